Context: an optimization exercise on an open-source flow, tuned for small area, a short achievable clock period and few clock cycles per item. The choices shown serve that exercise and are no tape-out recipe. RTL that was checked went through simulation tests only; none was proved equivalent to the original. Runs are listed by start time; runs that overlapped did not see each other's results, and the first one shown may already differ from the original design. Some runs may be left out. An edit can pass the tests and still lose a function that they never use. The RTL of runs 3 to 7, 9, 11, 18, 20, 21 and 24 was laid out without a check of its function.

$ cat design.v
package lct_pkg;
  localparam int DEPTH_DEFAULT = 16;
  localparam int CMD_W         = 2;
  localparam int KEY_W         = 16;
  localparam int VALUE_W       = 32;
  localparam logic [VALUE_W-1:0] MISS_WORD = 32'hBF80_0000;
  typedef enum logic [CMD_W-1:0] {
    CMD_LOOKUP = 2'd0,
    CMD_INSERT = 2'd1,
    CMD_CLEAR  = 2'd2
  } cmd_t;
  typedef struct packed {
    logic [KEY_W-1:0]   key;
    logic [VALUE_W-1:0] value;
  } entry_t;
  function automatic int addr_w(input int depth);
    addr_w = (depth > 1) ? $clog2(depth) : 1;
  endfunction
endpackage
module lct_ram #(
  parameter int DEPTH = lct_pkg::DEPTH_DEFAULT
) (
  input  logic                              clk,
  input  logic                              rd_en,
  input  logic [lct_pkg::addr_w(DEPTH)-1:0] rd_addr,
  output lct_pkg::entry_t                   rd_data,
  input  logic                              wr_en,
  input  logic [lct_pkg::addr_w(DEPTH)-1:0] wr_addr,
  input  lct_pkg::entry_t                   wr_data
);
  logic [lct_pkg::KEY_W+lct_pkg::VALUE_W-1:0] mem [0:DEPTH-1];
  always_ff @(posedge clk) begin
    if (wr_en) begin
      mem[wr_addr] <= wr_data;
    end
  end
  always_ff @(posedge clk) begin
    if (rd_en) begin
      rd_data <= mem[rd_addr];
    end
  end
endmodule
module lru_cache_table #(
  parameter int DEPTH = lct_pkg::DEPTH_DEFAULT
) (
  input  logic                        clk,
  input  logic                        rst,
  input  logic                        in_valid,
  output logic                        in_ready,
  input  logic [lct_pkg::CMD_W-1:0]   command,
  input  logic [lct_pkg::KEY_W-1:0]   key,
  input  logic [lct_pkg::VALUE_W-1:0] value,
  output logic                        out_valid,
  input  logic                        out_ready,
  output logic                        hit,
  output logic [lct_pkg::VALUE_W-1:0] read_data
);
  localparam int IW = lct_pkg::addr_w(DEPTH);
  localparam int CW = $clog2(DEPTH + 1);
  localparam logic [CW-1:0] FULL = CW'(DEPTH);
  typedef enum logic [2:0] {
    S_IDLE,
    S_SCAN,
    S_SHIFT_UP,
    S_SHIFT_DN,
    S_HEAD,
    S_RESP
  } state_t;
  state_t               state;
  logic                 op_lookup;
  logic [lct_pkg::KEY_W-1:0]     key_q;
  logic [lct_pkg::VALUE_W-1:0]   val_q;
  logic [CW-1:0]        count;
  logic [IW-1:0]        issue_addr;
  logic                 issuing;
  logic                 rd_ok;
  logic [IW-1:0]        rd_pos;
  logic [lct_pkg::VALUE_W-1:0]   found_data;
  logic                 hit_res;
  logic [lct_pkg::VALUE_W-1:0]   data_res;
  logic                 ram_rd_en;
  logic                 ram_wr_en;
  logic [IW-1:0]        ram_wr_addr;
  lct_pkg::entry_t               ram_wr_data;
  lct_pkg::entry_t               rd_entry;
  logic                 rd_match;
  logic                 rd_last;
  logic                 issue_last;
  logic [CW-1:0]        fill_top;
  lct_ram #(
    .DEPTH(DEPTH)
  ) u_ram (
    .clk    (clk),
    .rd_en  (ram_rd_en),
    .rd_addr(issue_addr),
    .rd_data(rd_entry),
    .wr_en  (ram_wr_en),
    .wr_addr(ram_wr_addr),
    .wr_data(ram_wr_data)
  );
  assign in_ready   = (state == S_IDLE);
  assign rd_match   = (rd_entry.key == key_q);
  assign rd_last    = ((CW'(rd_pos) + CW'(1)) == count);
  assign issue_last = ((CW'(issue_addr) + CW'(1)) == count);
  assign fill_top   = (count == FULL) ? (FULL - CW'(1)) : count;
  always_comb begin
    ram_rd_en   = 1'b0;
    ram_wr_en   = 1'b0;
    ram_wr_addr = '0;
    ram_wr_data = rd_entry;
    unique case (state)
      S_SCAN: begin
        ram_rd_en = issuing && !(rd_ok && rd_match);
      end
      S_SHIFT_UP: begin
        ram_rd_en   = issuing;
        ram_wr_en   = rd_ok;
        ram_wr_addr = rd_pos + IW'(1);
      end
      S_SHIFT_DN: begin
        ram_rd_en   = issuing;
        ram_wr_en   = rd_ok;
        ram_wr_addr = rd_pos - IW'(1);
      end
      S_HEAD: begin
        ram_wr_en         = 1'b1;
        ram_wr_addr       = '0;
        ram_wr_data.key   = key_q;
        ram_wr_data.value = op_lookup ? found_data : val_q;
      end
      default: begin
      end
    endcase
  end
  always_ff @(posedge clk) begin
    if (rst) begin
      state     <= S_IDLE;
      count     <= '0;
      issuing   <= 1'b0;
      rd_ok     <= 1'b0;
      out_valid <= 1'b0;
    end else begin
      rd_ok  <= ram_rd_en;
      rd_pos <= issue_addr;
      if (out_valid && out_ready) begin
        out_valid <= 1'b0;
      end
      unique case (state)
        S_IDLE: begin
          if (in_valid) begin
            key_q     <= key;
            val_q     <= value;
            op_lookup <= (command == lct_pkg::CMD_LOOKUP);
            unique case (command)
              lct_pkg::CMD_LOOKUP, lct_pkg::CMD_CLEAR: begin
                if (count == '0) begin
                  hit_res  <= 1'b0;
                  data_res <= (command == lct_pkg::CMD_LOOKUP) ? lct_pkg::MISS_WORD : '0;
                  state    <= S_RESP;
                end else begin
                  issue_addr <= '0;
                  issuing    <= 1'b1;
                  state      <= S_SCAN;
                end
              end
              lct_pkg::CMD_INSERT: begin
                if (fill_top == '0) begin
                  state <= S_HEAD;
                end else begin
                  issue_addr <= IW'(fill_top - CW'(1));
                  issuing    <= 1'b1;
                  state      <= S_SHIFT_UP;
                end
              end
              default: begin
                hit_res  <= 1'b0;
                data_res <= '0;
                state    <= S_RESP;
              end
            endcase
          end
        end
        S_SCAN: begin
          if (issuing) begin
            if (issue_last) begin
              issuing <= 1'b0;
            end else begin
              issue_addr <= issue_addr + IW'(1);
            end
          end
          if (rd_ok) begin
            if (rd_match) begin
              issuing <= 1'b0;
              if (op_lookup) begin
                found_data <= rd_entry.value;
                if (rd_pos == '0) begin
                  state <= S_HEAD;
                end else begin
                  issue_addr <= rd_pos - IW'(1);
                  issuing    <= 1'b1;
                  state      <= S_SHIFT_UP;
                end
              end else if (rd_last) begin
                count    <= count - CW'(1);
                hit_res  <= 1'b0;
                data_res <= '0;
                state    <= S_RESP;
              end else begin
                issue_addr <= rd_pos + IW'(1);
                issuing    <= 1'b1;
                state      <= S_SHIFT_DN;
              end
            end else if (rd_last) begin
              hit_res  <= 1'b0;
              data_res <= op_lookup ? lct_pkg::MISS_WORD : '0;
              state    <= S_RESP;
            end
          end
        end
        S_SHIFT_UP: begin
          if (issuing) begin
            if (issue_addr == '0) begin
              issuing <= 1'b0;
            end else begin
              issue_addr <= issue_addr - IW'(1);
            end
          end
          if (rd_ok && (rd_pos == '0)) begin
            state <= S_HEAD;
          end
        end
        S_SHIFT_DN: begin
          if (issuing) begin
            if (issue_last) begin
              issuing <= 1'b0;
            end else begin
              issue_addr <= issue_addr + IW'(1);
            end
          end
          if (rd_ok && rd_last) begin
            count    <= count - CW'(1);
            hit_res  <= 1'b0;
            data_res <= '0;
            state    <= S_RESP;
          end
        end
        S_HEAD: begin
          if (!op_lookup && (count != FULL)) begin
            count <= count + CW'(1);
          end
          hit_res  <= op_lookup;
          data_res <= op_lookup ? found_data : '0;
          state    <= S_RESP;
        end
        S_RESP: begin
          if (!out_valid || out_ready) begin
            out_valid <= 1'b1;
            hit       <= hit_res;
            read_data <= data_res;
            state     <= S_IDLE;
          end
        end
        default: begin
          state <= S_IDLE;
        end
      endcase
    end
  end
endmodule
$ cat run.sh
#!/bin/bash
# synth_recipe.tcl (not shown) runs the flow's synth.tcl, then flattens the netlist and writes it again
# the make line also repeats each setting of config.mk as NAME=value (left out here)
make -C /OpenROAD-flow-scripts/flow DESIGN_CONFIG=/design/flow/config.mk WORK_HOME=/design/flow/orfs CLKGATE_MAP_FILE= SYNTH_SCRIPT=/design/flow/synth_recipe.tcl finish
$ cat config.mk
export PLATFORM = sky130hd
export DESIGN_NAME = lru_cache_table
export DESIGN_NICKNAME = lru_cache_table
export VERILOG_FILES = /design/flow/design.v
export SDC_FILE = /design/flow/constraint.sdc
export NUM_CORES = 4
export LEC_CHECK = 0
export CAP_MARGIN = 20
export CORE_MARGIN = 2
export CORE_UTILIZATION = 40
export SLEW_MARGIN = 20
$ cat constraint.sdc
create_clock -name core_clock -period 5.0 [get_ports {clk}]
set_input_delay 1.0000 -clock core_clock [delete_from_list [all_inputs] [get_ports {clk}]]
set_output_delay 1.0000 -clock core_clock [all_outputs]
set_load 0.01 [all_outputs]
==> out/results.tsv, run 1 <==
metric	value	unit
synthesis.area	37900	um^2
holdBufCountCts	0	
synth-simple-area-share	0.0293	
synth_area_leader_cell	edfxtp_1	
cts_made_buffers	99	
clockRootBuffer	clkbuf_16	
crit_arrival	3850	ps
critical_path_class	reg -> reg	
yosys.area.top_type_share	0.770	
htreeDepth	3	
via_per_inst	5.44	
syn_inst	1753	
crit_path_start_kind	register	
drv_cap	0	
finalClockSkew	43.2	ps
clkLatencyLatePin	670	ps
initial_utilization	0.405	
grt_pass1_vias	18500	
gp_congestion	0.811	
slew_headroom	0.229	
final.period_utilization	0.717	
tightest_slew	1160	ps
required	5260	ps
layout_min_cycle_time	3590	ps
ant_nets	0	
cts_resized	0	
synth.most_common_cell	edfxtp_1	
drt_iter0_drc	1738	
vias	17700	
rsz0062_at_grt	no	
drt_wl_total	83500	um
grt_usage	0.172	
synth_area_leaders	edfxtp_1 77%, mux4_2 14%, nand2_1 1.2%, mux2i_1 0.98%, xnor2_1 0.72%	
wl_per_cell	25.7	um
io_buffer_count	88	
grt_overflow_total	0	
hold_violations	0	
antenna_found_initial	0	
fillers	7795	
drv_slew	0	
critical_path.max_fanout	26	
grt_max_degree	145	
holdCritPathClass	reg -> reg	
clock_sinks	982	
rr_worst_depth	5	
setup-violations-final	0	
clk_path_buf_depth	3	
end_kind	register	
die_h	312	um
die_area	97200	um^2
timing.fmax	0.279	GHz
ios	89	
cts_tree	done	
post_cts_buffers	0	
syn_nets	1817	
synth-compound-area-share	0.0176	
synthAdderAreaFrac	0.00350	
muxShareOfSynthArea	0.153	
hpwl	42100	um
outcome	no timing/DRC/antenna violations	
async_reset_ff_frac	0	
syn_avg_cell_area	21.6	um^2
drc_errors	0	
grt_pass1_wl	123000	um
synthXorXnorAreaFrac	0.00948	
clk_pin_slew_worst_paths	70	ps
yosysWarnings	2	
nets	1983	
setup_tns	0	ps
synth_seq_cells	982	
synth_seq_area_share	0.776	
synthDistinctLibCells	63	
drt-pass1-iter-count	5	
reg2reg_slack	1410	ps
synthFlopType	edfxtp_1	
core-area	93600	um^2
synth_comb_area_leader	multiplexers	
hold_path_depth	0	
area_delta_synth_final	15.9	%
dieWidth	312	um
synth-edff-count	971	
diodes	0	
synth_commonest_cells	971 x edfxtp_1, 240 x mux4_2, 123 x nand2_1	
drive_gt1_frac	0.239	
placementRows	112	
-- final cells by class --
type | count | area (um^2) | area share
timing repair buffer | 155 | 1560 | 0.0355
multi-input combinational | 671 | 8230 | 0.187
clock buffer | 128 | 2650 | 0.0603
sequential | 982 | 29400 | 0.669
tap | 1254 | 1570 | 0.0357
inverter | 10 | 37.5 | 0.000855
clock inverter | 56 | 473 | 0.0108
-- sequential cells by signal, indices dropped and copies added, names as in the netlist, 3 cells and up --
signal,count
read_data,32
found_data,32
count,5
u_ram.rd_data,48
issue_addr,4
val_q,32
state,3
u_ram.mem,768
rd_pos,4
data_res,32
key_q,16
-- per-stage QoR --
stage                      util  hold WS (ps)  instance area (um^2)  worst slack (ps)  instances
final                     0.469           408                 43900              1410       3256
after global routing      0.469           411                 43900              1280       3256
after CTS                 0.469           410                 43900              1500       3254
after detailed placement  0.435           405                 40800              1450       3070
after global placement    0.435           401                 40800              1530       3070
after floorplan               -           400                 37900              11.1       1753
-- kinds of logic after synthesis --
family	after synthesis
DFF	982
muxes	279
and+or+nand+nor	242
buffers and inverters	100
AOI/OAI and AO/OA	99
xor gates and xnor gates	41
adders and majority gates	10
-- worst max-delay path, cell delays in order, from the launching register on --
cell      delay, ps
dfxtp_1         750
nand2b_1        430
nor2_1          380
a21oi_1         190
nor2b_4         770
buf_4           640
-- worst paths after layout --
kind / startpoint / to
hold reg to reg: data_res[19] / read_data[19]
setup reg to reg: state[0] / u_ram.rd_data[16]
hold / removal: data_res[19] / read_data[19]
setup / recovery: state[0] / u_ram.rd_data[16]
-- cell usage in the layout, fill, tap and decap left out, types with 4 or more instances in the layout --
cell and n:
edfxtp_1 971, mux4_2 240, nand2_1 123, clkbuf_16 100
clkdlybuf4s50_1 88, buf_4 52, mux2i_1 37, o21ai_0 32
xnor2_1 31, and2_1 28, nor2_1 28, clkbuf_1 24
clkinv_2 23, clkinv_1 20, nor2_4 18, a21oi_1 18
buf_12 14, dfxtp_1 11, xor2_1 10, ha_1 9
inv_1 8, o21ai_1 8, nor3_1 7, nand4_1 7
a21o_1 7, nand3_1 6, and3_1 5, bufinv_16 5
nand2b_1 4, or3_1 4, clkbuf_8 4
-- per-layer routing --
| layer | track usage | up-vias | wire length, um |
|---|---|---|---|
| li1 | - | 7549 | - |
| met1 | 0.239 | 9435 | 35800 |
| met2 | 0.275 | 604 | 40400 |
| met3 | 0.0401 | 113 | 6050 |
| met4 | 0.0402 | 0 | 1280 |
| met5 | 0 | - | 0 |
Testbench counts, summed over its fixed seeds: cycles 283,986, requests 16,000.
Power of run 1 is not shown: the default activity estimate is doubtful for this run.
==> run 2, diff against run 1 <==
==> design.v (replaced) <==
package lct_pkg;
  localparam int DEPTH_DEFAULT = 16;
  localparam int CMD_W         = 2;
  localparam int KEY_W         = 16;
  localparam int VALUE_W       = 32;
  localparam logic [VALUE_W-1:0] MISS_WORD = 32'hBF80_0000;
  typedef enum logic [CMD_W-1:0] {
    CMD_LOOKUP = 2'd0,
    CMD_INSERT = 2'd1,
    CMD_CLEAR  = 2'd2
  } cmd_t;
  typedef struct packed {
    logic [KEY_W-1:0]   key;
    logic [VALUE_W-1:0] value;
  } entry_t;
  function automatic int addr_w(input int depth);
    addr_w = (depth > 1) ? $clog2(depth) : 1;
  endfunction
endpackage
module lct_ram #(
  parameter int DEPTH = lct_pkg::DEPTH_DEFAULT
) (
  input  logic                              clk,
  input  logic                              rd_en,
  input  logic [lct_pkg::addr_w(DEPTH)-1:0] rd_addr,
  output lct_pkg::entry_t                   rd_data,
  input  logic                              wr_en,
  input  logic [lct_pkg::addr_w(DEPTH)-1:0] wr_addr,
  input  lct_pkg::entry_t                   wr_data
);
  logic [lct_pkg::KEY_W+lct_pkg::VALUE_W-1:0] mem [0:DEPTH-1];
  always_ff @(posedge clk) begin
    if (wr_en) begin
      mem[wr_addr] <= wr_data;
    end
  end
  always_ff @(posedge clk) begin
    if (rd_en) begin
      rd_data <= mem[rd_addr];
    end
  end
endmodule
module lru_cache_table #(
  parameter int DEPTH = lct_pkg::DEPTH_DEFAULT
) (
  input  logic                        clk,
  input  logic                        rst,
  input  logic                        in_valid,
  output logic                        in_ready,
  input  logic [lct_pkg::CMD_W-1:0]   command,
  input  logic [lct_pkg::KEY_W-1:0]   key,
  input  logic [lct_pkg::VALUE_W-1:0] value,
  output logic                        out_valid,
  input  logic                        out_ready,
  output logic                        hit,
  output logic [lct_pkg::VALUE_W-1:0] read_data
);
  localparam int N  = DEPTH;
  localparam int KW = lct_pkg::KEY_W;
  localparam int VW = lct_pkg::VALUE_W;
  logic                      req_v;
  logic [lct_pkg::CMD_W-1:0] req_cmd;
  logic [KW-1:0]             req_key;
  logic [VW-1:0]             req_val;
  logic [KW-1:0] tk [N];
  logic [VW-1:0] tv [N];
  logic [N-1:0]  vld;
  logic res_hit;
  logic res_miss;
  logic          go;
  logic [N-1:0]  m;
  logic [N:0]    ahead;    
  logic          any;
  logic          is_lk, is_ins, is_clr;
  logic          do_hit, do_ins, do_clr;
  logic [N-1:0]  sel_prev, sel_next;
  logic [VW-1:0] hit_val;
  assign go       = req_v && (!out_valid || out_ready);
  assign in_ready = !req_v || !out_valid || out_ready;
  always_comb begin
    for (int p = 0; p < N; p++) begin
      m[p] = vld[p] && (tk[p] == req_key);
    end
    ahead[0] = 1'b0;
    for (int p = 0; p < N; p++) begin
      ahead[p+1] = ahead[p] || m[p];
    end
    any = ahead[N];
    hit_val = '0;
    for (int p = 0; p < N; p++) begin
      hit_val = hit_val | ({VW{m[p] && !ahead[p]}} & tv[p]);
    end
  end
  assign is_lk  = (req_cmd == lct_pkg::CMD_LOOKUP);
  assign is_ins = (req_cmd == lct_pkg::CMD_INSERT);
  assign is_clr = (req_cmd == lct_pkg::CMD_CLEAR);
  assign do_hit = go && is_lk && any;
  assign do_ins = go && is_ins;
  assign do_clr = go && is_clr && any;
  always_comb begin
    for (int p = 0; p < N; p++) begin
      sel_prev[p] = do_ins || (do_hit && !ahead[p]);
      sel_next[p] = do_clr && ahead[p+1];
    end
  end
  always_ff @(posedge clk) begin
    if (sel_prev[0]) begin
      tk[0] <= req_key;
      tv[0] <= do_ins ? req_val : hit_val;
    end else if (sel_next[0]) begin
      tk[0] <= tk[1];
      tv[0] <= tv[1];
    end
    for (int p = 1; p < N - 1; p++) begin
      if (sel_prev[p]) begin
        tk[p] <= tk[p-1];
        tv[p] <= tv[p-1];
      end else if (sel_next[p]) begin
        tk[p] <= tk[p+1];
        tv[p] <= tv[p+1];
      end
    end
    if (sel_prev[N-1]) begin
      tk[N-1] <= tk[N-2];
      tv[N-1] <= tv[N-2];
    end
  end
  always_ff @(posedge clk) begin
    if (in_ready) begin
      req_cmd <= command;
      req_key <= key;
      req_val <= value;
    end
  end
  always_ff @(posedge clk) begin
    if (rst) begin
      req_v     <= 1'b0;
      vld       <= '0;
      out_valid <= 1'b0;
    end else begin
      if (in_ready) begin
        req_v <= in_valid;
      end
      if (do_ins) begin
        vld <= {vld[N-2:0], 1'b1};
      end else if (do_clr) begin
        vld <= {1'b0, vld[N-1:1]};
      end
      if (go) begin
        out_valid <= 1'b1;
      end else if (out_ready) begin
        out_valid <= 1'b0;
      end
    end
  end
  always_ff @(posedge clk) begin
    if (go) begin
      res_hit  <= is_lk && any;
      res_miss <= is_lk && !any;
    end
  end
  assign hit       = res_hit;
  assign read_data = res_hit ? tv[0] : (res_miss ? lct_pkg::MISS_WORD : '0);
endmodule
==> run 2 against run 1 <==
Still clean on timing, DRC and antenna. Utilization shrank 0.34 points. First-iteration DRC count is 150% higher. Hold slack better by 81 ps. Design area increased by 14%. Sequential share of layout area fell by 17 points. Synthesized area increased by 15%. Worst setup slack lost 1200 ps.
==> out/results.tsv, run 2 <==
metric	value	unit	change
synth_seq_area_share	0.576		-0.200
grt_pass1_wl	194000	um	+58%
slew_headroom	0.176		-0.0535
wl_per_cell	28.0	um	+9.2%
ios	89		unchanged
async_reset_ff_frac	0		unchanged
timing.fmax	0.208	GHz	-25%
synthesis.area	43400	um^2	+15%
setup-violations-final	0		unchanged
drc_errors	0		unchanged
outcome	no timing/DRC/antenna violations		
clk_pin_slew_worst_paths	60	ps	about the same
diodes	0		unchanged
top_register	tv		
synth_area_leaders	edfxtp_1 57%, mux2_2 16%, xnor2_1 3.6%, mux2_4 1.9%, xor2_1 1.6%		
reg2reg_slack	190	ps	-1220 ps
crit_arrival	5180	ps	+1330 ps
initial_utilization	0.404		-0.000505
area_delta_synth_final	15.2	%	
drt-pass1-iter-count	8		+3
hold_path_depth	0		unchanged
core-area	107000	um^2	+15%
critical_path.max_fanout	13		-50%
finalClockSkew	36.9	ps	-6.32 ps
drt_wl_total	132000	um	+59%
synthFlopType	edfxtp_1		
dieWidth	333	um	+6.9%
grt_pass1_vias	27600		+49%
final_common_cell	edfxtp_1		
vias	28800		+63%
final_cells	4725		+45%
synth_commonest_cells	820 x edfxtp_1, 619 x mux2_2, 180 x xnor2_1		
cts_tree	done		
final.period_utilization	0.961		+0.244
top_regs	tv x512, tk x256, req_val x32		
drt_iter0_drc	4298		+150%
die_h	333	um	+6.9%
drv_slew	0		unchanged
hold_violations	0		unchanged
io_buffer_count	88		unchanged
synth.most_common_cell	edfxtp_1		
clockRootBuffer	clkbuf_16		
hold_slack	490	ps	+81.2 ps
place_worst_setup_slack	152	ps	-1290 ps
synthDistinctLibCells	79		+25%
grt_usage	0.234		+0.0629
syn_nets	3165		+74%
ant_nets	0		unchanged
clk_path_buf_depth	3		unchanged
critical_path_class	reg -> reg		
rsz0062_at_grt	no		
synth_seq_cells	838		-15%
drive_gt1_frac	0.314		+0.0752
holdBufCountCts	0		unchanged
placed_cells	4559		+49%
clkLatencyLatePin	670	ps	about the same
final_cell_mix	820 x edfxtp_1, 619 x mux2_2, 180 x xnor2_1		
yosysWarnings	3		+1
cts_resized	0		unchanged
required	5370	ps	+110 ps
syn_inst	3111		+77%
holdCritPathClass	reg -> reg		
layout_min_cycle_time	4810	ps	+1220 ps
rr_worst_depth	11		+6
die_area	111000	um^2	+14%
holdCritStartpoint	tv[14][9]		
hold_end	tv[15][9]		
largest_reg_flops	512		-33%
r2r_start	req_key[11]		
yosys.area.top_type_share	0.568		-0.202
drv_cap	0		unchanged
tightest_slew	1210	ps	+49.1 ps
clock_sinks	838		-15%
grt_overflow_total	0		unchanged
worst_slack	193	ps	-1220 ps
syn_avg_cell_area	13.9	um^2	-35%
cts_made_buffers	91		-8.1%
post_cts_buffers	0		unchanged
synth-edff-count	820		-16%
grt_max_degree	49		-66%
nets	3304		+67%
gp_congestion	0.907		+12%
antenna_found_initial	3		+3
r2r_end	tv[0][4]		
placementRows	120		+7.1%
via_per_inst	6.09		+12%
htreeDepth	3		unchanged
synth_area_leader_cell	edfxtp_1		
end_kind	register		
crit_path_start_kind	register		
hpwl	96300	um	+130%
-- run 2: cell count changes after synthesis, sizes merged, moves of 68 or more --
cell    before  now
xnor2       31  180
nand3        6   96
mux4       240    0
xor2        10   78
edfxtp     971  820
buf         49  117
mux2         2  673
-- run 2: worst max-delay path by stage --
stage                     depth (start not counted)        start  slack, ps        end
after floorplan                                   9  req_key[11]      -1230   tk[1][0]
after global placement                           12    out_ready       -240  tv[0][31]
after detailed placement                         10  req_key[11]        150   tv[0][2]
after CTS                                        10  req_key[11]        150   tv[0][2]
after global routing                             10  req_key[11]         30   tv[0][1]
final                                            11  req_key[11]        190   tv[0][4]
-- run 2: stage by stage --
stage / TNS [ps] / cell area (um^2) / util
after floorplan: -683600 / 43400 / -
after global placement: -355 / 46900 / 0.437
after detailed placement: 0 / 46900 / 0.437
after CTS: 0 / 50000 / 0.465
after global routing: 0 / 50000 / 0.465
final: 0 / 50000 / 0.465
-- run 2: cell families after synthesis --
kind of cell              share of synthesized area
xor gates and xnor gates                     0.0521
and+or+nand+nor                              0.0811
muxes                                         0.183
AOI/OAI and AO/OA                            0.0790
buffers and inverters                        0.0289
DFF                                           0.576
-- run 2: critical path, stage by stage (launching register included) --
cell       delay (ps)
edfxtp_1          870
buf_4             290
xnor2_1           160
nand4_1           170
nor2_1            110
or4b_2            680
and4b_1           410
buf_4             260
a22oi_1           190
a41oi_1           190
a2111oi_0         980
o21ai_0           200
-- run 2: final cells by class --
class	count	area, um^2
clock inverter	54	566
fill	9410	57400
timing repair buffer	248	2470
multi-input combinational	2024	17600
clock buffer	111	2450
tap	1403	1760
sequential	838	25000
inverter	47	176
-- run 2: metal layers --
layer / global-route usage / up-vias / part of all wire
li1: - / 12600 / -
met1: 0.362 / 14700 / 0.46
met2: 0.337 / 1336 / 0.42
met3: 0.0414 / 171 / 0.091
met4: 0.0595 / 2 / 0.023
met5: 0 / - / 0.000076
Testbench counts for the RTL of run 2, summed over its fixed seeds: cycles 16,016, requests 16,000.
Power of run 2 is not shown: the default activity estimate is doubtful for this run.
==> run 3, diff against run 2 <==
--- a/design.v
+++ b/design.v
@@ -57,4 +57,5 @@
 );
   localparam int N  = DEPTH;
+  localparam int IW = lct_pkg::addr_w(DEPTH);
   localparam int KW = lct_pkg::KEY_W;
   localparam int VW = lct_pkg::VALUE_W;
@@ -63,22 +64,32 @@
   logic [KW-1:0]             req_key;
   logic [VW-1:0]             req_val;
-  logic [KW-1:0] tk [N];
-  logic [VW-1:0] tv [N];
+  logic [KW-1:0] sk [N];
+  logic [VW-1:0] sv [N];
+  logic [IW-1:0] order [N];
   logic [N-1:0]  vld;
   logic res_hit;
   logic res_miss;
   logic          go;
-  logic [N-1:0]  m;
-  logic [N:0]    ahead;    
+  logic [N-1:0]  ms;        
+  logic [N-1:0]  ms_d;
+  logic [N-1:0]  m;         
+  logic [N:0]    ahead;     
   logic          any;
+  logic [IW-1:0] hslot;
+  logic [IW-1:0] wslot;
   logic          is_lk, is_ins, is_clr;
   logic          do_hit, do_ins, do_clr;
-  logic [N-1:0]  sel_prev, sel_next;
-  logic [VW-1:0] hit_val;
   assign go       = req_v && (!out_valid || out_ready);
   assign in_ready = !req_v || !out_valid || out_ready;
   always_comb begin
+    for (int s = 0; s < N; s++) begin
+      if (do_ins && (wslot == IW'(s))) begin
+        ms_d[s] = (req_key == key);
+      end else begin
+        ms_d[s] = (sk[s] == key);
+      end
+    end
     for (int p = 0; p < N; p++) begin
-      m[p] = vld[p] && (tk[p] == req_key);
+      m[p] = vld[p] && ms[order[p]];
     end
     ahead[0] = 1'b0;
@@ -87,9 +98,10 @@
     end
     any = ahead[N];
-    hit_val = '0;
+    hslot = '0;
     for (int p = 0; p < N; p++) begin
-      hit_val = hit_val | ({VW{m[p] && !ahead[p]}} & tv[p]);
+      hslot = hslot | ({IW{m[p] && !ahead[p]}} & order[p]);
     end
   end
+  assign wslot  = order[N-1];
   assign is_lk  = (req_cmd == lct_pkg::CMD_LOOKUP);
   assign is_ins = (req_cmd == lct_pkg::CMD_INSERT);
@@ -98,34 +110,42 @@
   assign do_ins = go && is_ins;
   assign do_clr = go && is_clr && any;
-  always_comb begin
-    for (int p = 0; p < N; p++) begin
-      sel_prev[p] = do_ins || (do_hit && !ahead[p]);
-      sel_next[p] = do_clr && ahead[p+1];
+  always_ff @(posedge clk) begin
+    for (int s = 0; s < N; s++) begin
+      if (do_ins && (wslot == IW'(s))) begin
+        sk[s] <= req_key;
+        sv[s] <= req_val;
+      end
     end
   end
   always_ff @(posedge clk) begin
-    if (sel_prev[0]) begin
-      tk[0] <= req_key;
-      tv[0] <= do_ins ? req_val : hit_val;
-    end else if (sel_next[0]) begin
-      tk[0] <= tk[1];
-      tv[0] <= tv[1];
-    end
-    for (int p = 1; p < N - 1; p++) begin
-      if (sel_prev[p]) begin
-        tk[p] <= tk[p-1];
-        tv[p] <= tv[p-1];
-      end else if (sel_next[p]) begin
-        tk[p] <= tk[p+1];
-        tv[p] <= tv[p+1];
+    if (rst) begin
+      for (int p = 0; p < N; p++) begin
+        order[p] <= IW'(p);
       end
-    end
-    if (sel_prev[N-1]) begin
-      tk[N-1] <= tk[N-2];
-      tv[N-1] <= tv[N-2];
+    end else begin
+      if (do_ins) begin
+        order[0] <= wslot;
+      end else if (do_hit) begin
+        order[0] <= hslot;
+      end else if (do_clr && m[0]) begin
+        order[0] <= order[1];
+      end
+      for (int p = 1; p < N - 1; p++) begin
+        if (do_ins || (do_hit && !ahead[p])) begin
+          order[p] <= order[p-1];
+        end else if (do_clr && ahead[p+1]) begin
+          order[p] <= order[p+1];
+        end
+      end
+      if (do_ins || (do_hit && !ahead[N-1])) begin
+        order[N-1] <= order[N-2];
+      end else if (do_clr) begin
+        order[N-1] <= hslot;
+      end
     end
   end
   always_ff @(posedge clk) begin
     if (in_ready) begin
+      ms      <= ms_d;
       req_cmd <= command;
       req_key <= key;
@@ -161,4 +181,4 @@
   end
   assign hit       = res_hit;
-  assign read_data = res_hit ? tv[0] : (res_miss ? lct_pkg::MISS_WORD : '0);
+  assign read_data = res_hit ? sv[order[0]] : (res_miss ? lct_pkg::MISS_WORD : '0);
 endmodule
--- a/config.mk
+++ b/config.mk
@@ -8,4 +8,5 @@
 export CAP_MARGIN = 20
 export CORE_MARGIN = 2
-export CORE_UTILIZATION = 40
+export CORE_UTILIZATION = 60
+export SETUP_SLACK_MARGIN = 2.5
 export SLEW_MARGIN = 20
==> run 3 against run 2 <==
Global-route usage increased by 13 points. Sequential cell count increased by 80. Non-clock buffer count increased by 263. Sequential share of layout area increased by 3.5 points. Via count decreased by 3.1%. Die area decreased by 40%. Worst setup slack improved by 1000 ps. Count of clock-buffer cells in the layout increased by 4. Hold slack improved by 70 ps. Critical path type is now reg -> out. Critical endpoint is now read_data[26].
==> out/results.tsv, run 3 <==
metric	value	unit	change
wl_per_cell	32.5	um	+16%
drt_wl_total	129000	um	-2.5%
syn_inst	2622		-16%
yosysWarnings	4		+1
syn_avg_cell_area	14.7	um^2	+5.5%
drv_slew	0		unchanged
drt-pass1-iter-count	7		-1
ant_nets	0		unchanged
finalClockSkew	47.1	ps	+10.2 ps
antenna_found_initial	0		-3
synth_seq_cells	918		+9.5%
crit_family	compound AO/OA/AOI/OAI gates		
htreeDepth	3		unchanged
synth-edff-count	836		+2.0%
grt_usage	0.369		+0.135
via_per_inst	7.02		+15%
final_cell_mix	836 x edfxtp_1, 272 x xor2_1, 218 x buf_4		
io_buffer_count	88		unchanged
hold_violations	0		unchanged
drt_iter0_drc	4342		+1.0%
drv_cap	0		unchanged
grt_pass1_wl	178000	um	-8.5%
max_stage_delay	400	ps	-580 ps
top_regs	sv x512, sk x256, order x64		
final_common_cell	edfxtp_1		
top_register	sv		
synth_area_leader_cell	edfxtp_1		
crit_arrival	2770	ps	-2410 ps
synth.most_common_cell	edfxtp_1		
crit_path_frequent_cell	buf_6		
vias	27900		-3.1%
nets	3107		-6.0%
synth_seq_area_share	0.694		+0.118
clk_path_buf_depth	3		unchanged
cp_slowest_cell	dfxtp_4		
holdCritPathClass	reg -> reg		
placementRows	92		-23%
outcome	no timing/DRC/antenna violations		
area_delta_synth_final	29.9	%	
crit_chain	buf_6 > buf_6 > nor3_4 > buf_12 > buf_12 > a22o_1 > a221oi_2 > nand3_2 > o221ai_4 > nand2_2 > buf_6		
ios	89		unchanged
clockRootBuffer	clkbuf_16		
syn_nets	2676		-15%
gp_congestion	0.929		+2.5%
critical_path_class	reg -> out		
final.period_utilization	0.755		-0.207
yosys.area.top_type_share	0.651		+0.0834
drive_gt1_frac	0.326		+0.0118
reg2reg_slack	1420	ps	+1230 ps
path_buf_inv	5		+3
grt_pass1_vias	26600		-3.6%
synthDistinctLibCells	83		+5.1%
synth_commonest_cells	836 x edfxtp_1, 272 x xor2_1, 218 x a22oi_1		
die_h	258	um	-23%
synth_area_leaders	edfxtp_1 65%, xor2_1 6.2%, dfxtp_1 4.3%, a22oi_1 4.2%, mux2i_1 2.1%		
setup-violations-final	0		unchanged
cts_tree	done		
die_area	66300	um^2	-40%
synthFlopType	edfxtp_1		
setup_tns	0	ps	unchanged
crit_path_start_kind	register		
rsz0062_at_grt	yes		
timing.fmax	0.265	GHz	+27%
slew_headroom	0.188		+0.0123
end_kind	primary output		
diodes	0		unchanged
dieWidth	258	um	-23%
hpwl	60600	um	-37%
grt_max_degree	43		-12%
clkLatencyLatePin	670	ps	about the same
initial_utilization	0.609		+0.205
grt_overflow_total	0		unchanged
largest_reg_flops	512		unchanged
tightest_slew	1220	ps	+11.3 ps
drc_errors	0		unchanged
clock_sinks	918		+9.5%
core-area	63300	um^2	-41%
required	4000	ps	-1370 ps
cts_made_buffers	92		+1.1%
clk_pin_slew_worst_paths	60	ps	about the same
synthesis.area	38600	um^2	-11%
critical_path.max_fanout	5		-8
layout_min_cycle_time	3770	ps	-1030 ps
async_reset_ff_frac	0		unchanged
run 3: cell count changes after synthesis, moves of 54 or more:
| cell | previous run | this run |
|---|---|---|
| mux2_4 | 54 | 0 |
| xnor2_1 | 180 | 0 |
| mux2i_1 | 16 | 80 |
| a22oi_1 | 40 | 218 |
| mux2_2 | 619 | 16 |
| a21oi_1 | 14 | 97 |
| clkbuf_1 | 85 | 146 |
| dfxtp_1 | 18 | 82 |
| xor2_1 | 78 | 272 |
run 3: cells by family after synthesis:
logic type      after synthesis  share of synthesized area
flops                       918                      0.694
simple gates                556                     0.0755
compound gates              549                      0.106
xor+xnor                    272                     0.0618
buf+inv                     200                     0.0207
mux                         127                     0.0430
run 3: worst min-delay path, delay by kind of cell, from the launching register on:
kind / cells / cell delay, ps
flops: 1 / 360
buf+inv: 1 / 90
compound gates: 1 / 70
run 3: stage by stage:
stage	std cells	worst slack (ps)	utilization	hold WS, ps	area (um^2)
3_5_place_dp	3473	781	0.648	523	41000
4_1_cts	3903	1340	0.761	544	48200
6_report	3968	1230	0.791	559	50100
3_3_place_gp	3473	899	0.648	501	41000
5_1_grt	3968	1200	0.791	572	50100
2_1_floorplan	2622	1320	-	466	38800
run 3: timing repair:
action                     4_1_cts  5_1_grt
pin swaps                      134      166
setup endpoints to repair      921      466
hold buffers                     0        0
gates cloned                    18        4
gates resized for setup        517      285
setup buffers                  249       61
hold endpoints to repair         0        0
run 3: area by class of cell:
class                   instances  area, um^2
flip-flops and latches        918       26800
clock buffers                 115        2420
repair buffers                511        5840
well taps                     846        1060
clock inverters                48         494
multi-input cells            1506       13400
inverters                      24        95.1
fillers                      3388       13200
run 3: final timing paths:
kind / endpoint / depth (start not counted) / from
setup / recovery: read_data[26] / 11 / order[0][0]
hold / removal: order[10][3] / 2 / order[10][3]
setup reg to reg: order[11][1] / 13 / ms[13]
hold reg to reg: order[10][3] / 2 / order[10][3]
run 3: metal layers:
layer  wire length [um]  share of wire  GRT usage
met4               6770          0.052      0.151
met5                  0              0          0
met2              59600           0.46      0.580
met1              47200           0.37      0.509
met3              15600           0.12     0.0753
Power of run 3 is not shown: the default activity estimate is doubtful for this run.
==> run 4, diff against run 3 <==
--- a/design.v
+++ b/design.v
@@ -64,54 +64,110 @@
   logic [KW-1:0]             req_key;
   logic [VW-1:0]             req_val;
-  logic [KW-1:0] sk [N];
-  logic [VW-1:0] sv [N];
-  logic [IW-1:0] order [N];
+  logic [N-1:0]              req_m;     
+  logic [KW-1:0] tk  [N];
+  logic [IW-1:0] ptr [N];
   logic [N-1:0]  vld;
+  logic [VW-1:0] sv  [N];
   logic res_hit;
   logic res_miss;
   logic          go;
-  logic [N-1:0]  ms;        
-  logic [N-1:0]  ms_d;
-  logic [N-1:0]  m;         
   logic [N:0]    ahead;     
   logic          any;
-  logic [IW-1:0] hslot;
+  logic [IW-1:0] hptr;
   logic [IW-1:0] wslot;
   logic          is_lk, is_ins, is_clr;
   logic          do_hit, do_ins, do_clr;
+  logic [N-1:0]  sel_prev, sel_next;
+  logic [N-1:0]  eq;
+  logic          eq_req;
+  logic [N-1:0]  m_d;
   assign go       = req_v && (!out_valid || out_ready);
   assign in_ready = !req_v || !out_valid || out_ready;
-  always_comb begin
-    for (int s = 0; s < N; s++) begin
-      if (do_ins && (wslot == IW'(s))) begin
-        ms_d[s] = (req_key == key);
-      end else begin
-        ms_d[s] = (sk[s] == key);
-      end
-    end
-    for (int p = 0; p < N; p++) begin
-      m[p] = vld[p] && ms[order[p]];
-    end
-    ahead[0] = 1'b0;
-    for (int p = 0; p < N; p++) begin
-      ahead[p+1] = ahead[p] || m[p];
-    end
-    any = ahead[N];
-    hslot = '0;
-    for (int p = 0; p < N; p++) begin
-      hslot = hslot | ({IW{m[p] && !ahead[p]}} & order[p]);
-    end
-  end
-  assign wslot  = order[N-1];
   assign is_lk  = (req_cmd == lct_pkg::CMD_LOOKUP);
   assign is_ins = (req_cmd == lct_pkg::CMD_INSERT);
   assign is_clr = (req_cmd == lct_pkg::CMD_CLEAR);
+  always_comb begin
+    ahead[0] = 1'b0;
+    for (int p = 0; p < N; p++) begin
+      ahead[p+1] = ahead[p] || req_m[p];
+    end
+    any = ahead[N];
+    hptr = '0;
+    for (int p = 0; p < N; p++) begin
+      hptr = hptr | ({IW{req_m[p] && !ahead[p]}} & ptr[p]);
+    end
+  end
+  assign wslot  = ptr[N-1];
   assign do_hit = go && is_lk && any;
   assign do_ins = go && is_ins;
   assign do_clr = go && is_clr && any;
+  always_comb begin
+    for (int p = 0; p < N; p++) begin
+      sel_prev[p] = do_ins || (do_hit && !ahead[p]);
+      sel_next[p] = do_clr && ahead[p+1];
+    end
+  end
+  always_comb begin
+    for (int p = 0; p < N; p++) begin
+      eq[p] = vld[p] && (tk[p] == key);
+    end
+    eq_req = (req_key == key);
+    for (int p = 0; p < N; p++) begin
+      if (sel_prev[p]) begin
+        m_d[p] = (p == 0) ? eq_req : eq[(p + N - 1) % N];
+      end else if (sel_next[p]) begin
+        m_d[p] = (p == N - 1) ? 1'b0 : eq[(p + 1) % N];
+      end else begin
+        m_d[p] = eq[p];
+      end
+    end
+  end
+  always_ff @(posedge clk) begin
+    if (sel_prev[0]) begin
+      tk[0] <= req_key;
+    end else if (sel_next[0]) begin
+      tk[0] <= tk[1];
+    end
+    for (int p = 1; p < N - 1; p++) begin
+      if (sel_prev[p]) begin
+        tk[p] <= tk[p-1];
+      end else if (sel_next[p]) begin
+        tk[p] <= tk[p+1];
+      end
+    end
+    if (sel_prev[N-1]) begin
+      tk[N-1] <= tk[N-2];
+    end
+  end
+  always_ff @(posedge clk) begin
+    if (rst) begin
+      for (int p = 0; p < N; p++) begin
+        ptr[p] <= IW'(p);
+      end
+    end else begin
+      if (do_ins) begin
+        ptr[0] <= wslot;
+      end else if (do_hit) begin
+        ptr[0] <= hptr;
+      end else if (sel_next[0]) begin
+        ptr[0] <= ptr[1];
+      end
+      for (int p = 1; p < N - 1; p++) begin
+        if (sel_prev[p]) begin
+          ptr[p] <= ptr[p-1];
+        end else if (sel_next[p]) begin
+          ptr[p] <= ptr[p+1];
+        end
+      end
+      if (sel_prev[N-1]) begin
+        ptr[N-1] <= ptr[N-2];
+      end else if (do_clr) begin
+        ptr[N-1] <= hptr;
+      end
+    end
+  end
   always_ff @(posedge clk) begin
     for (int s = 0; s < N; s++) begin
       if (do_ins && (wslot == IW'(s))) begin
-        sk[s] <= req_key;
         sv[s] <= req_val;
       end
@@ -119,36 +175,9 @@
   end
   always_ff @(posedge clk) begin
-    if (rst) begin
-      for (int p = 0; p < N; p++) begin
-        order[p] <= IW'(p);
-      end
-    end else begin
-      if (do_ins) begin
-        order[0] <= wslot;
-      end else if (do_hit) begin
-        order[0] <= hslot;
-      end else if (do_clr && m[0]) begin
-        order[0] <= order[1];
-      end
-      for (int p = 1; p < N - 1; p++) begin
-        if (do_ins || (do_hit && !ahead[p])) begin
-          order[p] <= order[p-1];
-        end else if (do_clr && ahead[p+1]) begin
-          order[p] <= order[p+1];
-        end
-      end
-      if (do_ins || (do_hit && !ahead[N-1])) begin
-        order[N-1] <= order[N-2];
-      end else if (do_clr) begin
-        order[N-1] <= hslot;
-      end
-    end
-  end
-  always_ff @(posedge clk) begin
     if (in_ready) begin
-      ms      <= ms_d;
       req_cmd <= command;
       req_key <= key;
       req_val <= value;
+      req_m   <= m_d;
     end
   end
@@ -181,4 +210,4 @@
   end
   assign hit       = res_hit;
-  assign read_data = res_hit ? sv[order[0]] : (res_miss ? lct_pkg::MISS_WORD : '0);
+  assign read_data = res_hit ? sv[ptr[0]] : (res_miss ? lct_pkg::MISS_WORD : '0);
 endmodule
==> run 4 against run 3 <==
Sequential cell count stayed put. Design area is 4.6% higher. Global-route usage is 0.51 points higher. First-iteration DRC count is 8.6% higher. Die area is 3.5% higher. Clock skew is 27 ps lower. Critical path depth is 2 lower. Largest cell class unchanged. Synthesized cell count is 15% higher. Wire length is 11% higher. Utilization is 0.43 points higher.
==> out/results.tsv, run 4 <==
metric	value	unit	change
outcome	no timing/DRC/antenna violations		
critical_path.max_fanout	6		+1
final_cell_mix	836 x edfxtp_1, 436 x nand2_1, 288 x buf_4		
top_register	sv		
syn_inst	3005		+15%
clk_path_buf_depth	3		unchanged
synth_area_leaders	edfxtp_1 63%, nand2_1 4.8%, dfxtp_1 4.1%, xnor2_1 3.7%, mux2_2 3.7%		
final_cells	4489		+13%
hpwl	75500	um	+25%
critical_path_class	reg -> out		
clk_pin_slew_worst_paths	60	ps	about the same
holdBufCountCts	0		unchanged
via_per_inst	6.82		-2.8%
synth.most_common_cell	edfxtp_1		
final_common_cell	edfxtp_1		
die_area	68600	um^2	+3.5%
layout_min_cycle_time	3910	ps	+141 ps
synthFlopType	edfxtp_1		
drt-pass1-iter-count	9		+2
holdCritPathClass	reg -> reg		
synth_area_leader_cell	edfxtp_1		
antenna_found_initial	3		+3
grt_pass1_vias	28800		+8.5%
grt_overflow_total	0		unchanged
async_reset_ff_frac	0		unchanged
synth_commonest_cells	836 x edfxtp_1, 515 x nand2_1, 170 x xnor2_1		
io_buffer_count	88		unchanged
cts_tree	done		
ant_nets	0		unchanged
synthDistinctLibCells	76		-8.4%
drive_gt1_frac	0.332		+0.00592
slew_headroom	0.402		+0.214
initial_utilization	0.606		-0.00282
clkLatencyLatePin	670	ps	about the same
hold_violations	0		unchanged
grt_max_degree	64		+49%
crit_arrival	2910	ps	+140 ps
core-area	65900	um^2	+4.0%
synth-compound-area-share	0.0944		-0.0112
required	4000	ps	about the same
muxShareOfSynthArea	0.0565		+0.0135
ios	89		unchanged
grt_usage	0.374		+0.00513
vias	30600		+9.9%
drv_cap	0		unchanged
wl_per_cell	31.8	um	-2.3%
synth_seq_cells	918		unchanged
top_regs	sv x512, tk x256, ptr x64		
drv_slew	0		unchanged
synth_seq_area_share	0.670		-0.0238
dieWidth	262	um	+1.7%
synthAdderAreaFrac	0		unchanged
synthXorXnorAreaFrac	0.0597		-0.00212
finalClockSkew	20.3	ps	-26.8 ps
setup_tns	0	ps	unchanged
gp_congestion	0.874		-5.9%
nets	3599		+16%
placementRows	94		+2.2%
area_delta_synth_final	31.2	%	
timing.fmax	0.255	GHz	-3.6%
yosysWarnings	4		unchanged
cts_made_buffers	93		+1.1%
end_kind	primary output		
yosys.area.top_type_share	0.629		-0.0223
final.period_utilization	0.783		+0.0282
tightest_slew	896	ps	-320 ps
rsz0062_at_grt	yes		
synth_comb_area_leader	simple AND/OR/NAND/NOR gates		
grt_pass1_wl	187000	um	+5.3%
die_h	262	um	+1.7%
syn_nets	3059		+14%
placed_cells	3879		+12%
setup-violations-final	0		unchanged
synthesis.area	39900	um^2	+3.5%
crit_path_start_kind	register		
synth-simple-area-share	0.0996		+0.0242
drc_errors	0		unchanged
syn_avg_cell_area	13.3	um^2	-9.6%
clock_sinks	918		unchanged
drt_iter0_drc	4714		+8.6%
synth-edff-count	836		unchanged
htreeDepth	3		unchanged
clockRootBuffer	clkbuf_16		
largest_reg_flops	512		unchanged
drt_wl_total	143000	um	+11%
[run 4: final timing paths]
| path | from | end | slack [ps] | cells after the start |
|---|---|---|---|---|
| setup / recovery | ptr[0][1] | read_data[6] | 1090 | 9 |
| hold / removal | tk[14][1] | tk[15][1] | 510 | 0 |
| setup reg to reg | req_m[11] | tk[14][1] | 2250 | 8 |
| hold reg to reg | tk[14][1] | tk[15][1] | 510 | 0 |
[run 4: worst max-delay path: stages, from the launching register on]
cell and delay (ps):
dfxtp_4 390, buf_6 130, or2_4 300, buf_12 150, nor2_4 300, buf_12 210, a222oi_1 100, and3_1 190
a41oi_2 270, buf_2 190
[run 4: what timing repair did]
item / 4_1_cts / 5_1_grt
setup endpoints to repair: 1193 / 1046
cloned: 15 / 32
setup buffers: 225 / 163
pin swaps: 101 / 169
resized for setup: 400 / 446
[run 4: cell type report]
| type | count | area (um^2) |
|---|---|---|
| flip-flops and latches | 918 | 26800 |
| clock inverters | 50 | 551 |
| repair buffers | 617 | 6630 |
| well taps | 864 | 1080 |
| inverters | 11 | 60.1 |
| clock buffers | 124 | 2520 |
| fillers | 3677 | 13500 |
| diodes | 1 | 2.50 |
| multi-input cells | 1904 | 14800 |
[run 4: cell families after synthesis]
family / after synthesis
xor gates and xnor gates: 272
AOI/OAI and AO/OA: 514
and+or+nand+nor: 897
buffers and inverters: 195
muxes: 209
DFF: 918
[run 4: routing by layer]
metal  vias to the layer above  wire, um  global-route usage
met1                     15100     50000               0.470
met5                         -        30                   0
met3                       707     15100              0.0744
met2                      2324     65700               0.612
met4                         4     11700               0.211
li1                      12500         -                   -
[run 4: per-stage QoR]
step | hold slack, ps | utilization | setup slack, ps | instance area [um^2]
floorplan | 457 | - | 1800 | 41100
CTS | 502 | 0.742 | 1150 | 48900
global placement | 483 | 0.648 | 665 | 42700
detailed placement | 487 | 0.648 | 604 | 42700
global route | 516 | 0.795 | 1060 | 52400
finish | 506 | 0.795 | 1090 | 52400
Power of run 4 is not shown: the default activity estimate is doubtful for this run.
==> run 5, diff against run 4 <==
--- a/design.v
+++ b/design.v
@@ -69,6 +69,11 @@
   logic [N-1:0]  vld;
   logic [VW-1:0] sv  [N];
-  logic res_hit;
-  logic res_miss;
+  logic [1:0]    rq_n;
+  logic          rq_hit  [2];
+  logic          rq_miss [2];
+  logic [IW-1:0] rq_slot [2];
+  logic          o_free;
+  logic          rq_pop;
+  logic          r_hit, r_miss;
   logic          go;
   logic [N:0]    ahead;     
@@ -82,6 +87,10 @@
   logic          eq_req;
   logic [N-1:0]  m_d;
-  assign go       = req_v && (!out_valid || out_ready);
-  assign in_ready = !req_v || !out_valid || out_ready;
+  assign go       = req_v && !rq_n[1];
+  assign in_ready = !req_v || !rq_n[1];
+  assign o_free   = !out_valid || out_ready;
+  assign rq_pop   = o_free && (rq_n != 2'd0);
+  assign r_hit    = is_lk && any;
+  assign r_miss   = is_lk && !any;
   assign is_lk  = (req_cmd == lct_pkg::CMD_LOOKUP);
   assign is_ins = (req_cmd == lct_pkg::CMD_INSERT);
@@ -185,4 +194,5 @@
     if (rst) begin
       req_v     <= 1'b0;
+      rq_n      <= 2'd0;
       vld       <= '0;
       out_valid <= 1'b0;
@@ -196,18 +206,32 @@
         vld <= {1'b0, vld[N-1:1]};
       end
-      if (go) begin
-        out_valid <= 1'b1;
-      end else if (out_ready) begin
-        out_valid <= 1'b0;
-      end
-    end
-  end
-  always_ff @(posedge clk) begin
+      if (o_free) begin
+        out_valid <= (rq_n != 2'd0);
+      end
+      rq_n <= rq_n + {1'b0, go} - {1'b0, rq_pop};
+    end
+  end
+  always_ff @(posedge clk) begin
+    if (rq_pop) begin
+      rq_hit[0]  <= rq_hit[1];
+      rq_miss[0] <= rq_miss[1];
+      rq_slot[0] <= rq_slot[1];
+    end
+    if (go && (rq_n == (rq_pop ? 2'd1 : 2'd0))) begin
+      rq_hit[0]  <= r_hit;
+      rq_miss[0] <= r_miss;
+      rq_slot[0] <= hptr;
+    end
     if (go) begin
-      res_hit  <= is_lk && any;
-      res_miss <= is_lk && !any;
-    end
-  end
-  assign hit       = res_hit;
-  assign read_data = res_hit ? sv[ptr[0]] : (res_miss ? lct_pkg::MISS_WORD : '0);
+      rq_hit[1]  <= r_hit;
+      rq_miss[1] <= r_miss;
+      rq_slot[1] <= hptr;
+    end
+  end
+  always_ff @(posedge clk) begin
+    if (o_free) begin
+      hit       <= rq_hit[0];
+      read_data <= rq_hit[0] ? sv[rq_slot[0]] : (rq_miss[0] ? lct_pkg::MISS_WORD : '0);
+    end
+  end
 endmodule
==> run 5 against run 4 <==
Via count shrank 7.5%. First-iteration DRC count shrank 20%. Synthesized area grew 3.8%. Register-to-register slack is essentially flat. Sequential cell count grew 45. Die area grew 3.7%. Still clean. Fmax grew 42%. Largest cell class unchanged. Utilization shrank 3.5 points.
==> out/results.tsv, run 5 <==
metric	value	unit	change
end_kind	register		
yosysWarnings	7		+3
layout_min_cycle_time	2760	ps	-1150 ps
synth_area_leaders	edfxtp_1 64%, mux2_2 7.1%, xnor2_1 4.1%, dfxtp_1 4.1%, nand2_1 2.7%		
nets	3291		-8.6%
clk_path_buf_depth	3		unchanged
drt_wl_total	133000	um	-7.0%
final_cell_mix	879 x edfxtp_1, 253 x nand2_1, 193 x xnor2_1		
clock_sinks	963		+4.9%
grt_max_degree	56		-13%
grt_pass1_vias	27900		-3.2%
io_buffer_count	88		unchanged
drv_slew	0		unchanged
top_regs	sv x512, tk x256, ptr x64		
drc_errors	0		unchanged
drt_iter0_drc	3793		-20%
setup_tns	0	ps	unchanged
final.period_utilization	0.552		-0.231
largest_reg_flops	512		unchanged
crit_path_start	req_m[10]		
dieWidth	267	um	+1.8%
gp_congestion	0.901		+3.1%
via_per_inst	6.75		-1.0%
antenna_found_initial	1		-2
die_area	71200	um^2	+3.7%
grt_overflow_total	0		unchanged
synth_area_leader_cell	edfxtp_1		
top_register	sv		
grt_use_met2	0.605		-0.00755
holdBufCountCts	0		unchanged
ant_nets	0		unchanged
grt_usage	0.355		-0.0188
syn_avg_cell_area	14.4	um^2	+8.2%
timing.fmax	0.362	GHz	+42%
synthAdderAreaFrac	0.000604		+0.000604
cts_made_buffers	99		+6.5%
tightest_slew	1160	ps	+259 ps
synthFlopType	edfxtp_1		
htreeDepth	3		unchanged
synth_seq_area_share	0.678		+0.00788
use_met1	0.450		-0.0199
yosys.area.top_type_share	0.637		+0.00840
grt_pass1_wl	184000	um	-1.6%
die_h	267	um	+1.8%
slew_headroom	0.225		-0.177
cts_tree	done		
syn_nets	2937		-4.0%
finalClockSkew	25.2	ps	+4.93 ps
synth_seq_cells	963		+4.9%
area_delta_synth_final	25.6	%	
ios	89		unchanged
synthXorXnorAreaFrac	0.0579		-0.00174
drv_cap	0		unchanged
synthDistinctLibCells	73		-3.9%
synth.most_common_cell	edfxtp_1		
clkLatencyLatePin	660	ps	about the same
initial_utilization	0.605		-0.00113
core-area	68500	um^2	+4.0%
rsz0062_at_grt	yes		
setup-violations-final	0		unchanged
syn_inst	2881		-4.1%
required	5400	ps	+1400 ps
async_reset_ff_frac	0		unchanged
r2r_start	req_m[10]		
grt_util_met3	0.0562		-0.0182
synth_commonest_cells	879 x edfxtp_1, 300 x nand2_1, 260 x mux2_2		
synth-edff-count	879		+5.1%
drt-pass1-iter-count	6		-3
synth_comb_area_leader	multiplexers		
clockRootBuffer	clkbuf_16		
holdCritPathClass	reg -> reg		
busiest_layer	met2		
final_common_cell	edfxtp_1		
clk_pin_slew_worst_paths	60	ps	about the same
utilization	0.760		-0.0352
diodes	0		-1
outcome	no timing/DRC/antenna violations		
holdCritStartpoint	ptr[3][0]		
hpwl	76800	um	+1.7%
wl_per_cell	31.6	um	-0.45%
critical_path.max_fanout	6		unchanged
critical_path_class	reg -> reg		
synthesis.area	41400	um^2	+3.8%
drive_gt1_frac	0.296		-0.0355
crit_arrival	3160	ps	+250 ps
synth-compound-area-share	0.0848		-0.00955
placementRows	96		+2.1%
vias	28300		-7.5%
muxShareOfSynthArea	0.0850		+0.0285
synth-simple-area-share	0.0743		-0.0254
crit_path_start_kind	register		
hold_violations	0		unchanged
run 5: final cells by class:
| cell class | count | area [um^2] |
|---|---|---|
| multi-input cells | 1743 | 14900 |
| flip-flops and latches | 963 | 28100 |
| well taps | 882 | 1100 |
| clock buffers | 134 | 2690 |
| repair buffers | 412 | 4660 |
| fillers | 4111 | 16400 |
| clock inverters | 44 | 589 |
| inverters | 16 | 60.1 |
run 5: layer usage:
metal / up-vias / part of all wire / routed length (um)
met3: 410 / 0.086 / 11400
met5: - / 0.000068 / 9
li1: 11900 / - / -
met2: 1667 / 0.49 / 65100
met4: 2 / 0.054 / 7120
met1: 14400 / 0.37 / 49100
run 5: path summary, 6_finish.rpt:
kind	to	slack [ps]	cells past startpoint
hold reg to reg	ptr[2][0]	500	2
setup / recovery	tk[7][5]	2240	9
hold / removal	ptr[2][0]	500	2
setup reg to reg	tk[7][5]	2240	9
run 5: cell families after synthesis:
group	Yosys count
AO/OA/AOI/OAI	480
XOR/XNOR	274
adder cells (fa/ha/maj)	2
buffers and inverters	193
flip-flops	963
multiplexers	318
AND/OR/NAND/NOR	651
run 5: through the flow:
step | setup slack (ps) | hold slack [ps] | instances | cell area, um^2
final | 2240 | 497 | 4194 | 52000
after global routing | 2240 | 528 | 4194 | 52000
after CTS | 2290 | 494 | 4111 | 50000
after detailed placement | 1160 | 492 | 3789 | 44100
after global placement | 1180 | 492 | 3789 | 44100
after floorplan | 2330 | 459 | 2881 | 42100
run 5: what timing repair did:
action / 4_1_cts / 5_1_grt
gates cloned: 20 / 20
resized for setup: 359 / 253
pin swaps: 55 / 74
setup buffers: 124 / 63
endpoints found under the setup margin: 1188 / 983
run 5: worst max-delay path, cell delays in order, from the launching register on:
cell	delay, ps
edfxtp_1	460
or4_4	590
nor4_4	200
buf_4	190
buf_8	130
a211oi_4	70
o21ai_2	200
buf_6	170
buf_12	140
mux2_2	330
Power of run 5 is not shown: the default activity estimate is doubtful for this run.
==> run 6, diff against run 5 <==
--- a/design.v
+++ b/design.v
@@ -65,5 +65,5 @@
   logic [VW-1:0]             req_val;
   logic [N-1:0]              req_m;     
-  logic [KW-1:0] tk  [N];
+  logic [KW-1:0] sk  [N];
   logic [IW-1:0] ptr [N];
   logic [N-1:0]  vld;
@@ -84,4 +84,5 @@
   logic          do_hit, do_ins, do_clr;
   logic [N-1:0]  sel_prev, sel_next;
+  logic [N-1:0]  ms;
   logic [N-1:0]  eq;
   logic          eq_req;
@@ -118,8 +119,15 @@
   end
   always_comb begin
-    for (int p = 0; p < N; p++) begin
-      eq[p] = vld[p] && (tk[p] == key);
-    end
     eq_req = (req_key == key);
+    for (int s = 0; s < N; s++) begin
+      if (do_ins && (wslot == IW'(s))) begin
+        ms[s] = eq_req;
+      end else begin
+        ms[s] = (sk[s] == key);
+      end
+    end
+    for (int p = 0; p < N; p++) begin
+      eq[p] = vld[p] && ms[ptr[p]];
+    end
     for (int p = 0; p < N; p++) begin
       if (sel_prev[p]) begin
@@ -130,21 +138,4 @@
         m_d[p] = eq[p];
       end
-    end
-  end
-  always_ff @(posedge clk) begin
-    if (sel_prev[0]) begin
-      tk[0] <= req_key;
-    end else if (sel_next[0]) begin
-      tk[0] <= tk[1];
-    end
-    for (int p = 1; p < N - 1; p++) begin
-      if (sel_prev[p]) begin
-        tk[p] <= tk[p-1];
-      end else if (sel_next[p]) begin
-        tk[p] <= tk[p+1];
-      end
-    end
-    if (sel_prev[N-1]) begin
-      tk[N-1] <= tk[N-2];
     end
   end
@@ -179,4 +170,5 @@
     for (int s = 0; s < N; s++) begin
       if (do_ins && (wslot == IW'(s))) begin
+        sk[s] <= req_key;
         sv[s] <= req_val;
       end
==> run 6 against run 5 <==
Still clean. Sequential cell count did not move. Hold slack improved by 27 ps. Utilization rose by 0.33 points. First-iteration DRC count fell by 2.0%. Clock skew rose by 14 ps. Synthesized area fell by 0.34%. Final cell count rose by 3.6%. Global-route usage rose by 0.73 points. Design area rose by 0.25%. Register-to-register slack got worse by 520 ps. Count of clock-buffer cells in the layout fell by 13.
==> out/results.tsv, run 6 <==
metric	value	unit	change
outcome	no timing/DRC/antenna violations		
cp_slowest_cell	o32a_1		
htreeDepth	3		unchanged
cts_tree	done		
diodes	0		unchanged
final_common_cell	edfxtp_1		
via_per_inst	6.71		-0.58%
drt-pass1-iter-count	6		unchanged
synthFlopType	edfxtp_1		
die_h	266	um	-0.17%
seq_area	28100	um^2	about the same
crit_arrival	3850	ps	+690 ps
grt_max_degree	51		-8.9%
drv_slew	0		unchanged
grt_usage	0.363		+0.00731
fillers	4063		-1.2%
grt_pass1_wl	186000	um	+0.98%
required	5510	ps	+110 ps
placementRows	96		unchanged
place_area	43700	um^2	-0.83%
worst_slack	1670	ps	-575 ps
ant_nets	0		unchanged
cts_made_buffers	98		-1.0%
vias	29200		+3.0%
gp_congestion	0.954		+5.8%
core-area	68300	um^2	-0.18%
synth_seq_area_share	0.680		+0.00232
crit_path_frequent_cell	buf_4		
drv_cap	0		unchanged
clockRootBuffer	clkbuf_16		
grt_overflow_total	0		unchanged
critical_path.max_fanout	6		unchanged
ios	89		unchanged
async_reset_ff_frac	0		unchanged
synth_seq_cells	963		unchanged
final_area	52200	um^2	+0.25%
layout_min_cycle_time	3330	ps	+575 ps
multi_input_area	14300	um^2	-4.1%
drt_wl_total	132000	um	-0.52%
place_worst_setup_slack	303	ps	-861 ps
end_kind	register		
crit_family	compound AO/OA/AOI/OAI gates		
hold_violations	0		unchanged
synth.most_common_cell	edfxtp_1		
setup_tns	0	ps	unchanged
clk_pin_slew_worst_paths	60	ps	about the same
drive_gt1_frac	0.285		-0.0112
crit_chain	clkbuf_4 > buf_12 > buf_4 > xnor2_1 > nand4_1 > nor4_2 > buf_4 > mux2i_4 > o2bb2ai_1 > o32a_1 > a311oi_2 > a31oi_2 > buf_4 > a21bo_1 > o22ai_1		
synth-edff-count	879		unchanged
wl_per_cell	30.4	um	-4.0%
dieWidth	266	um	-0.17%
drc_errors	0		unchanged
synthDistinctLibCells	96		+32%
hpwl	66700	um	-13%
nets	3439		+4.5%
synthesis.area	41300	um^2	-0.34%
final.period_utilization	0.667		+0.115
synth_area_leader_cell	edfxtp_1		
syn_nets	3006		+2.3%
initial_utilization	0.604		-0.00101
yosys.area.top_type_share	0.639		+0.00218
area_delta_synth_final	26.4	%	
rsz0062_at_grt	yes		
die_area	70900	um^2	-0.34%
yosysWarnings	7		unchanged
final_cell_mix	879 x edfxtp_1, 288 x buf_4, 179 x a22oi_1		
clkLatencyLatePin	670	ps	about the same
largest_reg_flops	512		unchanged
setup-violations-final	0		unchanged
max_stage_delay	340	ps	-250 ps
synth_commonest_cells	879 x edfxtp_1, 193 x xor2_1, 180 x nand2_1		
syn_inst	2950		+2.4%
synth_area_leaders	edfxtp_1 64%, xor2_1 4.1%, dfxtp_1 4.1%, a22oi_1 3.3%, xnor2_1 1.7%		
crit_path_start_kind	primary input		
tightest_slew	1200	ps	+44.3 ps
finalClockSkew	39.7	ps	+14.5 ps
holdCritPathClass	reg -> reg		
io_buffer_count	88		unchanged
antenna_found_initial	2		+1
grt_pass1_vias	27700		-0.83%
top_regs	sv x512, sk x256, ptr x64		
clock_sinks	963		unchanged
clk_path_buf_depth	3		unchanged
critical_path_class	in -> reg		
slew_headroom	0.199		-0.0256
drt_iter0_drc	3718		-2.0%
timing.fmax	0.300	GHz	-17%
syn_avg_cell_area	14.0	um^2	-2.7%
path_buf_inv	5		+1
top_register	sv		
## run 6: timing repair
action	4_1_cts	5_1_grt
hold buffers	0	0
setup buffers	210	92
setup endpoints to repair	894	314
cloned	21	4
resized for setup	395	237
pin swaps	111	105
## run 6: tightest hold or removal path, delay by kind of cell, from the launching register on
kind,cells,cell delay [ps]
AOI/OAI and AO/OA,1,40
and+or+nand+nor,1,80
DFF,1,360
## run 6: logic make-up (layout without fill, tap and decap cells)
logic type / Yosys count / after routing / synth area share
AO/OA/AOI/OAI: 623 / 627 / 0.111
multiplexers: 89 / 90 / 0.0251
buffers and inverters: 235 / 734 / 0.0267
adder cells (fa/ha/maj): 2 / 2 / 0.000606
flip-flops: 963 / 963 / 0.680
AND/OR/NAND/NOR: 764 / 773 / 0.0986
XOR/XNOR: 274 / 274 / 0.0581
## run 6: routing by layer
metal,routed length [um],track usage,up-vias,share of wire
li1,-,-,12400,-
met1,50400,0.490,14600,0.38
met2,62600,0.588,1852,0.47
met3,13300,0.0693,350,0.10
met4,5720,0.138,4,0.043
met5,29,0,-,0.00022
## run 6: cell type report
class | count | area share
tap | 882 | 0.0211
clock inverter | 59 | 0.0102
clock buffer | 121 | 0.0502
multi-input combinational | 1766 | 0.273
sequential | 963 | 0.538
timing repair buffer | 524 | 0.104
timing repair inverter | 1 | 0.0000959
inverter | 29 | 0.00259
## run 6: final timing paths
path | start | to | slack, ps | cells after the start
worst max-delay path | key[8] | req_m[4] | 1670 | 15
worst min-delay path | vld[15] | vld[15] | 520 | 2
worst max register to register | req_key[6] | req_m[4] | 1720 | 13
worst min register to register | vld[15] | vld[15] | 520 | 2
## run 6: per-stage QoR
step	hold WS, ps	util	instances
6_report	524	0.763	4345
5_1_grt	541	0.763	4345
4_1_cts	509	0.736	4249
3_5_place_dp	510	0.640	3838
3_3_place_gp	507	0.640	3838
2_1_floorplan	424	-	2950
Power of run 6 is not shown: the default activity estimate is doubtful for this run.
==> run 7, diff against run 6 <==
--- a/design.v
+++ b/design.v
@@ -18,25 +18,36 @@
   endfunction
 endpackage
-module lct_ram #(
-  parameter int DEPTH = lct_pkg::DEPTH_DEFAULT
+module lct_scan #(
+  parameter int N = lct_pkg::DEPTH_DEFAULT
 ) (
-  input  logic                              clk,
-  input  logic                              rd_en,
-  input  logic [lct_pkg::addr_w(DEPTH)-1:0] rd_addr,
-  output lct_pkg::entry_t                   rd_data,
-  input  logic                              wr_en,
-  input  logic [lct_pkg::addr_w(DEPTH)-1:0] wr_addr,
-  input  lct_pkg::entry_t                   wr_data
+  input  logic [N-1:0] m,
+  output logic [N+1:0] e1,
+  output logic [N+1:0] e2
 );
-  logic [lct_pkg::KEY_W+lct_pkg::VALUE_W-1:0] mem [0:DEPTH-1];
-  always_ff @(posedge clk) begin
-    if (wr_en) begin
-      mem[wr_addr] <= wr_data;
-    end
-  end
-  always_ff @(posedge clk) begin
-    if (rd_en) begin
-      rd_data <= mem[rd_addr];
-    end
+  localparam int L = $clog2(N);
+  logic [N-1:0] o [L+1];
+  logic [N-1:0] t [L+1];
+  always_comb begin
+    o[0] = m;
+    t[0] = '0;
+    for (int k = 0; k < L; k++) begin
+      for (int i = 0; i < N; i++) begin
+        if (i >= (1 << k)) begin
+          o[k+1][i] = o[k][i] || o[k][i-(1<<k)];
+          t[k+1][i] = t[k][i] || t[k][i-(1<<k)] || (o[k][i] && o[k][i-(1<<k)]);
+        end else begin
+          o[k+1][i] = o[k][i];
+          t[k+1][i] = t[k][i];
+        end
+      end
+    end
+    e1[0] = 1'b0;
+    e2[0] = 1'b0;
+    for (int p = 1; p <= N; p++) begin
+      e1[p] = o[L][p-1];
+      e2[p] = t[L][p-1];
+    end
+    e1[N+1] = o[L][N-1];
+    e2[N+1] = t[L][N-1];
   end
 endmodule
@@ -64,6 +75,6 @@
   logic [KW-1:0]             req_key;
   logic [VW-1:0]             req_val;
-  logic [N-1:0]              req_m;     
-  logic [KW-1:0] sk  [N];
+  logic [N:1]                req_a;     
+  logic [KW-1:0] tk  [N];
   logic [IW-1:0] ptr [N];
   logic [N-1:0]  vld;
@@ -77,5 +88,5 @@
   logic          r_hit, r_miss;
   logic          go;
-  logic [N:0]    ahead;     
+  logic [N:0]    ahead;
   logic          any;
   logic [IW-1:0] hptr;
@@ -84,8 +95,10 @@
   logic          do_hit, do_ins, do_clr;
   logic [N-1:0]  sel_prev, sel_next;
-  logic [N-1:0]  ms;
   logic [N-1:0]  eq;
   logic          eq_req;
-  logic [N-1:0]  m_d;
+  logic [N+1:0]  e1;        
+  logic [N+1:0]  e2;        
+  logic [N:1]    a_d;
+  logic          front;
   assign go       = req_v && !rq_n[1];
   assign in_ready = !req_v || !rq_n[1];
@@ -98,12 +111,9 @@
   assign is_clr = (req_cmd == lct_pkg::CMD_CLEAR);
   always_comb begin
-    ahead[0] = 1'b0;
-    for (int p = 0; p < N; p++) begin
-      ahead[p+1] = ahead[p] || req_m[p];
-    end
+    ahead = {req_a, 1'b0};
     any = ahead[N];
     hptr = '0;
     for (int p = 0; p < N; p++) begin
-      hptr = hptr | ({IW{req_m[p] && !ahead[p]}} & ptr[p]);
+      hptr = hptr | ({IW{ahead[p+1] && !ahead[p]}} & ptr[p]);
     end
   end
@@ -118,24 +128,40 @@
     end
   end
-  always_comb begin
+  lct_scan #(.N(N)) u_scan (
+    .m (eq),
+    .e1(e1),
+    .e2(e2)
+  );
+  assign front = do_ins || do_hit;
+  always_comb begin
+    for (int p = 0; p < N; p++) begin
+      eq[p] = vld[p] && (tk[p] == key);
+    end
     eq_req = (req_key == key);
-    for (int s = 0; s < N; s++) begin
-      if (do_ins && (wslot == IW'(s))) begin
-        ms[s] = eq_req;
+    for (int p = 1; p <= N; p++) begin
+      if (do_ins || (do_hit && !ahead[p])) begin
+        a_d[p] = eq_req || e1[p-1];
+      end else if (do_clr && ahead[p]) begin
+        a_d[p] = eq_req ? e2[p+1] : e1[p+1];
       end else begin
-        ms[s] = (sk[s] == key);
-      end
-    end
-    for (int p = 0; p < N; p++) begin
-      eq[p] = vld[p] && ms[ptr[p]];
-    end
-    for (int p = 0; p < N; p++) begin
+        a_d[p] = (front && eq_req) || e1[p];
+      end
+    end
+  end
+  always_ff @(posedge clk) begin
+    if (sel_prev[0]) begin
+      tk[0] <= req_key;
+    end else if (sel_next[0]) begin
+      tk[0] <= tk[1];
+    end
+    for (int p = 1; p < N - 1; p++) begin
       if (sel_prev[p]) begin
-        m_d[p] = (p == 0) ? eq_req : eq[(p + N - 1) % N];
+        tk[p] <= tk[p-1];
       end else if (sel_next[p]) begin
-        m_d[p] = (p == N - 1) ? 1'b0 : eq[(p + 1) % N];
-      end else begin
-        m_d[p] = eq[p];
-      end
+        tk[p] <= tk[p+1];
+      end
+    end
+    if (sel_prev[N-1]) begin
+      tk[N-1] <= tk[N-2];
     end
   end
@@ -170,5 +196,4 @@
     for (int s = 0; s < N; s++) begin
       if (do_ins && (wslot == IW'(s))) begin
-        sk[s] <= req_key;
         sv[s] <= req_val;
       end
@@ -180,5 +205,5 @@
       req_key <= key;
       req_val <= value;
-      req_m   <= m_d;
+      req_a   <= a_d;
     end
   end
==> run 7 against run 6 <==
Still clean. Utilization is 1.6 points lower. Design area is 0.38% higher. Non-clock buffer count is 108 lower. Register-to-register slack better by 320 ps. Critical endpoint is now req_a[16]. Largest cell class unchanged. Global-route usage is 0.62 points higher.
==> out/results.tsv, run 7 <==
metric	value	unit	change
outcome	no timing/DRC/antenna violations		
synthesis.area	42400	um^2	+2.7%
placed_cells	4294		+12%
drt-pass1-iter-count	7		+1
synthFlopType	edfxtp_1		
setup_tns	0	ps	unchanged
setup-violations-final	0		unchanged
synth_commonest_cells	879 x edfxtp_1, 746 x nand2_1, 191 x a22oi_1		
drc_errors	0		unchanged
area_delta_synth_final	23.5	%	
final.period_utilization	0.613		-0.0542
synth.most_common_cell	edfxtp_1		
synthAdderAreaFrac	0.00254		+0.00193
async_reset_ff_frac	0		unchanged
hold_slack	498	ps	-25.5 ps
clk_pin_slew_worst_paths	60	ps	about the same
hold_violations	0		unchanged
final_cell_mix	879 x edfxtp_1, 728 x nand2_1, 243 x buf_4		
via_per_inst	6.66		-0.78%
syn_inst	3340		+13%
antenna_found_initial	1		-1
synth-compound-area-share	0.0966		-0.0144
dieWidth	270	um	+1.3%
crit_arrival	3470	ps	-380 ps
synth_comb_area_leader	simple AND/OR/NAND/NOR gates		
synth-simple-area-share	0.144		+0.0454
tightest_slew	1120	ps	-81.1 ps
grt_use_met2	0.621		+0.0331
holdBufCountCts	0		unchanged
layout_min_cycle_time	3060	ps	-271 ps
io_buffer_count	88		unchanged
muxShareOfSynthArea	0.0143		-0.0108
clk_path_buf_depth	3		unchanged
synth_area_leader_cell	edfxtp_1		
cts_tree	done		
hpwl	79600	um	+19%
drt_iter0_drc	3886		+4.5%
required	5400	ps	-110 ps
reg2reg_slack	2040	ps	+320 ps
htreeDepth	3		unchanged
holdCritPathClass	reg -> reg		
grt_usage	0.369		+0.00619
wl_per_cell	29.0	um	-4.5%
drv_slew	0		unchanged
ant_nets	0		unchanged
critical_path_class	in -> reg		
end_kind	register		
synth_seq_cells	963		unchanged
final_cells	4705		+8.3%
clockRootBuffer	clkbuf_16		
largest_reg_flops	512		unchanged
use_met1	0.469		-0.0211
core-area	70000	um^2	+2.5%
synthDistinctLibCells	96		unchanged
gp_congestion	0.970		+1.7%
cts_made_buffers	97		-1.0%
synth_area_leaders	edfxtp_1 62%, nand2_1 6.6%, dfxtp_1 4.0%, xor2_1 3.4%, a22oi_1 3.4%		
initial_utilization	0.606		+0.00165
grt_pass1_wl	200000	um	+7.2%
final_common_cell	edfxtp_1		
yosysWarnings	10		+3
nets	3738		+8.7%
finalClockSkew	31.7	ps	-8.02 ps
drt_wl_total	136000	um	+3.4%
grt_max_degree	60		+18%
top_regs	sv x512, tk x256, ptr x64		
clock_sinks	963		unchanged
grt_pass1_vias	31100		+12%
synth_seq_area_share	0.662		-0.0181
diodes	0		unchanged
drive_gt1_frac	0.242		-0.0428
critical_path.max_fanout	6		unchanged
syn_nets	3396		+13%
crit_path_start_kind	primary input		
top_register	sv		
die_area	72800	um^2	+2.7%
grt_overflow_total	0		unchanged
rsz0062_at_grt	yes		
slew_headroom	0.254		+0.0549
synth-edff-count	879		unchanged
clkLatencyLatePin	680	ps	about the same
synthXorXnorAreaFrac	0.0572		-0.000932
die_h	270	um	+1.3%
yosys.area.top_type_share	0.622		-0.0171
ios	89		unchanged
syn_avg_cell_area	12.7	um^2	-9.3%
vias	31300		+7.4%
drv_cap	0		unchanged
grt_util_met3	0.0573		-0.0121
timing.fmax	0.326	GHz	+8.8%
placementRows	97		+1.0%
busiest_layer	met2		
[run 7: repair_timing]
action / CTS / global route
endpoints found under the setup margin: 979 / 448
setup buffers: 186 / 26
cloned: 17 / 0
gates resized for setup: 471 / 69
pin swaps: 124 / 32
[run 7: kinds of logic (layout without fill, tap and decap cells)]
| family | after synthesis | count (layout) |
|---|---|---|
| fa+ha+maj | 10 | 10 |
| buf+inv | 200 | 619 |
| simple gates | 1284 | 1290 |
| compound gates | 555 | 555 |
| flops | 963 | 963 |
| xor+xnor | 274 | 274 |
| mux | 54 | 54 |
[run 7: final timing paths]
kind,from,to,cells after the start
setup / recovery,key[4],req_a[16],14
setup reg to reg,tk[8][4],req_a[16],12
hold reg to reg,ptr[11][1],ptr[11][1],2
hold / removal,ptr[11][1],ptr[11][1],2
[run 7: worst max-delay path: stages]
cell and delay (ps):
buf_12 110, buf_12 140, buf_12 150, buf_12 140, xnor2_2 140, and4_1 170, nand4_1 70, nor4b_1 60
buf_4 160, or2_4 260, a311o_2 430, nor2b_2 210, nor3_2 90, a221o_1 310
[run 7: per-layer routing]
metal,routed length (um),vias up
met1,49700,15700
met5,13,-
li1,-,13200
met4,7320,2
met2,67000,2003
met3,12400,448
[run 7: metrics by stage]
step                instance area [um^2]  worst slack [ps]   util
floorplan                          42800              1600      -
global placement                   44900               130  0.641
detailed placement                 44900               117  0.641
CTS                                51800              2060  0.740
global route                       52400              1890  0.748
finish                             52400              1940  0.748
[run 7: final cells by class]
class | instances | area, um^2
Sequential cell | 963 | 28100
Fill cell | 4462 | 17700
Multi-Input combinational cell | 2183 | 15500
Timing Repair Buffer | 416 | 4260
Clock buffer | 145 | 2820
Tap cell | 940 | 1180
Clock inverter | 37 | 393
Inverter | 21 | 114
Power of run 7 is not shown: the default activity estimate is doubtful for this run.
==> run 8, diff against run 7 <==
--- a/design.v
+++ b/design.v
@@ -18,36 +18,25 @@
   endfunction
 endpackage
-module lct_scan #(
-  parameter int N = lct_pkg::DEPTH_DEFAULT
+module lct_ram #(
+  parameter int DEPTH = lct_pkg::DEPTH_DEFAULT
 ) (
-  input  logic [N-1:0] m,
-  output logic [N+1:0] e1,
-  output logic [N+1:0] e2
+  input  logic                              clk,
+  input  logic                              rd_en,
+  input  logic [lct_pkg::addr_w(DEPTH)-1:0] rd_addr,
+  output lct_pkg::entry_t                   rd_data,
+  input  logic                              wr_en,
+  input  logic [lct_pkg::addr_w(DEPTH)-1:0] wr_addr,
+  input  lct_pkg::entry_t                   wr_data
 );
-  localparam int L = $clog2(N);
-  logic [N-1:0] o [L+1];
-  logic [N-1:0] t [L+1];
-  always_comb begin
-    o[0] = m;
-    t[0] = '0;
-    for (int k = 0; k < L; k++) begin
-      for (int i = 0; i < N; i++) begin
-        if (i >= (1 << k)) begin
-          o[k+1][i] = o[k][i] || o[k][i-(1<<k)];
-          t[k+1][i] = t[k][i] || t[k][i-(1<<k)] || (o[k][i] && o[k][i-(1<<k)]);
-        end else begin
-          o[k+1][i] = o[k][i];
-          t[k+1][i] = t[k][i];
-        end
-      end
-    end
-    e1[0] = 1'b0;
-    e2[0] = 1'b0;
-    for (int p = 1; p <= N; p++) begin
-      e1[p] = o[L][p-1];
-      e2[p] = t[L][p-1];
-    end
-    e1[N+1] = o[L][N-1];
-    e2[N+1] = t[L][N-1];
+  logic [lct_pkg::KEY_W+lct_pkg::VALUE_W-1:0] mem [0:DEPTH-1];
+  always_ff @(posedge clk) begin
+    if (wr_en) begin
+      mem[wr_addr] <= wr_data;
+    end
+  end
+  always_ff @(posedge clk) begin
+    if (rd_en) begin
+      rd_data <= mem[rd_addr];
+    end
   end
 endmodule
@@ -75,18 +64,16 @@
   logic [KW-1:0]             req_key;
   logic [VW-1:0]             req_val;
-  logic [N:1]                req_a;     
+  logic [N-1:0]              req_m;     
   logic [KW-1:0] tk  [N];
   logic [IW-1:0] ptr [N];
   logic [N-1:0]  vld;
   logic [VW-1:0] sv  [N];
-  logic [1:0]    rq_n;
-  logic          rq_hit  [2];
-  logic          rq_miss [2];
-  logic [IW-1:0] rq_slot [2];
-  logic          o_free;
-  logic          rq_pop;
-  logic          r_hit, r_miss;
+  logic res_v;
+  logic res_hit;
+  logic res_miss;
+  logic o_free;
+  logic res_free;
   logic          go;
-  logic [N:0]    ahead;
+  logic [N:0]    ahead;     
   logic          any;
   logic [IW-1:0] hptr;
@@ -97,23 +84,21 @@
   logic [N-1:0]  eq;
   logic          eq_req;
-  logic [N+1:0]  e1;        
-  logic [N+1:0]  e2;        
-  logic [N:1]    a_d;
-  logic          front;
-  assign go       = req_v && !rq_n[1];
-  assign in_ready = !req_v || !rq_n[1];
+  logic [N-1:0]  m_d;
   assign o_free   = !out_valid || out_ready;
-  assign rq_pop   = o_free && (rq_n != 2'd0);
-  assign r_hit    = is_lk && any;
-  assign r_miss   = is_lk && !any;
+  assign res_free = !res_v || o_free;
+  assign go       = req_v && res_free;
+  assign in_ready = !req_v || res_free;
   assign is_lk  = (req_cmd == lct_pkg::CMD_LOOKUP);
   assign is_ins = (req_cmd == lct_pkg::CMD_INSERT);
   assign is_clr = (req_cmd == lct_pkg::CMD_CLEAR);
   always_comb begin
-    ahead = {req_a, 1'b0};
+    ahead[0] = 1'b0;
+    for (int p = 0; p < N; p++) begin
+      ahead[p+1] = ahead[p] || req_m[p];
+    end
     any = ahead[N];
     hptr = '0;
     for (int p = 0; p < N; p++) begin
-      hptr = hptr | ({IW{ahead[p+1] && !ahead[p]}} & ptr[p]);
+      hptr = hptr | ({IW{req_m[p] && !ahead[p]}} & ptr[p]);
     end
   end
@@ -128,10 +113,4 @@
     end
   end
-  lct_scan #(.N(N)) u_scan (
-    .m (eq),
-    .e1(e1),
-    .e2(e2)
-  );
-  assign front = do_ins || do_hit;
   always_comb begin
     for (int p = 0; p < N; p++) begin
@@ -139,11 +118,11 @@
     end
     eq_req = (req_key == key);
-    for (int p = 1; p <= N; p++) begin
-      if (do_ins || (do_hit && !ahead[p])) begin
-        a_d[p] = eq_req || e1[p-1];
-      end else if (do_clr && ahead[p]) begin
-        a_d[p] = eq_req ? e2[p+1] : e1[p+1];
+    for (int p = 0; p < N; p++) begin
+      if (sel_prev[p]) begin
+        m_d[p] = (p == 0) ? eq_req : eq[(p + N - 1) % N];
+      end else if (sel_next[p]) begin
+        m_d[p] = (p == N - 1) ? 1'b0 : eq[(p + 1) % N];
       end else begin
-        a_d[p] = (front && eq_req) || e1[p];
+        m_d[p] = eq[p];
       end
     end
@@ -205,5 +184,5 @@
       req_key <= key;
       req_val <= value;
-      req_a   <= a_d;
+      req_m   <= m_d;
     end
   end
@@ -211,5 +190,5 @@
     if (rst) begin
       req_v     <= 1'b0;
-      rq_n      <= 2'd0;
+      res_v     <= 1'b0;
       vld       <= '0;
       out_valid <= 1'b0;
@@ -223,31 +202,22 @@
         vld <= {1'b0, vld[N-1:1]};
       end
+      if (go) begin
+        res_v <= 1'b1;
+      end else if (o_free) begin
+        res_v <= 1'b0;
+      end
       if (o_free) begin
-        out_valid <= (rq_n != 2'd0);
-      end
-      rq_n <= rq_n + {1'b0, go} - {1'b0, rq_pop};
-    end
-  end
-  always_ff @(posedge clk) begin
-    if (rq_pop) begin
-      rq_hit[0]  <= rq_hit[1];
-      rq_miss[0] <= rq_miss[1];
-      rq_slot[0] <= rq_slot[1];
-    end
-    if (go && (rq_n == (rq_pop ? 2'd1 : 2'd0))) begin
-      rq_hit[0]  <= r_hit;
-      rq_miss[0] <= r_miss;
-      rq_slot[0] <= hptr;
-    end
+        out_valid <= res_v;
+      end
+    end
+  end
+  always_ff @(posedge clk) begin
     if (go) begin
-      rq_hit[1]  <= r_hit;
-      rq_miss[1] <= r_miss;
-      rq_slot[1] <= hptr;
-    end
-  end
-  always_ff @(posedge clk) begin
+      res_hit  <= is_lk && any;
+      res_miss <= is_lk && !any;
+    end
     if (o_free) begin
-      hit       <= rq_hit[0];
-      read_data <= rq_hit[0] ? sv[rq_slot[0]] : (rq_miss[0] ? lct_pkg::MISS_WORD : '0);
+      hit       <= res_hit;
+      read_data <= res_hit ? sv[ptr[0]] : (res_miss ? lct_pkg::MISS_WORD : '0);
     end
   end
==> run 8 against run 7 <==
Hold slack got worse by 15 ps. Utilization increased by 0.26 points. Die area decreased by 3.3%. Fmax increased by 15%. Wire length decreased by 4.3%. Non-clock buffer count decreased by 26. Worst setup slack improved by 400 ps. Critical path type is now in -> out. Largest cell class unchanged.
==> out/results.tsv, run 8 <==
metric	value	unit	change
fillers	4183		-6.3%
ios	89		unchanged
r2r_end	req_m[12]		
synth_commonest_cells	869 x edfxtp_1, 470 x nand2_1, 197 x xnor2_1		
required	4000	ps	-1400 ps
core-area	67400	um^2	-3.8%
synthesis.area	41000	um^2	-3.3%
outcome	no timing/DRC/antenna violations		
grt_pass1_vias	27700		-11%
final_common_cell	edfxtp_1		
clk_pin_slew_worst_paths	60	ps	about the same
async_reset_ff_frac	0		unchanged
final.period_utilization	0.532		-0.0808
hold_slack	483	ps	-15.1 ps
reg2reg_slack	2350	ps	+310 ps
hold_violations	0		unchanged
htreeDepth	3		unchanged
yosysWarnings	4		-6
syn_avg_cell_area	13.7	um^2	+8.3%
nets	3363		-10%
hold_path_depth	2		unchanged
seq_area	27800	um^2	-1.1%
final_cell_mix	869 x edfxtp_1, 451 x nand2_1, 197 x xnor2_1		
slew_headroom	0.406		+0.151
grt_usage	0.359		-0.00938
setup-violations-final	0		unchanged
layout_min_cycle_time	2660	ps	-404 ps
critical_path_class	in -> out		
drt_wl_total	131000	um	-4.3%
critical_path.max_fanout	2		-4
crit_path_start_kind	primary input		
hold_end	ptr[7][3]		
vias	28600		-8.6%
rsz0062_at_grt	yes		
synth.most_common_cell	edfxtp_1		
rr_worst_depth	8		-4
die_h	265	um	-1.6%
gp_congestion	0.887		-8.6%
crit_arrival	1660	ps	-1810 ps
tightest_slew	891	ps	-227 ps
antenna_found_initial	2		+1
drt-pass1-iter-count	8		+1
grt_max_degree	48		-20%
holdCritPathClass	reg -> reg		
r2r_start	req_m[0]		
via_per_inst	6.72		+0.89%
die_area	70500	um^2	-3.3%
setup_tns	0	ps	unchanged
wl_per_cell	30.6	um	+5.6%
holdCritStartpoint	ptr[8][3]		
placementRows	95		-2.1%
cts_made_buffers	97		unchanged
cts_tree	done		
area_delta_synth_final	23.3	%	
synth-edff-count	869		-1.1%
syn_inst	2983		-11%
synthDistinctLibCells	83		-14%
io_buffer_count	88		unchanged
hpwl	74900	um	-5.9%
synth_area_leader_cell	edfxtp_1		
clock_sinks	952		-1.1%
multi_input_area	14400	um^2	-7.5%
grt_overflow_total	0		unchanged
drc_errors	0		unchanged
ant_nets	0		unchanged
drt_iter0_drc	4078		+4.9%
holdBufCountCts	0		unchanged
end_kind	primary output		
drv_cap	0		unchanged
drv_slew	0		unchanged
yosys.area.top_type_share	0.636		+0.0140
synth_seq_cells	952		-1.1%
syn_nets	3037		-11%
drive_gt1_frac	0.241		-0.000791
grt_pass1_wl	186000	um	-6.9%
top_register	sv		
finalClockSkew	31.5	ps	-0.214 ps
clkLatencyLatePin	680	ps	about the same
clockRootBuffer	clkbuf_16		
synth_area_leaders	edfxtp_1 64%, nand2_1 4.3%, xnor2_1 4.2%, dfxtp_1 4.1%, mux2_2 2.8%		
clk_path_buf_depth	3		unchanged
synth_seq_area_share	0.677		+0.0149
dieWidth	265	um	-1.6%
top_regs	sv x512, tk x256, ptr x64		
timing.fmax	0.376	GHz	+15%
largest_reg_flops	512		unchanged
initial_utilization	0.609		+0.00278
synthFlopType	edfxtp_1		
diodes	0		unchanged
-- run 8: timing repair --
item | in CTS | in global routing
resized for setup | 256 | 144
pin swaps | 34 | 44
setup buffers | 127 | 60
setup endpoints to repair | 1166 | 716
gates cloned | 19 | 15
-- run 8: area by class of cell --
cell class | count | share of cell area
multi-input combinational | 1851 | 0.284
tap | 873 | 0.0216
clock inverter | 61 | 0.0141
timing repair buffer | 390 | 0.0793
sequential | 952 | 0.549
clock buffer | 117 | 0.0507
inverter | 17 | 0.00136
-- run 8: cells by family after synthesis --
| family | synth area share |
|---|---|
| DFF | 0.677 |
| and+or+nand+nor | 0.0932 |
| AOI/OAI and AO/OA | 0.0919 |
| xor gates and xnor gates | 0.0581 |
| muxes | 0.0583 |
| buffers and inverters | 0.0218 |
-- run 8: metal layers --
| layer | part of all wire | global-route usage | up-vias |
|---|---|---|---|
| met5 | 0.000084 | 0 | - |
| met4 | 0.044 | 0.147 | 2 |
| met3 | 0.099 | 0.0567 | 347 |
| met2 | 0.48 | 0.588 | 1879 |
| met1 | 0.38 | 0.485 | 14400 |
| li1 | - | - | 12000 |
-- run 8: critical path, stage by stage --
cell and delay (ps):
buf_8 110, nand2b_4 150, nor2_4 150, nand2_8 100
buf_6 140
-- run 8: per-stage QoR --
stage / instance area [um^2] / cells / utilization / setup WS [ps]
finish: 50600 / 4261 / 0.751 / 2340
detailed placement: 43800 / 3862 / 0.650 / 701
global placement: 43800 / 3861 / 0.650 / 846
floorplan: 42000 / 2983 / - / 1730
CTS: 49300 / 4186 / 0.731 / 2320
global route: 50600 / 4261 / 0.751 / 2320
-- run 8: how the worst max path moves through the flow --
stage,from,endpoint
4_1_cts,out_ready,in_ready
5_1_grt,out_ready,in_ready
3_3_place_gp,out_ready,tk[10][9]
3_5_place_dp,out_ready,tk[10][3]
6_report,out_ready,in_ready
2_1_floorplan,out_ready,sv[1][0]
Testbench counts for the RTL of run 8, summed over its fixed seeds: cycles 16,024, requests 16,000.
Power of run 8 is not shown: the default activity estimate is doubtful for this run.
==> run 9, diff against run 8 <==
--- a/design.v
+++ b/design.v
@@ -69,9 +69,11 @@
   logic [N-1:0]  vld;
   logic [VW-1:0] sv  [N];
-  logic res_v;
-  logic res_hit;
-  logic res_miss;
-  logic o_free;
-  logic res_free;
+  logic [1:0]    rq_n;
+  logic          rq_hit  [2];
+  logic          rq_miss [2];
+  logic [IW-1:0] rq_slot [2];
+  logic          o_free;
+  logic          rq_pop;
+  logic          r_hit, r_miss;
   logic          go;
   logic [N:0]    ahead;     
@@ -85,8 +87,10 @@
   logic          eq_req;
   logic [N-1:0]  m_d;
+  assign go       = req_v && !rq_n[1];
+  assign in_ready = !req_v || !rq_n[1];
   assign o_free   = !out_valid || out_ready;
-  assign res_free = !res_v || o_free;
-  assign go       = req_v && res_free;
-  assign in_ready = !req_v || res_free;
+  assign rq_pop   = o_free && (rq_n != 2'd0);
+  assign r_hit    = is_lk && any;
+  assign r_miss   = is_lk && !any;
   assign is_lk  = (req_cmd == lct_pkg::CMD_LOOKUP);
   assign is_ins = (req_cmd == lct_pkg::CMD_INSERT);
@@ -190,5 +194,5 @@
     if (rst) begin
       req_v     <= 1'b0;
-      res_v     <= 1'b0;
+      rq_n      <= 2'd0;
       vld       <= '0;
       out_valid <= 1'b0;
@@ -202,22 +206,31 @@
         vld <= {1'b0, vld[N-1:1]};
       end
-      if (go) begin
-        res_v <= 1'b1;
-      end else if (o_free) begin
-        res_v <= 1'b0;
-      end
       if (o_free) begin
-        out_valid <= res_v;
-      end
-    end
-  end
-  always_ff @(posedge clk) begin
+        out_valid <= (rq_n != 2'd0);
+      end
+      rq_n <= rq_n + {1'b0, go} - {1'b0, rq_pop};
+    end
+  end
+  always_ff @(posedge clk) begin
+    if (rq_pop) begin
+      rq_hit[0]  <= rq_hit[1];
+      rq_miss[0] <= rq_miss[1];
+      rq_slot[0] <= rq_slot[1];
+    end
+    if (go && (rq_n == (rq_pop ? 2'd1 : 2'd0))) begin
+      rq_hit[0]  <= r_hit;
+      rq_miss[0] <= r_miss;
+      rq_slot[0] <= hptr;
+    end
     if (go) begin
-      res_hit  <= is_lk && any;
-      res_miss <= is_lk && !any;
-    end
+      rq_hit[1]  <= r_hit;
+      rq_miss[1] <= r_miss;
+      rq_slot[1] <= hptr;
+    end
+  end
+  always_ff @(posedge clk) begin
     if (o_free) begin
-      hit       <= res_hit;
-      read_data <= res_hit ? sv[ptr[0]] : (res_miss ? lct_pkg::MISS_WORD : '0);
+      hit       <= rq_hit[0];
+      read_data <= rq_hit[0] ? sv[rq_slot[0]] : (rq_miss[0] ? lct_pkg::MISS_WORD : '0);
     end
   end
--- a/config.mk
+++ b/config.mk
@@ -8,5 +8,6 @@
 export CAP_MARGIN = 20
 export CORE_MARGIN = 2
-export CORE_UTILIZATION = 60
+export CORE_UTILIZATION = 70
+export CTS_CLUSTER_SIZE = 20
 export SETUP_SLACK_MARGIN = 2.5
 export SLEW_MARGIN = 20
==> run 9 against run 8 <==
Die area is 13% lower. Critical path depth up 4. Non-clock buffer count rose by 40. Wire length is 15% higher. Final cell count shrank 3.8%. Worst setup slack worse by 510 ps. Sequential cell count up 11. Synthesized area up 1.0%. Synthesized cell count is 3.4% lower. Sequential share of layout area decreased by 0.86 points. Global-route usage is 6.9 points higher. Fmax is 16% lower. Critical endpoint is now tk[7][14].
==> out/results.tsv, run 9 <==
metric	value	unit	change
dieWidth	247	um	-6.8%
clockRootBuffer	clkbuf_16		
finalClockSkew	50.5	ps	+19.0 ps
initial_utilization	0.705		+0.0961
synth_commonest_cells	879 x edfxtp_1, 300 x nand2_1, 260 x mux2_2		
holdBufCountCts	0		unchanged
critical_path.max_fanout	13		+11
clock_sinks	963		+1.2%
drv_cap	0		unchanged
required	5420	ps	+1420 ps
holdCritPathClass	reg -> reg		
crit_chain	nor3_2 > and3_4 > buf_4 > a211oi_2 > o21ai_2 > buf_6 > buf_12 > buf_12 > mux2_4		
hold_violations	0		unchanged
gp_congestion	0.918		+3.5%
crit_arrival	3590	ps	+1930 ps
ios	89		unchanged
yosys.area.top_type_share	0.637		+0.000850
muxShareOfSynthArea	0.0850		+0.0267
grt_pass1_wl	189000	um	+1.8%
ant_nets	0		unchanged
hold_slack	510	ps	+27.1 ps
drive_gt1_frac	0.295		+0.0531
synthDistinctLibCells	73		-12%
top_regs	sv x512, tk x256, ptr x64		
grt_max_degree	56		+17%
area_delta_synth_final	25.4	%	
drt_wl_total	150000	um	+15%
tightest_slew	1250	ps	+361 ps
drv_slew	0		unchanged
synth_area_leaders	edfxtp_1 64%, mux2_2 7.1%, xnor2_1 4.1%, dfxtp_1 4.1%, nand2_1 2.7%		
synth_area_leader_cell	edfxtp_1		
top_register	sv		
async_reset_ff_frac	0		unchanged
grt_pass1_vias	29100		+5.1%
seq_area	28100	um^2	+1.1%
slew_headroom	0.160		-0.246
htreeDepth	3		unchanged
drc_errors	0		unchanged
final_cell_mix	879 x edfxtp_1, 278 x nand2_1, 193 x xnor2_1		
die_area	61100	um^2	-13%
nets	3300		-1.9%
final_common_cell	edfxtp_1		
layout_min_cycle_time	3170	ps	+508 ps
cts_tree	done		
synth.most_common_cell	edfxtp_1		
synth-simple-area-share	0.0743		-0.0189
grt_overflow_total	0		unchanged
io_buffer_count	88		unchanged
multi_input_area	14800	um^2	+2.9%
rsz0062_at_grt	yes		
syn_avg_cell_area	14.4	um^2	+4.6%
cts_made_buffers	94		-3.1%
yosysWarnings	7		+3
end_kind	register		
synth_seq_area_share	0.678		+0.000926
path_buf_inv	4		+2
core-area	58800	um^2	-13%
placementRows	89		-6.3%
syn_inst	2881		-3.4%
crit_family	simple AND/OR/NAND/NOR gates		
cp_slowest_cell	nor3_2		
crit_path_frequent_cell	buf_12		
clk_pin_slew_worst_paths	70	ps	about the same
fillers	2233		-47%
utilization	0.884		+0.133
timing.fmax	0.316	GHz	-16%
crit_path_start_kind	register		
synth_seq_cells	963		+1.2%
wl_per_cell	36.6	um	+20%
critical_path_class	reg -> reg		
max_stage_delay	720	ps	+570 ps
setup_tns	0	ps	unchanged
vias	31700		+11%
outcome	no timing/DRC/antenna violations		
clkLatencyLatePin	730	ps	+50 ps
drt_iter0_drc	5686		+39%
synthesis.area	41400	um^2	+1.0%
via_per_inst	7.73		+15%
antenna_found_initial	2		unchanged
setup-violations-final	0		unchanged
syn_nets	2937		-3.3%
synth-edff-count	879		+1.2%
drt-pass1-iter-count	9		+1
largest_reg_flops	512		unchanged
synthFlopType	edfxtp_1		
hpwl	73100	um	-2.4%
synthXorXnorAreaFrac	0.0579		-0.000161
synth_comb_area_leader	multiplexers		
die_h	247	um	-6.8%
synthAdderAreaFrac	0.000604		+0.000604
synth-compound-area-share	0.0848		-0.00712
final.period_utilization	0.634		+0.102
grt_usage	0.428		+0.0688
clk_path_buf_depth	3		unchanged
## run 9: cell types whose count changed in the layout (fill, tap and decap cells not counted), moves of 13 or more
cell      previous run  this run
buf_6               46        65
nor2_1             105        78
mux2_2              40        97
buf_4              194       178
a221oi_1            41        20
a22oi_1            108        95
mux2_4             116       164
o21ai_0             50        66
nand2_1            451       278
## run 9: area by class of cell
cell class                      count  area share
Clock inverter                     54      0.0126
Antenna cell                        4    0.000193
Inverter                           16     0.00130
Timing Repair Buffer              430      0.0941
Clock buffer                      118      0.0486
Tap cell                          773      0.0186
Multi-Input combinational cell   1739       0.284
Sequential cell                   963       0.541
## run 9: worst paths after layout
kind / to / from / slack [ps] / depth (start not counted)
worst min-delay path: tk[15][11] / tk[14][11] / 510 / 0
worst max register to register: tk[7][14] / req_m[6] / 1830 / 9
worst min register to register: tk[15][11] / tk[14][11] / 510 / 0
worst max-delay path: tk[7][14] / req_m[6] / 1830 / 9
## run 9: kinds of logic after synthesis
| kind of cell | after synthesis |
|---|---|
| compound gates | 480 |
| mux | 318 |
| flops | 963 |
| fa+ha+maj | 2 |
| simple gates | 651 |
| xor+xnor | 274 |
| buf+inv | 193 |
## run 9: per-layer routing
metal,GRT usage,part of all wire
met1,0.519,0.30
met2,0.707,0.45
met3,0.0863,0.14
met4,0.273,0.10
met5,0,0
## run 9: repair_timing
action	CTS	global route
setup buffers	110	107
pin swaps	39	75
cloned	21	23
endpoints found under the setup margin	1178	842
endpoints found under the hold margin	0	0
resized for setup	321	291
## run 9: worst register-to-register path: stages, from the launching register on
cell and delay (ps):
edfxtp_1 510, nor3_2 720, and3_4 400, buf_4 260, a211oi_2 110, o21ai_2 190
buf_6 150, buf_12 100, buf_12 140, mux2_4 330
## run 9: metrics by stage
stage / setup slack [ps] / instances / instance area, um^2
after floorplan: 2330 / 2881 / 42100
after global placement: 997 / 3660 / 43800
after detailed placement: 908 / 3660 / 43800
after CTS: 2300 / 3963 / 49400
after global routing: 1870 / 4096 / 52000
final: 1830 / 4097 / 52000
Power of run 9 is not shown: the default activity estimate is doubtful for this run.
==> run 10, diff against run 9 <==
--- a/design.v
+++ b/design.v
@@ -78,10 +78,13 @@
   logic          go;
   logic [N:0]    ahead;     
+  logic [N:0]    full;      
   logic          any;
+  logic [N-1:0]  first;     
+  logic [N-1:0]  hole;      
   logic [IW-1:0] hptr;
   logic [IW-1:0] wslot;
   logic          is_lk, is_ins, is_clr;
   logic          do_hit, do_ins, do_clr;
-  logic [N-1:0]  sel_prev, sel_next;
+  logic [N-1:0]  rot;       
   logic [N-1:0]  eq;
   logic          eq_req;
@@ -91,6 +94,4 @@
   assign o_free   = !out_valid || out_ready;
   assign rq_pop   = o_free && (rq_n != 2'd0);
-  assign r_hit    = is_lk && any;
-  assign r_miss   = is_lk && !any;
   assign is_lk  = (req_cmd == lct_pkg::CMD_LOOKUP);
   assign is_ins = (req_cmd == lct_pkg::CMD_INSERT);
@@ -98,21 +99,29 @@
   always_comb begin
     ahead[0] = 1'b0;
+    full[0]  = 1'b1;
     for (int p = 0; p < N; p++) begin
       ahead[p+1] = ahead[p] || req_m[p];
+      full[p+1]  = full[p] && vld[p];
     end
     any = ahead[N];
-    hptr = '0;
-    for (int p = 0; p < N; p++) begin
-      hptr = hptr | ({IW{req_m[p] && !ahead[p]}} & ptr[p]);
-    end
-  end
-  assign wslot  = ptr[N-1];
+    for (int p = 0; p < N; p++) begin
+      first[p] = req_m[p] && !ahead[p];
+      hole[p]  = full[p] && (!vld[p] || (p == N - 1));
+    end
+    hptr  = '0;
+    wslot = '0;
+    for (int p = 0; p < N; p++) begin
+      hptr  = hptr | ({IW{first[p]}} & ptr[p]);
+      wslot = wslot | ({IW{hole[p]}} & ptr[p]);
+    end
+  end
   assign do_hit = go && is_lk && any;
   assign do_ins = go && is_ins;
   assign do_clr = go && is_clr && any;
+  assign r_hit  = is_lk && any;
+  assign r_miss = is_lk && !any;
   always_comb begin
     for (int p = 0; p < N; p++) begin
-      sel_prev[p] = do_ins || (do_hit && !ahead[p]);
-      sel_next[p] = do_clr && ahead[p+1];
+      rot[p] = (do_ins && full[p]) || (do_hit && !ahead[p]);
     end
   end
@@ -123,28 +132,19 @@
     eq_req = (req_key == key);
     for (int p = 0; p < N; p++) begin
-      if (sel_prev[p]) begin
+      if (rot[p]) begin
         m_d[p] = (p == 0) ? eq_req : eq[(p + N - 1) % N];
-      end else if (sel_next[p]) begin
-        m_d[p] = (p == N - 1) ? 1'b0 : eq[(p + 1) % N];
       end else begin
-        m_d[p] = eq[p];
-      end
-    end
-  end
-  always_ff @(posedge clk) begin
-    if (sel_prev[0]) begin
+        m_d[p] = eq[p] && !(do_clr && first[p]);
+      end
+    end
+  end
+  always_ff @(posedge clk) begin
+    if (rot[0]) begin
       tk[0] <= req_key;
-    end else if (sel_next[0]) begin
-      tk[0] <= tk[1];
-    end
-    for (int p = 1; p < N - 1; p++) begin
-      if (sel_prev[p]) begin
+    end
+    for (int p = 1; p < N; p++) begin
+      if (rot[p]) begin
         tk[p] <= tk[p-1];
-      end else if (sel_next[p]) begin
-        tk[p] <= tk[p+1];
-      end
-    end
-    if (sel_prev[N-1]) begin
-      tk[N-1] <= tk[N-2];
+      end
     end
   end
@@ -155,22 +155,29 @@
       end
     end else begin
-      if (do_ins) begin
-        ptr[0] <= wslot;
-      end else if (do_hit) begin
-        ptr[0] <= hptr;
-      end else if (sel_next[0]) begin
-        ptr[0] <= ptr[1];
-      end
-      for (int p = 1; p < N - 1; p++) begin
-        if (sel_prev[p]) begin
+      if (rot[0]) begin
+        ptr[0] <= do_ins ? wslot : hptr;
+      end
+      for (int p = 1; p < N; p++) begin
+        if (rot[p]) begin
           ptr[p] <= ptr[p-1];
-        end else if (sel_next[p]) begin
-          ptr[p] <= ptr[p+1];
         end
       end
-      if (sel_prev[N-1]) begin
-        ptr[N-1] <= ptr[N-2];
-      end else if (do_clr) begin
-        ptr[N-1] <= hptr;
+    end
+  end
+  always_ff @(posedge clk) begin
+    if (rst) begin
+      vld <= '0;
+    end else begin
+      if (rot[0]) begin
+        vld[0] <= 1'b1;
+      end else if (do_clr && first[0]) begin
+        vld[0] <= 1'b0;
+      end
+      for (int p = 1; p < N; p++) begin
+        if (rot[p]) begin
+          vld[p] <= vld[p-1];
+        end else if (do_clr && first[p]) begin
+          vld[p] <= 1'b0;
+        end
       end
     end
@@ -195,5 +202,4 @@
       req_v     <= 1'b0;
       rq_n      <= 2'd0;
-      vld       <= '0;
       out_valid <= 1'b0;
     end else begin
@@ -201,9 +207,4 @@
         req_v <= in_valid;
       end
-      if (do_ins) begin
-        vld <= {vld[N-2:0], 1'b1};
-      end else if (do_clr) begin
-        vld <= {1'b0, vld[N-1:1]};
-      end
       if (o_free) begin
         out_valid <= (rq_n != 2'd0);
--- a/config.mk
+++ b/config.mk
@@ -8,6 +8,5 @@
 export CAP_MARGIN = 20
 export CORE_MARGIN = 2
-export CORE_UTILIZATION = 70
-export CTS_CLUSTER_SIZE = 20
+export CORE_UTILIZATION = 60
 export SETUP_SLACK_MARGIN = 2.5
 export SLEW_MARGIN = 20
==> run 10 against run 9 <==
Still clean on timing, DRC and antenna. Via count fell by 18%. Critical path depth is 2 higher. Wire length shrank 16%. Sequential share of layout area rose by 3.0 points. First-iteration DRC count decreased by 37%. Final cell count decreased by 5.4%. Clock skew decreased by 25 ps. Synthesized cell count fell by 12%. Register-to-register slack gained 400 ps.
==> out/results.tsv, run 10 <==
metric	value	unit	change
hold_slack	456	ps	-54.2 ps
core-area	63200	um^2	+7.5%
placementRows	92		+3.4%
cts_made_buffers	96		+2.1%
diodes	0		-4
critical_path_class	reg -> reg		
setup-violations-final	0		unchanged
wl_per_cell	32.4	um	-11%
top_register	sv		
drv_cap	0		unchanged
worst_slack	2230	ps	+399 ps
crit_path_start_kind	register		
synth.most_common_cell	edfxtp_1		
timing.fmax	0.361	GHz	+14%
largest_reg_flops	512		unchanged
yosysWarnings	7		unchanged
final_common_cell	edfxtp_1		
gp_congestion	0.903		-1.6%
outcome	no timing/DRC/antenna violations		
clk_path_buf_depth	3		unchanged
clock_sinks	963		unchanged
final_cell_mix	879 x edfxtp_1, 224 x xnor2_1, 193 x buf_4		
synth-edff-count	879		unchanged
grt_pass1_vias	25400		-13%
final_area	49300	um^2	-5.1%
place_worst_setup_slack	1100	ps	+190 ps
die_h	257	um	+4.0%
via_per_inst	6.71		-13%
drv_slew	0		unchanged
synthDistinctLibCells	93		+27%
yosys.area.top_type_share	0.686		+0.0491
drt_iter0_drc	3592		-37%
antenna_found_initial	1		-1
place_area	40900	um^2	-6.6%
layout_min_cycle_time	2770	ps	-399 ps
grt_pass1_wl	169000	um	-11%
drive_gt1_frac	0.251		-0.0440
hold_violations	0		unchanged
ant_nets	0		unchanged
drt_wl_total	126000	um	-16%
grt_overflow_total	0		unchanged
synth_commonest_cells	879 x edfxtp_1, 225 x xnor2_1, 139 x nand2_1		
die_area	66200	um^2	+8.2%
drt-pass1-iter-count	6		-3
synth_area_leader_cell	edfxtp_1		
rsz0062_at_grt	yes		
vias	26000		-18%
async_reset_ff_frac	0		unchanged
hpwl	65400	um	-11%
initial_utilization	0.609		-0.0960
end_kind	register		
ios	89		unchanged
setup_tns	0	ps	unchanged
cts_tree	done		
syn_avg_cell_area	15.2	um^2	+6.0%
nets	3006		-8.9%
htreeDepth	3		unchanged
synth_seq_cells	963		unchanged
dieWidth	257	um	+4.0%
syn_inst	2524		-12%
synthFlopType	edfxtp_1		
synthesis.area	38500	um^2	-7.2%
drc_errors	0		unchanged
clk_pin_slew_worst_paths	60	ps	about the same
top_regs	sv x512, tk x256, ptr x64		
synth_seq_area_share	0.730		+0.0523
holdCritPathClass	reg -> reg		
critical_path.max_fanout	16		+3
final.period_utilization	0.554		-0.0798
clockRootBuffer	clkbuf_16		
syn_nets	2580		-12%
slew_headroom	0.292		+0.131
io_buffer_count	88		unchanged
clkLatencyLatePin	660	ps	-70 ps
grt_max_degree	54		-3.6%
synth_area_leaders	edfxtp_1 69%, xnor2_1 5.1%, dfxtp_1 4.4%, a22oi_1 2.1%, mux2i_1 1.4%		
area_delta_synth_final	28.1	%	
tightest_slew	1060	ps	-189 ps
grt_usage	0.352		-0.0767
crit_arrival	3120	ps	-470 ps
required	5350	ps	-70 ps
finalClockSkew	25.0	ps	-25.5 ps
## run 10: kinds of logic (layout without fill, tap and decap cells)
group / Yosys count / after routing / synth area share
XOR/XNOR: 274 / 274 / 0.0624
adder cells (fa/ha/maj): 2 / 2 / 0.000650
flip-flops: 963 / 963 / 0.730
multiplexers: 72 / 72 / 0.0193
AND/OR/NAND/NOR: 569 / 571 / 0.0785
buffers and inverters: 172 / 675 / 0.0176
AO/OA/AOI/OAI: 472 / 472 / 0.0917
## run 10: cell type report
| class | count | area, um^2 |
|---|---|---|
| fill | 3485 | 13900 |
| timing repair inverter | 1 | 7.51 |
| tap | 846 | 1060 |
| sequential | 963 | 28100 |
| clock inverter | 73 | 966 |
| multi-input combinational | 1391 | 10800 |
| clock buffer | 104 | 2470 |
| inverter | 28 | 150 |
| timing repair buffer | 469 | 5720 |
## run 10: what timing repair did
| action | CTS | global route |
|---|---|---|
| setup buffers | 162 | 76 |
| endpoints found under the setup margin | 939 | 685 |
| hold buffers | 0 | 0 |
| gates cloned | 26 | 26 |
| pin swaps | 52 | 51 |
| gates resized for setup | 352 | 121 |
## run 10: worst max-delay path, cell delays in order, from the launching register on
cell and delay (ps):
dfxtp_2 330, buf_6 130, nor2b_1 50, a221o_1 350
a31oi_4 190, o211ai_1 130, buf_4 180, buf_6 120
or3b_4 450, nor2_4 140, buf_12 150, buf_12 190
## run 10: final timing paths
path | depth (start not counted) | start | to | slack [ps]
worst max-delay path | 11 | vld[6] | sv[4][9] | 2230
worst min-delay path | 0 | tk[14][7] | tk[15][7] | 460
worst max register to register | 11 | vld[6] | sv[4][9] | 2230
worst min register to register | 0 | tk[14][7] | tk[15][7] | 460
## run 10: routing by layer
metal  vias up  GRT usage  part of all wire
met4         0      0.183             0.076
met1     12800      0.416              0.32
met3       527     0.0540              0.11
li1      10700          -                 -
met5         -          0                 0
met2      1940      0.622              0.50
## run 10: metrics by stage
stage               utilization  std cells
floorplan                     -       2524
global placement          0.648       3408
detailed placement        0.648       3408
CTS                       0.753       3773
global route              0.780       3875
finish                    0.780       3875
Testbench counts for the RTL of run 10, summed over its fixed seeds: cycles 16,024, requests 16,000.
Power of run 10 is not shown: the default activity estimate is doubtful for this run.
==> run 11, diff against run 10 <==
--- a/design.v
+++ b/design.v
@@ -18,24 +18,33 @@
   endfunction
 endpackage
-module lct_ram #(
-  parameter int DEPTH = lct_pkg::DEPTH_DEFAULT
+module lct_holes #(
+  parameter int N = lct_pkg::DEPTH_DEFAULT
 ) (
-  input  logic                              clk,
-  input  logic                              rd_en,
-  input  logic [lct_pkg::addr_w(DEPTH)-1:0] rd_addr,
-  output lct_pkg::entry_t                   rd_data,
-  input  logic                              wr_en,
-  input  logic [lct_pkg::addr_w(DEPTH)-1:0] wr_addr,
-  input  lct_pkg::entry_t                   wr_data
+  input  logic [N-1:0] vld,
+  output logic [N:0]   z1,
+  output logic [N:0]   z2
 );
-  logic [lct_pkg::KEY_W+lct_pkg::VALUE_W-1:0] mem [0:DEPTH-1];
-  always_ff @(posedge clk) begin
-    if (wr_en) begin
-      mem[wr_addr] <= wr_data;
-    end
-  end
-  always_ff @(posedge clk) begin
-    if (rd_en) begin
-      rd_data <= mem[rd_addr];
+  localparam int L = $clog2(N);
+  logic [N-1:0] o [L+1];
+  logic [N-1:0] t [L+1];
+  always_comb begin
+    o[0] = ~vld;
+    t[0] = '0;
+    for (int k = 0; k < L; k++) begin
+      for (int i = 0; i < N; i++) begin
+        if (i >= (1 << k)) begin
+          o[k+1][i] = o[k][i] || o[k][i-(1<<k)];
+          t[k+1][i] = t[k][i] || t[k][i-(1<<k)] || (o[k][i] && o[k][i-(1<<k)]);
+        end else begin
+          o[k+1][i] = o[k][i];
+          t[k+1][i] = t[k][i];
+        end
+      end
+    end
+    z1[0] = 1'b0;
+    z2[0] = 1'b0;
+    for (int p = 1; p <= N; p++) begin
+      z1[p] = o[L][p-1];
+      z2[p] = t[L][p-1];
     end
   end
@@ -60,13 +69,9 @@
   localparam int KW = lct_pkg::KEY_W;
   localparam int VW = lct_pkg::VALUE_W;
-  logic                      req_v;
-  logic [lct_pkg::CMD_W-1:0] req_cmd;
-  logic [KW-1:0]             req_key;
-  logic [VW-1:0]             req_val;
-  logic [N-1:0]              req_m;     
   logic [KW-1:0] tk  [N];
   logic [IW-1:0] ptr [N];
   logic [N-1:0]  vld;
   logic [VW-1:0] sv  [N];
+  logic [IW-1:0] free_slot;
   logic [1:0]    rq_n;
   logic          rq_hit  [2];
@@ -77,41 +82,58 @@
   logic          r_hit, r_miss;
   logic          go;
+  logic [N-1:0]  m;         
   logic [N:0]    ahead;     
   logic [N:0]    full;      
+  logic [N:0]    z1, z2;    
   logic          any;
   logic [N-1:0]  first;     
-  logic [N-1:0]  hole;      
   logic [IW-1:0] hptr;
-  logic [IW-1:0] wslot;
+  logic          first_full;
+  logic [IW-1:0] next_free;
   logic          is_lk, is_ins, is_clr;
   logic          do_hit, do_ins, do_clr;
   logic [N-1:0]  rot;       
-  logic [N-1:0]  eq;
-  logic          eq_req;
-  logic [N-1:0]  m_d;
-  assign go       = req_v && !rq_n[1];
-  assign in_ready = !req_v || !rq_n[1];
+  assign go       = in_valid && !rq_n[1];
+  assign in_ready = !rq_n[1];
   assign o_free   = !out_valid || out_ready;
   assign rq_pop   = o_free && (rq_n != 2'd0);
-  assign is_lk  = (req_cmd == lct_pkg::CMD_LOOKUP);
-  assign is_ins = (req_cmd == lct_pkg::CMD_INSERT);
-  assign is_clr = (req_cmd == lct_pkg::CMD_CLEAR);
+  assign is_lk  = (command == lct_pkg::CMD_LOOKUP);
+  assign is_ins = (command == lct_pkg::CMD_INSERT);
+  assign is_clr = (command == lct_pkg::CMD_CLEAR);
+  lct_holes #(.N(N)) u_holes (
+    .vld(vld),
+    .z1 (z1),
+    .z2 (z2)
+  );
   always_comb begin
+    for (int p = 0; p < N; p++) begin
+      m[p] = vld[p] && (tk[p] == key);
+    end
     ahead[0] = 1'b0;
-    full[0]  = 1'b1;
-    for (int p = 0; p < N; p++) begin
-      ahead[p+1] = ahead[p] || req_m[p];
-      full[p+1]  = full[p] && vld[p];
-    end
-    any = ahead[N];
-    for (int p = 0; p < N; p++) begin
-      first[p] = req_m[p] && !ahead[p];
-      hole[p]  = full[p] && (!vld[p] || (p == N - 1));
-    end
-    hptr  = '0;
-    wslot = '0;
-    for (int p = 0; p < N; p++) begin
-      hptr  = hptr | ({IW{first[p]}} & ptr[p]);
-      wslot = wslot | ({IW{hole[p]}} & ptr[p]);
+    for (int p = 0; p < N; p++) begin
+      ahead[p+1] = ahead[p] || m[p];
+    end
+    full = ~z1;
+    any  = ahead[N];
+    for (int p = 0; p < N; p++) begin
+      first[p] = m[p] && !ahead[p];
+    end
+    hptr       = '0;
+    first_full = 1'b0;
+    for (int p = 0; p < N; p++) begin
+      hptr       = hptr | ({IW{first[p]}} & ptr[p]);
+      first_full = first_full || (first[p] && full[p]);
+    end
+    if (z2[N]) begin
+      next_free = '0;
+      for (int p = 0; p < N; p++) begin
+        if (!vld[p] && z1[p] && !z2[p]) begin
+          next_free = next_free | ptr[p];
+        end
+      end
+    end else if (z1[N-1]) begin
+      next_free = ptr[N-1];
+    end else begin
+      next_free = ptr[N-2];
     end
   end
@@ -126,20 +148,7 @@
     end
   end
-  always_comb begin
-    for (int p = 0; p < N; p++) begin
-      eq[p] = vld[p] && (tk[p] == key);
-    end
-    eq_req = (req_key == key);
-    for (int p = 0; p < N; p++) begin
-      if (rot[p]) begin
-        m_d[p] = (p == 0) ? eq_req : eq[(p + N - 1) % N];
-      end else begin
-        m_d[p] = eq[p] && !(do_clr && first[p]);
-      end
-    end
-  end
   always_ff @(posedge clk) begin
     if (rot[0]) begin
-      tk[0] <= req_key;
+      tk[0] <= key;
     end
     for (int p = 1; p < N; p++) begin
@@ -154,7 +163,8 @@
         ptr[p] <= IW'(p);
       end
+      free_slot <= '0;
     end else begin
       if (rot[0]) begin
-        ptr[0] <= do_ins ? wslot : hptr;
+        ptr[0] <= do_ins ? free_slot : hptr;
       end
       for (int p = 1; p < N; p++) begin
@@ -162,4 +172,11 @@
           ptr[p] <= ptr[p-1];
         end
+      end
+      if (do_ins) begin
+        free_slot <= next_free;
+      end else if (do_hit && full[N] && first[N-1]) begin
+        free_slot <= ptr[N-2];
+      end else if (do_clr && first_full) begin
+        free_slot <= hptr;
       end
     end
@@ -185,26 +202,14 @@
   always_ff @(posedge clk) begin
     for (int s = 0; s < N; s++) begin
-      if (do_ins && (wslot == IW'(s))) begin
-        sv[s] <= req_val;
-      end
-    end
-  end
-  always_ff @(posedge clk) begin
-    if (in_ready) begin
-      req_cmd <= command;
-      req_key <= key;
-      req_val <= value;
-      req_m   <= m_d;
+      if (do_ins && (free_slot == IW'(s))) begin
+        sv[s] <= value;
+      end
     end
   end
   always_ff @(posedge clk) begin
     if (rst) begin
-      req_v     <= 1'b0;
       rq_n      <= 2'd0;
       out_valid <= 1'b0;
     end else begin
-      if (in_ready) begin
-        req_v <= in_valid;
-      end
       if (o_free) begin
         out_valid <= (rq_n != 2'd0);
==> run 11 against run 10 <==
Design area shrank 0.32%. Synthesized cell count grew 3.5%. Global-route usage grew 2.2 points. Critical path depth grew 3.
==> out/results.tsv, run 11 <==
metric	value	unit	change
clockRootBuffer	clkbuf_16		
max_stage_delay	590	ps	+140 ps
crit_path_start_kind	primary input		
htreeDepth	3		unchanged
hold_path_depth	0		unchanged
rsz0062_at_grt	yes		
holdCritPathClass	reg -> reg		
yosys.area.top_type_share	0.643		-0.0435
drt_iter0_drc	3619		+0.75%
required	5410	ps	+60 ps
drt-pass1-iter-count	5		-1
final.period_utilization	0.699		+0.145
cp_slowest_cell	or4_4		
cts_tree	done		
crit_family	simple AND/OR/NAND/NOR gates		
critical_path_class	in -> reg		
synthFlopType	edfxtp_1		
ios	89		unchanged
drt_wl_total	127000	um	+1.2%
core-area	62900	um^2	-0.55%
grt_max_degree	56		+3.7%
synth_seq_cells	900		-6.5%
largest_reg_flops	512		unchanged
grt_pass1_vias	26700		+5.1%
drive_gt1_frac	0.298		+0.0473
area_delta_synth_final	29.3	%	
layout_min_cycle_time	3490	ps	+725 ps
r2r_end	free_slot[0]		
slew_headroom	0.316		+0.0247
holdBufCountCts	0		unchanged
clock_sinks	900		-6.5%
fillers	3544		+1.7%
yosysWarnings	10		+3
drc_errors	0		unchanged
synth-edff-count	813		-7.5%
holdCritStartpoint	tk[2][9]		
via_per_inst	6.84		+1.8%
grt_pass1_wl	178000	um	+5.6%
final_cell_mix	813 x edfxtp_1, 244 x buf_4, 182 x a22oi_1		
r2r_start	tk[10][0]		
finalClockSkew	36.6	ps	+11.6 ps
top_regs	sv x512, tk x256, ptr x64		
placementRows	92		unchanged
drv_cap	0		unchanged
critical_path.max_fanout	8		-8
ant_nets	0		unchanged
crit_arrival	3900	ps	+780 ps
hold_end	tk[3][9]		
clkLatencyLatePin	660	ps	about the same
syn_avg_cell_area	14.5	um^2	-4.6%
synthesis.area	38000	um^2	-1.2%
clk_pin_slew_worst_paths	60	ps	about the same
synth_seq_area_share	0.689		-0.0414
syn_nets	2669		+3.4%
grt_usage	0.374		+0.0222
die_h	256	um	-0.62%
tightest_slew	1020	ps	-43.3 ps
synth.most_common_cell	edfxtp_1		
synth_area_leader_cell	edfxtp_1		
path_buf_inv	7		+2
timing.fmax	0.286	GHz	-21%
hpwl	70800	um	+8.2%
die_area	65300	um^2	-1.2%
crit_chain	buf_2 > buf_12 > xor2_1 > nor4_2 > nand2_2 > or4_4 > buf_6 > nand2b_4 > buf_6 > nor3b_4 > buf_12 > a22oi_4 > clkinvlp_4 > clkbuf_16		
async_reset_ff_frac	0		unchanged
reg2reg_slack	1610	ps	-620 ps
vias	27200		+4.5%
grt_overflow_total	0		unchanged
synth_commonest_cells	813 x edfxtp_1, 193 x xnor2_1, 186 x a22oi_1		
cts_made_buffers	88		-8.3%
nets	3112		+3.5%
setup-violations-final	0		unchanged
clk_path_buf_depth	3		unchanged
end_kind	register		
path_depth	14		+3
antenna_found_initial	1		unchanged
drv_slew	0		unchanged
rr_worst_depth	11		unchanged
outcome	no timing/DRC/antenna violations		
synthDistinctLibCells	108		+16%
syn_inst	2613		+3.5%
hold_violations	0		unchanged
dieWidth	256	um	-0.62%
gp_congestion	0.978		+8.3%
top_register	sv		
initial_utilization	0.604		-0.00428
wl_per_cell	32.0	um	-1.3%
final_common_cell	edfxtp_1		
synth_area_leaders	edfxtp_1 64%, dfxtp_1 4.6%, xnor2_1 4.4%, a22oi_1 3.7%, nand4_1 1.9%		
hold_slack	466	ps	+9.69 ps
io_buffer_count	88		unchanged
[run 11: cell types whose count changed after synthesis, sizes merged, moves of 22 or more]
cell	previous run	this run
clkbuf	122	85
xnor2	225	193
o21ai	66	24
nor2	99	128
nand4	61	118
xor2	49	74
edfxtp	879	813
nand3b	28	6
buf	22	61
a22oi	110	188
[run 11: how the worst max path moves through the flow]
stage	slack (ps)	end	start
2_1_floorplan	1200	tk[15][0]	key[8]
3_3_place_gp	-6	free_slot[2]	key[8]
3_5_place_dp	50	free_slot[2]	key[8]
4_1_cts	1580	free_slot[0]	vld[0]
5_1_grt	1470	free_slot[0]	key[13]
6_report	1510	tk[13][0]	key[3]
[run 11: metal layers]
layer | routed length, um | share of wire | vias to the layer above | track usage
met1 | 43600 | 0.34 | 13500 | 0.457
li1 | - | - | 11200 | -
met5 | 0 | 0 | - | 0
met4 | 8670 | 0.068 | 0 | 0.215
met2 | 62800 | 0.49 | 1956 | 0.639
met3 | 12100 | 0.095 | 478 | 0.0547
[run 11: cell families (layout without fill, tap and decap cells)]
kind of cell | count (synthesis) | after routing | share of synthesized area
AO/OA/AOI/OAI | 505 | 506 | 0.105
XOR/XNOR | 267 | 267 | 0.0616
adder cells (fa/ha/maj) | 3 | 3 | 0.000922
buffers and inverters | 178 | 679 | 0.0234
flip-flops | 900 | 900 | 0.689
multiplexers | 74 | 74 | 0.0197
other | 0 | 4 | 0
AND/OR/NAND/NOR | 686 | 696 | 0.101
[run 11: repair_timing]
action                     in CTS  in global routing
pin swaps                     122                 99
setup endpoints to repair     931                751
setup buffers                 161                 70
resized for setup             431                173
gates cloned                   25                  9
[run 11: stage by stage]
stage | worst slack [ps] | area [um^2] | std cells | TNS (ps) | util
3_3_place_gp | -5.53 | 41000 | 3547 | -5.53 | 0.653
5_1_grt | 1470 | 49100 | 3971 | 0 | 0.782
2_1_floorplan | 1200 | 38500 | 2613 | 0 | -
6_report | 1510 | 49100 | 3975 | 0 | 0.782
4_1_cts | 1580 | 47400 | 3892 | 0 | 0.755
3_5_place_dp | 50.8 | 41000 | 3547 | 0 | 0.653
[run 11: area by class of cell]
class,instances,area (um^2),area share
sequential,900,26200,0.532
multi-input combinational,1546,13500,0.274
timing repair buffer,488,5410,0.110
clock buffer,104,2320,0.0473
tap,846,1060,0.0215
clock inverter,55,536,0.0109
inverter,32,155,0.00316
antenna,4,10.0,0.000204
Power of run 11 is not shown: the default activity estimate is doubtful for this run.
==> run 12, diff against run 11 <==
==> design.v: back to that of run 10 <==
--- a/config.mk
+++ b/config.mk
@@ -9,4 +9,4 @@
 export CORE_MARGIN = 2
 export CORE_UTILIZATION = 60
-export SETUP_SLACK_MARGIN = 2.5
+export SETUP_SLACK_MARGIN = 2.2
 export SLEW_MARGIN = 20
==> run 12 against run 11 <==
Still clean. Synthesized cell count decreased by 3.4%. Critical path depth decreased by 8. Utilization decreased by 6.3 points. Sequential share of layout area increased by 8.6 points. Sequential cell count increased by 63. Fmax increased by 22%. Count of clock-buffer cells in the layout increased by 14. Non-clock buffer count decreased by 230. Wire length decreased by 15%. Clock skew decreased by 23 ps. Via count decreased by 12%. First-iteration DRC count decreased by 25%.
==> out/results.tsv, run 12 <==
metric	value	unit	change
vias	23900		-12%
htreeDepth	3		unchanged
crit_arrival	3250	ps	-650 ps
initial_utilization	0.609		+0.00428
finalClockSkew	13.2	ps	-23.4 ps
clkLatencyLatePin	650	ps	about the same
crit_chain	or4_4 > nor4_4 > buf_4 > a2111oi_0 > nand4_1 > mux2_2		
setup-violations-final	0		unchanged
die_h	257	um	+0.62%
synth_seq_cells	963		+7.0%
utilization	0.719		-0.0629
hold_path_depth	0		unchanged
holdBufCountCts	0		unchanged
hold_violations	0		unchanged
required	5390	ps	-20 ps
core-area	63200	um^2	+0.55%
placementRows	92		unchanged
layout_min_cycle_time	2860	ps	-639 ps
holdCritPathClass	reg -> reg		
clockRootBuffer	clkbuf_16		
placed_cells	3409		-3.9%
synth.most_common_cell	edfxtp_1		
async_reset_ff_frac	0		unchanged
drt_wl_total	109000	um	-15%
synthesis.area	38500	um^2	+1.3%
reg2reg_slack	2140	ps	+530 ps
rr_worst_depth	6		-5
syn_nets	2580		-3.3%
cts_tree	done		
drt-pass1-iter-count	8		+3
gp_congestion	0.930		-4.9%
synth_area_leaders	edfxtp_1 69%, xnor2_1 5.1%, dfxtp_1 4.4%, a22oi_1 2.1%, mux2i_1 1.4%		
cts_made_buffers	96		+9.1%
drv_slew	0		unchanged
multi_input_area	10400	um^2	-23%
clk_path_buf_depth	3		unchanged
grt_pass1_vias	23800		-11%
rsz0062_at_grt	yes		
grt_overflow_total	0		unchanged
diodes	0		-4
path_depth	6		-8
synth-edff-count	879		+8.1%
ios	89		unchanged
largest_reg_flops	512		unchanged
drc_errors	0		unchanged
grt_max_degree	67		+20%
crit_path_start	req_m[2]		
syn_inst	2524		-3.4%
via_per_inst	6.52		-4.6%
final_cell_mix	879 x edfxtp_1, 224 x xnor2_1, 137 x nand2_1		
yosys.area.top_type_share	0.686		+0.0435
final.period_utilization	0.571		-0.128
hpwl	66700	um	-5.7%
slew_headroom	0.436		+0.120
final_cells	3662		-7.9%
grt_pass1_wl	156000	um	-13%
max_stage_delay	620	ps	+30 ps
setup_tns	0	ps	unchanged
synthDistinctLibCells	93		-14%
cp_slowest_cell	a2111oi_0		
seq_area	28100	um^2	+7.5%
grt_usage	0.322		-0.0513
nets	2793		-10%
crit_family	simple AND/OR/NAND/NOR gates		
ant_nets	0		unchanged
path_buf_inv	1		-6
critical_path.max_fanout	13		+5
synth_commonest_cells	879 x edfxtp_1, 225 x xnor2_1, 139 x nand2_1		
end_kind	register		
r2r_start	req_m[2]		
final_common_cell	edfxtp_1		
syn_avg_cell_area	15.2	um^2	+4.8%
clock_sinks	963		+7.0%
antenna_found_initial	1		unchanged
area_delta_synth_final	18.1	%	
synth_seq_area_share	0.730		+0.0414
drv_cap	0		unchanged
die_area	66200	um^2	+1.2%
io_buffer_count	88		unchanged
fillers	4091		+15%
wl_per_cell	29.6	um	-7.4%
synthFlopType	edfxtp_1		
synth_area_leader_cell	edfxtp_1		
drt_iter0_drc	2722		-25%
drive_gt1_frac	0.167		-0.131
crit_path_start_kind	register		
clk_pin_slew_worst_paths	60	ps	about the same
top_regs	sv x512, tk x256, ptr x64		
holdCritStartpoint	tk[5][13]		
outcome	no timing/DRC/antenna violations		
critical_path_class	reg -> reg		
yosysWarnings	7		-3
timing.fmax	0.350	GHz	+22%
top_register	sv		
dieWidth	257	um	+0.62%
tightest_slew	846	ps	-174 ps
==> run 12: changes by cell type in the layout (fill, tap and decap cells not counted), moves of 41 or more <==
cell             change
xnor2_1            +101
clkdlybuf4s50_1     +41
o21ai_0             +48
buf_4              -115
edfxtp_1            +66
buf_12              -41
a22oi_1             -72
buf_6               -57
xnor2_2             -54
nand4_1             -57
==> run 12: area by class of cell <==
| cell class | count | area share |
|---|---|---|
| Timing Repair Buffer | 258 | 0.0565 |
| Tap cell | 846 | 0.0233 |
| Clock inverter | 59 | 0.0130 |
| Inverter | 28 | 0.00311 |
| Clock buffer | 118 | 0.0561 |
| Sequential cell | 963 | 0.619 |
| Multi-Input combinational cell | 1390 | 0.229 |
==> run 12: timing repair <==
action	4_1_cts	5_1_grt
hold endpoints to repair	0	0
setup buffers	52	20
gates cloned	1	3
gates resized for setup	131	60
endpoints found under the setup margin	858	681
pin swaps	14	12
==> run 12: final timing paths <==
check,end
max,rq_slot[0][1]
min,tk[6][13]
max reg2reg,rq_slot[0][1]
min reg2reg,tk[6][13]
==> run 12: cells by family after synthesis <==
logic type                 count (synthesis)  synth area share
DFF                                      963             0.730
and+or+nand+nor                          569            0.0785
AOI/OAI and AO/OA                        472            0.0917
xor gates and xnor gates                 274            0.0624
buffers and inverters                    172            0.0176
muxes                                     72            0.0193
adders and majority gates                  2          0.000650
==> run 12: worst register-to-register path, cell delays in order (launching register included) <==
cell       delay, ps
edfxtp_1         590
or4_4            380
nor4_4            80
buf_4            170
a2111oi_0        620
nand4_1          400
mux2_2           390
==> run 12: per-stage QoR <==
step           hold WS, ps  setup slack, ps  cell area [um^2]
6_report               470             2140             45400
2_1_floorplan          447             1930             38600
3_3_place_gp           450              887             40800
5_1_grt                470             2120             45400
4_1_cts                466             2200             44900
3_5_place_dp           456              892             40800
==> run 12: metal layers <==
| layer | routed length [um] | vias up | track usage |
|---|---|---|---|
| met1 | 39000 | 12000 | 0.397 |
| met2 | 55800 | 1341 | 0.565 |
| met4 | 5190 | 2 | 0.150 |
| li1 | - | 10300 | - |
| met5 | 13 | - | 0 |
| met3 | 8540 | 307 | 0.0456 |
Testbench counts for the RTL of run 12, summed over its fixed seeds: cycles 16,024, requests 16,000.
Power of run 12 is not shown: the default activity estimate is doubtful for this run.
==> run 13, diff against run 12 <==
==> design.v: back to that of run 8 <==
--- a/config.mk
+++ b/config.mk
@@ -9,4 +9,6 @@
 export CORE_MARGIN = 2
 export CORE_UTILIZATION = 60
-export SETUP_SLACK_MARGIN = 2.2
+export CTS_CLUSTER_DIAMETER = 110
+export CTS_CLUSTER_SIZE = 24
+export SETUP_SLACK_MARGIN = 2.5
 export SLEW_MARGIN = 20
==> run 13 against run 12 <==
Die area up 6.5%. First-iteration DRC count up 49%. Final cell count up 15%. Sequential share of layout area down 5.6 points. Wire length up 20%. Worst setup slack better by 140 ps. Register-to-register slack better by 140 ps. Critical endpoint is now tk[13][4]. Clock skew up 11 ps. Fmax up 5.1%. Via count up 19%. Still clean. Global-route usage up 3.0 points. Non-clock buffer count up 163.
==> out/results.tsv, run 13 <==
metric	value	unit	change
grt_pass1_wl	182000	um	+17%
holdCritPathClass	reg -> reg		
grt_usage	0.352		+0.0295
yosysWarnings	4		-3
fillers	4335		+6.0%
grt_max_degree	48		-28%
synth_area_leader_cell	edfxtp_1		
synthDistinctLibCells	83		-11%
initial_utilization	0.609		about the same
cts_made_buffers	45		-53%
drive_gt1_frac	0.246		+0.0788
crit_arrival	3240	ps	about the same
tightest_slew	904	ps	+58.1 ps
crit_family	buffers and inverters		
required	5530	ps	+140 ps
synth_area_leaders	edfxtp_1 64%, nand2_1 4.3%, xnor2_1 4.2%, dfxtp_1 4.1%, mux2_2 2.8%		
syn_avg_cell_area	13.7	um^2	-9.8%
ios	89		unchanged
clk_pin_slew_worst_paths	110	ps	+50 ps
diodes	0		unchanged
synth-edff-count	869		-1.1%
finalClockSkew	23.8	ps	+10.6 ps
hold_violations	0		unchanged
syn_inst	2983		+18%
clockRootBuffer	clkbuf_16		
ant_nets	0		unchanged
drc_errors	0		unchanged
final_cell_mix	869 x edfxtp_1, 390 x nand2_1, 213 x buf_4		
synth_seq_area_share	0.677		-0.0532
die_h	265	um	+3.2%
drv_slew	0		unchanged
area_delta_synth_final	20.2	%	
end_kind	register		
clock_sinks	952		-1.1%
hpwl	74900	um	+12%
r2r_start	req_m[5]		
synthFlopType	edfxtp_1		
clk_path_buf_depth	3		unchanged
dieWidth	265	um	+3.2%
grt_pass1_vias	27000		+14%
final.period_utilization	0.543		-0.0276
critical_path_class	reg -> reg		
async_reset_ff_frac	0		unchanged
crit_chain	buf_4 > nor4_2 > nand2_2 > buf_6 > buf_6 > o31ai_4 > buf_6 > a21o_4 > clkbuf_16 > nand2_1 > nand2_1		
core-area	67400	um^2	+6.6%
gp_congestion	0.887		-4.6%
cts_tree	done		
path_buf_inv	5		+4
crit_path_start_kind	register		
max_stage_delay	470	ps	-150 ps
vias	28500		+19%
synth_seq_cells	952		-1.1%
via_per_inst	6.78		+4.0%
wl_per_cell	31.1	um	+5.1%
top_regs	sv x512, tk x256, ptr x64		
outcome	no timing/DRC/antenna violations		
htreeDepth	2		-1
setup_tns	0	ps	unchanged
holdCritStartpoint	ptr[8][3]		
drt-pass1-iter-count	6		-2
largest_reg_flops	512		unchanged
slew_headroom	0.397		-0.0387
clkLatencyLatePin	650	ps	about the same
rr_worst_depth	11		+5
synthesis.area	41000	um^2	+6.6%
yosys.area.top_type_share	0.636		-0.0500
cp_slowest_cell	edfxtp_1		
placed_cells	3862		+13%
layout_min_cycle_time	2720	ps	-138 ps
drv_cap	0		unchanged
synth_commonest_cells	869 x edfxtp_1, 470 x nand2_1, 197 x xnor2_1		
hold_end	ptr[7][3]		
grt_overflow_total	0		unchanged
io_buffer_count	88		unchanged
reg2reg_slack	2280	ps	+140 ps
rsz0062_at_grt	yes		
timing.fmax	0.368	GHz	+5.1%
die_area	70500	um^2	+6.5%
syn_nets	3037		+18%
drt_iter0_drc	4048		+49%
critical_path.max_fanout	7		-6
placementRows	95		+3.3%
r2r_end	tk[13][4]		
drt_wl_total	131000	um	+20%
nets	3342		+20%
crit_path_frequent_cell	buf_6		
final_common_cell	edfxtp_1		
setup-violations-final	0		unchanged
antenna_found_initial	1		unchanged
hold_path_depth	2		+2
final_cells	4198		+15%
synth.most_common_cell	edfxtp_1		
top_register	sv		
run 13: cell count changes after synthesis, moves of 16 or more:
cell | before | now
nor2_1 | 98 | 138
nand3_1 | 71 | 31
nand2_1 | 139 | 470
a311oi_1 | 3 | 26
xnor2_1 | 225 | 197
clkbuf_1 | 122 | 103
buf_2 | 10 | 56
mux2_1 | 1 | 65
nand3b_1 | 28 | 6
mux2_2 | 16 | 103
xor2_1 | 49 | 75
a211oi_1 | 4 | 20
run 13: layer usage:
layer  routed length, um  GRT usage  vias up
met4                5720      0.131        0
met1               49800      0.480    14400
met2               62500      0.581     1796
met5                   0          0        -
met3               12700     0.0482      318
li1                    -          -    11900
run 13: what timing repair did:
action	CTS	global route
gates cloned	18	26
resized for setup	239	257
setup buffers	120	88
endpoints found under the setup margin	1166	693
pin swaps	35	84
hold buffers	0	0
run 13: how the worst max path moves through the flow:
stage              start   endpoint  slack (ps)  cells after the start
2_1_floorplan  out_ready   sv[1][0]        1730                      6
3_3_place_gp   out_ready  tk[10][9]         850                      7
3_5_place_dp   out_ready  tk[10][3]         700                      7
4_1_cts        out_ready   in_ready        2320                      5
5_1_grt         req_m[5]  tk[13][4]        2260                     11
6_report        req_m[5]  tk[13][4]        2280                     11
run 13: logic make-up after synthesis:
kind of cell	count (synthesis)	synth area share
DFF	952	0.677
and+or+nand+nor	843	0.0932
AOI/OAI and AO/OA	496	0.0919
xor gates and xnor gates	272	0.0581
muxes	218	0.0583
buffers and inverters	202	0.0218
run 13: worst register-to-register path: cells and delay by family (launching register included):
kind / cells / cell delay [ps]
buffers and inverters: 5 / 870
DFF: 1 / 470
AOI/OAI and AO/OA: 2 / 580
and+or+nand+nor: 4 / 670
run 13: cell type report:
type | count | area (um^2) | area share
Clock buffer | 81 | 1290 | 0.0262
Clock inverter | 3 | 45.0 | 0.000913
Inverter | 17 | 63.8 | 0.00129
Multi-Input combinational cell | 1851 | 14700 | 0.297
Sequential cell | 952 | 27800 | 0.563
Tap cell | 873 | 1090 | 0.0221
Timing Repair Buffer | 421 | 4390 | 0.0891
run 13: stage by stage:
stage	cell area, um^2	setup slack [ps]	utilization	hold slack [ps]
global placement	43800	846	0.650	477
floorplan	42000	1730	-	455
CTS	47200	2320	0.700	490
global route	49300	2260	0.732	522
finish	49300	2280	0.732	495
detailed placement	43800	701	0.650	476
Testbench counts for the RTL of run 13, summed over its fixed seeds: cycles 16,024, requests 16,000.
Power of run 13 is not shown: the default activity estimate is doubtful for this run.
==> run 14, diff against run 13 <==
--- a/config.mk
+++ b/config.mk
@@ -11,4 +11,4 @@
 export CTS_CLUSTER_DIAMETER = 110
 export CTS_CLUSTER_SIZE = 24
-export SETUP_SLACK_MARGIN = 2.5
+export SETUP_SLACK_MARGIN = 2.2
 export SLEW_MARGIN = 20
==> run 14 against run 13 <==
Still clean on timing, DRC and antenna. Critical path depth is 4 lower. Global-route usage down 2.4 points. Synthesized area stayed put. Hold slack gained 2.8 ps. Fmax down 1.6%. Utilization shrank 5.7 points. Count of clock-buffer cells in the layout fell by 1. First-iteration DRC count fell by 16%. Wire length down 11%. Non-clock buffer count is 177 lower. Sequential share of layout area up 4.7 points. Critical path type is now in -> reg.
==> out/results.tsv, run 14 <==
metric	value	unit	change
outcome	no timing/DRC/antenna violations		
drv_slew	0		unchanged
synthDistinctLibCells	83		unchanged
diodes	0		unchanged
gp_congestion	0.892		+0.61%
antenna_found_initial	1		unchanged
setup_tns	0	ps	unchanged
synth-edff-count	869		unchanged
clock_sinks	952		unchanged
nets	3145		-5.9%
end_kind	register		
area_delta_synth_final	10.9	%	
drv_cap	0		unchanged
synthFlopType	edfxtp_1		
final_cell_mix	869 x edfxtp_1, 457 x nand2_1, 197 x xnor2_1		
hold_slack	498	ps	+2.80 ps
timing.fmax	0.362	GHz	-1.6%
synth_seq_area_share	0.677		unchanged
io_buffer_count	88		unchanged
yosysWarnings	4		unchanged
clk_path_buf_depth	3		unchanged
final_area	45500	um^2	-7.7%
crit_path_start_kind	primary input		
drt_wl_total	116000	um	-11%
utilization	0.675		-0.0567
place_area	43300	um^2	-1.1%
holdBufCountCts	0		unchanged
placementRows	95		unchanged
clkLatencyLatePin	660	ps	about the same
grt_overflow_total	0		unchanged
synth_area_leaders	edfxtp_1 64%, nand2_1 4.3%, xnor2_1 4.2%, dfxtp_1 4.1%, mux2_2 2.8%		
core-area	67400	um^2	unchanged
grt_pass1_wl	171000	um	-6.3%
grt_pass1_vias	26100		-3.4%
syn_avg_cell_area	13.7	um^2	unchanged
cts_made_buffers	45		unchanged
die_h	265	um	unchanged
ios	89		unchanged
drt_iter0_drc	3401		-16%
holdCritPathClass	reg -> reg		
synth_seq_cells	952		unchanged
initial_utilization	0.609		unchanged
required	5510	ps	-20 ps
synth_commonest_cells	869 x edfxtp_1, 470 x nand2_1, 197 x xnor2_1		
rsz0062_at_grt	yes		
final_common_cell	edfxtp_1		
layout_min_cycle_time	2760	ps	+45.2 ps
clk_pin_slew_worst_paths	100	ps	about the same
largest_reg_flops	512		unchanged
drc_errors	0		unchanged
async_reset_ff_frac	0		unchanged
finalClockSkew	33.5	ps	+9.69 ps
vias	26400		-7.3%
drive_gt1_frac	0.141		-0.105
wl_per_cell	29.1	um	-6.5%
hpwl	74500	um	-0.57%
critical_path.max_fanout	9		+2
synth.most_common_cell	edfxtp_1		
top_regs	sv x512, tk x256, ptr x64		
cp_slowest_cell	dlygate4sd2_1		
synth_area_leader_cell	edfxtp_1		
via_per_inst	6.59		-2.8%
crit_arrival	3270	ps	+30 ps
grt_usage	0.328		-0.0242
syn_nets	3037		unchanged
clockRootBuffer	clkbuf_16		
crit_chain	dlygate4sd2_1 > buf_4 > xnor2_1 > nand4_1 > nor4_2 > mux2_2 > mux2_1		
final.period_utilization	0.552		+0.00905
ant_nets	0		unchanged
max_stage_delay	660	ps	+190 ps
top_register	sv		
htreeDepth	2		unchanged
synthesis.area	41000	um^2	unchanged
syn_inst	2983		unchanged
cts_tree	done		
grt_max_degree	46		-4.2%
critical_path_class	in -> reg		
dieWidth	265	um	unchanged
hold_violations	0		unchanged
tightest_slew	877	ps	-27.4 ps
slew_headroom	0.416		+0.0182
yosys.area.top_type_share	0.636		unchanged
die_area	70500	um^2	unchanged
setup-violations-final	0		unchanged
drt-pass1-iter-count	6		unchanged
-- run 14: layout make-up --
class | instances | area (um^2)
Clock buffer | 80 | 1260
Sequential cell | 952 | 27800
Inverter | 17 | 63.8
Fill cell | 4828 | 21900
Multi-Input combinational cell | 1831 | 13000
Tap cell | 873 | 1090
Timing Repair Buffer | 244 | 2200
Clock inverter | 4 | 77.6
-- run 14: critical path, delay by kind of cell --
family                    cells  cell delay [ps]
buffers and inverters         2             1000
and+or+nand+nor               2              680
muxes                         2              390
xor gates and xnor gates      1              180
-- run 14: final timing paths --
check	startpoint	to	slack, ps	cells after the start
worst max-delay path	key[2]	req_m[11]	2240	7
worst min-delay path	vld[15]	vld[15]	500	2
worst max register to register	ptr[0][1]	read_data[21]	2250	7
worst min register to register	vld[15]	vld[15]	500	2
-- run 14: metal layers --
layer | track usage | part of all wire
met2 | 0.561 | 0.50
met5 | 0 | 0.00011
met4 | 0.0951 | 0.030
met1 | 0.444 | 0.40
met3 | 0.0406 | 0.077
-- run 14: kinds of logic after synthesis --
logic type             share of synthesized area
flip-flops                                 0.677
AND/OR/NAND/NOR                           0.0932
AO/OA/AOI/OAI                             0.0919
XOR/XNOR                                  0.0581
multiplexers                              0.0583
buffers and inverters                     0.0218
-- run 14: metrics by stage --
| stage | setup WS, ps | instances |
|---|---|---|
| global route | 2170 | 4001 |
| CTS | 2040 | 3973 |
| finish | 2240 | 4001 |
| global placement | 582 | 3866 |
| floorplan | 1730 | 2983 |
| detailed placement | 553 | 3867 |
-- run 14: what timing repair did --
item                       4_1_cts  5_1_grt
pin swaps                        6        5
setup buffers                   20       28
gates cloned                     2        0
resized for setup              108       30
setup endpoints to repair     1109      693
Power of run 14 is not shown: the default activity estimate is doubtful for this run.
==> run 15, diff against run 14 <==
==> design.v: back to that of run 10 <==
==> run 15 against run 14 <==
Clock skew decreased by 5.1 ps. Critical path depth unchanged. Synthesized cell count decreased by 15%. Wire length decreased by 8.4%. Register-to-register slack got worse by 50 ps. Still clean on timing, DRC and antenna. Utilization increased by 1.4 points. Die area decreased by 6.1%. Sequential cell count increased by 11. Critical endpoint is now sv[0][9]. First-iteration DRC count decreased by 19%.
==> out/results.tsv, run 15 <==
metric	value	unit	change
outcome	no timing/DRC/antenna violations		
gp_congestion	0.930		+4.2%
crit_path_start_kind	register		
synthFlopType	edfxtp_1		
clockRootBuffer	clkbuf_16		
hold_slack	464	ps	-34.1 ps
wl_per_cell	30.1	um	+3.2%
final_common_cell	edfxtp_1		
crit_family	simple AND/OR/NAND/NOR gates		
placementRows	92		-3.2%
finalClockSkew	28.4	ps	-5.06 ps
grt_pass1_wl	154000	um	-10%
cts_made_buffers	46		+2.2%
syn_avg_cell_area	15.2	um^2	+11%
synth_area_leader_cell	edfxtp_1		
largest_reg_flops	512		unchanged
yosys.area.top_type_share	0.686		+0.0500
core-area	63200	um^2	-6.2%
critical_path.max_fanout	32		+23
required	5290	ps	-220 ps
setup_tns	0	ps	unchanged
top_register	sv		
r2r_end	sv[0][9]		
drv_slew	0		unchanged
grt_usage	0.317		-0.0103
syn_inst	2524		-15%
final.period_utilization	0.560		+0.00726
hold_end	tk[3][6]		
final_cell_mix	879 x edfxtp_1, 224 x xnor2_1, 137 x nand2_1		
hold_violations	0		unchanged
synthesis.area	38500	um^2	-6.2%
timing.fmax	0.357	GHz	-1.3%
clkLatencyLatePin	640	ps	-20 ps
synth_seq_cells	963		+1.2%
holdCritStartpoint	tk[2][6]		
worst_slack	2200	ps	-36.3 ps
max_stage_delay	500	ps	-160 ps
drt-pass1-iter-count	7		+1
initial_utilization	0.609		about the same
nets	2740		-13%
setup-violations-final	0		unchanged
die_h	257	um	-3.1%
die_area	66200	um^2	-6.1%
synthDistinctLibCells	93		+12%
fillers	4325		-10%
slew_headroom	0.425		+0.00977
htreeDepth	2		unchanged
reg2reg_slack	2200	ps	-50 ps
async_reset_ff_frac	0		unchanged
io_buffer_count	88		unchanged
ant_nets	0		unchanged
hold_path_depth	0		-2
drt_iter0_drc	2751		-19%
synth.most_common_cell	edfxtp_1		
rr_worst_depth	7		unchanged
cts_tree	done		
critical_path_class	reg -> reg		
crit_chain	mux2i_1 > a21oi_1 > o21ai_0 > and4b_1 > or3b_4 > nor2_4 > buf_8		
synth_area_leaders	edfxtp_1 69%, xnor2_1 5.1%, dfxtp_1 4.4%, a22oi_1 2.1%, mux2i_1 1.4%		
drv_cap	0		unchanged
syn_nets	2580		-15%
vias	23400		-11%
clk_pin_slew_worst_paths	90	ps	about the same
area_delta_synth_final	13.2	%	
antenna_found_initial	1		unchanged
synth_seq_area_share	0.730		+0.0532
layout_min_cycle_time	2800	ps	+36.3 ps
hpwl	66700	um	-10%
place_worst_setup_slack	892	ps	+339 ps
r2r_start	vld[14]		
crit_arrival	3090	ps	-180 ps
holdCritPathClass	reg -> reg		
top_regs	sv x512, tk x256, ptr x64		
clk_path_buf_depth	3		unchanged
path_depth	7		unchanged
drt_wl_total	107000	um	-8.4%
yosysWarnings	7		+3
rsz0062_at_grt	yes		
grt_overflow_total	0		unchanged
dieWidth	257	um	-3.1%
cp_slowest_cell	dfxtp_2		
via_per_inst	6.59		-0.11%
end_kind	register		
grt_pass1_vias	23200		-11%
diodes	0		unchanged
drive_gt1_frac	0.139		-0.00230
tightest_slew	860	ps	-16.6 ps
synth-edff-count	879		+1.2%
grt_max_degree	67		+46%
ios	89		unchanged
path_buf_inv	1		-1
clock_sinks	963		+1.2%
drc_errors	0		unchanged
synth_commonest_cells	879 x edfxtp_1, 225 x xnor2_1, 139 x nand2_1		
## run 15: cell count changes after synthesis, sizes merged, moves of 10 or more
cell / change
nand2: -332
and3: +12
xor2: -26
xnor2: +28
clkbuf: +19
mux2: -151
a211oi: -17
nor2b: +11
nor2: -40
buf: -60
a311oi: -23
nand3: +41
nand3b: +22
edfxtp: +10
## run 15: layout make-up
cell class                      count  area (um^2)  area share
Clock buffer                       65         1240      0.0286
Clock inverter                      3         58.8     0.00135
Inverter                           28          138     0.00316
Multi-Input combinational cell   1390        10400       0.239
Sequential cell                   963        28100       0.646
Tap cell                          846         1060      0.0243
Timing Repair Buffer              254         2500      0.0575
Timing Repair inverter              1         7.51    0.000172
## run 15: through the flow
stage          cells   util  area (um^2)
2_1_floorplan   2524      -        38600
3_3_place_gp    3409  0.646        40800
3_5_place_dp    3409  0.646        40800
4_1_cts         3529  0.682        43100
5_1_grt         3550  0.689        43500
6_report        3550  0.689        43500
## run 15: worst max-delay path by stage
stage	end	slack, ps	start
after detailed placement	req_m[4]	890	key[0]
final	sv[0][9]	2200	vld[14]
after global placement	req_m[4]	890	key[0]
after global routing	ptr[15][2]	2150	req_m[5]
after CTS	vld[11]	2160	req_m[8]
after floorplan	sv[12][0]	1930	vld[5]
## run 15: cells by family after synthesis
logic type,share of synthesized area
adders and majority gates,0.000650
AOI/OAI and AO/OA,0.0917
and+or+nand+nor,0.0785
buffers and inverters,0.0176
DFF,0.730
xor gates and xnor gates,0.0624
muxes,0.0193
## run 15: what timing repair did
action	CTS	global route
cloned	1	3
gates resized for setup	132	56
setup buffers	51	18
setup endpoints to repair	862	664
hold buffers	0	0
pin swaps	14	12
## run 15: per-layer routing
metal / vias to the layer above / share of wire / GRT usage
met4: 2 / 0.045 / 0.127
met5: - / 0.00017 / 0
met2: 1160 / 0.52 / 0.566
met1: 11900 / 0.36 / 0.395
li1: 10100 / - / -
met3: 241 / 0.071 / 0.0391
Testbench counts for the RTL of run 15, summed over its fixed seeds: cycles 16,024, requests 16,000.
Power of run 15 is not shown: the default activity estimate is doubtful for this run.
==> run 16, diff against run 15 <==
--- a/config.mk
+++ b/config.mk
@@ -11,4 +11,4 @@
 export CTS_CLUSTER_DIAMETER = 110
 export CTS_CLUSTER_SIZE = 24
-export SETUP_SLACK_MARGIN = 2.2
+export SETUP_SLACK_MARGIN = 2.4
 export SLEW_MARGIN = 20
==> run 16 against run 15 <==
Sequential share of layout area down 3.0 points. Utilization rose by 3.4 points. Hold slack improved by 2.7 ps. Critical path type unchanged.
==> out/results.tsv, run 16 <==
metric	value	unit	change
clock_sinks	963		unchanged
hold_violations	0		unchanged
drive_gt1_frac	0.193		+0.0543
syn_inst	2524		unchanged
holdBufCountCts	0		unchanged
ant_nets	0		unchanged
final_cells	3680		+3.7%
synthFlopType	edfxtp_1		
max_stage_delay	500	ps	about the same
synth_seq_cells	963		unchanged
die_h	257	um	unchanged
die_area	66200	um^2	unchanged
timing.fmax	0.363	GHz	+1.6%
holdCritPathClass	reg -> reg		
core-area	63200	um^2	unchanged
slew_headroom	0.369		-0.0563
antenna_found_initial	5		+4
multi_input_area	10600	um^2	+1.6%
top_regs	sv x512, tk x256, ptr x64		
final.period_utilization	0.551		-0.00884
synthDistinctLibCells	93		unchanged
hpwl	67000	um	+0.47%
grt_usage	0.323		+0.00542
outcome	no timing/DRC/antenna violations		
required	5320	ps	+30 ps
drc_errors	0		unchanged
wl_per_cell	31.0	um	+3.3%
final_cell_mix	879 x edfxtp_1, 223 x xnor2_1, 181 x buf_4		
clk_pin_slew_worst_paths	100	ps	about the same
placed_cells	3412		+0.088%
drt-pass1-iter-count	9		+2
rsz0062_at_grt	yes		
vias	24300		+3.9%
area_delta_synth_final	18.7	%	
drv_slew	0		unchanged
grt_pass1_vias	23800		+2.6%
setup-violations-final	0		unchanged
grt_overflow_total	0		unchanged
crit_path_start_kind	register		
async_reset_ff_frac	0		unchanged
yosysWarnings	7		unchanged
gp_congestion	0.905		-2.6%
finalClockSkew	37.9	ps	+9.47 ps
placementRows	92		unchanged
drv_cap	0		unchanged
cts_tree	done		
synth.most_common_cell	edfxtp_1		
synth_commonest_cells	879 x edfxtp_1, 225 x xnor2_1, 139 x nand2_1		
clk_path_buf_depth	3		unchanged
layout_min_cycle_time	2750	ps	-44.2 ps
synth-edff-count	879		unchanged
drt_wl_total	114000	um	+7.1%
tightest_slew	937	ps	+76.6 ps
cp_slowest_cell	or3b_4		
clkLatencyLatePin	650	ps	about the same
syn_avg_cell_area	15.2	um^2	unchanged
io_buffer_count	88		unchanged
end_kind	register		
ios	89		unchanged
synth_area_leader_cell	edfxtp_1		
largest_reg_flops	512		unchanged
nets	2872		+4.8%
grt_max_degree	67		unchanged
synthesis.area	38500	um^2	unchanged
fillers	4039		-6.6%
clockRootBuffer	clkbuf_16		
htreeDepth	2		unchanged
cts_made_buffers	46		unchanged
setup_tns	0	ps	unchanged
critical_path.max_fanout	32		unchanged
via_per_inst	6.60		+0.26%
top_register	sv		
seq_area	28100	um^2	about the same
crit_arrival	3080	ps	about the same
synth_area_leaders	edfxtp_1 69%, xnor2_1 5.1%, dfxtp_1 4.4%, a22oi_1 2.1%, mux2i_1 1.4%		
diodes	0		unchanged
critical_path_class	reg -> reg		
dieWidth	257	um	unchanged
drt_iter0_drc	3105		+13%
grt_pass1_wl	155000	um	+1.2%
crit_path_frequent_cell	buf_12		
final_common_cell	edfxtp_1		
synth_seq_area_share	0.730		unchanged
crit_chain	buf_6 > nor2b_1 > a221o_1 > a31oi_4 > o211ai_1 > or3b_4 > buf_12 > nor2_4 > buf_12		
syn_nets	2580		unchanged
yosys.area.top_type_share	0.686		unchanged
initial_utilization	0.609		unchanged
[run 16: cell counts after synthesis]
Identical to the previous run, type by type.
[run 16: timing repair]
action / 4_1_cts / 5_1_grt
setup buffers: 108 / 62
gates cloned: 4 / 28
pin swaps: 26 / 40
setup endpoints to repair: 926 / 638
gates resized for setup: 210 / 105
[run 16: critical path, delay by kind of cell, from the launching register on]
kind | cells | cell delay (ps)
buffers and inverters | 3 | 540
AOI/OAI and AO/OA | 3 | 700
and+or+nand+nor | 3 | 720
DFF | 1 | 390
[run 16: final timing paths]
path / start / to / slack [ps] / cells past startpoint
setup / recovery: vld[5] / sv[12][15] / 2250 / 9
hold / removal: tk[6][7] / tk[7][7] / 470 / 0
setup reg to reg: vld[5] / sv[12][15] / 2250 / 9
hold reg to reg: tk[6][7] / tk[7][7] / 470 / 0
[run 16: layout make-up]
type,instances,share of cell area
repair inverters,1,0.000164
multi-input cells,1389,0.231
flip-flops and latches,963,0.616
inverters,28,0.00334
clock buffers,62,0.0270
clock inverters,4,0.00118
repair buffers,387,0.0974
well taps,846,0.0232
[run 16: metrics by stage]
step | util | setup slack (ps) | cell area [um^2] | hold slack [ps]
after floorplan | - | 2250 | 38700 | 447
after global placement | 0.647 | 1040 | 40900 | 450
after detailed placement | 0.647 | 1050 | 40900 | 456
after CTS | 0.696 | 2260 | 44000 | 472
after global routing | 0.722 | 2220 | 45600 | 481
final | 0.722 | 2250 | 45600 | 467
[run 16: metal layers]
layer / share of wire / up-vias / routed length (um) / global-route usage
li1: - / 10400 / - / -
met2: 0.51 / 1366 / 58500 / 0.580
met4: 0.062 / 6 / 7090 / 0.138
met3: 0.081 / 342 / 9260 / 0.0434
met1: 0.34 / 12200 / 39400 / 0.391
met5: 0.00034 / - / 39 / 0
[run 16: cell families after synthesis]
family,synth area share
buffers and inverters,0.0176
multiplexers,0.0193
AND/OR/NAND/NOR,0.0785
flip-flops,0.730
XOR/XNOR,0.0624
adder cells (fa/ha/maj),0.000650
AO/OA/AOI/OAI,0.0917
Power of run 16 is not shown: the default activity estimate is doubtful for this run.
==> run 17, diff against run 16 <==
--- a/config.mk
+++ b/config.mk
@@ -11,4 +11,4 @@
 export CTS_CLUSTER_DIAMETER = 110
 export CTS_CLUSTER_SIZE = 24
-export SETUP_SLACK_MARGIN = 2.4
+export SETUP_SLACK_MARGIN = 2.0
 export SLEW_MARGIN = 20
==> run 17 against run 16 <==
Still clean on timing, DRC and antenna. Synthesized area did not move. Design area fell by 6.1%. Wire length fell by 9.8%. Largest cell class unchanged. First-iteration DRC count fell by 17%. Critical endpoint is now req_m[15]. Count of clock-buffer cells in the layout did not move.
==> out/results.tsv, run 17 <==
metric	value	unit	change
outcome	no timing/DRC/antenna violations		
nets	2719		-5.3%
via_per_inst	6.48		-1.8%
r2r_start	req_m[5]		
grt_max_degree	54		-19%
finalClockSkew	40.9	ps	+2.98 ps
drv_slew	0		unchanged
synth_area_leader_cell	edfxtp_1		
final_cell_mix	879 x edfxtp_1, 225 x xnor2_1, 137 x nand2_1		
crit_path_start_kind	register		
crit_chain	buf_4 > or4_1 > nor4_4 > buf_4 > a21oi_1 > nor3_2 > buf_6 > mux2i_1		
grt_usage	0.310		-0.0128
synth.most_common_cell	edfxtp_1		
clkLatencyLatePin	640	ps	about the same
top_regs	sv x512, tk x256, ptr x64		
crit_family	simple AND/OR/NAND/NOR gates		
clk_path_buf_depth	3		unchanged
grt_overflow_total	0		unchanged
place_worst_setup_slack	1070	ps	+26.9 ps
holdCritPathClass	reg -> reg		
wl_per_cell	29.2	um	-6.0%
setup_tns	0	ps	unchanged
syn_nets	2580		unchanged
drv_cap	0		unchanged
slew_headroom	0.295		-0.0736
die_area	66200	um^2	unchanged
dieWidth	257	um	unchanged
drt_iter0_drc	2575		-17%
synthFlopType	edfxtp_1		
antenna_found_initial	2		-3
cts_tree	done		
path_buf_inv	3		unchanged
final_area	42900	um^2	-6.1%
synth_area_leaders	edfxtp_1 69%, xnor2_1 5.1%, dfxtp_1 4.4%, a22oi_1 2.1%, mux2i_1 1.4%		
largest_reg_flops	512		unchanged
synth_seq_area_share	0.730		unchanged
syn_inst	2524		unchanged
yosysWarnings	7		unchanged
fillers	4373		+8.3%
crit_path_frequent_cell	buf_4		
hold_violations	0		unchanged
top_register	sv		
timing.fmax	0.339	GHz	-6.7%
drt_wl_total	103000	um	-9.8%
setup-violations-final	0		unchanged
crit_path_start	req_m[5]		
final.period_utilization	0.590		+0.0393
ios	89		unchanged
die_h	257	um	unchanged
async_reset_ff_frac	0		unchanged
syn_avg_cell_area	15.2	um^2	unchanged
yosys.area.top_type_share	0.686		unchanged
vias	22900		-5.9%
synth-edff-count	879		unchanged
cts_made_buffers	46		unchanged
drt-pass1-iter-count	8		-1
htreeDepth	2		unchanged
area_delta_synth_final	11.5	%	
tightest_slew	1050	ps	+112 ps
layout_min_cycle_time	2950	ps	+197 ps
grt_pass1_vias	22900		-3.7%
crit_arrival	3440	ps	+360 ps
synthesis.area	38500	um^2	unchanged
grt_pass1_wl	150000	um	-3.5%
core-area	63200	um^2	unchanged
final_common_cell	edfxtp_1		
initial_utilization	0.609		unchanged
placementRows	92		unchanged
critical_path.max_fanout	17		-47%
max_stage_delay	730	ps	+230 ps
synth_commonest_cells	879 x edfxtp_1, 225 x xnor2_1, 139 x nand2_1		
cp_slowest_cell	or4_1		
holdCritStartpoint	tk[1][9]		
synth_seq_cells	963		unchanged
hpwl	65800	um	-1.8%
ant_nets	0		unchanged
synthDistinctLibCells	93		unchanged
drive_gt1_frac	0.119		-0.0737
required	5490	ps	+170 ps
clockRootBuffer	clkbuf_16		
io_buffer_count	88		unchanged
rsz0062_at_grt	yes		
drc_errors	0		unchanged
end_kind	register		
place_area	40800	um^2	-0.20%
clk_pin_slew_worst_paths	100	ps	about the same
gp_congestion	0.906		about the same
worst_slack	2050	ps	-197 ps
clock_sinks	963		unchanged
critical_path_class	reg -> reg		
## run 17: cell families after synthesis
group	after synthesis	synth area share
and+or+nand+nor	569	0.0785
xor gates and xnor gates	274	0.0624
muxes	72	0.0193
AOI/OAI and AO/OA	472	0.0917
adders and majority gates	2	0.000650
DFF	963	0.730
buffers and inverters	172	0.0176
## run 17: layout make-up
type / count / area [um^2] / share of cell area
Timing Repair Buffer: 234 / 2180 / 0.0509
Inverter: 28 / 124 / 0.00289
Multi-Input combinational cell: 1390 / 10100 / 0.236
Sequential cell: 963 / 28100 / 0.655
Antenna cell: 1 / 2.50 / 0.0000584
Tap cell: 846 / 1060 / 0.0247
Clock inverter: 4 / 53.8 / 0.00125
Clock buffer: 62 / 1230 / 0.0287
## run 17: repair_timing
action,4_1_cts,5_1_grt
pin swaps,11,2
gates resized for setup,86,21
setup buffers,39,5
hold buffers,0,0
endpoints found under the setup margin,804,515
cloned,1,0
## run 17: final timing paths
kind                             endpoint  slack (ps)  depth (start not counted)
worst max register to register  req_m[15]        2050                          8
worst min-delay path             tk[2][9]         460                          0
worst max-delay path            req_m[15]        2050                          8
worst min register to register   tk[2][9]         460                          0
## run 17: through the flow
stage,util,cells,hold WS [ps]
2_1_floorplan,-,2524,447
3_3_place_gp,0.646,3416,450
3_5_place_dp,0.646,3416,456
4_1_cts,0.677,3522,454
5_1_grt,0.679,3527,471
6_report,0.679,3528,463
## run 17: per-layer routing
metal | wire length, um | vias to the layer above | track usage
li1 | - | 10000 | -
met1 | 37300 | 11600 | 0.386
met2 | 54600 | 1004 | 0.562
met5 | 0 | - | 0
met4 | 4090 | 0 | 0.113
met3 | 6980 | 214 | 0.0315
Power of run 17 is not shown: the default activity estimate is doubtful for this run.
==> run 18, diff against run 17 <==
--- a/design.v
+++ b/design.v
@@ -73,4 +73,6 @@
   logic          rq_miss [2];
   logic [IW-1:0] rq_slot [2];
+  logic          hd_hit, hd_miss;
+  logic [IW-1:0] hd_slot;
   logic          o_free;
   logic          rq_pop;
@@ -213,14 +215,12 @@
     end
   end
-  always_ff @(posedge clk) begin
-    if (rq_pop) begin
+  assign hd_hit  = rq_n[1] ? rq_hit[0]  : rq_hit[1];
+  assign hd_miss = rq_n[1] ? rq_miss[0] : rq_miss[1];
+  assign hd_slot = rq_n[1] ? rq_slot[0] : rq_slot[1];
+  always_ff @(posedge clk) begin
+    if (go && !rq_pop) begin
       rq_hit[0]  <= rq_hit[1];
       rq_miss[0] <= rq_miss[1];
       rq_slot[0] <= rq_slot[1];
-    end
-    if (go && (rq_n == (rq_pop ? 2'd1 : 2'd0))) begin
-      rq_hit[0]  <= r_hit;
-      rq_miss[0] <= r_miss;
-      rq_slot[0] <= hptr;
     end
     if (go) begin
@@ -232,6 +232,6 @@
   always_ff @(posedge clk) begin
     if (o_free) begin
-      hit       <= rq_hit[0];
-      read_data <= rq_hit[0] ? sv[rq_slot[0]] : (rq_miss[0] ? lct_pkg::MISS_WORD : '0);
+      hit       <= hd_hit;
+      read_data <= hd_hit ? sv[hd_slot] : (hd_miss ? lct_pkg::MISS_WORD : '0);
     end
   end
--- a/config.mk
+++ b/config.mk
@@ -11,4 +11,4 @@
 export CTS_CLUSTER_DIAMETER = 110
 export CTS_CLUSTER_SIZE = 24
-export SETUP_SLACK_MARGIN = 2.0
+export SETUP_SLACK_MARGIN = 2.2
 export SLEW_MARGIN = 20
==> run 18 against run 17 <==
Utilization up 1.3 points. Clock skew decreased by 22 ps. Non-clock buffer count is 38 higher. First-iteration DRC count increased by 33%. Die area grew 0.29%. Synthesized area increased by 0.30%. Worst setup slack better by 110 ps. Design area increased by 2.1%. Synthesized cell count is 1.5% higher. Count of clock-buffer cells in the layout fell by 8. Fmax grew 3.9%. Critical path depth grew 1. Highest routed layer is now met5.
==> out/results.tsv, run 18 <==
metric	value	unit	change
holdCritPathClass	reg -> reg		
clockRootBuffer	clkbuf_16		
wl_per_cell	31.3	um	+7.4%
hold_end	rq_hit[0]		
holdBufCountCts	0		unchanged
grt_pass1_wl	160000	um	+6.4%
cp_slowest_cell	or4_4		
largest_reg_flops	512		unchanged
async_reset_ff_frac	0		unchanged
crit_chain	buf_8 > or4_4 > nor4_4 > buf_4 > nand2_1 > o21ai_1 > buf_4 > clkinvlp_4 > buf_4		
final_cell_mix	879 x edfxtp_1, 201 x xnor2_1, 130 x nand2_1, 130 x buf_4, 117 x a22oi_1		
io_buffer_count	88		unchanged
place_area	40900	um^2	+0.20%
setup-violations-final	0		unchanged
top_register	sv		
final_common_cell	edfxtp_1		
path_depth	9		+1
synth_seq_area_share	0.728		-0.00218
drc_errors	0		unchanged
cts_made_buffers	46		unchanged
grt_pass1_vias	23400		+2.4%
area_delta_synth_final	13.4	%	
top_regs	sv x512, tk x256, ptr x64		
clk_path_buf_depth	3		unchanged
hold_violations	0		unchanged
critical_path.max_fanout	16		-1
synth_area_leaders	edfxtp_1 68%, xnor2_1 4.6%, dfxtp_1 4.4%, a22oi_1 2.3%, xor2_1 1.7%		
crit_path_frequent_cell	buf_4		
finalClockSkew	19.1	ps	-21.8 ps
synth.most_common_cell	edfxtp_1		
gp_congestion	0.989		+9.3%
hpwl	68200	um	+3.6%
required	5350	ps	-140 ps
end_kind	register		
synthFlopType	edfxtp_1		
grt_usage	0.330		+0.0204
placementRows	92		unchanged
initial_utilization	0.609		+0.000711
crit_path_start_kind	register		
fillers	4326		-1.1%
synthDistinctLibCells	87		-6.5%
r2r_end	tk[0][15]		
crit_arrival	3200	ps	-240 ps
synth_commonest_cells	879 x edfxtp_1, 201 x xnor2_1, 138 x nand2_1		
synth-edff-count	879		unchanged
ios	89		unchanged
drv_slew	0		unchanged
r2r_start	req_m[9]		
crit_family	simple AND/OR/NAND/NOR gates		
nets	2792		+2.7%
grt_max_degree	52		-3.7%
die_h	258	um	+0.15%
dieWidth	258	um	+0.15%
layout_min_cycle_time	2840	ps	-110 ps
die_area	66300	um^2	+0.29%
final.period_utilization	0.568		-0.0219
synth_seq_cells	963		unchanged
max_stage_delay	580	ps	-150 ps
via_per_inst	6.74		+4.0%
yosys.area.top_type_share	0.684		-0.00205
core-area	63300	um^2	+0.18%
reg2reg_slack	2160	ps	+110 ps
tightest_slew	813	ps	-235 ps
yosysWarnings	7		unchanged
syn_nets	2618		+1.5%
clkLatencyLatePin	630	ps	about the same
grt_overflow_total	0		unchanged
syn_avg_cell_area	15.1	um^2	-1.1%
timing.fmax	0.352	GHz	+3.9%
path_buf_inv	5		+2
drt-pass1-iter-count	8		unchanged
htreeDepth	2		unchanged
outcome	no timing/DRC/antenna violations		
antenna_found_initial	2		unchanged
drive_gt1_frac	0.141		+0.0220
vias	24200		+5.9%
holdCritStartpoint	rq_hit[1]		
synthesis.area	38600	um^2	+0.30%
rr_worst_depth	9		+1
final_area	43800	um^2	+2.1%
hold_path_depth	0		unchanged
diodes	0		-1
clock_sinks	963		unchanged
drt_iter0_drc	3428		+33%
setup_tns	0	ps	unchanged
drv_cap	0		unchanged
drt_wl_total	112000	um	+9.2%
clk_pin_slew_worst_paths	100	ps	about the same
syn_inst	2561		+1.5%
utilization	0.691		+0.0128
critical_path_class	reg -> reg		
cts_tree	done		
synth_area_leader_cell	edfxtp_1		
rsz0062_at_grt	yes		
slew_headroom	0.458		+0.162
ant_nets	0		unchanged
## run 18: changes by cell type after synthesis, sizes merged, moves of 12 or more
cell,previous run,this run
a22oi,110,123
a221oi,43,11
o22ai,7,39
a222oi,11,31
xnor2,225,201
mux2,17,5
xor2,49,73
nand3,72,45
nor2,99,111
a21oi,70,87
## run 18: how the worst max path moves through the flow
stage                        start  slack (ps)   endpoint
after floorplan            vld[14]        1880   sv[4][0]
after global placement      key[2]        1130  req_m[12]
after detailed placement    key[2]        1100  req_m[12]
after CTS                  rq_n[1]        2170   in_ready
after global routing      req_m[9]        2080     vld[2]
final                     req_m[9]        2160  tk[0][15]
## run 18: what timing repair did
action | CTS | global route
gates cloned | 3 | 7
setup buffers | 50 | 29
resized for setup | 132 | 71
hold endpoints to repair | 0 | 0
setup endpoints to repair | 896 | 596
pin swaps | 18 | 15
## run 18: area by class of cell
type	instances	area (um^2)	area share
sequential	963	28100	0.642
multi-input combinational	1425	10400	0.238
timing repair buffer	272	2770	0.0633
clock buffer	54	1200	0.0275
tap	846	1060	0.0242
inverter	25	119	0.00272
clock inverter	3	58.8	0.00134
timing repair inverter	2	15.0	0.000343
## run 18: metrics by stage
step	setup slack, ps	hold slack, ps	cells
3_3_place_gp	1130	438	3444
6_report	2160	457	3590
2_1_floorplan	1880	422	2561
4_1_cts	2170	466	3554
5_1_grt	2080	478	3590
3_5_place_dp	1100	441	3444
## run 18: per-layer routing
metal	vias up	track usage	share of wire
met2	1415	0.565	0.50
met3	275	0.0421	0.083
met4	4	0.139	0.050
met1	12200	0.431	0.36
met5	-	0	0.00030
li1	10300	-	-
## run 18: kinds of logic (layout without fill, tap and decap cells)
group / after synthesis / in the layout / synth area share
buffers and inverters: 178 / 356 / 0.0185
flip-flops: 963 / 963 / 0.728
adder cells (fa/ha/maj): 3 / 3 / 0.000973
XOR/XNOR: 274 / 274 / 0.0622
AO/OA/AOI/OAI: 547 / 549 / 0.103
AND/OR/NAND/NOR: 536 / 539 / 0.0716
multiplexers: 60 / 60 / 0.0157
Power of run 18 is not shown: the default activity estimate is doubtful for this run.
==> run 19, diff against run 18 <==
--- a/design.v
+++ b/design.v
@@ -73,6 +73,4 @@
   logic          rq_miss [2];
   logic [IW-1:0] rq_slot [2];
-  logic          hd_hit, hd_miss;
-  logic [IW-1:0] hd_slot;
   logic          o_free;
   logic          rq_pop;
@@ -215,12 +213,14 @@
     end
   end
-  assign hd_hit  = rq_n[1] ? rq_hit[0]  : rq_hit[1];
-  assign hd_miss = rq_n[1] ? rq_miss[0] : rq_miss[1];
-  assign hd_slot = rq_n[1] ? rq_slot[0] : rq_slot[1];
-  always_ff @(posedge clk) begin
-    if (go && !rq_pop) begin
+  always_ff @(posedge clk) begin
+    if (rq_pop) begin
       rq_hit[0]  <= rq_hit[1];
       rq_miss[0] <= rq_miss[1];
       rq_slot[0] <= rq_slot[1];
+    end
+    if (go && (rq_n == (rq_pop ? 2'd1 : 2'd0))) begin
+      rq_hit[0]  <= r_hit;
+      rq_miss[0] <= r_miss;
+      rq_slot[0] <= hptr;
     end
     if (go) begin
@@ -232,6 +232,6 @@
   always_ff @(posedge clk) begin
     if (o_free) begin
-      hit       <= hd_hit;
-      read_data <= hd_hit ? sv[hd_slot] : (hd_miss ? lct_pkg::MISS_WORD : '0);
+      hit       <= rq_hit[0];
+      read_data <= rq_hit[0] ? sv[rq_slot[0]] : (rq_miss[0] ? lct_pkg::MISS_WORD : '0);
     end
   end
--- a/config.mk
+++ b/config.mk
@@ -11,4 +11,4 @@
 export CTS_CLUSTER_DIAMETER = 110
 export CTS_CLUSTER_SIZE = 24
-export SETUP_SLACK_MARGIN = 2.2
+export SETUP_SLACK_MARGIN = 2.3
 export SLEW_MARGIN = 20
==> run 19 against run 18 <==
Critical path depth increased by 2. Wire length is 1.8% lower. Final cell count rose by 0.11%. Still clean. Via count decreased by 1.1%. Worst setup slack better by 30 ps. Non-clock buffer count rose by 39. Synthesized cell count decreased by 1.4%.
==> out/results.tsv, run 19 <==
metric	value	unit	change
gp_congestion	0.923		-6.7%
clk_pin_slew_worst_paths	100	ps	about the same
dieWidth	257	um	-0.15%
grt_pass1_wl	159000	um	-0.72%
wl_per_cell	30.7	um	-1.9%
hold_violations	0		unchanged
grt_max_degree	67		+29%
cts_made_buffers	46		unchanged
grt_usage	0.329		-0.00102
ios	89		unchanged
crit_arrival	3160	ps	-40 ps
synth_commonest_cells	879 x edfxtp_1, 225 x xnor2_1, 139 x nand2_1		
holdBufCountCts	0		unchanged
drv_slew	0		unchanged
diodes	0		unchanged
finalClockSkew	27.5	ps	+8.39 ps
synthFlopType	edfxtp_1		
critical_path.max_fanout	8		-8
placed_cells	3402		-1.2%
critical_path_class	reg -> reg		
antenna_found_initial	2		unchanged
grt_overflow_total	0		unchanged
area_delta_synth_final	15.4	%	
syn_inst	2524		-1.4%
crit_path_start_kind	register		
largest_reg_flops	512		unchanged
required	5350	ps	about the same
clock_sinks	963		unchanged
drc_errors	0		unchanged
drt_iter0_drc	3156		-7.9%
end_kind	register		
synthesis.area	38500	um^2	-0.30%
syn_nets	2580		-1.5%
cts_tree	done		
synth-edff-count	879		unchanged
yosysWarnings	7		unchanged
io_buffer_count	88		unchanged
rsz0062_at_grt	yes		
placementRows	92		unchanged
final_cells	3594		+0.11%
timing.fmax	0.356	GHz	+1.1%
drv_cap	0		unchanged
hpwl	65300	um	-4.3%
drt_wl_total	111000	um	-1.8%
grt_pass1_vias	23600		+0.84%
final.period_utilization	0.562		-0.00597
async_reset_ff_frac	0		unchanged
synth_seq_cells	963		unchanged
top_register	sv		
die_h	257	um	-0.15%
top_regs	sv x512, tk x256, ptr x64		
tightest_slew	845	ps	+32.0 ps
synth_seq_area_share	0.730		+0.00218
synthDistinctLibCells	93		+6.9%
initial_utilization	0.609		-0.000711
nets	2797		+0.18%
outcome	no timing/DRC/antenna violations		
vias	23900		-1.1%
core-area	63200	um^2	-0.18%
clockRootBuffer	clkbuf_16		
synth.most_common_cell	edfxtp_1		
final_common_cell	edfxtp_1		
clk_path_buf_depth	3		unchanged
die_area	66200	um^2	-0.29%
htreeDepth	2		unchanged
synth_area_leader_cell	edfxtp_1		
drive_gt1_frac	0.167		+0.0256
setup_tns	0	ps	unchanged
yosys.area.top_type_share	0.686		+0.00205
drt-pass1-iter-count	9		+1
fillers	4181		-3.4%
reg2reg_slack	2190	ps	+30 ps
holdCritPathClass	reg -> reg		
syn_avg_cell_area	15.2	um^2	+1.2%
clkLatencyLatePin	630	ps	about the same
setup-violations-final	0		unchanged
final_cell_mix	879 x edfxtp_1, 225 x xnor2_1, 151 x buf_4		
synth_area_leaders	edfxtp_1 69%, xnor2_1 5.1%, dfxtp_1 4.4%, a22oi_1 2.1%, mux2i_1 1.4%		
slew_headroom	0.430		-0.0272
ant_nets	0		unchanged
via_per_inst	6.66		-1.2%
layout_min_cycle_time	2810	ps	-29.9 ps
[run 19: cell types whose count changed in the layout (fill, tap and decap cells not counted), moves of 15 or more]
cell,before,now
a222oi_1,31,11
xnor2_1,201,225
a21oi_1,83,68
a221oi_1,11,39
nand3_1,41,67
xor2_1,73,49
o22ai_1,37,5
buf_4,130,151
[run 19: cells by family after synthesis]
| group | count (synthesis) | synth area share |
|---|---|---|
| DFF | 963 | 0.730 |
| muxes | 72 | 0.0193 |
| buffers and inverters | 172 | 0.0176 |
| xor gates and xnor gates | 274 | 0.0624 |
| AOI/OAI and AO/OA | 472 | 0.0917 |
| adders and majority gates | 2 | 0.000650 |
| and+or+nand+nor | 569 | 0.0785 |
[run 19: cell type report]
| class | count | area (um^2) | share of cell area |
|---|---|---|---|
| sequential | 963 | 28100 | 0.633 |
| multi-input combinational | 1390 | 10500 | 0.235 |
| timing repair buffer | 311 | 3390 | 0.0764 |
| clock buffer | 53 | 1180 | 0.0265 |
| tap | 846 | 1060 | 0.0238 |
| inverter | 28 | 140 | 0.00316 |
| clock inverter | 2 | 46.3 | 0.00104 |
| timing repair inverter | 1 | 7.51 | 0.000169 |
[run 19: path summary, 6_finish.rpt]
path	startpoint	to	cells past startpoint
worst max-delay path	vld[3]	sv[0][22]	11
worst max register to register	vld[3]	sv[0][22]	11
worst min-delay path	tk[2][3]	tk[3][3]	0
worst min register to register	tk[2][3]	tk[3][3]	0
[run 19: critical path, cell delays in order (launching register included)]
cell and delay (ps):
dfxtp_2 350, buf_6 120, buf_4 150, nor2_1 110, a21oi_1 60, a31oi_2 240, o211ai_1 210, buf_4 200
or3b_4 470, nor2_4 270, buf_6 180, clkbuf_16 180
[run 19: stage by stage]
step / hold slack (ps) / setup WS, ps / utilization / cell area [um^2]
3_5_place_dp: 456 / 965 / 0.646 / 40800
4_1_cts: 460 / 2160 / 0.689 / 43600
3_3_place_gp: 450 / 1050 / 0.646 / 40800
6_report: 459 / 2190 / 0.703 / 44400
2_1_floorplan: 447 / 2240 / - / 38700
5_1_grt: 468 / 2160 / 0.703 / 44400
[run 19: metal layers]
layer	wire (um)	global-route usage
met1	39100	0.414
met2	57500	0.582
met3	8040	0.0371
met4	5840	0.140
met5	28	0
[run 19: repair_timing]
| action | in CTS | in global routing |
|---|---|---|
| endpoints found under the setup margin | 863 | 726 |
| gates resized for setup | 179 | 78 |
| gates cloned | 12 | 10 |
| hold endpoints to repair | 0 | 0 |
| setup buffers | 68 | 47 |
| pin swaps | 18 | 30 |
Testbench counts for the RTL of run 19, summed over its fixed seeds: cycles 16,024, requests 16,000.
Power of run 19 is not shown: the default activity estimate is doubtful for this run.
==> run 20, diff against run 19 <==
--- a/design.v
+++ b/design.v
@@ -90,8 +90,9 @@
   logic          eq_req;
   logic [N-1:0]  m_d;
-  assign go       = req_v && !rq_n[1];
-  assign in_ready = !req_v || !rq_n[1];
+  assign go       = req_v;
   assign o_free   = !out_valid || out_ready;
   assign rq_pop   = o_free && (rq_n != 2'd0);
+  assign in_ready = req_v ? (!rq_n[1] && (rq_pop || (rq_n == 2'd0)))
+                          : (!rq_n[1] || rq_pop);
   assign is_lk  = (req_cmd == lct_pkg::CMD_LOOKUP);
   assign is_ins = (req_cmd == lct_pkg::CMD_INSERT);
@@ -191,10 +192,8 @@
   end
   always_ff @(posedge clk) begin
-    if (in_ready) begin
-      req_cmd <= command;
-      req_key <= key;
-      req_val <= value;
-      req_m   <= m_d;
-    end
+    req_cmd <= command;
+    req_key <= key;
+    req_val <= value;
+    req_m   <= m_d;
   end
   always_ff @(posedge clk) begin
@@ -204,7 +203,5 @@
       out_valid <= 1'b0;
     end else begin
-      if (in_ready) begin
-        req_v <= in_valid;
-      end
+      req_v <= in_valid && in_ready;
       if (o_free) begin
         out_valid <= (rq_n != 2'd0);
--- a/config.mk
+++ b/config.mk
@@ -11,4 +11,4 @@
 export CTS_CLUSTER_DIAMETER = 110
 export CTS_CLUSTER_SIZE = 24
-export SETUP_SLACK_MARGIN = 2.3
+export SETUP_SLACK_MARGIN = 2.2
 export SLEW_MARGIN = 20
==> run 20 against run 19 <==
Largest cell class unchanged. Worst setup slack worse by 73 ps. Critical endpoint is now sv[8][13]. Register-to-register slack got worse by 70 ps. Utilization increased by 0.66 points. Still clean. Non-clock buffer count is 2 lower.
==> out/results.tsv, run 20 <==
metric	value	unit	change
initial_utilization	0.609		about the same
clkLatencyLatePin	630	ps	about the same
synthXorXnorAreaFrac	0.0636		+0.00121
core-area	61900	um^2	-2.0%
layout_min_cycle_time	2880	ps	+72.6 ps
final_common_cell	edfxtp_1		
hold_violations	0		unchanged
required	5340	ps	about the same
die_area	64900	um^2	-1.9%
synth_area_leaders	edfxtp_1 65%, dfxtp_1 8.0%, xnor2_1 4.2%, xor2_1 2.2%, a22o_1 1.5%		
drt-pass1-iter-count	6		-3
clock_sinks	963		unchanged
nets	2771		-0.93%
synth_area_leader_cell	edfxtp_1		
slew_headroom	0.310		-0.120
synth_seq_area_share	0.727		-0.00335
grt_max_degree	76		+13%
yosysWarnings	7		unchanged
cts_made_buffers	46		unchanged
synth-simple-area-share	0.0734		-0.00504
grt_overflow_total	0		unchanged
clk_path_buf_depth	3		unchanged
ios	89		unchanged
synthFlopType	edfxtp_1		
reg2reg_slack	2120	ps	-70 ps
crit_arrival	3220	ps	+60 ps
ant_nets	0		unchanged
grt_pass1_wl	155000	um	-2.4%
grt_pass1_vias	23000		-2.9%
synth.most_common_cell	edfxtp_1		
via_per_inst	6.67		+0.13%
top_regs	sv x512, tk x256, ptr x64		
outcome	no timing/DRC/antenna violations		
async_reset_ff_frac	0		unchanged
wl_per_cell	30.9	um	+0.64%
top_register	sv		
final_cell_mix	813 x edfxtp_1, 181 x xnor2_1, 150 x buf_4		
critical_path.max_fanout	8		unchanged
drive_gt1_frac	0.166		-0.00139
synth-edff-count	813		-7.5%
drv_cap	0		unchanged
io_buffer_count	88		unchanged
dieWidth	255	um	-0.94%
placed_cells	3372		-0.88%
antenna_found_initial	1		-1
largest_reg_flops	512		unchanged
clk_pin_slew_worst_paths	100	ps	about the same
hpwl	66400	um	+1.6%
r2r_start	vld[6]		
synthesis.area	37700	um^2	-1.9%
crit_path_start_kind	register		
vias	23900		+0.042%
finalClockSkew	29.3	ps	+1.85 ps
cts_tree	done		
synth-compound-area-share	0.0990		+0.00732
synth_comb_area_leader	compound AO/OA/AOI/OAI gates		
die_h	255	um	-0.94%
gp_congestion	0.907		-1.8%
utilization	0.709		+0.00663
drt_wl_total	111000	um	+0.56%
htreeDepth	2		unchanged
drv_slew	0		unchanged
final_cells	3591		-0.083%
yosys.area.top_type_share	0.647		-0.0392
synthAdderAreaFrac	0.000663		+0.0000126
setup-violations-final	0		unchanged
syn_avg_cell_area	15.1	um^2	-0.84%
synthDistinctLibCells	80		-14%
final.period_utilization	0.577		+0.0145
setup_tns	0	ps	unchanged
placementRows	91		-1.1%
synth_seq_cells	963		unchanged
critical_path_class	reg -> reg		
hold_end	tk[0][5]		
muxShareOfSynthArea	0.0182		-0.00108
drc_errors	0		unchanged
crit_path_start	vld[6]		
tightest_slew	1030	ps	+189 ps
hold_path_depth	0		unchanged
rr_worst_depth	8		-3
syn_nets	2553		-1.0%
clockRootBuffer	clkbuf_16		
holdCritStartpoint	req_key[5]		
timing.fmax	0.347	GHz	-2.5%
end_kind	register		
rsz0062_at_grt	yes		
holdCritPathClass	reg -> reg		
synth_commonest_cells	813 x edfxtp_1, 181 x xnor2_1, 150 x dfxtp_1		
area_delta_synth_final	16.4	%	
syn_inst	2497		-1.1%
r2r_end	sv[8][13]		
grt_usage	0.333		+0.00351
fillers	4165		-0.38%
drt_iter0_drc	3178		+0.70%
[run 20: cell count changes after synthesis, moves of 21 or more]
cell,before,now
a211o_1,1,22
a22o_1,42,65
a22oi_1,110,73
dfxtp_1,84,150
edfxtp_1,879,813
nand2_1,139,86
xnor2_1,225,181
xor2_1,49,93
[run 20: stage by stage]
stage / instance area (um^2) / hold WS [ps] / setup slack (ps)
6_report: 43900 / 461 / 2120
5_1_grt: 43900 / 475 / 2010
4_1_cts: 42900 / 463 / 2110
3_5_place_dp: 40200 / 439 / 1040
3_3_place_gp: 40200 / 439 / 1020
2_1_floorplan: 38000 / 428 / 1200
[run 20: kinds of logic after synthesis]
kind of cell    Yosys count
compound gates          496
xor+xnor                274
fa+ha+maj                 2
buf+inv                 181
flops                   963
mux                      67
simple gates            514
[run 20: routing by layer]
layer,up-vias,share of wire,GRT usage
met2,1452,0.51,0.587
met4,0,0.053,0.150
met1,12000,0.35,0.414
li1,10200,-,-
met3,296,0.087,0.0393
met5,-,0,0
[run 20: cell type report]
cell class | instances | area (um^2) | area share
clock buffers | 82 | 1310 | 0.0298
inverters | 40 | 193 | 0.00439
diodes | 1 | 2.50 | 0.0000570
clock inverters | 4 | 78.8 | 0.00179
well taps | 837 | 1050 | 0.0238
flip-flops and latches | 963 | 27500 | 0.625
repair inverters | 1 | 7.51 | 0.000171
multi-input cells | 1354 | 10400 | 0.238
repair buffers | 309 | 3380 | 0.0769
[run 20: repair_timing]
item | in CTS | in global routing
setup buffers | 65 | 43
cloned | 8 | 16
gates resized for setup | 177 | 93
pin swaps | 22 | 24
hold buffers | 0 | 0
endpoints found under the setup margin | 818 | 642
[run 20: worst max-delay path by stage]
stage,to,slack [ps],depth (start not counted)
after detailed placement,req_m[0],1040,9
after global placement,req_m[0],1020,9
after CTS,sv[8][13],2110,8
after floorplan,sv[5][0],1200,7
after global routing,sv[0][26],2010,9
final,sv[8][13],2120,8
[run 20: worst max-delay path: stages, from the launching register on]
cell and delay (ps):
dfxtp_4 430, nand4_1 140, o32a_1 360, o211ai_1 350
or3b_4 460, buf_6 140, nor4_4 300, buf_4 210
clkbuf_16 190
Power of run 20 is not shown: the default activity estimate is doubtful for this run.
==> run 21, diff against run 20 <==
--- a/config.mk
+++ b/config.mk
@@ -11,4 +11,4 @@
 export CTS_CLUSTER_DIAMETER = 110
 export CTS_CLUSTER_SIZE = 24
-export SETUP_SLACK_MARGIN = 2.2
+export SETUP_SLACK_MARGIN = 2.3
 export SLEW_MARGIN = 20
==> run 21 against run 20 <==
Highest routed layer unchanged. Non-clock buffer count grew 37. Design area grew 1.6%. Critical path depth rose by 1. Utilization rose by 1.2 points. Via count grew 1.2%. Register-to-register slack got worse by 40 ps. Clock skew is 2.8 ps higher. Critical path type unchanged. Still clean. Die area is the same. Fmax decreased by 1.4%. Largest cell class unchanged. First-iteration DRC count grew 8.8%. Hold slack hardly changed.
==> out/results.tsv, run 21 <==
metric	value	unit	change
setup_tns	0	ps	unchanged
tightest_slew	1070	ps	+37.6 ps
ant_nets	0		unchanged
place_area	40200	um^2	unchanged
clkLatencyLatePin	650	ps	+20 ps
multi_input_area	10600	um^2	+1.5%
async_reset_ff_frac	0		unchanged
endpoint	sv[8][31]		
grt_util_met3	0.0405		+0.00122
seq_area	27500	um^2	about the same
cts_made_buffers	46		unchanged
end_kind	register		
clockRootBuffer	clkbuf_16		
crit_path_frequent_cell	buf_6		
die_area	64900	um^2	unchanged
final_common_cell	edfxtp_1		
drt-pass1-iter-count	6		unchanged
synth-compound-area-share	0.0990		unchanged
grt_use_met2	0.593		+0.00590
r2r_start	vld[5]		
area_delta_synth_final	18.3	%	
outcome	no timing/DRC/antenna violations		
place_worst_setup_slack	1040	ps	unchanged
syn_inst	2497		unchanged
hold_violations	0		unchanged
antenna_found_initial	1		unchanged
core-area	61900	um^2	unchanged
io_buffer_count	88		unchanged
rr_worst_depth	9		+1
placementRows	91		unchanged
vias	24200		+1.2%
required	5340	ps	about the same
grt_overflow_total	0		unchanged
synth_comb_area_leader	compound AO/OA/AOI/OAI gates		
rsz0062_at_grt	yes		
ios	89		unchanged
use_met1	0.423		+0.00916
holdCritPathClass	reg -> reg		
worst_slack	2080	ps	-40.3 ps
htreeDepth	2		unchanged
drive_gt1_frac	0.184		+0.0185
drc_errors	0		unchanged
hpwl	66400	um	unchanged
muxShareOfSynthArea	0.0182		unchanged
crit_path_start_kind	register		
grt_pass1_vias	23200		+1.1%
via_per_inst	6.68		+0.16%
grt_max_degree	76		unchanged
critical_path_class	reg -> reg		
timing.fmax	0.342	GHz	-1.4%
nets	2810		+1.4%
wl_per_cell	32.0	um	+3.3%
initial_utilization	0.609		unchanged
synth_area_leader_cell	edfxtp_1		
top_regs	sv x512, tk x256, ptr x64		
grt_pass1_wl	157000	um	+1.7%
synthesis.area	37700	um^2	unchanged
final_area	44600	um^2	+1.6%
setup-violations-final	0		unchanged
slew_headroom	0.285		-0.0251
synth.most_common_cell	edfxtp_1		
dieWidth	255	um	unchanged
yosys.area.top_type_share	0.647		unchanged
synthXorXnorAreaFrac	0.0636		unchanged
synth-simple-area-share	0.0734		unchanged
yosysWarnings	7		unchanged
synth_seq_cells	963		unchanged
synth_commonest_cells	813 x edfxtp_1, 181 x xnor2_1, 150 x dfxtp_1		
r2r_end	sv[8][31]		
synthFlopType	edfxtp_1		
top_register	sv		
syn_avg_cell_area	15.1	um^2	unchanged
reg2reg_slack	2080	ps	-40 ps
drt_wl_total	116000	um	+4.5%
critical_path.max_fanout	8		unchanged
clk_path_buf_depth	3		unchanged
busiest_layer	met2		
syn_nets	2553		unchanged
final_cell_mix	813 x edfxtp_1, 180 x xnor2_1, 165 x buf_4		
die_h	255	um	unchanged
clock_sinks	963		unchanged
layout_min_cycle_time	2920	ps	+40.3 ps
drv_cap	0		unchanged
max_stage_delay	430	ps	-30 ps
fillers	4028		-3.3%
drt_iter0_drc	3458		+8.8%
grt_usage	0.339		+0.00616
largest_reg_flops	512		unchanged
synthDistinctLibCells	80		unchanged
synth-edff-count	813		unchanged
final.period_utilization	0.585		+0.00805
clk_pin_slew_worst_paths	100	ps	about the same
crit_path_start	vld[5]		
crit_arrival	3260	ps	+40 ps
gp_congestion	0.907		unchanged
synth_seq_area_share	0.727		unchanged
synth_area_leaders	edfxtp_1 65%, dfxtp_1 8.0%, xnor2_1 4.2%, xor2_1 2.2%, a22o_1 1.5%		
cp_slowest_cell	dfxtp_4		
synthAdderAreaFrac	0.000663		unchanged
cts_tree	done		
drv_slew	0		unchanged
crit_chain	nand4_1 > o32a_1 > o211ai_1 > buf_4 > or3b_4 > buf_6 > nor4_4 > buf_6 > buf_16		
finalClockSkew	32.1	ps	+2.80 ps
## run 21: worst max-delay path: cells and delay by family, from the launching register on
kind            cells  cell delay (ps)
buf+inv             4              750
compound gates      2              710
simple gates        3              710
flops               1              430
## run 21: repair_timing
| item | in CTS | in global routing |
|---|---|---|
| setup buffers | 92 | 42 |
| endpoints found under the hold margin | 0 | 0 |
| pin swaps | 32 | 34 |
| gates cloned | 14 | 23 |
| setup endpoints to repair | 850 | 706 |
| hold buffers | 0 | 0 |
| gates resized for setup | 252 | 80 |
## run 21: cells by family after synthesis
| group | Yosys count |
|---|---|
| adder cells (fa/ha/maj) | 2 |
| XOR/XNOR | 274 |
| AND/OR/NAND/NOR | 514 |
| buffers and inverters | 181 |
| multiplexers | 67 |
| AO/OA/AOI/OAI | 496 |
| flip-flops | 963 |
## run 21: layer usage
layer / vias up / routed length (um) / share of wire
li1: 10200 / - / -
met1: 12100 / 39400 / 0.34
met2: 1588 / 58600 / 0.50
met3: 346 / 11100 / 0.096
met4: 0 / 6980 / 0.060
met5: - / 0 / 0
## run 21: through the flow
step                std cells  utilization  hold WS, ps
global route             3629        0.721          475
floorplan                2497            -          428
global placement         3372        0.649          439
detailed placement       3372        0.649          439
finish                   3630        0.721          461
CTS                      3564        0.703          463
## run 21: worst min-delay path by stage
stage                      startpoint   endpoint  slack, ps  cells past startpoint
final                      req_key[5]   tk[0][5]        460                      0
after global routing      req_key[12]  tk[0][12]        480                      0
after CTS                  req_key[9]   tk[0][9]        460                      0
after detailed placement  req_key[12]  tk[0][12]        440                      0
after global placement     req_key[9]   tk[0][9]        440                      0
after floorplan            req_key[0]   tk[0][0]        430                      0
## run 21: layout make-up
type / instances / share of cell area
antenna: 1 / 0.0000561
clock buffer: 82 / 0.0293
clock inverter: 4 / 0.00177
inverter: 40 / 0.00432
multi-input combinational: 1356 / 0.237
sequential: 963 / 0.616
tap: 837 / 0.0235
timing repair buffer: 346 / 0.0880
timing repair inverter: 1 / 0.000168
Power of run 21 is not shown: the default activity estimate is doubtful for this run.
==> run 22, diff against run 21 <==
--- a/design.v
+++ b/design.v
@@ -90,9 +90,8 @@
   logic          eq_req;
   logic [N-1:0]  m_d;
-  assign go       = req_v;
+  assign go       = req_v && !rq_n[1];
+  assign in_ready = !req_v || !rq_n[1];
   assign o_free   = !out_valid || out_ready;
   assign rq_pop   = o_free && (rq_n != 2'd0);
-  assign in_ready = req_v ? (!rq_n[1] && (rq_pop || (rq_n == 2'd0)))
-                          : (!rq_n[1] || rq_pop);
   assign is_lk  = (req_cmd == lct_pkg::CMD_LOOKUP);
   assign is_ins = (req_cmd == lct_pkg::CMD_INSERT);
@@ -192,8 +191,10 @@
   end
   always_ff @(posedge clk) begin
-    req_cmd <= command;
-    req_key <= key;
-    req_val <= value;
-    req_m   <= m_d;
+    if (in_ready) begin
+      req_cmd <= command;
+      req_key <= key;
+      req_val <= value;
+      req_m   <= m_d;
+    end
   end
   always_ff @(posedge clk) begin
@@ -203,5 +204,7 @@
       out_valid <= 1'b0;
     end else begin
-      req_v <= in_valid && in_ready;
+      if (in_ready) begin
+        req_v <= in_valid;
+      end
       if (o_free) begin
         out_valid <= (rq_n != 2'd0);
--- a/config.mk
+++ b/config.mk
@@ -8,7 +8,7 @@
 export CAP_MARGIN = 20
 export CORE_MARGIN = 2
-export CORE_UTILIZATION = 60
+export CORE_UTILIZATION = 65
 export CTS_CLUSTER_DIAMETER = 110
 export CTS_CLUSTER_SIZE = 24
-export SETUP_SLACK_MARGIN = 2.3
+export SETUP_SLACK_MARGIN = 2.2
 export SLEW_MARGIN = 20
==> run 22 against run 21 <==
Design area shrank 3.0%. Critical path depth grew 2. Final cell count shrank 4.8%. Register-to-register slack gained 70 ps. Critical endpoint is now sv[7][31].
==> out/results.tsv, run 22 <==
metric	value	unit	change
slew_headroom	0.453		+0.168
reg2reg_slack	2140	ps	+70 ps
cts_made_buffers	46		unchanged
dieWidth	247	um	-2.9%
synth.most_common_cell	edfxtp_1		
cts_tree	done		
ant_nets	0		unchanged
synth_commonest_cells	879 x edfxtp_1, 225 x xnor2_1, 139 x nand2_1		
vias	23500		-3.1%
drc_errors	0		unchanged
ios	89		unchanged
final_common_cell	edfxtp_1		
drv_slew	0		unchanged
largest_reg_flops	512		unchanged
drive_gt1_frac	0.138		-0.0459
syn_inst	2524		+1.1%
finalClockSkew	24.9	ps	-7.27 ps
drt-pass1-iter-count	6		unchanged
synthDistinctLibCells	93		+16%
grt_usage	0.342		+0.00330
grt_max_degree	54		-29%
synth-edff-count	879		+8.1%
synthFlopType	edfxtp_1		
top_regs	sv x512, tk x256, ptr x64		
critical_path.max_fanout	13		+5
grt_pass1_vias	23400		+0.70%
hpwl	64900	um	-2.2%
io_buffer_count	88		unchanged
wl_per_cell	30.3	um	-5.3%
fillers	3683		-8.6%
crit_path_start	vld[3]		
area_delta_synth_final	12.6	%	
clk_pin_slew_worst_paths	100	ps	about the same
crit_path_start_kind	register		
clockRootBuffer	clkbuf_16		
setup-violations-final	0		unchanged
die_area	61100	um^2	-5.8%
outcome	no timing/DRC/antenna violations		
layout_min_cycle_time	2860	ps	-67.2 ps
initial_utilization	0.654		+0.0450
antenna_found_initial	1		unchanged
yosys.area.top_type_share	0.686		+0.0392
hold_violations	0		unchanged
core-area	58800	um^2	-5.1%
rsz0062_at_grt	yes		
gp_congestion	0.972		+7.2%
syn_nets	2580		+1.1%
tightest_slew	812	ps	-260 ps
htreeDepth	2		unchanged
r2r_start	vld[3]		
async_reset_ff_frac	0		unchanged
die_h	247	um	-2.9%
setup_tns	0	ps	unchanged
synth_area_leader_cell	edfxtp_1		
end_kind	register		
drv_cap	0		unchanged
nets	2731		-2.8%
final_area	43300	um^2	-3.0%
clkLatencyLatePin	630	ps	-20 ps
place_area	40700	um^2	+1.2%
holdCritPathClass	reg -> reg		
clk_path_buf_depth	3		unchanged
drt_iter0_drc	2832		-18%
holdCritStartpoint	tk[0][9]		
synthesis.area	38500	um^2	+1.9%
final.period_utilization	0.571		-0.0134
drt_wl_total	105000	um	-9.8%
synth_seq_area_share	0.730		+0.00335
grt_overflow_total	0		unchanged
synth_area_leaders	edfxtp_1 69%, xnor2_1 5.1%, dfxtp_1 4.4%, a22oi_1 2.1%, mux2i_1 1.4%		
crit_arrival	3170	ps	-90 ps
final_cell_mix	879 x edfxtp_1, 225 x xnor2_1, 136 x nand2_1		
critical_path_class	reg -> reg		
timing.fmax	0.350	GHz	+2.4%
grt_pass1_wl	151000	um	-4.0%
clock_sinks	963		unchanged
holdBufCountCts	0		unchanged
syn_avg_cell_area	15.2	um^2	+0.85%
diodes	0		-1
required	5310	ps	-30 ps
synth_seq_cells	963		unchanged
placementRows	89		-2.2%
via_per_inst	6.79		+1.7%
top_register	sv		
yosysWarnings	7		unchanged
run 22: metal layers:
metal  vias up  GRT usage  wire length [um]  part of all wire
li1      10100          -                 -                 -
met1     11800      0.412             35600              0.34
met2      1379      0.612             54500              0.52
met3       295     0.0449              8670             0.083
met4         0      0.163              5870             0.056
met5         -          0                 0                 0
run 22: worst paths after layout:
path | to | depth (start not counted)
max reg2reg | sv[7][31] | 11
min | tk[1][9] | 0
min reg2reg | tk[1][9] | 0
max | sv[7][31] | 11
run 22: final cells by class:
cell class	count	area, um^2	share of cell area
Clock inverter	3	58.8	0.00136
Multi-Input combinational cell	1392	10400	0.240
Timing Repair inverter	1	7.51	0.000173
Sequential cell	963	28100	0.649
Clock buffer	54	1200	0.0278
Tap cell	773	967	0.0223
Timing Repair Buffer	243	2430	0.0561
Inverter	28	138	0.00318
run 22: logic make-up after synthesis:
family,share of synthesized area
AO/OA/AOI/OAI,0.0917
XOR/XNOR,0.0624
adder cells (fa/ha/maj),0.000650
buffers and inverters,0.0176
flip-flops,0.730
multiplexers,0.0193
AND/OR/NAND/NOR,0.0785
run 22: per-stage QoR:
step / utilization / setup WS (ps) / std cells / hold WS, ps
final: 0.736 / 2140 / 3457 / 467
after global routing: 0.736 / 2110 / 3457 / 482
after global placement: 0.692 / 1030 / 3326 / 452
after floorplan: - / 1930 / 2524 / 447
after CTS: 0.732 / 2170 / 3448 / 463
after detailed placement: 0.692 / 976 / 3326 / 456
run 22: what timing repair did:
| action | in CTS | in global routing |
|---|---|---|
| endpoints found under the setup margin | 849 | 699 |
| pin swaps | 21 | 8 |
| resized for setup | 140 | 52 |
| cloned | 2 | 3 |
| setup buffers | 63 | 6 |
| endpoints found under the hold margin | 0 | 0 |
run 22: worst max-delay path, stage by stage, from the launching register on:
cell and delay (ps):
dfxtp_2 500, nand3_4 200, nor3_1 260, nand2_1 80
o211ai_1 440, buf_4 210, buf_4 100, nand3b_1 70
buf_4 180, nor2_4 100, buf_12 150, buf_4 240
Testbench counts for the RTL of run 22, summed over its fixed seeds: cycles 16,024, requests 16,000.
Power of run 22 is not shown: the default activity estimate is doubtful for this run.
==> run 23, diff against run 22 <==
--- a/config.mk
+++ b/config.mk
@@ -8,7 +8,8 @@
 export CAP_MARGIN = 20
 export CORE_MARGIN = 2
-export CORE_UTILIZATION = 65
+export CORE_UTILIZATION = 60
 export CTS_CLUSTER_DIAMETER = 110
 export CTS_CLUSTER_SIZE = 24
+export PLACE_DENSITY = 0.72
 export SETUP_SLACK_MARGIN = 2.2
 export SLEW_MARGIN = 20
==> run 23 against run 22 <==
Non-clock buffer count grew 55. Hold slack lost 12 ps. First-iteration DRC count grew 6.9%. Design area grew 1.1%. Critical endpoint is now sv[1][21]. Utilization shrank 4.4 points. Via count grew 1.7%.
==> out/results.tsv, run 23 <==
metric	value	unit	change
clock_sinks	963		unchanged
holdCritStartpoint	tk[2][13]		
final.period_utilization	0.573		+0.00178
critical_path_class	reg -> reg		
synth_commonest_cells	879 x edfxtp_1, 225 x xnor2_1, 139 x nand2_1		
clockRootBuffer	clkbuf_16		
holdCritPathClass	reg -> reg		
clk_path_buf_depth	3		unchanged
hold_path_depth	0		unchanged
drt_iter0_drc	3028		+6.9%
r2r_end	sv[1][21]		
clkLatencyLatePin	650	ps	+20 ps
hold_slack	455	ps	-11.8 ps
setup-violations-final	0		unchanged
hold_end	tk[3][13]		
synthesis.area	38500	um^2	unchanged
drt-pass1-iter-count	8		+2
grt_overflow_total	0		unchanged
rsz0062_at_grt	yes		
diodes	0		unchanged
via_per_inst	6.67		-1.9%
grt_max_degree	47		-13%
synth-edff-count	879		unchanged
cts_tree	done		
required	5330	ps	+20 ps
wl_per_cell	29.7	um	-1.8%
synth_area_leaders	edfxtp_1 69%, xnor2_1 5.1%, dfxtp_1 4.4%, a22oi_1 2.1%, mux2i_1 1.4%		
nets	2785		+2.0%
synthDistinctLibCells	93		unchanged
top_register	sv		
end_kind	register		
fillers	4096		+11%
area_delta_synth_final	13.8	%	
crit_family	simple AND/OR/NAND/NOR gates		
yosysWarnings	7		unchanged
synth_seq_cells	963		unchanged
placed_cells	3402		+2.3%
largest_reg_flops	512		unchanged
grt_pass1_vias	23600		+1.0%
antenna_found_initial	1		unchanged
crit_path_frequent_cell	buf_4		
hold_violations	0		unchanged
grt_pass1_wl	154000	um	+2.1%
top_regs	sv x512, tk x256, ptr x64		
synth_seq_area_share	0.730		unchanged
vias	23900		+1.7%
dieWidth	257	um	+4.0%
max_stage_delay	490	ps	about the same
io_buffer_count	88		unchanged
ios	89		unchanged
yosys.area.top_type_share	0.686		unchanged
layout_min_cycle_time	2870	ps	+8.88 ps
placementRows	92		+3.4%
r2r_start	vld[13]		
final_common_cell	edfxtp_1		
finalClockSkew	20.6	ps	-4.30 ps
final_cells	3584		+3.7%
grt_usage	0.318		-0.0245
crit_chain	nand2_1 > nor2_1 > o22ai_1 > o211ai_1 > buf_4 > nand3_4 > nor2_4 > buf_4		
cts_made_buffers	46		unchanged
outcome	no timing/DRC/antenna violations		
drv_cap	0		unchanged
reg2reg_slack	2130	ps	about the same
cp_slowest_cell	dfxtp_2		
drive_gt1_frac	0.154		+0.0163
drt_wl_total	107000	um	+1.8%
syn_avg_cell_area	15.2	um^2	unchanged
htreeDepth	2		unchanged
synth.most_common_cell	edfxtp_1		
crit_path_start_kind	register		
initial_utilization	0.609		-0.0455
async_reset_ff_frac	0		unchanged
synth_area_leader_cell	edfxtp_1		
slew_headroom	0.280		-0.173
timing.fmax	0.349	GHz	-0.31%
drc_errors	0		unchanged
die_area	66200	um^2	+8.2%
tightest_slew	1080	ps	+267 ps
setup_tns	0	ps	unchanged
path_buf_inv	2		-3
critical_path.max_fanout	10		-3
gp_congestion	0.918		-5.6%
syn_nets	2580		unchanged
holdBufCountCts	0		unchanged
clk_pin_slew_worst_paths	90	ps	about the same
ant_nets	0		unchanged
crit_arrival	3200	ps	+30 ps
syn_inst	2524		unchanged
hpwl	66700	um	+2.8%
synthFlopType	edfxtp_1		
rr_worst_depth	8		-3
final_cell_mix	879 x edfxtp_1, 225 x xnor2_1, 168 x buf_4		
drv_slew	0		unchanged
die_h	257	um	+4.0%
core-area	63200	um^2	+7.5%
-- run 23: cell counts after synthesis --
Identical to the previous run, type by type.
-- run 23: cell families (layout without fill, tap and decap cells) --
group,after synthesis,after routing,share of synthesized area
AOI/OAI and AO/OA,472,474,0.0917
adders and majority gates,2,2,0.000650
and+or+nand+nor,569,570,0.0785
DFF,963,963,0.730
xor gates and xnor gates,274,274,0.0624
buffers and inverters,172,383,0.0176
muxes,72,72,0.0193
-- run 23: timing repair --
item / in CTS / in global routing
pin swaps: 27 / 14
resized for setup: 130 / 58
endpoints found under the setup margin: 902 / 595
cloned: 3 / 2
setup buffers: 75 / 45
-- run 23: how the worst max path moves through the flow --
stage                     startpoint        end  depth (start not counted)
after floorplan               vld[5]  sv[12][0]                          7
after global placement       key[12]   req_m[3]                          8
after detailed placement     key[12]   req_m[3]                          8
after CTS                  req_m[12]   req_m[1]                          9
after global routing        req_m[1]   req_m[1]                          8
final                        vld[13]  sv[1][21]                          8
-- run 23: final cells by class --
class	count	area [um^2]	area share
clock buffers	54	1200	0.0275
clock inverters	3	58.8	0.00134
inverters	28	143	0.00326
multi-input cells	1392	10300	0.236
flip-flops and latches	963	28100	0.643
well taps	846	1060	0.0242
repair buffers	298	2850	0.0650
-- run 23: stage by stage --
stage	area, um^2	utilization	worst slack, ps
CTS	43200	0.683	2140
global placement	40800	0.646	963
floorplan	38600	-	1930
detailed placement	40800	0.645	944
global route	43800	0.693	2000
finish	43800	0.693	2130
-- run 23: layer usage --
| layer | global-route usage | up-vias | share of wire |
|---|---|---|---|
| met2 | 0.560 | 1379 | 0.51 |
| met3 | 0.0444 | 308 | 0.083 |
| li1 | - | 10200 | - |
| met4 | 0.144 | 2 | 0.054 |
| met1 | 0.391 | 12000 | 0.35 |
| met5 | 0 | - | 0.00017 |
Power of run 23 is not shown: the default activity estimate is doubtful for this run.
==> run 24, diff against run 23 <==
--- a/design.v
+++ b/design.v
@@ -18,24 +18,33 @@
   endfunction
 endpackage
-module lct_ram #(
-  parameter int DEPTH = lct_pkg::DEPTH_DEFAULT
+module lct_holes #(
+  parameter int N = lct_pkg::DEPTH_DEFAULT
 ) (
-  input  logic                              clk,
-  input  logic                              rd_en,
-  input  logic [lct_pkg::addr_w(DEPTH)-1:0] rd_addr,
-  output lct_pkg::entry_t                   rd_data,
-  input  logic                              wr_en,
-  input  logic [lct_pkg::addr_w(DEPTH)-1:0] wr_addr,
-  input  lct_pkg::entry_t                   wr_data
+  input  logic [N-1:0] vld,
+  output logic [N:0]   z1,
+  output logic [N:0]   z2
 );
-  logic [lct_pkg::KEY_W+lct_pkg::VALUE_W-1:0] mem [0:DEPTH-1];
-  always_ff @(posedge clk) begin
-    if (wr_en) begin
-      mem[wr_addr] <= wr_data;
-    end
-  end
-  always_ff @(posedge clk) begin
-    if (rd_en) begin
-      rd_data <= mem[rd_addr];
+  localparam int L = $clog2(N);
+  logic [N-1:0] o [L+1];
+  logic [N-1:0] t [L+1];
+  always_comb begin
+    o[0] = ~vld;
+    t[0] = '0;
+    for (int k = 0; k < L; k++) begin
+      for (int i = 0; i < N; i++) begin
+        if (i >= (1 << k)) begin
+          o[k+1][i] = o[k][i] || o[k][i-(1<<k)];
+          t[k+1][i] = t[k][i] || t[k][i-(1<<k)] || (o[k][i] && o[k][i-(1<<k)]);
+        end else begin
+          o[k+1][i] = o[k][i];
+          t[k+1][i] = t[k][i];
+        end
+      end
+    end
+    z1[0] = 1'b0;
+    z2[0] = 1'b0;
+    for (int p = 1; p <= N; p++) begin
+      z1[p] = o[L][p-1];
+      z2[p] = t[L][p-1];
     end
   end
@@ -69,4 +78,5 @@
   logic [N-1:0]  vld;
   logic [VW-1:0] sv  [N];
+  logic [N-1:0]  ins_at;    
   logic [1:0]    rq_n;
   logic          rq_hit  [2];
@@ -81,5 +91,8 @@
   logic          any;
   logic [N-1:0]  first;     
-  logic [N-1:0]  hole;      
+  logic [N:0]    z1, z2;    
+  logic [N-1:0]  hole2;     
+  logic          first_full;
+  logic [N-1:0]  ins_d;
   logic [IW-1:0] hptr;
   logic [IW-1:0] wslot;
@@ -107,11 +120,32 @@
     for (int p = 0; p < N; p++) begin
       first[p] = req_m[p] && !ahead[p];
-      hole[p]  = full[p] && (!vld[p] || (p == N - 1));
-    end
-    hptr  = '0;
-    wslot = '0;
-    for (int p = 0; p < N; p++) begin
-      hptr  = hptr | ({IW{first[p]}} & ptr[p]);
-      wslot = wslot | ({IW{hole[p]}} & ptr[p]);
+      hole2[p] = !vld[p] && z1[p] && !z2[p];
+    end
+    hptr       = '0;
+    wslot      = '0;
+    first_full = 1'b0;
+    for (int p = 0; p < N; p++) begin
+      hptr       = hptr | ({IW{first[p]}} & ptr[p]);
+      wslot      = wslot | ({IW{ins_at[p]}} & ptr[p]);
+      first_full = first_full || (first[p] && full[p]);
+    end
+  end
+  lct_holes #(.N(N)) u_holes (
+    .vld(vld),
+    .z1 (z1),
+    .z2 (z2)
+  );
+  always_comb begin
+    ins_d = ins_at;
+    if (do_ins) begin
+      ins_d = (hole2 != '0) ? hole2 : {1'b1, {(N-1){1'b0}}};
+    end else if (do_hit) begin
+      ins_d[0] = 1'b0;
+      for (int p = 1; p < N; p++) begin
+        ins_d[p] = rot[p] ? ins_at[p-1] : ins_at[p];
+      end
+      ins_d[N-1] = ins_d[N-1] || (ins_at[N-1] && vld[N-1] && rot[N-1]);
+    end else if (do_clr && first_full) begin
+      ins_d = first;
     end
   end
@@ -163,4 +197,11 @@
         end
       end
+    end
+  end
+  always_ff @(posedge clk) begin
+    if (rst) begin
+      ins_at <= {{(N-1){1'b0}}, 1'b1};
+    end else begin
+      ins_at <= ins_d;
     end
   end
--- a/config.mk
+++ b/config.mk
@@ -11,5 +11,4 @@
 export CTS_CLUSTER_DIAMETER = 110
 export CTS_CLUSTER_SIZE = 24
-export PLACE_DENSITY = 0.72
 export SETUP_SLACK_MARGIN = 2.2
 export SLEW_MARGIN = 20
==> run 24 against run 23 <==
Still clean on timing, DRC and antenna. Utilization increased by 2.0 points. Synthesized cell count increased by 5.0%. Worst setup slack worse by 73 ps. Wire length increased by 13%. Sequential cell count rose by 16. Largest cell class unchanged.
==> out/results.tsv, run 24 <==
metric	value	unit	change
drt_iter0_drc	3646		+20%
critical_path.max_fanout	4		-6
synthXorXnorAreaFrac	0.0620		-0.000351
tightest_slew	1090	ps	+13.5 ps
multi_input_area	11200	um^2	+8.8%
clkLatencyLatePin	640	ps	about the same
initial_utilization	0.609		about the same
hold_violations	0		unchanged
antenna_found_initial	1		unchanged
die_h	260	um	+1.2%
diodes	0		unchanged
drv_cap	0		unchanged
hold_path_depth	0		unchanged
wl_per_cell	31.6	um	+6.3%
slew_headroom	0.271		-0.00976
setup_tns	0	ps	unchanged
clock_sinks	979		+1.7%
syn_avg_cell_area	14.9	um^2	-2.4%
dieWidth	260	um	+1.2%
drt-pass1-iter-count	6		-2
end_kind	register		
final_common_cell	edfxtp_1		
cp_slowest_cell	edfxtp_1		
area_delta_synth_final	17.1	%	
hpwl	68300	um	+2.4%
htreeDepth	2		unchanged
synthDistinctLibCells	92		-1.1%
required	5580	ps	+250 ps
crit_chain	or3_4 > or4_4 > buf_6 > or4_4 > a21oi_4 > buf_6 > buf_12 > a22o_4 > a221oi_2 > a21oi_1		
crit_arrival	3520	ps	+320 ps
r2r_start	req_m[9]		
final_cell_mix	879 x edfxtp_1, 219 x xnor2_1, 208 x buf_4		
utilization	0.713		+0.0200
grt_max_degree	64		+36%
cts_tree	done		
synth_seq_cells	979		+1.7%
synthAdderAreaFrac	0.00165		+0.00100
synthesis.area	39400	um^2	+2.4%
outcome	no timing/DRC/antenna violations		
grt_overflow_total	0		unchanged
holdCritStartpoint	tk[4][7]		
synth_area_leader_cell	edfxtp_1		
hold_slack	475	ps	+19.3 ps
gp_congestion	0.938		+2.2%
seq_area	28400	um^2	+0.98%
holdCritPathClass	reg -> reg		
synth_commonest_cells	879 x edfxtp_1, 219 x xnor2_1, 179 x a22oi_1		
vias	26100		+9.2%
finalClockSkew	28.1	ps	+7.50 ps
die_area	67700	um^2	+2.4%
rr_worst_depth	10		+2
crit_family	simple AND/OR/NAND/NOR gates		
yosysWarnings	10		+3
synth-simple-area-share	0.0748		-0.00362
grt_usage	0.349		+0.0307
max_stage_delay	550	ps	+60 ps
yosys.area.top_type_share	0.670		-0.0161
clk_path_buf_depth	3		unchanged
drive_gt1_frac	0.189		+0.0347
top_regs	sv x512, tk x256, ptr x64		
clk_pin_slew_worst_paths	110	ps	+20 ps
fillers	4268		+4.2%
clockRootBuffer	clkbuf_16		
nets	2989		+7.3%
syn_nets	2705		+4.8%
cts_made_buffers	47		+2.2%
muxShareOfSynthArea	0.0152		-0.00411
core-area	64700	um^2	+2.4%
hold_end	tk[5][7]		
r2r_end	ins_at[15]		
via_per_inst	6.86		+2.9%
drt_wl_total	120000	um	+13%
io_buffer_count	88		unchanged
synth_area_leaders	edfxtp_1 67%, dfxtp_1 5.1%, xnor2_1 4.9%, a22oi_1 3.4%, nand4_1 1.5%		
synth-compound-area-share	0.107		+0.0149
async_reset_ff_frac	0		unchanged
reg2reg_slack	2060	ps	-70 ps
final.period_utilization	0.588		+0.0145
rsz0062_at_grt	yes		
layout_min_cycle_time	2940	ps	+72.7 ps
synth_comb_area_leader	compound AO/OA/AOI/OAI gates		
synth.most_common_cell	edfxtp_1		
largest_reg_flops	512		unchanged
critical_path_class	reg -> reg		
drc_errors	0		unchanged
grt_pass1_vias	25200		+6.6%
placementRows	93		+1.1%
grt_pass1_wl	170000	um	+10%
timing.fmax	0.340	GHz	-2.5%
place_worst_setup_slack	1070	ps	+127 ps
synth_seq_area_share	0.721		-0.00898
top_register	sv		
ant_nets	0		unchanged
synth-edff-count	879		unchanged
setup-violations-final	0		unchanged
drv_slew	0		unchanged
path_buf_inv	3		+1
syn_inst	2649		+5.0%
synthFlopType	edfxtp_1		
crit_path_start_kind	register		
ios	89		unchanged
worst_slack	2060	ps	-72.7 ps
-- run 24: cell count changes after synthesis, moves of 12 or more --
cell / before / now
a21oi_1: 68 / 98
nor2_1: 98 / 122
dfxtp_1: 84 / 100
nand2b_1: 29 / 9
clkbuf_1: 122 / 140
nand3b_1: 28 / 7
nand4_1: 60 / 93
and4_1: 3 / 15
a22oi_1: 110 / 179
o21ai_0: 64 / 52
-- run 24: cells by family after synthesis --
kind of cell / count (synthesis)
flip-flops: 979
XOR/XNOR: 279
buffers and inverters: 187
AO/OA/AOI/OAI: 571
multiplexers: 59
adder cells (fa/ha/maj): 6
AND/OR/NAND/NOR: 568
-- run 24: how the worst max path moves through the flow --
stage	from	endpoint	slack, ps	depth (start not counted)
6_report	req_m[9]	ins_at[15]	2060	10
4_1_cts	ins_at[0]	sv[14][9]	1940	6
3_5_place_dp	key[7]	req_m[4]	1070	8
5_1_grt	req_m[8]	ins_at[15]	1980	11
3_3_place_gp	key[15]	req_m[4]	1030	7
2_1_floorplan	rq_n[1]	sv[4][0]	1700	6
-- run 24: metal layers --
metal	GRT usage	vias to the layer above	wire (um)
met1	0.448	13100	43200
met5	0	-	0
li1	-	10900	-
met4	0.141	0	5570
met3	0.0591	347	11800
met2	0.592	1720	59700
-- run 24: cell type report --
class,count,share of cell area
Timing Repair inverter,3,0.000488
Clock inverter,4,0.00111
Timing Repair Buffer,384,0.0846
Inverter,26,0.00279
Multi-Input combinational cell,1492,0.244
Sequential cell,979,0.616
Clock buffer,62,0.0279
Tap cell,855,0.0232
-- run 24: per-stage QoR --
stage,std cells,area [um^2]
2_1_floorplan,2649,39400
3_3_place_gp,3525,41700
3_5_place_dp,3525,41700
4_1_cts,3721,44800
5_1_grt,3805,46100
6_report,3805,46100
-- run 24: worst register-to-register path, stage by stage (launching register included) --
cell,delay (ps)
edfxtp_1,550
or3_4,430
or4_4,490
buf_6,160
or4_4,430
a21oi_4,210
buf_6,130
buf_12,110
a22o_4,140
a221oi_2,80
a21oi_1,160
-- run 24: repair_timing --
action | 4_1_cts | 5_1_grt
endpoints found under the hold margin | 0 | 0
gates cloned | 15 | 4
setup buffers | 115 | 80
setup endpoints to repair | 860 | 743
gates resized for setup | 147 | 128
hold buffers | 0 | 0
pin swaps | 42 | 43
Power of run 24 is not shown: the default activity estimate is doubtful for this run.
==> run 25, diff against run 24 <==
==> design.v: back to that of run 10 <==
--- a/config.mk
+++ b/config.mk
@@ -11,4 +11,5 @@
 export CTS_CLUSTER_DIAMETER = 110
 export CTS_CLUSTER_SIZE = 24
-export SETUP_SLACK_MARGIN = 2.2
+export SETUP_SLACK_MARGIN = 2.4
 export SLEW_MARGIN = 20
+export TNS_END_PERCENT = 40
==> run 25 against run 24 <==
Via count fell by 8.0%. Fmax up 2.4%. Critical path type unchanged. Critical path depth rose by 3. Hold slack lost 5.9 ps. Critical endpoint is now sv[7][30]. Sequential share of layout area increased by 0.73 points. Clock skew shrank 5.9 ps.
==> out/results.tsv, run 25 <==
metric	value	unit	change
syn_inst	2524		-4.7%
crit_arrival	3200	ps	-320 ps
clock_sinks	963		-1.6%
critical_path.max_fanout	16		+12
layout_min_cycle_time	2870	ps	-69.9 ps
final_cells	3631		-4.6%
yosysWarnings	7		-3
drc_errors	0		unchanged
die_h	257	um	-1.2%
synth-edff-count	879		unchanged
via_per_inst	6.61		-3.6%
io_buffer_count	88		unchanged
area_delta_synth_final	17.3	%	
timing.fmax	0.349	GHz	+2.4%
final_cell_mix	879 x edfxtp_1, 224 x xnor2_1, 154 x buf_4		
path_buf_inv	7		+4
nets	2831		-5.3%
drt_iter0_drc	3028		-17%
max_stage_delay	460	ps	-90 ps
final_common_cell	edfxtp_1		
top_regs	sv x512, tk x256, ptr x64		
yosys.area.top_type_share	0.686		+0.0161
clk_pin_slew_worst_paths	100	ps	about the same
holdCritPathClass	reg -> reg		
core-area	63200	um^2	-2.3%
end_kind	register		
initial_utilization	0.609		about the same
die_area	66200	um^2	-2.3%
drt_wl_total	113000	um	-6.0%
antenna_found_initial	1		unchanged
clk_path_buf_depth	3		unchanged
ant_nets	0		unchanged
drv_cap	0		unchanged
clockRootBuffer	clkbuf_16		
cts_tree	done		
dieWidth	257	um	-1.2%
syn_nets	2580		-4.6%
cts_made_buffers	46		-2.1%
grt_pass1_wl	157000	um	-7.7%
synthFlopType	edfxtp_1		
crit_chain	buf_6 > nand4_1 > buf_6 > buf_12 > nor3_4 > nand2_1 > o211ai_1 > buf_4 > nand3b_1 > buf_6 > nor2_4 > buf_12 > clkbuf_16		
crit_family	buffers and inverters		
tightest_slew	883	ps	-210 ps
wl_per_cell	31.1	um	-1.5%
final.period_utilization	0.574		-0.0140
synth_area_leader_cell	edfxtp_1		
placementRows	92		-1.1%
largest_reg_flops	512		unchanged
drive_gt1_frac	0.175		-0.0139
async_reset_ff_frac	0		unchanged
required	5330	ps	-250 ps
crit_path_frequent_cell	buf_6		
crit_path_start_kind	register		
grt_max_degree	54		-16%
grt_pass1_vias	23700		-6.0%
holdBufCountCts	0		unchanged
finalClockSkew	22.1	ps	-5.94 ps
outcome	no timing/DRC/antenna violations		
synthesis.area	38500	um^2	-2.3%
synthDistinctLibCells	93		+1.1%
rsz0062_at_grt	yes		
synth_seq_area_share	0.730		+0.00898
htreeDepth	2		unchanged
setup-violations-final	0		unchanged
hold_violations	0		unchanged
synth_area_leaders	edfxtp_1 69%, xnor2_1 5.1%, dfxtp_1 4.4%, a22oi_1 2.1%, mux2i_1 1.4%		
syn_avg_cell_area	15.2	um^2	+2.5%
slew_headroom	0.410		+0.140
ios	89		unchanged
gp_congestion	0.928		-1.1%
hold_slack	469	ps	-5.93 ps
synth.most_common_cell	edfxtp_1		
top_register	sv		
clkLatencyLatePin	640	ps	about the same
grt_overflow_total	0		unchanged
vias	24000		-8.0%
cp_slowest_cell	o211ai_1		
placed_cells	3407		-3.3%
setup_tns	0	ps	unchanged
drv_slew	0		unchanged
critical_path_class	reg -> reg		
synth_seq_cells	963		-1.6%
fillers	4099		-4.0%
hpwl	66100	um	-3.2%
synth_commonest_cells	879 x edfxtp_1, 225 x xnor2_1, 139 x nand2_1		
grt_usage	0.326		-0.0223
drt-pass1-iter-count	6		unchanged
utilization	0.714		+0.00108
## run 25: changes by cell type after synthesis, sizes merged, moves of 12 or more
| cell | previous run | this run |
|---|---|---|
| a22oi | 180 | 110 |
| nand4 | 93 | 61 |
| a21oi | 101 | 70 |
| nor2 | 124 | 99 |
| nand3b | 7 | 28 |
| nand2b | 9 | 29 |
| clkbuf | 140 | 122 |
| dfxtp | 100 | 84 |
| and4 | 15 | 3 |
## run 25: cell type report
| cell class | instances | area (um^2) | share of cell area |
|---|---|---|---|
| Tap cell | 846 | 1060 | 0.0235 |
| Antenna cell | 1 | 2.50 | 0.0000555 |
| Clock inverter | 3 | 58.8 | 0.00130 |
| Inverter | 28 | 138 | 0.00305 |
| Timing Repair inverter | 1 | 7.51 | 0.000166 |
| Clock buffer | 54 | 1200 | 0.0267 |
| Multi-Input combinational cell | 1391 | 10500 | 0.232 |
| Sequential cell | 963 | 28100 | 0.624 |
| Timing Repair Buffer | 344 | 4030 | 0.0893 |
## run 25: cell families (layout without fill, tap and decap cells)
group,count (synthesis),in the layout,synth area share
AND/OR/NAND/NOR,569,571,0.0785
flip-flops,963,963,0.730
multiplexers,72,72,0.0193
XOR/XNOR,274,274,0.0624
other,0,1,0
adder cells (fa/ha/maj),2,2,0.000650
buffers and inverters,172,430,0.0176
AO/OA/AOI/OAI,472,472,0.0917
## run 25: final timing paths
| path | start | end | slack [ps] | cells after the start |
|---|---|---|---|---|
| worst max-delay path | vld[6] | sv[7][30] | 2130 | 13 |
| worst min-delay path | tk[14][11] | tk[15][11] | 470 | 0 |
| worst max register to register | vld[6] | sv[7][30] | 2130 | 13 |
| worst min register to register | tk[14][11] | tk[15][11] | 470 | 0 |
## run 25: metrics by stage
step / setup slack (ps) / area [um^2]
after floorplan: 2180 / 38600
after global placement: 909 / 40900
after detailed placement: 934 / 40900
after CTS: 2270 / 43800
after global routing: 2030 / 45100
final: 2130 / 45100
## run 25: what timing repair did
item	4_1_cts	5_1_grt
pin swaps	23	21
cloned	10	28
setup buffers	84	44
endpoints found under the setup margin	905	772
resized for setup	207	71
## run 25: worst reg2reg max path, cell delays in order (launching register included)
cell	delay, ps
dfxtp_2	350
buf_6	120
nand4_1	160
buf_6	180
buf_12	130
nor3_4	100
nand2_1	80
o211ai_1	460
buf_4	210
nand3b_1	90
buf_6	160
nor2_4	140
buf_12	150
clkbuf_16	230
## run 25: layer usage
layer | wire length, um | GRT usage | vias to the layer above
met5 | 13 | 0 | -
met4 | 6340 | 0.130 | 2
met3 | 9850 | 0.0456 | 317
met2 | 58200 | 0.591 | 1378
met1 | 38600 | 0.394 | 12000
li1 | - | - | 10300
Testbench counts for the RTL of run 25, summed over its fixed seeds: cycles 16,024, requests 16,000.
Power of run 25 is not shown: the default activity estimate is doubtful for this run.
==> run 26, diff against run 25 <==
--- a/config.mk
+++ b/config.mk
@@ -9,7 +9,6 @@
 export CORE_MARGIN = 2
 export CORE_UTILIZATION = 60
-export CTS_CLUSTER_DIAMETER = 110
-export CTS_CLUSTER_SIZE = 24
-export SETUP_SLACK_MARGIN = 2.4
+export CTS_CLUSTER_DIAMETER = 125
+export CTS_CLUSTER_SIZE = 27
+export SETUP_SLACK_MARGIN = 2.2
 export SLEW_MARGIN = 20
-export TNS_END_PERCENT = 40
==> run 26 against run 25 <==
Still clean. Register-to-register slack improved by 60 ps. Via count decreased by 2.2%. First-iteration DRC count decreased by 3.6%.
==> out/results.tsv, run 26 <==
metric	value	unit	change
final_cells	3539		-2.5%
final_common_cell	edfxtp_1		
clockRootBuffer	clkbuf_16		
max_stage_delay	540	ps	+80 ps
grt_overflow_total	0		unchanged
synth_area_leaders	edfxtp_1 69%, xnor2_1 5.1%, dfxtp_1 4.4%, a22oi_1 2.1%, mux2i_1 1.4%		
final_cell_mix	879 x edfxtp_1, 224 x xnor2_1, 136 x nand2_1		
synthFlopType	edfxtp_1		
grt_max_degree	67		+24%
io_buffer_count	88		unchanged
wl_per_cell	30.3	um	-2.6%
antenna_found_initial	1		unchanged
final.period_utilization	0.561		-0.0129
worst_slack	2200	ps	+64.5 ps
r2r_start	vld[10]		
cts_made_buffers	41		-11%
seq_area	28100	um^2	about the same
cts_tree	done		
drv_cap	0		unchanged
grt_pass1_wl	153000	um	-2.4%
required	5320	ps	about the same
hold_violations	0		unchanged
syn_inst	2524		unchanged
slew_headroom	0.402		-0.00848
fillers	4325		+5.5%
clk_pin_slew_worst_paths	110	ps	about the same
layout_min_cycle_time	2800	ps	-64.5 ps
async_reset_ff_frac	0		unchanged
critical_path.max_fanout	18		+2
initial_utilization	0.609		unchanged
vias	23500		-2.2%
die_area	66200	um^2	unchanged
synthesis.area	38500	um^2	unchanged
drc_errors	0		unchanged
muxShareOfSynthArea	0.0193		unchanged
synth_seq_area_share	0.730		unchanged
holdBufCountCts	0		unchanged
synth_seq_cells	963		unchanged
synthAdderAreaFrac	0.000651		unchanged
rsz0062_at_grt	yes		
setup-violations-final	0		unchanged
synthDistinctLibCells	93		unchanged
drv_slew	0		unchanged
cp_slowest_cell	dfxtp_2		
synth_commonest_cells	879 x edfxtp_1, 225 x xnor2_1, 139 x nand2_1		
synth_comb_area_leader	compound AO/OA/AOI/OAI gates		
htreeDepth	2		unchanged
critical_path_class	reg -> reg		
outcome	no timing/DRC/antenna violations		
die_h	257	um	unchanged
dieWidth	257	um	unchanged
utilization	0.686		-0.0274
setup_tns	0	ps	unchanged
synth.most_common_cell	edfxtp_1		
timing.fmax	0.357	GHz	+2.3%
place_worst_setup_slack	892	ps	-42.1 ps
nets	2742		-3.1%
endpoint	sv[2][15]		
tightest_slew	894	ps	+10.9 ps
clkLatencyLatePin	630	ps	about the same
ios	89		unchanged
syn_nets	2580		unchanged
ant_nets	0		unchanged
clk_path_buf_depth	3		unchanged
syn_avg_cell_area	15.2	um^2	unchanged
crit_path_start_kind	register		
area_delta_synth_final	12.8	%	
synth-edff-count	879		unchanged
finalClockSkew	22.0	ps	-0.0796 ps
drt_wl_total	107000	um	-5.1%
top_regs	sv x512, tk x256, ptr x64		
drt_iter0_drc	2918		-3.6%
rr_worst_depth	7		-6
synthXorXnorAreaFrac	0.0624		unchanged
clock_sinks	963		unchanged
hpwl	66700	um	+0.92%
grt_pass1_vias	23100		-2.3%
synth_area_leader_cell	edfxtp_1		
placementRows	92		unchanged
yosys.area.top_type_share	0.686		unchanged
multi_input_area	10400	um^2	-1.1%
core-area	63200	um^2	unchanged
gp_congestion	0.930		+0.24%
synth-compound-area-share	0.0917		unchanged
crit_path_start	vld[10]		
crit_arrival	3130	ps	-70 ps
grt_usage	0.316		-0.00977
crit_chain	nand2b_1 > a311oi_1 > o21ai_0 > nand4_1 > or2_2 > nor2_4 > buf_12		
synth-simple-area-share	0.0785		unchanged
drive_gt1_frac	0.140		-0.0357
via_per_inst	6.64		+0.39%
drt-pass1-iter-count	5		-1
placed_cells	3409		+0.059%
diodes	0		-1
largest_reg_flops	512		unchanged
reg2reg_slack	2200	ps	+60 ps
r2r_end	sv[2][15]		
yosysWarnings	7		unchanged
end_kind	register		
top_register	sv		
holdCritPathClass	reg -> reg		
## run 26: cell counts after synthesis
No cell type changed its count.
## run 26: final cells by class
class | instances | area share
Clock buffer | 48 | 0.0247
Multi-Input combinational cell | 1390 | 0.239
Clock inverter | 2 | 0.000635
Timing Repair inverter | 1 | 0.000173
Inverter | 28 | 0.00312
Timing Repair Buffer | 261 | 0.0597
Tap cell | 846 | 0.0244
Sequential cell | 963 | 0.648
## run 26: cell families after synthesis
family	after synthesis
flip-flops	963
AND/OR/NAND/NOR	569
AO/OA/AOI/OAI	472
XOR/XNOR	274
buffers and inverters	172
multiplexers	72
adder cells (fa/ha/maj)	2
## run 26: critical path: cells and delay by family, from the launching register on
family	cells	cell delay [ps]
and+or+nand+nor	4	1350
DFF	1	540
buffers and inverters	1	240
AOI/OAI and AO/OA	2	360
## run 26: stage by stage
step | area (um^2) | hold slack (ps)
3_3_place_gp | 40800 | 450
2_1_floorplan | 38600 | 447
5_1_grt | 43400 | 487
3_5_place_dp | 40800 | 456
6_report | 43400 | 474
4_1_cts | 42900 | 479
## run 26: worst min-delay path by stage
stage | endpoint | slack [ps] | depth (start not counted) | from
finish | tk[9][6] | 470 | 0 | tk[8][6]
detailed placement | tk[6][13] | 460 | 0 | tk[5][13]
CTS | tk[6][11] | 480 | 0 | tk[5][11]
global route | tk[5][10] | 490 | 0 | tk[4][10]
floorplan | tk[0][0] | 450 | 0 | req_key[0]
global placement | tk[4][12] | 450 | 0 | tk[3][12]
## run 26: metal layers
metal / share of wire / vias to the layer above / global-route usage
met5: 0.00012 / - / 0
met4: 0.046 / 2 / 0.135
met3: 0.077 / 282 / 0.0431
met2: 0.52 / 1243 / 0.559
met1: 0.36 / 11900 / 0.392
li1: - / 10100 / -
## run 26: what timing repair did
item	in CTS	in global routing
setup buffers	51	24
pin swaps	15	19
cloned	1	4
gates resized for setup	134	58
setup endpoints to repair	863	718
Power of run 26 is not shown: the default activity estimate is doubtful for this run.

-- re-timing with driven ports --
No port has a modelled driver above. Below, the same layouts with a new extraction and two added sets of constraints.
Step 1: set_driving_cell puts a clkbuf_16 on clk and a buf_2 on each other input, an assumption about the parent block.
Step 2 times the ports against the registers' clock, not the clock port: input delays grow and output delays shrink by t, the midpoint of the rising clock arrivals with the driver on.
Three values: no drivers, after step 1, after step 2; two values: the first two.
| run | shift t [ns] | setup slack, ns | worst setup path at the end |
|---|---|---|---|
| run 1 | 0.716 | 1.415 / 1.415 / 1.415 | register to register |
| run 2 | 0.716 | 0.193 / 0.193 / 0.193 | register to register |
| run 3 | 0.718 | 1.227 / 1.159 / 1.422 | register to register |
| run 4 | 0.734 | 1.086 / 1.018 / 1.513 | input to register |
| run 5 | 0.720 | 2.240 / 2.240 / 1.763 | input to register |
| run 6 | 0.723 | 1.665 / 1.696 / 0.973 | input to register |
| run 7 | 0.733 | 1.936 / 1.959 / 1.226 | input to register |
| run 8 | 0.739 | 2.340 / 2.284 / 1.752 | input to register |
| run 9 | 0.766 | 1.832 / 1.832 / 1.542 | input to register |
| run 10 | 0.718 | 2.231 / 2.231 / 1.870 | input to register |
| run 11 | 0.700 | 1.506 / 1.527 / 0.827 | input to register |
| run 12 | 0.710 | 2.145 / 2.145 / 1.572 | input to register |
| run 13 | 0.708 | 2.283 / 2.273 / 1.724 | input to register |
| run 14 | 0.708 | 2.238 / 2.248 / 1.578 | input to register |
| run 15 | 0.690 | 2.202 / 2.202 / 1.592 | input to register |
| run 16 | 0.695 | 2.246 / 2.246 / 1.792 | input to register |
| run 17 | 0.693 | 2.049 / 2.029 / 1.487 | input to register |
| run 18 | 0.689 | 2.159 / 2.126 / 1.606 | input to register |
| run 19 | 0.685 | 2.189 / 2.189 / 1.593 | input to register |
| run 20 | 0.684 | 2.116 / 2.116 / 1.686 | input to register |
| run 21 | 0.693 | 2.076 / 2.076 / 1.707 | input to register |
| run 22 | 0.685 | 2.143 / 2.143 / 1.618 | input to register |
| run 23 | 0.705 | 2.134 / 2.134 / 1.637 | input to register |
| run 24 | 0.696 | 2.061 / 2.061 / 1.509 | input to register |
| run 25 | 0.700 | 2.131 / 2.131 / 1.708 | input to register |
| run 26 | 0.686 | 2.196 / 2.196 / 1.626 | input to register |
After both steps setup and hold are still met in every run listed. For run 7, which loses most, drivers alone change the setup slack by +0.023 ns; drivers and shift together by -0.710 ns.
